This design comes from an exercise in tuning for small area on the open sky130 flow, not from production work. Function was checked by simulation only, so behaviour that the tests miss may differ from the original. The runs stand in the order in which they began. Some may have run side by side, so a run need not build on the results above it, and the first need not be the original design. Not every run is shown, and edits may drop behaviour that the tests do not exercise. Power is estimated from default activity; no workload was simulated.

File: config.mk
export PLATFORM = sky130hd
export DESIGN_NAME = dma_master_top
export DESIGN_NICKNAME = dma_master_top
export VERILOG_FILES = /design/flow/design.v
export SDC_FILE = /design/flow/constraint.sdc
export NUM_CORES = 4
export LEC_CHECK = 0
export CAP_MARGIN = 20
export CORE_MARGIN = 2
export CORE_UTILIZATION = 40
export SLEW_MARGIN = 20
File: constraint.sdc
create_clock -name core_clock -period 5.0 [get_ports {m_HCLK}]
set_input_delay 1.0000 -clock core_clock [delete_from_list [all_inputs] [get_ports {m_HCLK}]]
set_output_delay 1.0000 -clock core_clock [all_outputs]
set_load 0.01 [all_outputs]
File: design.v
package dma_pkg;
    typedef logic [32-1:0] word_t;
    typedef logic [32-1:0] addr_t;
    typedef logic [5-1:0] beat_t;
    typedef logic [12-3:0]   words_t;   
    typedef enum logic [1:0] {
        IDLE   = 2'b00,
        BUSY   = 2'b01,
        NONSEQ = 2'b10,
        SEQ    = 2'b11
    } htrans_e;
    typedef enum logic [2:0] {
        SINGLE = 3'b000,
        INCR   = 3'b001,
        INCR4  = 3'b011,
        INCR8  = 3'b101,
        INCR16 = 3'b111
    } hburst_e;
    typedef enum logic [2:0] {
        BSEL_SINGLE = 3'd0,
        BSEL_INCR4  = 3'd1,
        BSEL_INCR8  = 3'd2,
        BSEL_INCR16 = 3'd3
    } burst_sel_e;
    typedef enum logic [2:0] {
        SEQ_IDLE,
        SEQ_REQ,
        SEQ_READ,
        SEQ_WRITE,
        SEQ_DONE
    } seq_state_e;
endpackage
`timescale 1ns/10ps
module dma_channel_regs (
    input  logic                m_HCLK,
    input  logic                m_HRESETn,
    input  logic                start,
    input  dma_pkg::addr_t               src_addr,
    input  dma_pkg::addr_t               dest_addr,
    input  logic [12-1:0] xfer_bytes,
    input  dma_pkg::burst_sel_e          burst_sel,
    input  logic                intr_mask,
    input  logic                intr_clear,
    input  logic                src_adv,
    input  logic                dest_adv,
    input  logic                done,
    output dma_pkg::addr_t               src_addr_q,
    output dma_pkg::addr_t               dest_addr_q,
    output dma_pkg::words_t              words_left,
    output dma_pkg::beat_t               burst_len,
    output dma_pkg::hburst_e             burst_code,
    output logic                busy,
    output logic                dma_intr
);
    dma_pkg::burst_sel_e sel_q;
    dma_pkg::beat_t      sel_len;
    dma_pkg::hburst_e    sel_code;
    logic       status;
    logic       load;
    assign load = start && !busy;   
    always_ff @(posedge m_HCLK or negedge m_HRESETn) begin
        if (!m_HRESETn) begin
            busy       <= 1'b0;
            status     <= 1'b0;
            words_left <= '0;
            sel_q      <= dma_pkg::BSEL_SINGLE;
        end else begin
            if (load) begin
                busy       <= 1'b1;
                words_left <= xfer_bytes[12-1:2];
                sel_q      <= burst_sel;
            end else begin
                if (done)
                    busy <= 1'b0;
                if (dest_adv)
                    words_left <= words_left - 1'b1;   
            end
            if (done)
                status <= 1'b1;
            else if (intr_clear)
                status <= 1'b0;
        end
    end
    always_ff @(posedge m_HCLK) begin
        if (load) begin
            src_addr_q  <= src_addr;
            dest_addr_q <= dest_addr;
        end else begin
            if (src_adv)
                src_addr_q <= src_addr_q + 32'd4;
            if (dest_adv)
                dest_addr_q <= dest_addr_q + 32'd4;
        end
    end
    always_comb begin
        case (sel_q)
            dma_pkg::BSEL_SINGLE: begin
                sel_len  = 5'd1;
                sel_code = dma_pkg::SINGLE;
            end
            dma_pkg::BSEL_INCR4: begin
                sel_len  = 5'd4;
                sel_code = dma_pkg::INCR4;
            end
            dma_pkg::BSEL_INCR8: begin
                sel_len  = 5'd8;
                sel_code = dma_pkg::INCR8;
            end
            default: begin
                sel_len  = 5'd16;
                sel_code = dma_pkg::INCR16;
            end
        endcase
        burst_len  = sel_len;
        burst_code = sel_code;
        if (sel_code != dma_pkg::SINGLE && words_left < dma_pkg::words_t'(sel_len)) begin
            burst_len  = dma_pkg::beat_t'(words_left);
            burst_code = dma_pkg::INCR;
        end
    end
    assign dma_intr = status && !intr_mask;
endmodule
`timescale 1ns/10ps
module dma_xfer_seq (
    input  logic   m_HCLK,
    input  logic   m_HRESETn,
    input  logic   start,
    input  logic   hgrant,
    input  logic   hready,
    input  dma_pkg::beat_t  burst_len,
    input  dma_pkg::words_t words_left,
    output logic   hbusreq,
    output logic   cmd_active,
    output logic   cmd_write,
    output logic   cmd_first,
    output logic   src_adv,
    output logic   dest_adv,
    output logic   done,
    output logic   fill_clear,
    output logic   drain_clear
);
    dma_pkg::seq_state_e state;
    dma_pkg::seq_state_e state_nx;
    dma_pkg::beat_t      acnt;       
    dma_pkg::beat_t      dcnt;       
    dma_pkg::beat_t      len_q;      
    logic       a_pend;
    logic       a_wr;
    logic       d_pend;
    logic       d_wr;
    logic       issue;
    logic       rd_done;
    logic       wr_done;
    logic       go_read;
    logic       go_write;
    assign cmd_active = (state == dma_pkg::SEQ_READ || state == dma_pkg::SEQ_WRITE) && (acnt < len_q) && hgrant;
    assign cmd_write  = (state == dma_pkg::SEQ_WRITE);
    assign cmd_first  = (acnt == '0);
    assign issue      = cmd_active && hready;
    assign src_adv    = issue && !cmd_write;
    assign dest_adv   = issue && cmd_write;
    assign rd_done = hready && d_pend && !d_wr;
    assign wr_done = hready && d_pend && d_wr;
    assign hbusreq     = (state != dma_pkg::SEQ_IDLE) && (state != dma_pkg::SEQ_DONE);
    assign done        = (state == dma_pkg::SEQ_DONE);
    assign fill_clear  = go_read;
    assign drain_clear = go_write;
    always_comb begin
        state_nx = state;
        go_read  = 1'b0;
        go_write = 1'b0;
        case (state)
            dma_pkg::SEQ_IDLE: begin
                if (start)
                    state_nx = dma_pkg::SEQ_REQ;
            end
            dma_pkg::SEQ_REQ: begin
                if (hgrant) begin
                    state_nx = dma_pkg::SEQ_READ;
                    go_read  = 1'b1;
                end
            end
            dma_pkg::SEQ_READ: begin
                if (acnt == len_q && dcnt == len_q) begin
                    state_nx = dma_pkg::SEQ_WRITE;
                    go_write = 1'b1;
                end
            end
            dma_pkg::SEQ_WRITE: begin
                if (acnt == len_q) begin
                    if (words_left != '0) begin
                        state_nx = dma_pkg::SEQ_READ;   
                        go_read  = 1'b1;
                    end else if (dcnt == len_q) begin
                        state_nx = dma_pkg::SEQ_DONE;
                    end
                end
            end
            dma_pkg::SEQ_DONE: state_nx = dma_pkg::SEQ_IDLE;
            default:  state_nx = dma_pkg::SEQ_IDLE;
        endcase
    end
    always_ff @(posedge m_HCLK or negedge m_HRESETn) begin
        if (!m_HRESETn) begin
            state  <= dma_pkg::SEQ_IDLE;
            acnt   <= '0;
            dcnt   <= '0;
            len_q  <= '0;
            a_pend <= 1'b0;
            a_wr   <= 1'b0;
            d_pend <= 1'b0;
            d_wr   <= 1'b0;
        end else begin
            state <= state_nx;
            if (go_read)
                len_q <= burst_len;
            if (go_read || go_write) begin
                acnt <= '0;
                dcnt <= '0;
            end else begin
                if (issue)
                    acnt <= acnt + 1'b1;
                if ((state == dma_pkg::SEQ_READ && rd_done) || (state == dma_pkg::SEQ_WRITE && wr_done))
                    dcnt <= dcnt + 1'b1;
            end
            if (hready) begin
                a_pend <= cmd_active;
                a_wr   <= cmd_write;
                d_pend <= a_pend;
                d_wr   <= a_wr;
            end
        end
    end
endmodule
`timescale 1ns/10ps
module dma_burst_buffer (
    input  logic  m_HCLK,
    input  logic  fill_clear,
    input  logic  drain_clear,
    input  logic  wr_en,
    input  dma_pkg::word_t wr_data,
    input  logic  rd_adv,
    output dma_pkg::word_t rd_data
);
    dma_pkg::word_t                    mem [16];
    logic [4-1:0] wr_idx;
    logic [4-1:0] rd_idx;
    always_ff @(posedge m_HCLK) begin
        if (fill_clear)
            wr_idx <= '0;
        else if (wr_en)
            wr_idx <= wr_idx + 1'b1;
    end
    always_ff @(posedge m_HCLK) begin
        if (drain_clear)
            rd_idx <= '0;
        else if (rd_adv)
            rd_idx <= rd_idx + 1'b1;
    end
    always_ff @(posedge m_HCLK) begin
        if (wr_en)
            mem[wr_idx] <= wr_data;
    end
    assign rd_data = mem[rd_idx];   
endmodule
`timescale 1ns/10ps
module dma_ahb_driver (
    input  logic       m_HCLK,
    input  logic       m_HRESETn,
    input  logic       hready,
    input  dma_pkg::word_t      hrdata,
    input  logic       cmd_active,
    input  logic       cmd_write,
    input  logic       cmd_first,
    input  dma_pkg::hburst_e    burst_code,
    input  dma_pkg::addr_t      src_addr_q,
    input  dma_pkg::addr_t      dest_addr_q,
    input  dma_pkg::word_t      buf_data,
    output dma_pkg::htrans_e    htrans,
    output dma_pkg::hburst_e    hburst,
    output logic [2:0] hsize,
    output dma_pkg::addr_t      haddr,
    output logic       hwrite,
    output dma_pkg::word_t      hwdata,
    output logic       cap_en,
    output dma_pkg::word_t      cap_data,
    output logic       buf_adv
);
    logic addr_valid;
    logic dph_valid;   
    logic dph_write;
    assign addr_valid = (htrans == dma_pkg::NONSEQ) || (htrans == dma_pkg::SEQ);
    assign hsize      = 3'b010;
    always_ff @(posedge m_HCLK or negedge m_HRESETn) begin
        if (!m_HRESETn) begin
            htrans    <= dma_pkg::IDLE;
            hburst    <= dma_pkg::SINGLE;
            haddr     <= '0;
            hwrite    <= 1'b0;
            dph_valid <= 1'b0;
            dph_write <= 1'b0;
        end else if (hready) begin
            dph_valid <= addr_valid;
            dph_write <= hwrite;
            hwrite    <= cmd_active && cmd_write;
            if (cmd_active) begin
                haddr <= cmd_write ? dest_addr_q : src_addr_q;
                if (cmd_first) begin
                    htrans <= dma_pkg::NONSEQ;
                    hburst <= burst_code;
                end else if (htrans == dma_pkg::IDLE) begin
                    htrans <= dma_pkg::NONSEQ;   
                    hburst <= dma_pkg::INCR;
                end else begin
                    htrans <= dma_pkg::SEQ;
                end
            end else begin
                htrans <= dma_pkg::IDLE;
            end
        end
    end
    assign buf_adv = hready && addr_valid && hwrite;
    always_ff @(posedge m_HCLK) begin
        if (buf_adv)
            hwdata <= buf_data;
    end
    assign cap_en   = hready && dph_valid && !dph_write;
    assign cap_data = hrdata;
endmodule
`timescale 1ns/10ps
module dma_master_top (
    input  logic                 m_HCLK,
    input  logic                 m_HRESETn,
    input  logic                 start,
    input  dma_pkg::addr_t                src_addr,
    input  dma_pkg::addr_t                dest_addr,
    input  logic [12-1:0] xfer_bytes,
    input  dma_pkg::burst_sel_e           burst_sel,
    input  logic                 intr_mask,
    input  logic                 intr_clear,
    output logic                 busy,
    output logic                 dma_intr,
    output logic                 hbusreq,
    input  logic                 hgrant,
    output dma_pkg::htrans_e              htrans,
    output dma_pkg::hburst_e              hburst,
    output logic [2:0]           hsize,
    output dma_pkg::addr_t                haddr,
    output logic                 hwrite,
    output dma_pkg::word_t                hwdata,
    input  logic                 hready,
    input  dma_pkg::word_t                hrdata
);
    dma_pkg::addr_t   src_addr_q;
    dma_pkg::addr_t   dest_addr_q;
    dma_pkg::words_t  words_left;
    dma_pkg::beat_t   burst_len;
    dma_pkg::hburst_e burst_code;
    logic    src_adv;
    logic    dest_adv;
    logic    done;
    logic    cmd_active;
    logic    cmd_write;
    logic    cmd_first;
    logic    fill_clear;
    logic    drain_clear;
    logic    cap_en;
    dma_pkg::word_t   cap_data;
    logic    buf_adv;
    dma_pkg::word_t   buf_data;
    dma_channel_regs u_regs (
        .m_HCLK      (m_HCLK),
        .m_HRESETn   (m_HRESETn),
        .start       (start),
        .src_addr    (src_addr),
        .dest_addr   (dest_addr),
        .xfer_bytes  (xfer_bytes),
        .burst_sel   (burst_sel),
        .intr_mask   (intr_mask),
        .intr_clear  (intr_clear),
        .src_adv     (src_adv),
        .dest_adv    (dest_adv),
        .done        (done),
        .src_addr_q  (src_addr_q),
        .dest_addr_q (dest_addr_q),
        .words_left  (words_left),
        .burst_len   (burst_len),
        .burst_code  (burst_code),
        .busy        (busy),
        .dma_intr    (dma_intr)
    );
    dma_xfer_seq u_seq (
        .m_HCLK      (m_HCLK),
        .m_HRESETn   (m_HRESETn),
        .start       (start),
        .hgrant      (hgrant),
        .hready      (hready),
        .burst_len   (burst_len),
        .words_left  (words_left),
        .hbusreq     (hbusreq),
        .cmd_active  (cmd_active),
        .cmd_write   (cmd_write),
        .cmd_first   (cmd_first),
        .src_adv     (src_adv),
        .dest_adv    (dest_adv),
        .done        (done),
        .fill_clear  (fill_clear),
        .drain_clear (drain_clear)
    );
    dma_burst_buffer u_buf (
        .m_HCLK      (m_HCLK),
        .fill_clear  (fill_clear),
        .drain_clear (drain_clear),
        .wr_en       (cap_en),
        .wr_data     (cap_data),
        .rd_adv      (buf_adv),
        .rd_data     (buf_data)
    );
    dma_ahb_driver u_drv (
        .m_HCLK      (m_HCLK),
        .m_HRESETn   (m_HRESETn),
        .hready      (hready),
        .hrdata      (hrdata),
        .cmd_active  (cmd_active),
        .cmd_write   (cmd_write),
        .cmd_first   (cmd_first),
        .burst_code  (burst_code),
        .src_addr_q  (src_addr_q),
        .dest_addr_q (dest_addr_q),
        .buf_data    (buf_data),
        .htrans      (htrans),
        .hburst      (hburst),
        .hsize       (hsize),
        .haddr       (haddr),
        .hwrite      (hwrite),
        .hwdata      (hwdata),
        .cap_en      (cap_en),
        .cap_data    (cap_data),
        .buf_adv     (buf_adv)
    );
endmodule
File: run.sh
#!/bin/bash
# synth_recipe.tcl (not shown) runs the flow's synth.tcl, then flattens the netlist and writes it again
# the make line also repeats each setting of config.mk as NAME=value (left out here)
make -C /OpenROAD-flow-scripts/flow DESIGN_CONFIG=/design/flow/config.mk WORK_HOME=/design/flow/orfs CLKGATE_MAP_FILE= SYNTH_SCRIPT=/design/flow/synth_recipe.tcl finish
==> metrics.cfg, run 1 <==
[outcome]
outcome = finished clean

[placement]
port_buffers = 188
gp_congestion = 0.824
post-place-ws_ns = 1.17
dp_cells = 2707
hpwl_mm = 37.9

[critical_path]
criticalPathCategory = primary input to register
crit_fanout = 22
crit_arrival_ns = 3.41
r2r_start = u_buf.rd_idx[0]$_SDFFE_PP0P_
crit_path_max_incr_delay_ns = 0.69
cp-end-kind = register
crit_chain = clkdlybuf4s50_1 -> nand2_1 -> nor2_1 -> nand2_1 -> nor2_4 -> buf_4
worstPathRequired_ns = 5.25
start_kind = primary input
path_common_cell = nand2_1
setup.worst_path.start = hready
critPathSlowestCell = clkdlybuf4s50_1

[layout]
syn2layout_area_growth_pct = 20.0
nets = 1982
final_cell_mix = edfxtp_1 (608), clkdlybuf4s50_1 (187), nand2_1 (179), mux4_2 (160), nor2_1 (78)
layout_commonest_cell = edfxtp_1
drive_above_1_share_pct = 18.0
stdcell_count = 2845

[logic_synthesis]
syn_avg_cell_area_um2 = 17.4
synth_top_area_share_pct = 64.6
yosysWarnings = 4
synth_edf_count = 608
synth_top_area_cell = edfxtp_1
ys_ff_latch = 692
yosysSeqAreaShare_pct = 71.8
synthesis.instances = 1626
yosys_most_used_dff = edfxtp_1
synthArstFlopShare_pct = 11.0
yosysUniqueCellTypes = 57
synth_area_leaders = edfxtp_1 (65%), mux4_2 (13%), dfrtp_1 (6.7%)
syn-cell-area_um2 = 28300

[sta]
rsz0062_at_grt = false
hold_ws_ns = 0.423
fmax_mhz = 317
fin_crit_ns = 3.16
slew_headroom_pct = 29.0
hold_viol_final = 0
fin_crit_sh_pct = 63.1
final.setup.tns_ns = 0
skew_ns = 0.0454
worstMarginPinSlew_ns = 1.05
slew_violations = 0
setup_violations = 0
fin_ws_ns = 1.84

[global_route]
grt_overflow_total = 0
groute.usage.overall_pct = 17.6
grt_pass1_wl_mm = 97.2
grt_max_degree = 132
grt_pass1_vias = 15713
grt_antenna_before_repair = 4

[clock_network]
clk_pin_slew_ns = 0.06
cts-root-buf = clkbuf_16
insertion_delay_ns = 0.62
cts_hold_buffers = 0
post_cts_resized = 0
cts_sinks = 692
postCtsSetupBuffers = 0
cts_tree = built
htree_levels = 3
clk_path_buf_depth = 3
cts_made_buffers = 75

[detailed_routing]
drc = 0
dr.pass1.iters = 5
drt_iter0_drc = 1115
vias = 15085
ant_nets = 0
avgViaCountPerCell = 5.30
routed_wl_mm = 63.6
wl_per_cell_um = 22.3

[run]
cap_violations = 0

[power]
power-per-cell-area_nw_per_um2 = 485
finalPower_w = 0.0165
p_leak_nw = 10.8
vdd_drop_max_mv = 0.390

[die]
io_pins = 194
start_util_pct = 40.4
num_rows = 97
coreArea_um2 = 70000
fp.dieH_um = 270
die_x_um = 270
dieArea_um2 = 72800

[worst_hold_path]
hp-class = primary input to async pin

[metrics by stage]
| step | area (µm²) | utilization [%] |
|---|---|---|
| 3_5_place_dp | 31500 | 44.9 |
| 6_report | 33900 | 48.5 |
| 2_1_floorplan | 28300 | - |
| 4_1_cts | 33900 | 48.5 |
| 3_3_place_gp | 31500 | 44.9 |
| 5_1_grt | 33900 | 48.5 |
[area by class of cell]
type | instances | area (µm²)
Fill cell | 5847 | 36100
Sequential cell | 692 | 20300
Multi-Input combinational cell | 822 | 7550
Timing Repair Buffer | 225 | 2300
Clock buffer | 98 | 2000
Tap cell | 940 | 1180
Clock inverter | 38 | 473
Inverter | 29 | 110
Antenna cell | 1 | 2.50
[critical path: cells and delay by family]
kind | cells | cell delay (ns)
buffers and inverters | 2 | 1.15
AND/OR/NAND/NOR | 4 | 1.25
[kinds of logic (layout without fill, tap and decap cells)]
group | count (synthesis) | after routing | share of synthesized area, %
AO/OA/AOI/OAI | 133 | 133 | 2.65
flip-flops | 692 | 692 | 71.8
buffers and inverters | 113 | 390 | 1.91
adder cells (fa/ha/maj) | 19 | 19 | 0.841
XOR/XNOR | 85 | 85 | 2.63
multiplexers | 170 | 170 | 13.1
other | 2 | 4 | 0.0266
AND/OR/NAND/NOR | 412 | 412 | 6.96
[Yosys cell counts, types with 5 or more instances]
cell type and number:
a21oi_1 12, a31oi_1 33, and2_1 6, and3_1 8, and4_1 6, buf_1 5, buf_2 12, buf_4 5
buf_6 11, clkbuf_1 51, dfrtp_1 76, dfxtp_1 8, edfxtp_1 608, ha_1 19, inv_1 28, mux2i_1 5
mux4_2 160, nand2_1 179, nand2b_1 7, nand3_1 35, nand4_1 28, nor2_1 92, nor3_1 14, nor4_1 13
o21ai_0 30, o21ai_1 45, xnor2_1 43, xor2_1 42
[flip-flops by register name (all words and copies together) (netlist names)]
signal              flops
u_drv.htrans            2
u_seq.dcnt              5
u_buf.mem             512
u_regs.words_left      10
u_regs.sel_q            3
u_seq.d_pend            1
u_regs.dest_addr_q     32
u_drv.haddr            32
u_drv.dph_write         1
u_drv.hwdata           32
u_regs.src_addr_q      32
u_drv.hburst            3
u_drv.hwrite            1
u_regs.busy             1
u_seq.len_q             5
u_drv.dph_valid         1
u_seq.a_wr              1
u_seq.acnt              5
u_buf.rd_idx            4
u_regs.status           1
u_buf.wr_idx            4
u_seq.d_wr              1
u_seq.state             3
[per-layer routing]
metal | wire (µm) | track usage (%) | vias up
met5 | 40 | 0 | -
met4 | 1600 | 5.79 | 6
met3 | 2800 | 3.01 | 105
met2 | 31800 | 29.4 | 327
met1 | 27300 | 23.5 | 7858
li1 | - | - | 6789
[final timing paths]
check,to,slack [ns],cells after the start
setup / recovery,u_buf.mem[13][24]$_DFFE_PP_,1.84,6
hold / removal,u_drv.haddr[12]$_DFFE_PN0P_,0.42,1
setup reg to reg,u_drv.hwdata[4]$_DFFE_PP_,2.37,3
hold reg to reg,u_drv.haddr[11]$_DFFE_PN0P_,0.50,2
max in group asynchronous,u_seq.d_pend$_DFFE_PN0P_,4.03,1
min in group core_clock,u_drv.haddr[11]$_DFFE_PN0P_,0.50,2
[where the power goes]
part	total, W	internal (W)	switching [W]
clock	0.00553	0.00327	0.00226
sequential	0.00724	0.00681	0.000424
combinational	0.00370	0.00189	0.00181
total	0.0165	0.0120	0.00450
==> inputs of run 2 (changes only) <==
==> design.v (replaced) <==
package dma_pkg;
    typedef logic [32-1:0] word_t;
    typedef logic [32-1:0] addr_t;
    typedef logic [5-1:0] beat_t;
    typedef logic [12-3:0]   words_t;   
    typedef enum logic [1:0] {
        IDLE   = 2'b00,
        BUSY   = 2'b01,
        NONSEQ = 2'b10,
        SEQ    = 2'b11
    } htrans_e;
    typedef enum logic [2:0] {
        SINGLE = 3'b000,
        INCR   = 3'b001,
        INCR4  = 3'b011,
        INCR8  = 3'b101,
        INCR16 = 3'b111
    } hburst_e;
    typedef enum logic [2:0] {
        BSEL_SINGLE = 3'd0,
        BSEL_INCR4  = 3'd1,
        BSEL_INCR8  = 3'd2,
        BSEL_INCR16 = 3'd3
    } burst_sel_e;
    typedef enum logic [2:0] {
        SEQ_IDLE,
        SEQ_REQ,
        SEQ_READ,
        SEQ_WRITE,
        SEQ_DONE
    } seq_state_e;
endpackage
`timescale 1ns/10ps
module dma_master_top (
    input  logic        m_HCLK,
    input  logic        m_HRESETn,
    input  logic        start,
    input  logic [31:0] src_addr,
    input  logic [31:0] dest_addr,
    input  logic [11:0] xfer_bytes,
    input  logic [2:0]  burst_sel,
    input  logic        intr_mask,
    input  logic        intr_clear,
    output logic        busy,
    output logic        dma_intr,
    output logic        hbusreq,
    input  logic        hgrant,
    output logic [1:0]  htrans,
    output logic [2:0]  hburst,
    output logic [2:0]  hsize,
    output logic [31:0] haddr,
    output logic        hwrite,
    output logic [31:0] hwdata,
    input  logic        hready,
    input  logic [31:0] hrdata
);
    localparam logic [2:0] S_IDLE  = 3'b000;
    localparam logic [2:0] S_REQ   = 3'b101;
    localparam logic [2:0] S_READ  = 3'b110;
    localparam logic [2:0] S_WRITE = 3'b111;
    localparam logic [2:0] S_DONE  = 3'b100;
    logic [2:0]  state;
    logic        status;
    logic [9:0]  words_left;
    logic [1:0]  sel_q;       
    logic [4:0]  acnt;        
    logic [4:0]  dcnt;        
    logic [4:0]  len_q;       
    logic [3:0]  rp;          
    logic        dph_valid;
    logic        dph_write;
    logic [31:0] a_q;         
    logic [31:0] b_q;         
    logic        first_rd;    
    logic [31:0] mem [16];
    logic is_read, is_write, load, done;
    logic cmd_active, cmd_first, issue, rd_done, wr_done;
    logic go_read, go_write;
    logic a_eq, d_eq;
    logic [4:0] burst_len;
    logic [2:0] burst_code;
    logic [31:0] a_inc;
    assign is_read  = (state == S_READ);
    assign is_write = (state == S_WRITE);
    assign done     = (state == S_DONE);
    assign busy     = state[2];
    assign hbusreq  = state[1] | state[0];
    assign load     = start && !busy;
    assign dma_intr = status && !intr_mask;
    assign hsize    = 3'b010;
    assign a_eq       = (acnt == len_q);
    assign d_eq       = (dcnt == len_q);
    assign cmd_active = state[1] && !a_eq && hgrant;
    assign cmd_first  = (acnt == 5'd0);
    assign issue      = cmd_active && hready;
    assign rd_done    = hready && dph_valid && !dph_write;
    assign wr_done    = hready && dph_valid && dph_write;
    always_comb begin
        logic short;
        case (sel_q)
            2'd0: begin burst_len = 5'd1;  burst_code = 3'b000; short = 1'b0; end
            2'd1: begin burst_len = 5'd4;  burst_code = 3'b011; short = (words_left[9:2] == '0); end
            2'd2: begin burst_len = 5'd8;  burst_code = 3'b101; short = (words_left[9:3] == '0); end
            default: begin burst_len = 5'd16; burst_code = 3'b111; short = (words_left[9:4] == '0); end
        endcase
        if (short) begin
            burst_len  = {1'b0, words_left[3:0]};
            burst_code = 3'b001;
        end
    end
    always_comb begin
        go_read  = 1'b0;
        go_write = 1'b0;
        case (state)
            S_REQ:   go_read  = hgrant;
            S_READ:  go_write = a_eq && d_eq;
            S_WRITE: go_read  = a_eq && (words_left != '0);
            default: ;
        endcase
    end
    always_ff @(posedge m_HCLK or negedge m_HRESETn) begin
        if (!m_HRESETn) begin
            state     <= S_IDLE;
            status    <= 1'b0;
            htrans    <= 2'b00;
            dph_valid <= 1'b0;
        end else begin
            case (state)
                S_IDLE:  if (start) state <= S_REQ;
                S_REQ:   if (hgrant) state <= S_READ;
                S_READ:  if (go_write) state <= S_WRITE;
                S_WRITE: if (go_read) state <= S_READ;
                         else if (a_eq && d_eq) state <= S_DONE;
                default: state <= S_IDLE;
            endcase
            if (done)
                status <= 1'b1;
            else if (intr_clear)
                status <= 1'b0;
            if (hready) begin
                dph_valid <= htrans[1];
                if (!cmd_active)
                    htrans <= 2'b00;
                else if (cmd_first || htrans == 2'b00)
                    htrans <= 2'b10;
                else
                    htrans <= 2'b11;
            end
        end
    end
    always_ff @(posedge m_HCLK) begin
        if (load) begin
            words_left <= xfer_bytes[11:2];
            sel_q      <= {burst_sel[2] | burst_sel[1], burst_sel[2] | burst_sel[0]};
        end else if (issue && is_write) begin
            words_left <= words_left - 1'b1;
        end
        if (go_read)
            len_q <= burst_len;
        if (go_read || go_write) begin
            acnt <= '0;
            dcnt <= '0;
        end else begin
            if (issue)
                acnt <= acnt + 1'b1;
            if ((is_read && rd_done) || (is_write && wr_done))
                dcnt <= dcnt + 1'b1;
        end
        if (go_write)
            rp <= '0;
        else if (wr_done)
            rp <= rp + 1'b1;
        if (hready) begin
            dph_write <= hwrite;
            hwrite    <= cmd_active && is_write;
            if (cmd_active) begin
                if (cmd_first)
                    hburst <= burst_code;
                else if (htrans == 2'b00)
                    hburst <= 3'b001;   
            end
        end
    end
    assign a_inc = {a_q[31:2] + 30'd1, a_q[1:0]};
    assign haddr = a_q;
    always_ff @(posedge m_HCLK) begin
        if (load) begin
            a_q      <= src_addr;
            b_q      <= dest_addr;
            first_rd <= 1'b1;
        end else if (issue) begin
            first_rd <= 1'b0;
            if (!first_rd) begin
                if (cmd_first) begin
                    a_q <= b_q;
                    b_q <= a_inc;
                end else begin
                    a_q <= a_inc;
                end
            end
        end
    end
    always_ff @(posedge m_HCLK) begin
        if (rd_done)
            mem[dcnt[3:0]] <= hrdata;
    end
    always_comb begin
        hwdata = '0;
        for (int i = 0; i < 16; i++)
            hwdata = hwdata | (mem[i] & {32{rp == 4'(i)}});
    end
endmodule
==> metrics.cfg, run 2 <==
[layout]
fin_area_um2 = 30500  ; -10%
fill_cells = 5277  ; -9.7%
layout_commonest_cell = edfxtp_1
multi_input_area_um2 = 6300  ; -17%
syn2layout_area_growth_pct = 21.7
final_cell_mix = edfxtp_1 (598), clkdlybuf4s50_1 (188), nand2_1 (122), a21oi_1 (90), nor2_1 (77)
drive_above_1_share_pct = 10.9  ; -7.0 points
post-route-util_pct = 49.4  ; +0.87 points
regArea_um2 = 18400  ; -9.3%
nets = 2001  ; +0.96%
largest_register_ffs = 512  ; unchanged

[power]
vdd_drop_max_mv = 0.291  ; -25%
p_leak_nw = 9.79  ; -9.6%
finalPower_w = 0.0161  ; -2.1%
power-per-cell-area_nw_per_um2 = 528  ; +8.9%

[sta]
hold_viol_final = 0  ; unchanged
setup_violations = 0  ; unchanged
skew_ns = 0.0230  ; -0.0225 ns
slew_headroom_pct = 42.7  ; +14 points
slew_violations = 0  ; unchanged
worstMarginPinSlew_ns = 0.856  ; -0.195 ns
fmax_mhz = 214  ; -32%
final.setup.tns_ns = 0  ; unchanged
hold_ws_ns = 0.485  ; +0.0620 ns
fin_crit_sh_pct = 93.5  ; +30 points
rsz0062_at_grt = false
fin_crit_ns = 4.67  ; +1.52 ns

[logic_synthesis]
yosys_most_used_dff = edfxtp_1
synth_comb_area_leader = compound AO/OA/AOI/OAI gates
synth_top_area_cell = edfxtp_1
synth_edf_count = 598  ; -1.6%
synth_top_area_share_pct = 71.6  ; +7.1 points
synth_compound_area_share_pct = 12.2  ; +9.5 points
syn_avg_cell_area_um2 = 15.0  ; -14%
yosysUniqueCellTypes = 75  ; +32%
synthesis.instances = 1672  ; +2.8%
synthMuxAreaShare_pct = 2.35  ; -11 points
synthArstFlopShare_pct = 1.13  ; -9.9 points
ys_ff_latch = 620  ; -10%
synth-simple-area-share_pct = 7.45  ; +0.48 points
yosysWarnings = 1  ; -3
synthAdderAreaFrac_pct = 0.599  ; -0.24 points
syn-cell-area_um2 = 25100  ; -11%
synth_most_common_cell = edfxtp_1
yosysSeqAreaShare_pct = 73.5  ; +1.7 points
synth-xor-area-share_pct = 1.75  ; -0.89 points
synth_common_cells = edfxtp_1 (598), nand2_1 (123), a21oi_1 (90)
synth_area_leaders = edfxtp_1 (72%), a22oi_1 (2.1%), nand2_1 (1.8%)

[worst_hold_path]
min_from = hwrite$_DFFE_PP_
worstHoldPathCells = 0
hp-class = register to register
holdPathEnd = dph_write$_DFFE_PP_

[critical_path]
start_kind = register
r2r_start = state[2]$_DFFE_PN0P_
cp-end-kind = output port
regToRegSetupSlack_ns = 2.43  ; +0.06 ns
crit_fanout = 69  ; +210%
crit_path_max_incr_delay_ns = 0.63  ; -0.06 ns
crit_chain = inv_1 -> ha_4 -> buf_12 -> and2_1 -> a221oi_1 -> o21ai_0 -> clkdlybuf4s50_1
criticalPathCategory = register to output port
setup.worst_path.start = rp[0]$_SDFFE_PP0P_
critical_path.reg2reg.endpoint = a_q[19]$_DFFE_PP_
r2r.worst_path.cells = 7  ; +4
critPathSlowestCell = clkdlybuf4s50_1
crit_arrival_ns = 3.67  ; +0.26 ns
worstPathRequired_ns = 4.00  ; -1.25 ns

[placement]
hpwl_mm = 38.0  ; +0.45%
port_buffers = 188  ; unchanged
place_area_um2 = 28300  ; -10%
gp_congestion = 0.812  ; -1.5%

[die]
fp.dieH_um = 254  ; -5.8%
io_pins = 194  ; unchanged
start_util_pct = 40.5  ; +0.15 points
die_x_um = 254  ; -5.8%
num_rows = 91  ; -6.2%
dieArea_um2 = 64700  ; -11%
coreArea_um2 = 61800  ; -12%

[clock_network]
cts-root-buf = clkbuf_16
post_cts_resized = 0  ; unchanged
cts_made_buffers = 68  ; -9.3%
clk_path_buf_depth = 3  ; unchanged
clk_pin_slew_ns = 0.06  ; about the same
insertion_delay_ns = 0.61  ; about the same
postCtsSetupBuffers = 0  ; unchanged
cts_sinks = 620  ; -10%
htree_levels = 3  ; unchanged
cts_hold_buffers = 0  ; unchanged
cts_tree = built

[global_route]
grt_pass1_vias = 15827  ; +0.73%
groute.usage.overall_pct = 20.5  ; +2.9 points
grt_pass1_wl_mm = 99.0  ; +1.8%
grt_antenna_before_repair = 7  ; +3
grt_max_degree = 70  ; -47%
grt_overflow_total = 0  ; unchanged

[outcome]
outcome = finished clean

[detailed_routing]
ant_nets = 0  ; unchanged
drt_iter0_drc = 1562  ; +40%
drc = 0  ; unchanged
vias = 15712  ; +4.2%
routed_wl_mm = 65.9  ; +3.7%
dr.pass1.iters = 5  ; unchanged
wl_per_cell_um = 23.9  ; +6.8%
avgViaCountPerCell = 5.69  ; +7.2%

[run]
cap_violations = 0  ; unchanged

[run 2: changes by cell type in the layout (fill, tap and decap cells not counted), moves of 43 or more]
cell | previous run | this run
a222oi_1 | 0 | 45
a221oi_1 | 0 | 44
nand2_1 | 179 | 122
a21oi_1 | 12 | 90
a22oi_1 | 0 | 71
mux4_2 | 160 | 9
o21ai_0 | 30 | 76
o21ai_1 | 44 | 1
dfrtp_1 | 76 | 7
[run 2: layout make-up]
type,count,share of cell area (%)
flip-flops and latches,620,60.4
multi-input cells,922,20.7
diodes,4,0.0328
clock inverters,34,1.22
well taps,837,3.43
clock buffers,87,6.05
repair buffers,240,7.94
inverters,19,0.234
[run 2: through the flow]
step | std cells | setup slack [ns]
after detailed placement | 2637 | 0.954
final | 2763 | 0.327
after CTS | 2758 | 0.303
after global placement | 2637 | 1.00
after global routing | 2761 | 0.201
after floorplan | 1673 | 0.353
[run 2: cells by family after synthesis]
kind of cell               after synthesis
and+or+nand+nor                        382
buffers and inverters                  131
muxes                                   46
DFF                                    620
other                                    2
AOI/OAI and AO/OA                      429
adders and majority gates               12
xor gates and xnor gates                50
[run 2: worst max-delay path, delay by kind of cell, from the launching register on]
| family | cells | cell delay (ns) |
|---|---|---|
| AOI/OAI and AO/OA | 2 | 0.41 |
| and+or+nand+nor | 1 | 0.50 |
| adders and majority gates | 1 | 0.48 |
| buffers and inverters | 3 | 1.28 |
| DFF | 1 | 0.38 |
[run 2: worst max-delay path by stage]
stage / endpoint / slack (ns) / depth (start not counted)
after detailed placement: hwdata[7] / 0.95 / 7
final: hwdata[7] / 0.33 / 7
after CTS: hwdata[7] / 0.30 / 7
after floorplan: a_q[0]$_DFFE_PP_ / 0.35 / 4
after global placement: hwdata[15] / 1.00 / 7
after global routing: hwdata[15] / 0.20 / 7
[run 2: layer usage]
metal | share of wire [%] | global-route usage [%] | up-vias
met4 | 2.3 | 6.18 | 6
met3 | 7.8 | 4.75 | 114
met1 | 42 | 27.5 | 7908
met2 | 48 | 33.3 | 611
met5 | 0.062 | 0 | -
li1 | - | - | 7073
[run 2: report_power, final]
group | internal [W] | total (W) | switching [W] | leakage, nW
sequential | 0.00614 | 0.00650 | 0.000363 | 5.63
combinational | 0.00198 | 0.00461 | 0.00263 | 3.07
clock | 0.00299 | 0.00501 | 0.00202 | 1.08
total | 0.0111 | 0.0161 | 0.00501 | 9.79
==> inputs of run 3 (changes only) <==
--- a/config.mk
+++ b/config.mk
@@ -9,3 +9,4 @@
 export CORE_MARGIN = 2
 export CORE_UTILIZATION = 40
+export CTS_BUF_LIST = sky130_fd_sc_hd__clkbuf_4
 export SLEW_MARGIN = 20
==> metrics.cfg, run 3 <==
[outcome]
outcome = finished clean

[logic_synthesis]
synth_top_area_cell = edfxtp_1
yosys_most_used_dff = edfxtp_1
yosysSeqAreaShare_pct = 73.5  ; unchanged
synth_area_leaders = edfxtp_1 (72%), a22oi_1 (2.1%), nand2_1 (1.8%)
yosysUniqueCellTypes = 75  ; unchanged
synthArstFlopShare_pct = 1.13  ; unchanged
synth_most_common_cell = edfxtp_1
syn-cell-area_um2 = 25100  ; unchanged
syn_avg_cell_area_um2 = 15.0  ; unchanged
ys_ff_latch = 620  ; unchanged
yosysWarnings = 1  ; unchanged
synth_top_area_share_pct = 71.6  ; unchanged
synth_common_cells = edfxtp_1 (598), nand2_1 (123), a21oi_1 (90)
synthesis.instances = 1672  ; unchanged
synth_edf_count = 598  ; unchanged

[detailed_routing]
wl_per_cell_um = 23.0  ; -3.6%
avgViaCountPerCell = 5.60  ; -1.5%
drc = 0  ; unchanged
dr.pass1.iters = 7  ; +2
ant_nets = 0  ; unchanged
drt_iter0_drc = 1429  ; -8.5%
routed_wl_mm = 67.5  ; +2.3%
vias = 16420  ; +4.5%

[critical_path]
crit_path_max_incr_delay_ns = 0.64  ; about the same
crit_fanout = 23  ; -67%
criticalPathCategory = register to output port
start_kind = register
path_buf_inv = 3  ; unchanged
crit_arrival_ns = 3.80  ; +0.13 ns
crit_family = buffers and inverters
regToRegSetupSlack_ns = 2.43  ; about the same
crit_chain = inv_1 -> ha_4 -> buf_4 -> a222oi_1 -> mux4_2 -> o221ai_1 -> clkdlybuf4s50_1
critPathSlowestCell = clkdlybuf4s50_1
worstPathRequired_ns = 4.00  ; about the same
cp-end-kind = output port

[die]
die_x_um = 254  ; unchanged
start_util_pct = 40.5  ; unchanged
io_pins = 194  ; unchanged
num_rows = 91  ; unchanged
fp.dieH_um = 254  ; unchanged
coreArea_um2 = 61800  ; unchanged
dieArea_um2 = 64700  ; unchanged

[clock_network]
insertion_delay_ns = 1.01  ; +0.40 ns
cts_made_buffers = 165  ; +140%
clk_path_buf_depth = 3  ; unchanged
cts_tree = built
htree_levels = 4  ; +1
clk_pin_slew_ns = 0.06  ; about the same
cts_hold_buffers = 0  ; unchanged
cts_sinks = 620  ; unchanged
cts-root-buf = clkbuf_4

[power]
p_leak_nw = 9.99  ; +2.1%
vdd_drop_max_mv = 0.279  ; -4.1%
finalPower_w = 0.0157  ; -2.8%
power-per-cell-area_nw_per_um2 = 514  ; -2.7%

[sta]
fmax_mhz = 208  ; -2.6%
worstMarginPinSlew_ns = 0.873  ; +0.0172 ns
final.setup.tns_ns = 0  ; unchanged
skew_ns = 0.0727  ; +0.0497 ns
slew_violations = 0  ; unchanged
slew_headroom_pct = 41.6  ; -1.2 points
fin_crit_ns = 4.80  ; +0.126 ns
rsz0062_at_grt = false
setup_violations = 0  ; unchanged
hold_viol_final = 0  ; unchanged
fin_crit_sh_pct = 96.0  ; +2.5 points

[layout]
largest_register_ffs = 512  ; unchanged
syn2layout_area_growth_pct = 21.6  ; about the same
nets = 2101  ; +5.0%
post-route-util_pct = 49.3  ; about the same
final_cell_mix = edfxtp_1 (598), clkbuf_4 (245), clkdlybuf4s50_1 (188), nand2_1 (122), a21oi_1 (90)
drive_above_1_share_pct = 18.4  ; +7.4 points
layout_commonest_cell = edfxtp_1

[run]
cap_violations = 0  ; unchanged

[worst_hold_path]
hp-class = primary input to async pin

[global_route]
grt_pass1_wl_mm = 101  ; +2.0%
grt_antenna_before_repair = 6  ; -1
grt_pass1_vias = 16657  ; +5.2%
grt_max_degree = 70  ; unchanged
groute.usage.overall_pct = 21.0  ; +0.52 points
grt_overflow_total = 0  ; unchanged

[placement]
gp_congestion = 0.812  ; unchanged
port_buffers = 188  ; unchanged
hpwl_mm = 38.0  ; unchanged

run 3: changes by cell type in the layout (fill, tap and decap cells not counted), moves of 3 or more:
cell | before | now
clkinvlp_4 | 1 | 4
clkbuf_16 | 71 | 1
buf_6 | 0 | 3
bufinv_16 | 7 | 3
clkbuf_4 | 0 | 245
clkbuf_1 | 15 | 0
clkinv_1 | 12 | 23
run 3: what timing repair did:
action | CTS | global route
gates cloned | 0 | 1
setup buffers | 1 | 1
gates resized for setup | 4 | 0
pin swaps | 0 | 1
endpoints found under the setup margin | 12 | 2
run 3: per-stage QoR:
stage	instances	worst slack (ns)	hold slack [ns]	cell area, µm²
final	2932	0.201	0.275	30500
after global routing	2930	0.00330	0.255	30500
after CTS	2925	0.00819	0.161	30400
after detailed placement	2637	0.954	0.461	28300
after global placement	2637	1.00	0.436	28300
after floorplan	1673	0.353	0.432	25100
run 3: path summary, 6_finish.rpt:
path / from / endpoint / depth (start not counted)
worst max-delay path: rp[1]$_SDFFE_PP0P_ / hwdata[12] / 7
worst min-delay path: m_HRESETn / status$_DFFE_PN0P_ / 1
worst max register to register: state[2]$_DFFE_PN0P_ / a_q[19]$_DFFE_PP_ / 7
worst min register to register: hwrite$_DFFE_PP_ / dph_write$_DFFE_PP_ / 0
max in group asynchronous: m_HRESETn / htrans[0]$_DFFE_PN0P_ / 1
min in group core_clock: hwrite$_DFFE_PP_ / dph_write$_DFFE_PP_ / 0
run 3: worst reg2reg max path: stages, from the launching register on:
cell and delay, ns:
dfrtp_1 0.49, inv_1 0.13, nand2_4 0.48, inv_2 0.38, buf_12 0.29, nand2_1 0.10, nand2_1 0.05, or3b_1 0.38
run 3: logic make-up after synthesis:
logic type | count (synthesis) | share of synthesized area, %
fa+ha+maj | 12 | 0.599
compound gates | 429 | 12.2
mux | 46 | 2.35
buf+inv | 131 | 2.11
other cells | 2 | 0.0300
xor+xnor | 50 | 1.75
flops | 620 | 73.5
simple gates | 382 | 7.45
run 3: power by group:
part | leakage, nW | switching [W] | total [W] | internal, W
sequential | 5.63 | 0.000363 | 0.00650 | 0.00614
clock | 1.26 | 0.00209 | 0.00449 | 0.00240
combinational | 3.10 | 0.00267 | 0.00468 | 0.00201
run 3: metal layers:
| layer | GRT usage [%] | share of wire, % | up-vias |
|---|---|---|---|
| met5 | 0 | 0.034 | - |
| met4 | 8.24 | 2.0 | 4 |
| met3 | 5.25 | 7.9 | 94 |
| met2 | 34.0 | 48 | 707 |
| met1 | 27.3 | 42 | 8223 |
| li1 | - | - | 7392 |
run 3: cell type report:
| class | count | area [µm²] |
|---|---|---|
| Timing Repair Buffer | 243 | 2490 |
| Sequential cell | 620 | 18400 |
| Clock buffer | 245 | 1840 |
| Tap cell | 837 | 1050 |
| Multi-Input combinational cell | 922 | 6300 |
| Fill cell | 5411 | 31300 |
| Inverter | 19 | 71.3 |
| Clock inverter | 42 | 285 |
| Antenna cell | 4 | 10.0 |
==> inputs of run 4 (changes only) <==
--- a/design.v
+++ b/design.v
@@ -32,4 +32,39 @@
 endpackage
 `timescale 1ns/10ps
+module dma_ao222n (
+    input  logic a1, a2, b1, b2, c1, c2,
+    output logic y
+);
+    assign y = !((a1 && a2) || (b1 && b2) || (c1 && c2));
+endmodule
+module dma_nand2 (
+    input  logic a, b,
+    output logic y
+);
+    assign y = !(a && b);
+endmodule
+module dma_and3n4 (
+    input  logic a, b, c, d, e, f,
+    output logic y
+);
+    logic t;
+    assign t = a && b && c;
+    assign y = !(t && d && e && f);
+endmodule
+module dma_rmux16 (
+    input  logic [15:0] d,
+    input  logic [15:0] s,
+    output logic        y
+);
+    logic [5:0] n;
+    dma_ao222n u0 (.a1(d[0]),  .a2(s[0]),  .b1(d[1]),  .b2(s[1]),  .c1(d[2]),  .c2(s[2]),  .y(n[0]));
+    dma_ao222n u1 (.a1(d[3]),  .a2(s[3]),  .b1(d[4]),  .b2(s[4]),  .c1(d[5]),  .c2(s[5]),  .y(n[1]));
+    dma_ao222n u2 (.a1(d[6]),  .a2(s[6]),  .b1(d[7]),  .b2(s[7]),  .c1(d[8]),  .c2(s[8]),  .y(n[2]));
+    dma_ao222n u3 (.a1(d[9]),  .a2(s[9]),  .b1(d[10]), .b2(s[10]), .c1(d[11]), .c2(s[11]), .y(n[3]));
+    dma_ao222n u4 (.a1(d[12]), .a2(s[12]), .b1(d[13]), .b2(s[13]), .c1(d[14]), .c2(s[14]), .y(n[4]));
+    dma_nand2  u5 (.a(d[15]), .b(s[15]), .y(n[5]));
+    dma_and3n4 u6 (.a(n[0]), .b(n[1]), .c(n[2]), .d(n[3]), .e(n[4]), .f(n[5]), .y(y));
+endmodule
+`timescale 1ns/10ps
 module dma_master_top (
     input  logic        m_HCLK,
@@ -64,8 +99,7 @@
     logic [9:0]  words_left;
     logic [1:0]  sel_q;       
-    logic [4:0]  acnt;        
-    logic [4:0]  dcnt;        
-    logic [4:0]  len_q;       
-    logic [3:0]  rp;          
+    logic [4:0]  arem;        
+    logic        first;       
+    logic [3:0]  ri;          
     logic        dph_valid;
     logic        dph_write;
@@ -74,12 +108,12 @@
     logic        first_rd;    
     logic [31:0] mem [16];
-    logic is_read, is_write, load, done;
-    logic cmd_active, cmd_first, issue, rd_done, wr_done;
+    logic is_write, load, done;
+    logic cmd_active, issue, idle_bus, dph_done;
     logic go_read, go_write;
-    logic a_eq, d_eq;
+    logic a_end;
     logic [4:0] burst_len;
+    logic [3:0] burst_last;
     logic [2:0] burst_code;
     logic [31:0] a_inc;
-    assign is_read  = (state == S_READ);
     assign is_write = (state == S_WRITE);
     assign done     = (state == S_DONE);
@@ -89,21 +123,20 @@
     assign dma_intr = status && !intr_mask;
     assign hsize    = 3'b010;
-    assign a_eq       = (acnt == len_q);
-    assign d_eq       = (dcnt == len_q);
-    assign cmd_active = state[1] && !a_eq && hgrant;
-    assign cmd_first  = (acnt == 5'd0);
+    assign a_end      = (arem == 5'd0);
+    assign cmd_active = state[1] && !a_end && hgrant;
     assign issue      = cmd_active && hready;
-    assign rd_done    = hready && dph_valid && !dph_write;
-    assign wr_done    = hready && dph_valid && dph_write;
+    assign dph_done   = hready && dph_valid;
+    assign idle_bus   = !htrans[1] && !dph_valid;
     always_comb begin
         logic short;
         case (sel_q)
-            2'd0: begin burst_len = 5'd1;  burst_code = 3'b000; short = 1'b0; end
-            2'd1: begin burst_len = 5'd4;  burst_code = 3'b011; short = (words_left[9:2] == '0); end
-            2'd2: begin burst_len = 5'd8;  burst_code = 3'b101; short = (words_left[9:3] == '0); end
-            default: begin burst_len = 5'd16; burst_code = 3'b111; short = (words_left[9:4] == '0); end
+            2'd0: begin burst_len = 5'd1;  burst_last = 4'd0;  burst_code = 3'b000; short = 1'b0; end
+            2'd1: begin burst_len = 5'd4;  burst_last = 4'd3;  burst_code = 3'b011; short = (words_left[9:2] == '0); end
+            2'd2: begin burst_len = 5'd8;  burst_last = 4'd7;  burst_code = 3'b101; short = (words_left[9:3] == '0); end
+            default: begin burst_len = 5'd16; burst_last = 4'd15; burst_code = 3'b111; short = (words_left[9:4] == '0); end
         endcase
         if (short) begin
             burst_len  = {1'b0, words_left[3:0]};
+            burst_last = words_left[3:0] - 1'b1;
             burst_code = 3'b001;
         end
@@ -114,6 +147,6 @@
         case (state)
             S_REQ:   go_read  = hgrant;
-            S_READ:  go_write = a_eq && d_eq;
-            S_WRITE: go_read  = a_eq && (words_left != '0);
+            S_READ:  go_write = a_end && idle_bus;
+            S_WRITE: go_read  = a_end && (words_left != '0);
             default: ;
         endcase
@@ -131,5 +164,5 @@
                 S_READ:  if (go_write) state <= S_WRITE;
                 S_WRITE: if (go_read) state <= S_READ;
-                         else if (a_eq && d_eq) state <= S_DONE;
+                         else if (a_end && idle_bus) state <= S_DONE;
                 default: state <= S_IDLE;
             endcase
@@ -142,5 +175,5 @@
                 if (!cmd_active)
                     htrans <= 2'b00;
-                else if (cmd_first || htrans == 2'b00)
+                else if (first || htrans == 2'b00)
                     htrans <= 2'b10;
                 else
@@ -156,24 +189,18 @@
             words_left <= words_left - 1'b1;
         end
-        if (go_read)
-            len_q <= burst_len;
         if (go_read || go_write) begin
-            acnt <= '0;
-            dcnt <= '0;
-        end else begin
-            if (issue)
-                acnt <= acnt + 1'b1;
-            if ((is_read && rd_done) || (is_write && wr_done))
-                dcnt <= dcnt + 1'b1;
+            arem  <= burst_len;
+            first <= 1'b1;
+        end else if (issue) begin
+            arem  <= arem - 1'b1;
+            first <= 1'b0;
         end
         if (go_write)
-            rp <= '0;
-        else if (wr_done)
-            rp <= rp + 1'b1;
+            ri <= burst_last;
         if (hready) begin
             dph_write <= hwrite;
             hwrite    <= cmd_active && is_write;
             if (cmd_active) begin
-                if (cmd_first)
+                if (first)
                     hburst <= burst_code;
                 else if (htrans == 2'b00)
@@ -192,5 +219,5 @@
             first_rd <= 1'b0;
             if (!first_rd) begin
-                if (cmd_first) begin
+                if (first) begin
                     a_q <= b_q;
                     b_q <= a_inc;
@@ -202,11 +229,20 @@
     end
     always_ff @(posedge m_HCLK) begin
-        if (rd_done)
-            mem[dcnt[3:0]] <= hrdata;
-    end
-    always_comb begin
-        hwdata = '0;
+        if (dph_done) begin
+            mem[0] <= hrdata;
+            for (int i = 1; i < 16; i++)
+                mem[i] <= mem[i-1];
+        end
+    end
+    logic [15:0] rsel;
+    always_comb
         for (int i = 0; i < 16; i++)
-            hwdata = hwdata | (mem[i] & {32{rp == 4'(i)}});
-    end
-endmodule
+            rsel[i] = (ri == 4'(i));
+    for (genvar b = 0; b < 32; b++) begin : g_rd
+        logic [15:0] col;
+        for (genvar i = 0; i < 16; i++) begin : g_col
+            assign col[i] = mem[i][b];
+        end
+        dma_rmux16 u_mux (.d(col), .s(rsel), .y(hwdata[b]));
+    end
+endmodule
--- a/config.mk
+++ b/config.mk
@@ -9,4 +9,7 @@
 export CORE_MARGIN = 2
 export CORE_UTILIZATION = 40
-export CTS_BUF_LIST = sky130_fd_sc_hd__clkbuf_4
+export CTS_CLUSTER_DIAMETER = 80
+export CTS_CLUSTER_SIZE = 25
 export SLEW_MARGIN = 20
+export SYNTH_HIERARCHICAL = 1
+export SYNTH_MINIMUM_KEEP_SIZE = 0
==> metrics.cfg, run 4 <==
[outcome]
outcome = finished clean

[sta]
fin_ws_ns = 0.702  ; +0.501 ns
rsz0062_at_grt = false
skew_ns = 0.0222  ; -0.0505 ns
final.setup.tns_ns = 0  ; unchanged
setup_violations = 0  ; unchanged
slew_headroom_pct = 34.5  ; -7.1 points
fmax_mhz = 233  ; +12%
hold_viol_final = 0  ; unchanged
fin_crit_ns = 4.30  ; -0.501 ns
worstMarginPinSlew_ns = 0.983  ; +0.110 ns
slew_violations = 0  ; unchanged
fin_crit_sh_pct = 86.0  ; -10 points

[critical_path]
setup.worst_path.start = ri[0]$_DFFE_PP_
worstPathRequired_ns = 4.00  ; about the same
criticalPathCategory = register to output port
start_kind = register
regToRegSetupSlack_ns = 2.33  ; -0.10 ns
crit_fanout = 32  ; +39%
critical_path.reg2reg.endpoint = arem[2]$_DFFE_PP_
crit_arrival_ns = 3.30  ; -0.50 ns
cp-end-kind = output port
r2r_start = arem[0]$_DFFE_PP_
r2r.worst_path.cells = 7  ; unchanged
crit_end = hwdata[28]

[logic_synthesis]
yosysWarnings = 8  ; +7
synth_top_area_share_pct = 78.6  ; +7.0 points
syn-cell-area_um2 = 23000  ; -8.4%
yosys_most_used_dff = edfxtp_1
yosysUniqueCellTypes = 50  ; -33%
synth_edf_count = 601  ; +0.50%
synthesis.instances = 1322  ; -21%
synthArstFlopShare_pct = 1.15  ; +0.019 points
synth_top_area_cell = edfxtp_1
synth_most_common_cell = edfxtp_1
ys_ff_latch = 610  ; -1.6%
synth_area_leaders = edfxtp_1 (79%), a222oi_1 (7.0%), nand2_1 (1.4%)
syn_avg_cell_area_um2 = 17.4  ; +16%
synth_common_cells = edfxtp_1 (601), a222oi_1 (160), nand2_1 (83)
yosysSeqAreaShare_pct = 79.5  ; +6.0 points

[clock_network]
cts-root-buf = clkbuf_16
postCtsSetupBuffers = 0  ; -1
clk_path_buf_depth = 3  ; unchanged
clk_pin_slew_ns = 0.10  ; +0.04 ns
cts_hold_buffers = 0  ; unchanged
post_cts_resized = 0  ; -4
cts_made_buffers = 31  ; -81%
cts_tree = built
insertion_delay_ns = 0.63  ; -0.38 ns
cts_sinks = 610  ; -1.6%
htree_levels = 1  ; -3

[placement]
port_buffers = 188  ; unchanged
gp_congestion = 0.836  ; +2.9%
post-place-ws_ns = 1.41  ; +0.453 ns
hpwl_mm = 31.0  ; -19%

[detailed_routing]
dr.pass1.iters = 10  ; +3
topRoutingLayerUsed = met5
ant_nets = 0  ; unchanged
avgViaCountPerCell = 5.83  ; +4.1%
drt_iter0_drc = 2129  ; +49%
vias = 13551  ; -17%
wl_per_cell_um = 22.5  ; -2.0%
routed_wl_mm = 52.4  ; -22%
wl_met3_mm = 4.99  ; -6.9%
dr_wl_met2_mm = 24.1  ; -26%
wl_met1_mm = 22.3  ; -21%
drc = 0  ; unchanged

[die]
fp.dieH_um = 244  ; -4.2%
die_x_um = 244  ; -4.2%
start_util_pct = 40.6  ; about the same
dieArea_um2 = 59300  ; -8.3%
num_rows = 87  ; -4.4%
coreArea_um2 = 56600  ; -8.4%
io_pins = 194  ; unchanged

[layout]
final_cell_mix = edfxtp_1 (601), clkdlybuf4s50_1 (188), a222oi_1 (160), nand2_1 (82), nor2_1 (71)
layout_commonest_cell = edfxtp_1
fill_cells = 4917  ; -9.1%
nets = 1680  ; -20%
drive_above_1_share_pct = 7.78  ; -11 points
largest_register_ffs = 512  ; unchanged
antennaDiodeCount = 0  ; -4
post-route-util_pct = 47.8  ; -1.5 points
syn2layout_area_growth_pct = 17.9

[global_route]
groute.usage.overall_pct = 17.2  ; -3.9 points
grt_max_degree = 74  ; +5.7%
grt_overflow_total = 0  ; unchanged
grt_antenna_before_repair = 3  ; -3
grt_pass1_wl_mm = 80.3  ; -20%
grt_pass1_vias = 13387  ; -20%

[power]
power-per-cell-area_nw_per_um2 = 391  ; -24%
vdd_drop_max_mv = 0.335  ; +20%
p_leak_nw = 8.36  ; -16%
finalPower_w = 0.0106  ; -33%

[run]
cap_violations = 0  ; unchanged

[worst_hold_path]
hp-class = register to register

## run 4: worst max-delay path: stages (launching register included)
cell	delay, ns
edfxtp_1	0.52
nand2b_1	0.29
nor2_2	0.14
buf_4	0.48
a222oi_1	0.23
and4_1	0.28
nand3_1	0.09
clkdlybuf4s50_1	0.64
## run 4: how the worst min path moves through the flow
stage,start,to,cells past startpoint
4_1_cts,mem[12][31]$_DFFE_PP_,mem[13][31]$_DFFE_PP_,0
2_1_floorplan,first_rd$_SDFFE_PP1P_,first_rd$_SDFFE_PP1P_,2
3_5_place_dp,mem[4][12]$_DFFE_PP_,mem[5][12]$_DFFE_PP_,0
3_3_place_gp,mem[12][28]$_DFFE_PP_,mem[13][28]$_DFFE_PP_,0
6_report,mem[12][31]$_DFFE_PP_,mem[13][31]$_DFFE_PP_,0
5_1_grt,mem[12][31]$_DFFE_PP_,mem[13][31]$_DFFE_PP_,0
## run 4: area by class of cell
cell class	count	area, µm²	area share [%]
clock buffers	34	787	2.91
repair buffers	231	2300	8.52
well taps	756	946	3.50
multi-input cells	669	4570	16.9
clock inverters	11	136	0.504
inverters	14	52.6	0.194
flip-flops and latches	610	18300	67.5
## run 4: logic make-up (layout without fill, tap and decap cells)
kind of cell | after synthesis | in the layout | synth area share, %
flops | 610 | 610 | 79.5
simple gates | 337 | 337 | 7.51
compound gates | 271 | 271 | 9.63
buf+inv | 44 | 290 | 0.850
xor+xnor | 35 | 35 | 1.34
mux | 18 | 18 | 0.823
fa+ha+maj | 5 | 5 | 0.272
other cells | 2 | 3 | 0.0327
## run 4: power breakdown
part | total, W | switching (W) | leakage, nW | internal (W)
Sequential | 0.00639 | 0.000271 | 5.55 | 0.00612
Combinational | 0.00138 | 0.000800 | 2.35 | 0.000580
Clock | 0.00281 | 0.00164 | 0.451 | 0.00117
## run 4: per-layer routing
metal,vias to the layer above,GRT usage (%)
met5,-,0
met4,6,3.46
met3,59,4.42
met2,591,26.6
met1,6851,24.6
li1,6044,-
## run 4: modules after synthesis, one instance, submodules excluded, excerpt
module          cells  copies in the design  flops+latches
dma_and3n4          2                    32              0
dma_ao222n          1                   160              0
dma_master_top   1066                     1            610
dma_nand2           1                    32              0
## run 4: per-stage QoR
stage                     cell area (µm²)  cells  hold WS [ns]
after floorplan                     23000   1323         0.419
after global placement              26100   2280         0.427
after detailed placement            26100   2280         0.433
after CTS                           27100   2325         0.444
after global routing                27100   2325         0.447
final                               27100   2325         0.442
==> inputs of run 5 (changes only) <==
==> flow/run.sh (new file) <==
#!/bin/bash
# The standard layout, except that the port buffers use the smallest
# buffer cell (sky130_fd_sc_hd__buf_1) instead of the one buffer_ports picks.
set -euo pipefail
export BUFFER_PORTS_ARGS="-buffer_cell sky130_fd_sc_hd__buf_1"
bash standard.sh finish > standard_flow.log 2>&1
==> standard.sh (new file) <==
#!/bin/bash
# synth_recipe.tcl (not shown) runs the flow's synth.tcl, then flattens the netlist and writes it again
# the make line also repeats each setting of config.mk as NAME=value (left out here)
make -C /OpenROAD-flow-scripts/flow DESIGN_CONFIG=/design/flow/config.mk WORK_HOME=/design/flow/orfs CLKGATE_MAP_FILE= SYNTH_SCRIPT=/design/flow/synth_recipe.tcl "${@:-finish}"
removed: run.sh
==> metrics.cfg, run 5 <==
[critical_path]
start_kind = register
worstPathRequired_ns = 4.00  ; about the same
cp-end-kind = output port
criticalPathCategory = register to output port
crit_arrival_ns = 2.98  ; -0.32 ns
crit_path_max_incr_delay_ns = 0.54  ; -0.10 ns
crit_fanout = 32  ; unchanged
critPathSlowestCell = edfxtp_1
crit_chain = nand2b_1 -> nor2_2 -> buf_4 -> a222oi_1 -> and4_1 -> nand3_1 -> buf_1

[logic_synthesis]
synth_most_common_cell = edfxtp_1
yosysWarnings = 8  ; unchanged
yosys_most_used_dff = edfxtp_1
ys_ff_latch = 610  ; unchanged
synth_area_leaders = edfxtp_1 (79%), a222oi_1 (7.0%), nand2_1 (1.4%)
syn_avg_cell_area_um2 = 17.4  ; unchanged
synth_top_area_cell = edfxtp_1
yosysUniqueCellTypes = 50  ; unchanged
synthesis.instances = 1322  ; unchanged
synth_edf_count = 601  ; unchanged
synth_common_cells = edfxtp_1 (601), a222oi_1 (160), nand2_1 (83)
syn-cell-area_um2 = 23000  ; unchanged
synthArstFlopShare_pct = 1.15  ; unchanged
yosysSeqAreaShare_pct = 79.5  ; unchanged
synth_top_area_share_pct = 78.6  ; unchanged

[clock_network]
clk_path_buf_depth = 3  ; unchanged
cts_sinks = 610  ; unchanged
cts_tree = built
cts-root-buf = clkbuf_16
htree_levels = 1  ; unchanged
postCtsSetupBuffers = 0  ; unchanged
cts_hold_buffers = 0  ; unchanged
insertion_delay_ns = 0.63  ; about the same
post_cts_resized = 0  ; unchanged
clk_pin_slew_ns = 0.09  ; about the same
cts_made_buffers = 31  ; unchanged

[sta]
slew_violations = 0  ; unchanged
setup_violations = 0  ; unchanged
rsz0062_at_grt = false
worstMarginPinSlew_ns = 1.04  ; +0.0545 ns
fin_crit_sh_pct = 79.5  ; -6.4 points
fmax_mhz = 252  ; +8.1%
slew_headroom_pct = 30.8  ; -3.6 points
fin_crit_ns = 3.98  ; -0.322 ns
skew_ns = 0.0251  ; +0.00289 ns
final.setup.tns_ns = 0  ; unchanged
hold_viol_final = 0  ; unchanged

[detailed_routing]
routed_wl_mm = 52.4  ; about the same
avgViaCountPerCell = 5.82  ; -0.15%
ant_nets = 0  ; unchanged
dr.pass1.iters = 9  ; -1
drt_iter0_drc = 2034  ; -4.5%
wl_per_cell_um = 22.6  ; +0.16%
drc = 0  ; unchanged
vias = 13501  ; -0.37%

[global_route]
grt_antenna_before_repair = 4  ; +1
gr-max-usage-layer = met2
met3_usage_pct = 4.05  ; -0.36 points
grt_pass1_wl_mm = 80.7  ; +0.44%
grt.met2_usage_pct = 27.1  ; +0.49 points
grt_overflow_total = 0  ; unchanged
grt_pass1_vias = 13533  ; +1.1%
use_met1_pct = 24.5  ; -0.050 points
groute.usage.overall_pct = 17.2  ; about the same
grt_max_degree = 87  ; +18%

[power]
vdd_drop_max_mv = 0.387  ; +16%
power-per-cell-area_nw_per_um2 = 401  ; +2.6%
p_leak_nw = 7.80  ; -6.6%

[die]
dieArea_um2 = 59300  ; unchanged
start_util_pct = 40.6  ; unchanged
io_pins = 194  ; unchanged
num_rows = 87  ; unchanged
coreArea_um2 = 56600  ; unchanged
fp.dieH_um = 244  ; unchanged
die_x_um = 244  ; unchanged

[outcome]
outcome = finished clean

[layout]
largest_register_ffs = 512  ; unchanged
layout_commonest_cell = edfxtp_1
final_cell_mix = edfxtp_1 (601), buf_1 (188), a222oi_1 (160), nand2_1 (82), nor2_1 (71)
stdcell_count = 2320  ; -0.22%
drive_above_1_share_pct = 7.55  ; -0.23 points
fill_cells = 5028  ; +2.3%
nets = 1676  ; -0.24%
syn2layout_area_growth_pct = 12.4

[placement]
port_buffers = 188  ; unchanged
gp_congestion = 0.849  ; +1.6%
dp_cells = 2276  ; -0.18%
hpwl_mm = 30.5  ; -1.5%

[worst_hold_path]
hp-class = primary input to async pin

[run]
cap_violations = 0  ; unchanged

## run 5: cell counts after synthesis
Identical to the previous run, type by type.
## run 5: kinds of logic after synthesis
| kind of cell | after synthesis | share of synthesized area (%) |
|---|---|---|
| other cells | 2 | 0.0327 |
| buf+inv | 44 | 0.850 |
| compound gates | 271 | 9.63 |
| fa+ha+maj | 5 | 0.272 |
| simple gates | 337 | 7.51 |
| xor+xnor | 35 | 1.34 |
| mux | 18 | 0.823 |
| flops | 610 | 79.5 |
## run 5: per-module statistics from Yosys (local to each module, per instance), excerpt
module / copies in the design / cell area, µm² / cells inside / flip-flops and latches
dma_ao222n: 160 / 10.0 / 1 / 0
dma_and3n4: 32 / 13.8 / 2 / 0
dma_nand2: 32 / 3.75 / 1 / 0
dma_master_top: 1 / 20800 / 1066 / 610
## run 5: layer usage
metal	up-vias	wire length, µm
met1	6815	22500
li1	6032	-
met3	53	4720
met4	6	846
met2	595	24200
met5	-	42
## run 5: report_power, final
part / leakage [nW] / switching [W] / total (W) / internal (W)
sequential: 5.55 / 0.000267 / 0.00639 / 0.00612
combinational: 1.81 / 0.000789 / 0.00118 / 0.000396
clock: 0.442 / 0.00162 / 0.00278 / 0.00117
## run 5: worst paths after layout
check / slack (ns) / cells past startpoint / to / start
min in group core_clock: 0.43 / 0 / mem[4][28]$_DFFE_PP_ / mem[3][28]$_DFFE_PP_
worst max register to register: 2.13 / 8 / b_q[0]$_DFFE_PP_ / arem[0]$_DFFE_PP_
worst min-delay path: 0.31 / 1 / state[1]$_DFFE_PN0P_ / m_HRESETn
worst min register to register: 0.43 / 0 / mem[4][28]$_DFFE_PP_ / mem[3][28]$_DFFE_PP_
worst max-delay path: 1.02 / 7 / hwdata[0] / ri[0]$_DFFE_PP_
max in group asynchronous: 4.34 / 1 / dph_valid$_DFFE_PN0P_ / m_HRESETn
## run 5: stage by stage
stage / hold slack (ns) / instance area (µm²) / total power (W) / utilization [%] / setup WS, ns
6_report: 0.310 / 25800 / 0.0104 / 45.6 / 1.02
5_1_grt: 0.302 / 25800 / 0.0108 / 45.6 / 0.889
4_1_cts: 0.281 / 25800 / 0.0105 / 45.6 / 0.754
3_5_place_dp: 0.433 / 24900 / 0.00769 / 44.0 / 1.44
3_3_place_gp: 0.429 / 24900 / 0.00765 / 44.0 / 1.51
2_1_floorplan: 0.419 / 23000 / 0.00725 / - / 0.00970
## run 5: cell type report
type | count | area [µm²] | share of cell area, %
Sequential cell | 610 | 18300 | 70.7
Multi-Input combinational cell | 669 | 4580 | 17.7
Timing Repair Buffer | 227 | 1060 | 4.11
Tap cell | 756 | 946 | 3.66
Clock buffer | 33 | 783 | 3.03
Clock inverter | 10 | 131 | 0.509
Inverter | 14 | 52.6 | 0.204
Antenna cell | 1 | 2.50 | 0.00969
## run 5: worst max-delay path, delay by kind of cell (launching register included)
family	cells	cell delay (ns)
DFF	1	0.54
AOI/OAI and AO/OA	1	0.21
buffers and inverters	2	0.77
and+or+nand+nor	4	0.82
==> inputs of run 6 (changes only) <==
==> flow/run.sh (replaced) <==
#!/bin/bash
# The standard layout (standard.sh) with three changes:
#  - the port buffers use the smallest buffer cell, sky130_fd_sc_hd__buf_1;
#  - clock tree synthesis adds no dummy loads (same clustering as config.mk);
#  - after global routing, gates with positive slack are downsized
#    (ORFS RECOVER_POWER).
set -euo pipefail
export BUFFER_PORTS_ARGS="-buffer_cell sky130_fd_sc_hd__buf_1"
export CTS_ARGS="-sink_clustering_enable -repair_clock_nets -sink_clustering_size 25 -sink_clustering_max_diameter 80 -dont_use_dummy_load"
export RECOVER_POWER=100
bash standard.sh finish > standard_flow.log 2>&1
==> metrics.cfg, run 6 <==
[logic_synthesis]
synth_common_cells = edfxtp_1 (601), a222oi_1 (160), nand2_1 (83)
synth_top_area_share_pct = 78.6  ; unchanged
ys_ff_latch = 610  ; unchanged
synth_top_area_cell = edfxtp_1
synth_edf_count = 601  ; unchanged
yosysUniqueCellTypes = 50  ; unchanged
yosysSeqAreaShare_pct = 79.5  ; unchanged
syn-cell-area_um2 = 23000  ; unchanged
synth_most_common_cell = edfxtp_1
synthArstFlopShare_pct = 1.15  ; unchanged
yosysWarnings = 8  ; unchanged
synthesis.instances = 1322  ; unchanged
yosys_most_used_dff = edfxtp_1
syn_avg_cell_area_um2 = 17.4  ; unchanged
synth_area_leaders = edfxtp_1 (79%), a222oi_1 (7.0%), nand2_1 (1.4%)

[detailed_routing]
vias = 13514  ; +0.096%
dr.pass1.iters = 8  ; -1
routed_wl_mm = 52.3  ; -0.11%
drt_iter0_drc = 1895  ; -6.8%
ant_nets = 0  ; unchanged
avgViaCountPerCell = 5.86  ; +0.62%
drc = 0  ; unchanged
wl_per_cell_um = 22.7  ; +0.41%

[outcome]
so_faults = max-capacitance violations, max-slew violations
outcome = complete, but fails checks

[power]
vdd_drop_max_mv = 0.269  ; -31%
power-per-cell-area_nw_per_um2 = 397  ; -0.90%
p_leak_nw = 7.69  ; -1.4%

[clock_network]
clk_pin_slew_ns = 0.09  ; about the same
clk_path_buf_depth = 3  ; unchanged
cts-root-buf = clkbuf_16
post_cts_resized = 0  ; unchanged
cts_sinks = 610  ; unchanged
insertion_delay_ns = 0.62  ; about the same
postCtsSetupBuffers = 0  ; unchanged
cts_tree = built
cts_hold_buffers = 0  ; unchanged
htree_levels = 1  ; unchanged
cts_made_buffers = 31  ; unchanged

[critical_path]
criticalPathCategory = register to output port
regToRegSetupSlack_ns = 1.02  ; -1.11 ns
start_kind = register
crit_fanout = 32  ; unchanged
crit_arrival_ns = 3.32  ; +0.34 ns
worstPathRequired_ns = 4.00  ; about the same
cp-end-kind = output port

[run]
cap_violations = 8  ; +8

[layout]
layout_commonest_cell = edfxtp_1
post-route-util_pct = 45.1  ; -0.48 points
drive_above_1_share_pct = 5.93  ; -1.6 points
largest_register_ffs = 512  ; unchanged
final_cell_mix = edfxtp_1 (601), buf_1 (183), a222oi_1 (160), nand2_1 (83), nor2_1 (71)
nets = 1676  ; unchanged
fill_cells = 5068  ; +0.80%
syn2layout_area_growth_pct = 11.3

[die]
num_rows = 87  ; unchanged
start_util_pct = 40.6  ; unchanged
fp.dieH_um = 244  ; unchanged
coreArea_um2 = 56600  ; unchanged
io_pins = 194  ; unchanged
dieArea_um2 = 59300  ; unchanged
die_x_um = 244  ; unchanged

[sta]
fin_crit_sh_pct = 86.4  ; +6.9 points
worstMarginPinSlew_ns = 2.69  ; +1.66 ns
fmax_mhz = 231  ; -8.0%
slew_headroom_pct = -79.5  ; -110 points
fin_crit_ns = 4.32  ; +0.346 ns
fin_ws_ns = 0.678  ; -0.346 ns
rsz0062_at_grt = false
skew_ns = 0.0813  ; +0.0562 ns
setup_violations = 0  ; unchanged
hold_viol_final = 0  ; unchanged
final.setup.tns_ns = 0  ; unchanged
slew_violations = 471  ; +471

[placement]
gp_congestion = 0.849  ; unchanged
post-place-ws_ns = 1.44  ; unchanged
port_buffers = 188  ; unchanged
hpwl_mm = 30.5  ; unchanged

[global_route]
grt_pass1_vias = 13526  ; -0.052%
grt_max_degree = 87  ; unchanged
grt_antenna_before_repair = 4  ; unchanged
grt_pass1_wl_mm = 80.8  ; about the same
grt_overflow_total = 0  ; unchanged
groute.usage.overall_pct = 17.2  ; +0.020 points

[worst_hold_path]
hp-class = primary input to async pin

run 6: changes by cell type in the layout (fill, tap and decap cells not counted), moves of 2 or more:
cell / delta
buf_12: -5
buf_4: -11
inv_6: -2
clkinv_8: -4
buf_1: -5
o21ai_0: +2
clkbuf_2: +5
clkbuf_1: +13
run 6: modules after synthesis, one instance, submodules excluded, excerpt:
module | cells | flip-flops and latches
dma_and3n4 | 2 | 0
dma_nand2 | 1 | 0
dma_master_top | 1066 | 610
dma_ao222n | 1 | 0
run 6: final cells by class:
cell class	count	area, µm²	area share (%)
clock buffers	31	776	3.04
well taps	756	946	3.70
repair buffers	227	953	3.73
diodes	1	2.50	0.00980
flip-flops and latches	610	18300	71.5
multi-input cells	669	4550	17.8
inverters	14	52.6	0.206
run 6: final timing paths:
| kind | from | end | cells past startpoint |
|---|---|---|---|
| min reg2reg | mem[3][28]$_DFFE_PP_ | mem[4][28]$_DFFE_PP_ | 0 |
| min in group core_clock | mem[3][28]$_DFFE_PP_ | mem[4][28]$_DFFE_PP_ | 0 |
| min | m_HRESETn | state[0]$_DFFE_PN0P_ | 1 |
| max | ri[0]$_DFFE_PP_ | hwdata[12] | 7 |
| max reg2reg | arem[0]$_DFFE_PP_ | b_q[0]$_DFFE_PP_ | 8 |
| max in group asynchronous | m_HRESETn | dph_valid$_DFFE_PN0P_ | 1 |
run 6: routing by layer:
metal	part of all wire [%]	global-route usage, %
met3	9.3	4.09
met4	1.7	3.17
met2	46	27.2
met5	0.080	0
met1	42	24.5
run 6: where the power goes:
part | switching (W) | internal (W) | total, W | leakage, nW
registers | 0.000267 | 0.00613 | 0.00640 | 5.55
clock network | 0.00148 | 0.00110 | 0.00258 | 0.382
logic | 0.000783 | 0.000386 | 0.00117 | 1.76
total | 0.00253 | 0.00762 | 0.0102 | 7.69
run 6: logic make-up (layout without fill, tap and decap cells):
group,count (synthesis),count (layout),share of synthesized area [%]
other cells,2,4,0.0327
mux,18,18,0.823
flops,610,610,79.5
simple gates,337,337,7.51
fa+ha+maj,5,5,0.272
compound gates,271,271,9.63
xor+xnor,35,35,1.34
buf+inv,44,272,0.850
run 6: worst max-delay path: stages (launching register included):
cell      delay, ns
edfxtp_1       0.53
nand2b_1       0.30
nor2_2         0.14
clkbuf_2       0.83
a222oi_1       0.30
and4_1         0.32
nand3_1        0.09
clkbuf_1       0.24
run 6: stage by stage:
step,std cells,total power (W),cell area (µm²),hold WS [ns]
after floorplan,1323,0.00725,23000,0.419
after global placement,2276,0.00765,24900,0.429
after detailed placement,2276,0.00769,24900,0.433
after CTS,2307,0.0103,25700,0.327
after global routing,2307,0.0106,25500,0.342
final,2308,0.0102,25500,0.357
==> inputs of run 7 (changes only) <==
--- a/design.v
+++ b/design.v
@@ -66,4 +66,10 @@
     dma_and3n4 u6 (.a(n[0]), .b(n[1]), .c(n[2]), .d(n[3]), .e(n[4]), .f(n[5]), .y(y));
 endmodule
+module dma_ao222 (
+    input  logic a1, a2, b1, b2, c1, c2,
+    output logic y
+);
+    assign y = (a1 && a2) || (b1 && b2) || (c1 && c2);
+endmodule
 `timescale 1ns/10ps
 module dma_master_top (
@@ -114,5 +120,6 @@
     logic [4:0] burst_len;
     logic [3:0] burst_last;
-    logic [2:0] burst_code;
+    logic short;
+    logic hb_incr;
     logic [31:0] a_inc;
     assign is_write = (state == S_WRITE);
@@ -128,18 +135,12 @@
     assign dph_done   = hready && dph_valid;
     assign idle_bus   = !htrans[1] && !dph_valid;
-    always_comb begin
-        logic short;
-        case (sel_q)
-            2'd0: begin burst_len = 5'd1;  burst_last = 4'd0;  burst_code = 3'b000; short = 1'b0; end
-            2'd1: begin burst_len = 5'd4;  burst_last = 4'd3;  burst_code = 3'b011; short = (words_left[9:2] == '0); end
-            2'd2: begin burst_len = 5'd8;  burst_last = 4'd7;  burst_code = 3'b101; short = (words_left[9:3] == '0); end
-            default: begin burst_len = 5'd16; burst_last = 4'd15; burst_code = 3'b111; short = (words_left[9:4] == '0); end
-        endcase
-        if (short) begin
-            burst_len  = {1'b0, words_left[3:0]};
-            burst_last = words_left[3:0] - 1'b1;
-            burst_code = 3'b001;
-        end
-    end
+    assign short = (sel_q == 2'd1) ? (words_left[9:2] == '0) :
+                   (sel_q == 2'd2) ? (words_left[9:3] == '0) :
+                   (sel_q == 2'd3) ? (words_left[9:4] == '0) : 1'b0;
+    assign burst_len  = short ? {1'b0, words_left[3:0]} :
+                        (sel_q == 2'd0) ? 5'd1 : (sel_q == 2'd1) ? 5'd4 :
+                        (sel_q == 2'd2) ? 5'd8 : 5'd16;
+    assign burst_last = short ? words_left[3:0] - 1'b1 : {sel_q[1] & sel_q[0], sel_q[1], sel_q[1] | sel_q[0], sel_q[1] | sel_q[0]};
+    assign hburst = hb_incr ? 3'b001 : {sel_q[1], sel_q[0], sel_q[1] | sel_q[0]};
     always_comb begin
         go_read  = 1'b0;
@@ -203,7 +204,7 @@
             if (cmd_active) begin
                 if (first)
-                    hburst <= burst_code;
+                    hb_incr <= short;
                 else if (htrans == 2'b00)
-                    hburst <= 3'b001;   
+                    hb_incr <= 1'b1;   
             end
         end
@@ -211,20 +212,23 @@
     assign a_inc = {a_q[31:2] + 30'd1, a_q[1:0]};
     assign haddr = a_q;
+    logic        a_sel_sw, a_sel_inc;
+    logic [31:0] a_nx;
+    assign a_sel_sw  = !load && first;
+    assign a_sel_inc = !load && !first;
+    for (genvar b = 0; b < 32; b++) begin : g_anx
+        dma_ao222 u_nx (.a1(load), .a2(src_addr[b]), .b1(a_sel_sw), .b2(b_q[b]),
+                        .c1(a_sel_inc), .c2(a_inc[b]), .y(a_nx[b]));
+    end
     always_ff @(posedge m_HCLK) begin
-        if (load) begin
-            a_q      <= src_addr;
-            b_q      <= dest_addr;
+        if (load || (issue && !first_rd))
+            a_q <= a_nx;
+        if (load)
+            b_q <= dest_addr;
+        else if (issue && !first_rd && first)
+            b_q <= a_inc;
+        if (load)
             first_rd <= 1'b1;
-        end else if (issue) begin
+        else if (issue)
             first_rd <= 1'b0;
-            if (!first_rd) begin
-                if (first) begin
-                    a_q <= b_q;
-                    b_q <= a_inc;
-                end else begin
-                    a_q <= a_inc;
-                end
-            end
-        end
     end
     always_ff @(posedge m_HCLK) begin
==> flow/run.sh (replaced) <==
#!/bin/bash
# The standard layout (standard.sh) with two changes:
#  - the port buffers use the smallest buffer cell, sky130_fd_sc_hd__buf_1;
#  - clock tree synthesis adds no dummy loads (same clustering as config.mk).
set -euo pipefail
export BUFFER_PORTS_ARGS="-buffer_cell sky130_fd_sc_hd__buf_1"
export CTS_ARGS="-sink_clustering_enable -repair_clock_nets -sink_clustering_size 25 -sink_clustering_max_diameter 80 -dont_use_dummy_load"
bash standard.sh finish > standard_flow.log 2>&1
==> metrics.cfg, run 7 <==
[global_route]
grt_pass1_wl_mm = 80.4  ; -0.44%
grt_overflow_total = 0  ; unchanged
grt_antenna_before_repair = 3  ; -1
grt_max_degree = 71  ; -18%
grt_pass1_vias = 13579  ; +0.39%
groute.usage.overall_pct = 17.3  ; +0.075 points

[detailed_routing]
ant_nets = 0  ; unchanged
dr.pass1.iters = 10  ; +2
vias = 13686  ; +1.3%
avgViaCountPerCell = 5.99  ; +2.3%
drc = 0  ; unchanged
routed_wl_mm = 52.4  ; +0.10%
wl_per_cell_um = 22.9  ; +1.1%
drt_iter0_drc = 1987  ; +4.9%

[power]
vdd_drop_max_mv = 0.339  ; +26%
power-per-cell-area_nw_per_um2 = 401  ; +0.99%
p_leak_nw = 7.97  ; +3.6%

[placement]
post-place-ws_ns = 1.37  ; -0.0748 ns
hpwl_mm = 31.2  ; +2.3%
port_buffers = 188  ; unchanged
gp_congestion = 0.814  ; -4.1%

[logic_synthesis]
synth_compound_area_share_pct = 10.3  ; +0.62 points
synth_top_area_share_pct = 78.7  ; +0.086 points
yosysSeqAreaShare_pct = 79.6  ; +0.090 points
synth-simple-area-share_pct = 7.00  ; -0.52 points
synth_edf_count = 599  ; -0.33%
synthesis.instances = 1287  ; -2.6%
synthArstFlopShare_pct = 1.15  ; +0.0038 points
yosysWarnings = 8  ; unchanged
ys_ff_latch = 608  ; -0.33%
syn_avg_cell_area_um2 = 17.8  ; +2.3%
synth_top_area_cell = edfxtp_1
syn-cell-area_um2 = 22900  ; -0.44%
synth_comb_area_leader = compound AO/OA/AOI/OAI gates
synth_area_leaders = edfxtp_1 (79%), a222oi_1 (8.4%), nand2_1 (1.4%)
yosysUniqueCellTypes = 55  ; +10%
synthAdderAreaFrac_pct = 0.274  ; +0.0012 points
synth_common_cells = edfxtp_1 (599), a222oi_1 (192), nand2_1 (88)
yosys_most_used_dff = edfxtp_1
synth_most_common_cell = edfxtp_1
synthMuxAreaShare_pct = 0.712  ; -0.11 points
synth-xor-area-share_pct = 0.881  ; -0.45 points

[critical_path]
crit_chain = nand2b_1 -> nor2_4 -> buf_4 -> a222oi_1 -> and4_1 -> nand3_1 -> buf_1
regToRegSetupSlack_ns = 2.24  ; +1.22 ns
crit_arrival_ns = 3.15  ; -0.17 ns
critical_path.reg2reg.endpoint = a_q[22]$_DFFE_PP_
criticalPathCategory = register to output port
critPathSlowestCell = nor2_4
crit_fanout = 24  ; -25%
r2r.worst_path.cells = 7  ; -1
r2r_start = a_q[2]$_DFFE_PP_
start_kind = register
worstPathRequired_ns = 4.00  ; about the same
cp-end-kind = output port
crit_path_max_incr_delay_ns = 0.75  ; -0.08 ns

[sta]
fin_crit_sh_pct = 83.0  ; -3.5 points
hold_ws_ns = 0.362  ; +0.00487 ns
fin_ws_ns = 0.851  ; +0.173 ns
worstMarginPinSlew_ns = 1.07  ; -1.62 ns
slew_violations = 0  ; -100%
fmax_mhz = 241  ; +4.2%
setup_violations = 0  ; unchanged
fin_crit_ns = 4.15  ; -0.173 ns
final.setup.tns_ns = 0  ; unchanged
hold_viol_final = 0  ; unchanged
rsz0062_at_grt = false
skew_ns = 0.0620  ; -0.0192 ns
slew_headroom_pct = 28.1  ; +110 points

[clock_network]
clk_path_buf_depth = 3  ; unchanged
post_cts_resized = 0  ; unchanged
cts-root-buf = clkbuf_16
cts_made_buffers = 34  ; +9.7%
insertion_delay_ns = 0.57  ; -0.05 ns
cts_tree = built
cts_sinks = 608  ; -0.33%
clk_pin_slew_ns = 0.09  ; about the same
postCtsSetupBuffers = 0  ; unchanged
htree_levels = 2  ; +1
cts_hold_buffers = 0  ; unchanged

[layout]
post-route-util_pct = 45.6  ; +0.49 points
drive_above_1_share_pct = 7.52  ; +1.6 points
nets = 1654  ; -1.3%
largest_register_ffs = 512  ; unchanged
antennaDiodeCount = 0  ; -1
final_cell_mix = edfxtp_1 (599), a222oi_1 (192), buf_1 (188), nand2_1 (88)
fill_cells = 4911  ; -3.1%
syn2layout_area_growth_pct = 12.7
layout_commonest_cell = edfxtp_1

[worst_hold_path]
hp-class = primary input to async pin

[die]
start_util_pct = 40.5  ; -0.10 points
dieArea_um2 = 59100  ; -0.43%
io_pins = 194  ; unchanged
die_x_um = 243  ; -0.22%
fp.dieH_um = 243  ; -0.22%
coreArea_um2 = 56500  ; -0.19%
num_rows = 87  ; unchanged

[outcome]
outcome = finished clean

[run]
cap_violations = 0  ; -8

[run 7: cell types whose count changed in the layout (fill, tap and decap cells not counted), sizes merged, moves of 10 or more]
cell	change
a21oi	-35
inv	+35
a222oi	+32
o21ai	-24
buf	+22
nor2	-22
clkbuf	-17
xor2	-16
a31oi	+13
nor3	-10
[run 7: per-module statistics from Yosys, one instance, submodules excluded, a selection]
module	cell area (µm²)	times used	flip-flops and latches
dma_nand2	3.75	32	0
dma_and3n4	13.8	32	0
dma_ao222	13.8	32	0
dma_master_top	20300	1	608
dma_ao222n	10.0	160	0
[run 7: kinds of logic after synthesis]
group,after synthesis
other,2
multiplexers,15
adder cells (fa/ha/maj),5
flip-flops,608
buffers and inverters,69
AO/OA/AOI/OAI,260
AND/OR/NAND/NOR,305
XOR/XNOR,23
[run 7: worst max-delay path by stage]
stage / cells past startpoint / start / endpoint
CTS: 7 / ri[3]$_DFFE_PP_ / hwdata[17]
floorplan: 1 / hready / mem[0][0]$_DFFE_PP_
detailed placement: 7 / ri[3]$_DFFE_PP_ / hwdata[17]
global route: 7 / ri[1]$_DFFE_PP_ / hwdata[22]
finish: 7 / ri[3]$_DFFE_PP_ / hwdata[11]
global placement: 7 / ri[3]$_DFFE_PP_ / hwdata[17]
[run 7: layout make-up]
type | count | area (µm²) | share of cell area, %
Sequential cell | 608 | 18200 | 70.6
Tap cell | 756 | 946 | 3.67
Multi-Input combinational cell | 611 | 4500 | 17.5
Inverter | 48 | 180 | 0.699
Timing Repair Buffer | 228 | 1090 | 4.24
Clock buffer | 34 | 851 | 3.30
[run 7: power by group]
group | internal [W] | total, W | switching [W]
registers | 0.00612 | 0.00642 | 0.000306
logic | 0.000416 | 0.00118 | 0.000762
clock network | 0.00122 | 0.00274 | 0.00152
total | 0.00775 | 0.0103 | 0.00259
[run 7: worst max-delay path, delay by kind of cell, from the launching register on]
family / cells / cell delay (ns)
buffers and inverters: 2 / 0.50
flip-flops: 1 / 0.53
AND/OR/NAND/NOR: 4 / 1.49
AO/OA/AOI/OAI: 1 / 0.09
[run 7: layer usage]
layer	GRT usage (%)	share of wire [%]	routed length, µm
met5	0	0.084	44
met4	4.35	1.7	886
met3	4.00	10	5330
met2	26.8	46	24000
met1	24.7	42	22100
[run 7: per-stage QoR]
| stage | total power [W] | instance area [µm²] | std cells |
|---|---|---|---|
| after floorplan | 0.00726 | 22900 | 1288 |
| after global placement | 0.00766 | 24900 | 2251 |
| after detailed placement | 0.00771 | 24900 | 2251 |
| after CTS | 0.0105 | 25800 | 2285 |
| after global routing | 0.0108 | 25800 | 2285 |
| final | 0.0103 | 25800 | 2285 |
==> inputs of run 8 (changes only) <==
--- a/design.v
+++ b/design.v
@@ -72,4 +72,27 @@
     assign y = (a1 && a2) || (b1 && b2) || (c1 && c2);
 endmodule
+module dma_ao22n (
+    input  logic a1, a2, b1, b2,
+    output logic y
+);
+    assign y = !((a1 && a2) || (b1 && b2));
+endmodule
+module dma_nand3 (
+    input  logic a, b, c,
+    output logic y
+);
+    assign y = !(a && b && c);
+endmodule
+module dma_rmux8 (
+    input  logic [7:0] d,
+    input  logic [7:0] s,
+    output logic       y
+);
+    logic [2:0] n;
+    dma_ao222n u0 (.a1(d[0]), .a2(s[0]), .b1(d[1]), .b2(s[1]), .c1(d[2]), .c2(s[2]), .y(n[0]));
+    dma_ao222n u1 (.a1(d[3]), .a2(s[3]), .b1(d[4]), .b2(s[4]), .c1(d[5]), .c2(s[5]), .y(n[1]));
+    dma_ao22n  u2 (.a1(d[6]), .a2(s[6]), .b1(d[7]), .b2(s[7]), .y(n[2]));
+    dma_nand3  u3 (.a(n[0]), .b(n[1]), .c(n[2]), .y(y));
+endmodule
 `timescale 1ns/10ps
 module dma_master_top (
@@ -107,5 +130,6 @@
     logic [4:0]  arem;        
     logic        first;       
-    logic [3:0]  ri;          
+    logic [2:0]  ri;          
+    logic        e8;          
     logic        dph_valid;
     logic        dph_write;
@@ -197,6 +221,8 @@
             first <= 1'b0;
         end
+        if (go_read)
+            e8 <= (burst_len <= 5'd8);
         if (go_write)
-            ri <= burst_last;
+            ri <= burst_last[2:0];
         if (hready) begin
             dph_write <= hwrite;
@@ -236,17 +262,17 @@
             mem[0] <= hrdata;
             for (int i = 1; i < 16; i++)
-                mem[i] <= mem[i-1];
-        end
-    end
-    logic [15:0] rsel;
+                mem[i] <= (i == 8 && e8) ? hrdata : mem[i-1];
+        end
+    end
+    logic [7:0] rsel;
     always_comb
-        for (int i = 0; i < 16; i++)
-            rsel[i] = (ri == 4'(i));
+        for (int i = 0; i < 8; i++)
+            rsel[i] = (ri == 3'(i));
     for (genvar b = 0; b < 32; b++) begin : g_rd
-        logic [15:0] col;
-        for (genvar i = 0; i < 16; i++) begin : g_col
-            assign col[i] = mem[i][b];
-        end
-        dma_rmux16 u_mux (.d(col), .s(rsel), .y(hwdata[b]));
-    end
-endmodule
+        logic [7:0] col;
+        for (genvar i = 0; i < 8; i++) begin : g_col
+            assign col[i] = mem[8+i][b];
+        end
+        dma_rmux8 u_mux (.d(col), .s(rsel), .y(hwdata[b]));
+    end
+endmodule
==> metrics.cfg, run 8 <==
[outcome]
outcome = finished clean

[placement]
port_buffers = 188  ; unchanged
gp_congestion = 0.820  ; +0.72%
hpwl_mm = 25.2  ; -19%

[critical_path]
worstPathRequired_ns = 4.00  ; about the same
criticalPathCategory = register to output port
crit_path_max_incr_delay_ns = 0.88  ; +0.13 ns
crit_fanout = 32  ; +33%
crit_chain = nand2_1 -> nor2_4 -> a222oi_1 -> nand3_1 -> buf_1
crit_arrival_ns = 2.69  ; -0.46 ns
crit_family = simple AND/OR/NAND/NOR gates
path_buf_inv = 1  ; -1
cp-end-kind = output port
start_kind = register
critPathSlowestCell = nor2_4

[clock_network]
htree_levels = 2  ; unchanged
clk_pin_slew_ns = 0.10  ; about the same
cts_sinks = 608  ; unchanged
clk_path_buf_depth = 3  ; unchanged
post_cts_resized = 0  ; unchanged
cts_made_buffers = 36  ; +5.9%
cts-root-buf = clkbuf_16
insertion_delay_ns = 0.56  ; about the same
cts_hold_buffers = 0  ; unchanged
cts_tree = built
postCtsSetupBuffers = 0  ; unchanged

[logic_synthesis]
synthArstFlopShare_pct = 1.15  ; unchanged
synth_top_area_share_pct = 81.0  ; +2.3 points
yosys_most_used_dff = edfxtp_1
synth_top_area_cell = edfxtp_1
syn-cell-area_um2 = 22200  ; -2.8%
yosysUniqueCellTypes = 53  ; -3.6%
yosysWarnings = 8  ; unchanged
yosysSeqAreaShare_pct = 81.9  ; +2.3 points
synth_edf_count = 599  ; unchanged
syn_avg_cell_area_um2 = 18.9  ; +6.5%
synth_area_leaders = edfxtp_1 (81%), a222oi_1 (4.3%), mux2_2 (2.1%)
synth_most_common_cell = edfxtp_1
synthesis.instances = 1174  ; -8.8%
synth_common_cells = edfxtp_1 (599), a222oi_1 (96), nand2_1 (58)
ys_ff_latch = 608  ; unchanged

[global_route]
grt_max_degree = 72  ; +1.4%
grt_pass1_wl_mm = 66.6  ; -17%
grt_pass1_vias = 11322  ; -17%
grt_antenna_before_repair = 2  ; -1
groute.usage.overall_pct = 15.0  ; -2.3 points
grt_overflow_total = 0  ; unchanged
gr-max-usage-layer = met2
grt.met2_usage_pct = 23.0  ; -3.8 points
use_met1_pct = 21.7  ; -3.0 points
met3_usage_pct = 3.07  ; -0.94 points

[die]
die_x_um = 240  ; -1.4%
coreArea_um2 = 55000  ; -2.7%
io_pins = 194  ; unchanged
start_util_pct = 40.4  ; -0.065 points
dieArea_um2 = 57400  ; -2.8%
num_rows = 86  ; -1.1%
fp.dieH_um = 240  ; -1.4%

[power]
power-per-cell-area_nw_per_um2 = 417  ; +3.9%
vdd_drop_max_mv = 0.253  ; -25%
p_leak_nw = 7.82  ; -1.9%
finalPower_w = 0.0104  ; +0.54%

[sta]
setup_violations = 0  ; unchanged
worstMarginPinSlew_ns = 1.16  ; +0.0835 ns
skew_ns = 0.0574  ; -0.00467 ns
fin_crit_sh_pct = 73.8  ; -9.2 points
slew_violations = 0  ; unchanged
slew_headroom_pct = 22.8  ; -5.4 points
fmax_mhz = 271  ; +12%
final.setup.tns_ns = 0  ; unchanged
rsz0062_at_grt = false
hold_viol_final = 0  ; unchanged
fin_crit_ns = 3.69  ; -0.461 ns

[detailed_routing]
dr.pass1.iters = 9  ; -1
drc = 0  ; unchanged
avgViaCountPerCell = 5.46  ; -8.9%
drt_iter0_drc = 1520  ; -24%
ant_nets = 0  ; unchanged
vias = 11707  ; -14%
wl_per_cell_um = 20.2  ; -12%
routed_wl_mm = 43.4  ; -17%

[layout]
syn2layout_area_growth_pct = 12.3
drive_above_1_share_pct = 10.9  ; +3.4 points
final_cell_mix = edfxtp_1 (599), buf_1 (188), a222oi_1 (96), nand2_1 (57), inv_1 (46)
post-route-util_pct = 45.3  ; -0.27 points
nets = 1520  ; -8.1%
largest_register_ffs = 512  ; unchanged
layout_commonest_cell = edfxtp_1

[worst_hold_path]
hp-class = primary input to async pin

[run]
cap_violations = 0  ; unchanged

==> run 8: worst reg2reg max path, cell delays in order, from the launching register on <==
cell and delay, ns:
edfxtp_1 0.46, ha_1 0.24, and3_1 0.31, nand4_1 0.56, o31ai_1 0.55, nand2_1 0.09, a222oi_1 0.28, inv_1 0.07
==> run 8: final timing paths <==
check	slack (ns)	start	to	depth (start not counted)
hold / removal	0.34	m_HRESETn	htrans[0]$_DFFE_PN0P_	1
hold reg to reg	0.39	mem[6][24]$_DFFE_PP_	mem[7][24]$_DFFE_PP_	0
max in group asynchronous	4.30	m_HRESETn	status$_DFFE_PN0P_	1
setup / recovery	1.31	ri[0]$_DFFE_PP_	hwdata[0]	5
setup reg to reg	2.20	a_q[2]$_DFFE_PP_	a_q[22]$_DFFE_PP_	7
min in group core_clock	0.39	mem[6][24]$_DFFE_PP_	mem[7][24]$_DFFE_PP_	0
==> run 8: layout make-up <==
class | count | area [µm²]
flip-flops and latches | 608 | 18200
repair buffers | 211 | 953
fillers | 4708 | 30100
inverters | 47 | 176
diodes | 1 | 2.50
well taps | 748 | 936
multi-input cells | 494 | 3760
clock buffers | 36 | 901
==> run 8: through the flow <==
stage | worst slack, ns | instances | cell area [µm²] | hold WS [ns]
floorplan | 0.00970 | 1175 | 22200 | 0.400
global placement | 1.87 | 2108 | 24000 | 0.401
detailed placement | 1.86 | 2108 | 24000 | 0.405
CTS | 1.27 | 2144 | 24900 | 0.329
global route | 1.14 | 2144 | 24900 | 0.352
finish | 1.31 | 2145 | 24900 | 0.340
==> run 8: cell families after synthesis <==
group | share of synthesized area (%)
flops | 81.9
simple gates | 4.91
compound gates | 8.28
buf+inv | 1.34
mux | 2.39
xor+xnor | 0.867
fa+ha+maj | 0.225
other cells | 0.0338
==> run 8: per-layer routing <==
metal  up-vias  wire [µm]
met3        50       3130
met2       407      20200
met1      5966      19100
met5         -         12
met4         2        883
li1       5282          -
==> run 8: per-module statistics from Yosys (local to each module, per instance), a selection <==
module / cells inside / cell area [µm²] / times used
dma_ao22n: 1 / 12.5 / 32
dma_ao222n: 1 / 10.0 / 64
dma_nand3: 1 / 5.00 / 32
dma_master_top: 982 / 20600 / 1
dma_ao222: 2 / 13.8 / 32
==> run 8: power by group <==
part,total (W),internal (W),switching [W]
clock,0.00281,0.00129,0.00152
combinational,0.00120,0.000427,0.000774
sequential,0.00639,0.00611,0.000281
==> inputs of run 9 (changes only) <==
--- a/design.v
+++ b/design.v
@@ -44,26 +44,4 @@
     assign y = !(a && b);
 endmodule
-module dma_and3n4 (
-    input  logic a, b, c, d, e, f,
-    output logic y
-);
-    logic t;
-    assign t = a && b && c;
-    assign y = !(t && d && e && f);
-endmodule
-module dma_rmux16 (
-    input  logic [15:0] d,
-    input  logic [15:0] s,
-    output logic        y
-);
-    logic [5:0] n;
-    dma_ao222n u0 (.a1(d[0]),  .a2(s[0]),  .b1(d[1]),  .b2(s[1]),  .c1(d[2]),  .c2(s[2]),  .y(n[0]));
-    dma_ao222n u1 (.a1(d[3]),  .a2(s[3]),  .b1(d[4]),  .b2(s[4]),  .c1(d[5]),  .c2(s[5]),  .y(n[1]));
-    dma_ao222n u2 (.a1(d[6]),  .a2(s[6]),  .b1(d[7]),  .b2(s[7]),  .c1(d[8]),  .c2(s[8]),  .y(n[2]));
-    dma_ao222n u3 (.a1(d[9]),  .a2(s[9]),  .b1(d[10]), .b2(s[10]), .c1(d[11]), .c2(s[11]), .y(n[3]));
-    dma_ao222n u4 (.a1(d[12]), .a2(s[12]), .b1(d[13]), .b2(s[13]), .c1(d[14]), .c2(s[14]), .y(n[4]));
-    dma_nand2  u5 (.a(d[15]), .b(s[15]), .y(n[5]));
-    dma_and3n4 u6 (.a(n[0]), .b(n[1]), .c(n[2]), .d(n[3]), .e(n[4]), .f(n[5]), .y(y));
-endmodule
 module dma_ao222 (
     input  logic a1, a2, b1, b2, c1, c2,
@@ -72,15 +50,9 @@
     assign y = (a1 && a2) || (b1 && b2) || (c1 && c2);
 endmodule
-module dma_ao22n (
-    input  logic a1, a2, b1, b2,
-    output logic y
-);
-    assign y = !((a1 && a2) || (b1 && b2));
-endmodule
-module dma_nand3 (
-    input  logic a, b, c,
-    output logic y
-);
-    assign y = !(a && b && c);
+module dma_nand4 (
+    input  logic a, b, c, d,
+    output logic y
+);
+    assign y = !(a && b && c && d);
 endmodule
 module dma_rmux8 (
@@ -89,9 +61,10 @@
     output logic       y
 );
-    logic [2:0] n;
+    logic [3:0] n;
     dma_ao222n u0 (.a1(d[0]), .a2(s[0]), .b1(d[1]), .b2(s[1]), .c1(d[2]), .c2(s[2]), .y(n[0]));
     dma_ao222n u1 (.a1(d[3]), .a2(s[3]), .b1(d[4]), .b2(s[4]), .c1(d[5]), .c2(s[5]), .y(n[1]));
-    dma_ao22n  u2 (.a1(d[6]), .a2(s[6]), .b1(d[7]), .b2(s[7]), .y(n[2]));
-    dma_nand3  u3 (.a(n[0]), .b(n[1]), .c(n[2]), .y(y));
+    dma_nand2  u2 (.a(d[6]), .b(s[6]), .y(n[2]));
+    dma_nand2  u3 (.a(d[7]), .b(s[7]), .y(n[3]));
+    dma_nand4  u4 (.a(n[0]), .b(n[1]), .c(n[2]), .d(n[3]), .y(y));
 endmodule
 `timescale 1ns/10ps
@@ -131,5 +104,4 @@
     logic        first;       
     logic [2:0]  ri;          
-    logic        e8;          
     logic        dph_valid;
     logic        dph_write;
@@ -138,5 +110,5 @@
     logic        first_rd;    
     logic [31:0] mem [16];
-    logic is_write, load, done;
+    logic is_read, is_write, load, done, e8;
     logic cmd_active, issue, idle_bus, dph_done;
     logic go_read, go_write;
@@ -147,4 +119,5 @@
     logic hb_incr;
     logic [31:0] a_inc;
+    assign is_read  = (state == S_READ);
     assign is_write = (state == S_WRITE);
     assign done     = (state == S_DONE);
@@ -221,6 +194,4 @@
             first <= 1'b0;
         end
-        if (go_read)
-            e8 <= (burst_len <= 5'd8);
         if (go_write)
             ri <= burst_last[2:0];
@@ -258,4 +229,5 @@
             first_rd <= 1'b0;
     end
+    assign e8 = is_read && (burst_len <= 5'd8);
     always_ff @(posedge m_HCLK) begin
         if (dph_done) begin
==> metrics.cfg, run 9 <==
[outcome]
outcome = finished clean

[sta]
fin_crit_ns = 3.90  ; +0.210 ns
skew_ns = 0.0597  ; +0.00228 ns
fin_ws_ns = 1.10  ; -0.210 ns
slew_violations = 0  ; unchanged
worstMarginPinSlew_ns = 1.05  ; -0.108 ns
fmax_mhz = 256  ; -5.4%
hold_viol_final = 0  ; unchanged
rsz0062_at_grt = false
fin_crit_sh_pct = 78.0  ; +4.2 points
final.setup.tns_ns = 0  ; unchanged
hold_ws_ns = 0.328  ; -0.0118 ns
slew_headroom_pct = 30.0  ; +7.3 points
setup_violations = 0  ; unchanged

[critical_path]
crit_family = simple AND/OR/NAND/NOR gates
setup.worst_path.start = ri[0]$_DFFE_PP_
path_buf_inv = 2  ; +1
crit_arrival_ns = 2.90  ; +0.21 ns
r2r_start = words_left[4]$_DFFE_PP_
crit_path_max_incr_delay_ns = 0.80  ; -0.08 ns
worstPathRequired_ns = 4.00  ; about the same
crit_chain = nand2_1 -> nor2_2 -> buf_4 -> a222oi_1 -> nand4_1 -> buf_1
crit_fanout = 15  ; -53%
cp-end-kind = output port
start_kind = register
r2r.worst_path.cells = 6  ; -1
cp.depth = 6  ; +1
criticalPathCategory = register to output port
critPathSlowestCell = nor2_2

[placement]
port_buffers = 188  ; unchanged
post-place-ws_ns = 1.67  ; -0.194 ns
place_area_um2 = 23700  ; -1.5%
gp_congestion = 0.821  ; +0.15%
hpwl_mm = 25.4  ; +0.77%

[clock_network]
clk_pin_slew_ns = 0.10  ; about the same
cts_sinks = 607  ; -0.16%
insertion_delay_ns = 0.61  ; +0.05 ns
cts-root-buf = clkbuf_16
htree_levels = 1  ; -1
cts_made_buffers = 31  ; -14%
cts_hold_buffers = 0  ; unchanged
cts_tree = built
clk_path_buf_depth = 3  ; unchanged
postCtsSetupBuffers = 0  ; unchanged
post_cts_resized = 0  ; unchanged

[logic_synthesis]
synthAdderAreaFrac_pct = 0.228  ; +0.0027 points
synth_most_common_cell = edfxtp_1
synth_area_leaders = edfxtp_1 (82%), a222oi_1 (4.4%), mux2_2 (2.9%)
synth_top_area_share_pct = 81.8  ; +0.82 points
synth_top_area_cell = edfxtp_1
synth_common_cells = edfxtp_1 (598), nand2_1 (102), a222oi_1 (96)
yosysSeqAreaShare_pct = 82.8  ; +0.83 points
syn_avg_cell_area_um2 = 18.9  ; about the same
yosys_most_used_dff = edfxtp_1
synthArstFlopShare_pct = 1.15  ; +0.0019 points
synth_comb_area_leader = simple AND/OR/NAND/NOR gates
yosysWarnings = 8  ; unchanged
synth-simple-area-share_pct = 5.76  ; +0.84 points
synth_compound_area_share_pct = 5.28  ; -3.0 points
syn-cell-area_um2 = 22000  ; -1.2%
synthesis.instances = 1160  ; -1.2%
synth-xor-area-share_pct = 1.52  ; +0.65 points
yosysUniqueCellTypes = 48  ; -9.4%
synth_edf_count = 598  ; -0.17%
synthMuxAreaShare_pct = 3.10  ; +0.71 points
ys_ff_latch = 607  ; -0.16%

[power]
power-per-cell-area_nw_per_um2 = 414  ; -0.75%
vdd_drop_max_mv = 0.239  ; -5.8%
p_leak_nw = 7.70  ; -1.5%

[detailed_routing]
vias = 11344  ; -3.1%
dr.pass1.iters = 7  ; -2
avgViaCountPerCell = 5.44  ; -0.31%
wl_per_cell_um = 20.9  ; +3.6%
ant_nets = 0  ; unchanged
routed_wl_mm = 43.7  ; +0.67%
drt_iter0_drc = 1471  ; -3.2%
drc = 0  ; unchanged

[global_route]
grt_max_degree = 121  ; +68%
grt_pass1_vias = 11133  ; -1.7%
grt_overflow_total = 0  ; unchanged
grt_antenna_before_repair = 4  ; +2
grt_pass1_wl_mm = 66.5  ; about the same
groute.usage.overall_pct = 15.1  ; +0.076 points

[layout]
syn2layout_area_growth_pct = 11.4
nets = 1509  ; -0.72%
drive_above_1_share_pct = 9.68  ; -1.2 points
layout_commonest_cell = edfxtp_1
largest_register_ffs = 512  ; unchanged
final_cell_mix = edfxtp_1 (598), buf_1 (188), nand2_1 (102), a222oi_1 (96), mux2_2 (56)
fin_area_um2 = 24400  ; -2.0%

[worst_hold_path]
hp-class = primary input to async pin

[die]
num_rows = 85  ; -1.2%
io_pins = 194  ; unchanged
coreArea_um2 = 54000  ; -1.7%
fp.dieH_um = 238  ; -0.57%
dieArea_um2 = 56800  ; -1.1%
start_util_pct = 40.6  ; +0.24 points
die_x_um = 238  ; -0.57%

[run]
cap_violations = 0  ; unchanged

## run 9: changes by cell type in the layout (fill, tap and decap cells not counted), moves of 15 or more
| cell | change |
|---|---|
| nand3_1 | -28 |
| nand2_1 | +45 |
| a31oi_1 | -17 |
| nand4_1 | +32 |
| mux2_2 | +15 |
| a22oi_2 | -32 |
## run 9: path summary, 6_finish.rpt
| check | end | slack, ns |
|---|---|---|
| max in group asynchronous | state[1]$_DFFE_PN0P_ | 4.34 |
| worst max register to register | mem[8][15]$_DFFE_PP_ | 2.30 |
| worst max-delay path | hwdata[27] | 1.10 |
| worst min-delay path | status$_DFFE_PN0P_ | 0.33 |
| min in group core_clock | mem[7][0]$_DFFE_PP_ | 0.39 |
| worst min register to register | mem[7][0]$_DFFE_PP_ | 0.39 |
## run 9: layer usage
layer | routed length, µm | track usage (%)
met5 | 0 | 0
met1 | 19900 | 22.2
met2 | 20200 | 23.5
met3 | 2270 | 1.85
met4 | 1290 | 4.56
## run 9: per-module statistics from Yosys (local to each module, per instance), a selection
module / cells / copies in the design
dma_master_top: 936 / 1
dma_ao222n: 1 / 64
dma_nand4: 1 / 32
dma_ao222: 2 / 32
dma_nand2: 1 / 64
## run 9: through the flow
step | utilization (%) | instances | power, W
2_1_floorplan | - | 1161 | 0.00724
4_1_cts | 45.2 | 2081 | 0.0102
5_1_grt | 45.2 | 2085 | 0.0105
6_report | 45.2 | 2085 | 0.0101
3_3_place_gp | 43.8 | 2050 | 0.00761
3_5_place_dp | 43.8 | 2050 | 0.00767
## run 9: logic make-up (layout without fill, tap and decap cells)
logic type / after synthesis / count (layout)
DFF: 607 / 607
and+or+nand+nor: 254 / 254
AOI/OAI and AO/OA: 130 / 130
buffers and inverters: 64 / 288
muxes: 61 / 61
xor gates and xnor gates: 38 / 38
adders and majority gates: 4 / 4
other: 2 / 7
## run 9: power breakdown
group          internal, W  switching (W)  leakage, nW
Sequential         0.00611       0.000263         5.54
Clock              0.00110        0.00147        0.382
Combinational     0.000432       0.000753         1.78
## run 9: layout make-up
cell class	count	area (µm²)
fill	4699	29600
antenna	4	10.0
tap	696	871
inverter	45	169
sequential	607	18200
multi-input combinational	490	3540
clock buffer	31	776
timing repair buffer	212	911
## run 9: worst register-to-register path, stage by stage (launching register included)
cell and delay (ns):
edfxtp_1 0.47, nor4_2 0.44, and2_1 0.28, a21oi_1 0.15, nor3_4 0.14, buf_4 0.56, mux2_2 0.45
==> inputs of run 10 (changes only) <==
--- a/design.v
+++ b/design.v
@@ -32,16 +32,4 @@
 endpackage
 `timescale 1ns/10ps
-module dma_ao222n (
-    input  logic a1, a2, b1, b2, c1, c2,
-    output logic y
-);
-    assign y = !((a1 && a2) || (b1 && b2) || (c1 && c2));
-endmodule
-module dma_nand2 (
-    input  logic a, b,
-    output logic y
-);
-    assign y = !(a && b);
-endmodule
 module dma_ao222 (
     input  logic a1, a2, b1, b2, c1, c2,
@@ -49,22 +37,4 @@
 );
     assign y = (a1 && a2) || (b1 && b2) || (c1 && c2);
-endmodule
-module dma_nand4 (
-    input  logic a, b, c, d,
-    output logic y
-);
-    assign y = !(a && b && c && d);
-endmodule
-module dma_rmux8 (
-    input  logic [7:0] d,
-    input  logic [7:0] s,
-    output logic       y
-);
-    logic [3:0] n;
-    dma_ao222n u0 (.a1(d[0]), .a2(s[0]), .b1(d[1]), .b2(s[1]), .c1(d[2]), .c2(s[2]), .y(n[0]));
-    dma_ao222n u1 (.a1(d[3]), .a2(s[3]), .b1(d[4]), .b2(s[4]), .c1(d[5]), .c2(s[5]), .y(n[1]));
-    dma_nand2  u2 (.a(d[6]), .b(s[6]), .y(n[2]));
-    dma_nand2  u3 (.a(d[7]), .b(s[7]), .y(n[3]));
-    dma_nand4  u4 (.a(n[0]), .b(n[1]), .c(n[2]), .d(n[3]), .y(y));
 endmodule
 `timescale 1ns/10ps
@@ -103,12 +73,10 @@
     logic [4:0]  arem;        
     logic        first;       
-    logic [2:0]  ri;          
     logic        dph_valid;
-    logic        dph_write;
     logic [31:0] a_q;         
     logic [31:0] b_q;         
     logic        first_rd;    
     logic [31:0] mem [16];
-    logic is_read, is_write, load, done, e8;
+    logic is_read, is_write, load, done;
     logic cmd_active, issue, idle_bus, dph_done;
     logic go_read, go_write;
@@ -194,8 +162,5 @@
             first <= 1'b0;
         end
-        if (go_write)
-            ri <= burst_last[2:0];
         if (hready) begin
-            dph_write <= hwrite;
             hwrite    <= cmd_active && is_write;
             if (cmd_active) begin
@@ -229,22 +194,29 @@
             first_rd <= 1'b0;
     end
-    assign e8 = is_read && (burst_len <= 5'd8);
+    logic [1:0] ent;         
+    logic [1:0] xtra;        
+    logic [1:0] xleft;       
+    logic       shift;
+    assign ent   = ~burst_last[3:2];
+    assign xtra  = 2'd0 - burst_len[1:0];
+    assign shift = dph_done || (go_write && xtra != 2'd0) || (xleft != 2'd0);
+    always_ff @(posedge m_HCLK or negedge m_HRESETn) begin
+        if (!m_HRESETn)
+            xleft <= 2'd0;
+        else if (go_write)
+            xleft <= (xtra == 2'd0) ? 2'd0 : xtra - 1'b1;
+        else if (xleft != 2'd0)
+            xleft <= xleft - 1'b1;
+    end
     always_ff @(posedge m_HCLK) begin
-        if (dph_done) begin
+        if (shift) begin
             mem[0] <= hrdata;
             for (int i = 1; i < 16; i++)
-                mem[i] <= (i == 8 && e8) ? hrdata : mem[i-1];
-        end
-    end
-    logic [7:0] rsel;
-    always_comb
-        for (int i = 0; i < 8; i++)
-            rsel[i] = (ri == 3'(i));
-    for (genvar b = 0; b < 32; b++) begin : g_rd
-        logic [7:0] col;
-        for (genvar i = 0; i < 8; i++) begin : g_col
-            assign col[i] = mem[8+i][b];
-        end
-        dma_rmux8 u_mux (.d(col), .s(rsel), .y(hwdata[b]));
-    end
+                if (i % 4 == 0)
+                    mem[i] <= (is_read && ent == 2'(i / 4)) ? hrdata : mem[i-1];
+                else
+                    mem[i] <= mem[i-1];
+        end
+    end
+    assign hwdata = mem[15];
 endmodule
==> metrics.cfg, run 10 <==
[placement]
post-place-ws_ns = 1.34  ; -0.322 ns
port_buffers = 188  ; unchanged
hpwl_mm = 22.6  ; -11%
dp_cells = 1974  ; -3.7%
gp_congestion = 0.821  ; about the same

[detailed_routing]
drc = 0  ; unchanged
drt_iter0_drc = 885  ; -40%
dr.pass1.iters = 8  ; +1
avgViaCountPerCell = 5.01  ; -7.9%
vias = 10075  ; -11%
wl_per_cell_um = 18.6  ; -11%
ant_nets = 0  ; unchanged
routed_wl_mm = 37.3  ; -15%

[power]
combPwrFrac_pct = 16.9  ; +5.2 points
power-per-cell-area_nw_per_um2 = 632  ; +53%
seq_power_share_pct = 65.1  ; +2.2 points
pwr-share-clk_pct = 18.0  ; -7.3 points
swShare_pct = 26.1  ; +1.5 points
switching_power_w = 0.00399  ; +61%
internal-power_w = 0.0113  ; +48%
p_leak_nw = 8.33  ; +8.2%
vdd_drop_max_mv = 0.317  ; +33%

[sta]
fin_ws_ns = 1.34  ; +0.243 ns
hold_viol_final = 0  ; unchanged
fin_crit_ns = 3.66  ; -0.243 ns
rsz0062_at_grt = false
fin_crit_sh_pct = 73.1  ; -4.9 points
fmax_mhz = 274  ; +6.7%
worstMarginPinSlew_ns = 0.890  ; -0.159 ns
slew_violations = 0  ; unchanged
setup_violations = 0  ; unchanged
slew_headroom_pct = 40.2  ; +10 points
final.setup.tns_ns = 0  ; unchanged
skew_ns = 0.0614  ; +0.00175 ns

[logic_synthesis]
synth_common_cells = edfxtp_1 (595), mux2_2 (114), inv_1 (47)
yosysSeqAreaShare_pct = 83.1  ; +0.36 points
synth_edf_count = 595  ; -0.50%
syn_avg_cell_area_um2 = 19.8  ; +4.8%
synth_top_area_cell = edfxtp_1
yosys_most_used_dff = edfxtp_1
syn-cell-area_um2 = 21800  ; -0.65%
yosysWarnings = 8  ; unchanged
synthArstFlopShare_pct = 1.49  ; +0.33 points
ys_ff_latch = 606  ; -0.16%
synth_top_area_share_pct = 81.9  ; +0.12 points
yosysUniqueCellTypes = 58  ; +21%
synth_area_leaders = edfxtp_1 (82%), mux2_2 (5.9%), a222oi_1 (1.5%)
synth_most_common_cell = edfxtp_1
synthesis.instances = 1100  ; -5.2%

[die]
io_pins = 194  ; unchanged
die_x_um = 238  ; -0.32%
fp.dieH_um = 238  ; -0.32%
start_util_pct = 40.5  ; -0.10 points
coreArea_um2 = 53800  ; -0.39%
dieArea_um2 = 56400  ; -0.64%
num_rows = 85  ; unchanged

[clock_network]
clk_path_buf_depth = 3  ; unchanged
cts-root-buf = clkbuf_16
cts_hold_buffers = 0  ; unchanged
htree_levels = 2  ; +1
insertion_delay_ns = 0.57  ; -0.04 ns
post_cts_resized = 0  ; unchanged
clk_pin_slew_ns = 0.09  ; about the same
cts_tree = built
cts_made_buffers = 35  ; +13%
cts_sinks = 606  ; -0.16%
postCtsSetupBuffers = 0  ; unchanged

[critical_path]
critPathSlowestCell = or4_1
criticalPathCategory = register to register
start_kind = register
crit_path_max_incr_delay_ns = 0.57  ; -0.23 ns
crit_fanout = 93  ; +78
worstPathRequired_ns = 5.18  ; +1.18 ns
crit_chain = or4_1 -> or3_1 -> nor2_4 -> a21oi_1 -> o211ai_1 -> buf_4 -> buf_12
crit_arrival_ns = 3.83  ; +0.93 ns
cp-end-kind = register

[layout]
largest_register_ffs = 512  ; unchanged
fill_cells = 4679  ; -0.43%
nets = 1438  ; -4.7%
drive_above_1_share_pct = 14.7  ; +5.0 points
layout_commonest_cell = edfxtp_1
final_cell_mix = edfxtp_1 (595), buf_1 (188), mux2_2 (114), inv_1 (46), nand2_1 (46)
syn2layout_area_growth_pct = 11.2
stdcell_count = 2010  ; -3.6%
regArea_um2 = 18100  ; -0.22%
multi_input_area_um2 = 3300  ; -6.6%
post-route-util_pct = 45.1  ; -0.17 points

[worst_hold_path]
hp-class = register to register

[run]
cap_violations = 0  ; unchanged

[global_route]
groute.usage.overall_pct = 13.1  ; -2.0 points
grt_pass1_wl_mm = 57.4  ; -14%
grt_overflow_total = 0  ; unchanged
grt_pass1_vias = 10048  ; -9.7%
grt_antenna_before_repair = 2  ; -2
grt_max_degree = 161  ; +33%

[outcome]
outcome = finished clean

-- run 10: cell type report --
cell class	count	share of cell area, %
Antenna cell	1	0.0103
Clock buffer	35	3.61
Inverter	47	0.727
Multi-Input combinational cell	418	13.6
Sequential cell	606	74.7
Tap cell	696	3.59
Timing Repair Buffer	207	3.70
-- run 10: logic make-up after synthesis --
family | synth area share (%)
mux | 6.37
fa+ha+maj | 0.287
buf+inv | 1.82
simple gates | 3.82
compound gates | 2.93
xor+xnor | 1.61
other cells | 0.0344
flops | 83.1
-- run 10: worst paths after layout --
kind | from | to | slack [ns] | depth (start not counted)
min | mem[6][24]$_DFFE_PP_ | mem[7][24]$_DFFE_PP_ | 0.39 | 0
min in group asynchronous | m_HRESETn | status$_DFFE_PN0P_ | 0.43 | 1
max reg2reg | words_left[6]$_DFFE_PP_ | mem[6][17]$_DFFE_PP_ | 1.34 | 7
min reg2reg | mem[6][24]$_DFFE_PP_ | mem[7][24]$_DFFE_PP_ | 0.39 | 0
max in group asynchronous | m_HRESETn | state[1]$_DFFE_PN0P_ | 4.15 | 1
max | words_left[6]$_DFFE_PP_ | mem[6][17]$_DFFE_PP_ | 1.34 | 7
-- run 10: through the flow --
stage | area [µm²] | power [W] | hold slack (ns)
floorplan | 21800 | 0.00967 | 0.400
finish | 24300 | 0.0153 | 0.386
CTS | 24300 | 0.0156 | 0.381
detailed placement | 23400 | 0.0128 | 0.405
global route | 24300 | 0.0162 | 0.377
global placement | 23400 | 0.0125 | 0.400
-- run 10: worst max-delay path: cells and delay by family (launching register included) --
| kind | cells | cell delay, ns |
|---|---|---|
| simple gates | 3 | 1.35 |
| compound gates | 2 | 0.51 |
| flops | 1 | 0.44 |
| buf+inv | 2 | 0.90 |
-- run 10: routing by layer --
layer | share of wire, % | track usage (%) | vias to the layer above | wire [µm]
met5 | 0.032 | 0 | - | 12
met4 | 2.4 | 4.63 | 2 | 880
met3 | 5.3 | 2.28 | 51 | 1990
met2 | 46 | 19.9 | 257 | 17000
met1 | 47 | 19.1 | 5090 | 17500
li1 | - | - | 4675 | -
-- run 10: per-module statistics from Yosys, one instance, submodules excluded --
module / flip-flops and latches / area [µm²] / cells / times used
dma_master_top: 606 / 21400 / 1036 / 1
dma_ao222: 0 / 13.8 / 2 / 32
-- run 10: power by group through the flow --
stage	Clock [W]	Sequential, W	Combinational (W)
after floorplan	0	0.00857	0.00111
after global placement	0	0.00999	0.00255
after detailed placement	0	0.0101	0.00266
after CTS	0.00289	0.0100	0.00266
after global routing	0.00305	0.0103	0.00289
final	0.00275	0.00998	0.00259
==> inputs of run 11 (changes only) <==
--- a/design.v
+++ b/design.v
@@ -37,4 +37,10 @@
 );
     assign y = (a1 && a2) || (b1 && b2) || (c1 && c2);
+endmodule
+module dma_ao22 (
+    input  logic a1, a2, b1, b2,
+    output logic y
+);
+    assign y = (a1 && a2) || (b1 && b2);
 endmodule
 `timescale 1ns/10ps
@@ -178,4 +184,10 @@
     assign a_sel_sw  = !load && first;
     assign a_sel_inc = !load && !first;
+    logic        b_sel_inc;
+    logic [31:0] b_nx;
+    assign b_sel_inc = !load;
+    for (genvar b = 0; b < 32; b++) begin : g_bnx
+        dma_ao22 u_nx (.a1(load), .a2(dest_addr[b]), .b1(b_sel_inc), .b2(a_inc[b]), .y(b_nx[b]));
+    end
     for (genvar b = 0; b < 32; b++) begin : g_anx
         dma_ao222 u_nx (.a1(load), .a2(src_addr[b]), .b1(a_sel_sw), .b2(b_q[b]),
@@ -185,8 +197,6 @@
         if (load || (issue && !first_rd))
             a_q <= a_nx;
-        if (load)
-            b_q <= dest_addr;
-        else if (issue && !first_rd && first)
-            b_q <= a_inc;
+        if (load || (issue && !first_rd && first))
+            b_q <= b_nx;
         if (load)
             first_rd <= 1'b1;
@@ -209,10 +219,20 @@
             xleft <= xleft - 1'b1;
     end
+    logic [3:1]  ent_on, ent_off;
+    logic [31:0] ent_d [4];
+    for (genvar e = 1; e < 4; e++) begin : g_ent
+        assign ent_on[e]  = is_read && ent == 2'(e);
+        assign ent_off[e] = !ent_on[e];
+        for (genvar b = 0; b < 32; b++) begin : g_bit
+            dma_ao22 u_d (.a1(ent_on[e]), .a2(hrdata[b]), .b1(ent_off[e]), .b2(mem[4*e-1][b]),
+                          .y(ent_d[e][b]));
+        end
+    end
+    assign ent_d[0] = hrdata;
     always_ff @(posedge m_HCLK) begin
         if (shift) begin
-            mem[0] <= hrdata;
-            for (int i = 1; i < 16; i++)
+            for (int i = 0; i < 16; i++)
                 if (i % 4 == 0)
-                    mem[i] <= (is_read && ent == 2'(i / 4)) ? hrdata : mem[i-1];
+                    mem[i] <= ent_d[i / 4];
                 else
                     mem[i] <= mem[i-1];
==> metrics.cfg, run 11 <==
[logic_synthesis]
synthesis.instances = 1064  ; -3.3%
yosysUniqueCellTypes = 53  ; -8.6%
synth_top_area_cell = edfxtp_1
synth_area_leaders = edfxtp_1 (84%), a22o_1 (5.3%), a222oi_1 (1.5%)
synth_most_common_cell = edfxtp_1
syn_avg_cell_area_um2 = 20.0  ; +1.1%
yosysWarnings = 11  ; +3
synth_common_cells = edfxtp_1 (595), a22o_1 (128), inv_1 (49)
yosys_most_used_dff = edfxtp_1
syn-cell-area_um2 = 21300  ; -2.2%
synth_top_area_share_pct = 83.8  ; +1.8 points
synth_edf_count = 595  ; unchanged
ys_ff_latch = 606  ; unchanged
synthArstFlopShare_pct = 1.49  ; unchanged
yosysSeqAreaShare_pct = 85.0  ; +1.9 points

[clock_network]
insertion_delay_ns = 0.57  ; about the same
clk_pin_slew_ns = 0.07  ; -0.02 ns
cts_sinks = 606  ; unchanged
post_cts_resized = 0  ; unchanged
htree_levels = 2  ; unchanged
cts_tree = built
clk_path_buf_depth = 3  ; unchanged
postCtsSetupBuffers = 0  ; unchanged
cts_made_buffers = 34  ; -2.9%
cts-root-buf = clkbuf_16
cts_hold_buffers = 0  ; unchanged

[die]
die_x_um = 235  ; -1.1%
start_util_pct = 40.5  ; about the same
io_pins = 194  ; unchanged
coreArea_um2 = 52700  ; -2.2%
num_rows = 84  ; -1.2%
fp.dieH_um = 235  ; -1.1%
dieArea_um2 = 55200  ; -2.2%

[sta]
hold_ws_ns = 0.387  ; +0.000588 ns
skew_ns = 0.0833  ; +0.0219 ns
fmax_mhz = 268  ; -2.1%
fin_crit_sh_pct = 74.7  ; +1.6 points
final.setup.tns_ns = 0  ; unchanged
hold_viol_final = 0  ; unchanged
setup_violations = 0  ; unchanged
fin_crit_ns = 3.73  ; +0.0789 ns
slew_headroom_pct = 34.6  ; -5.6 points
fin_ws_ns = 1.27  ; -0.0789 ns
slew_violations = 0  ; unchanged
rsz0062_at_grt = false
worstMarginPinSlew_ns = 0.981  ; +0.0913 ns

[critical_path]
criticalPathCategory = register to register
crit_family = simple AND/OR/NAND/NOR gates
crit_arrival_ns = 3.89  ; +0.06 ns
crit_chain = inv_1 -> ha_1 -> or4b_1 -> or4_1 -> o21ai_4 -> buf_4
r2r_start = arem[0]$_DFFE_PP_
crit_fanout = 55  ; -41%
cp-end-kind = register
path_buf_inv = 2  ; unchanged
crit_end = mem[15][8]$_DFFE_PP_
cp.depth = 6  ; -1
worstPathRequired_ns = 5.15  ; -0.03 ns
setup.worst_path.start = arem[0]$_DFFE_PP_
r2r.worst_path.cells = 6  ; -1
crit_path_max_incr_delay_ns = 0.74  ; +0.17 ns
critical_path.reg2reg.endpoint = mem[15][8]$_DFFE_PP_
critPathSlowestCell = o21ai_4
start_kind = register
regToRegSetupSlack_ns = 1.27  ; -0.08 ns

[placement]
place_area_um2 = 23000  ; -1.5%
hpwl_mm = 22.3  ; -1.5%
dp_cells = 1936  ; -1.9%
gp_congestion = 0.842  ; +2.6%
port_buffers = 188  ; unchanged
post-place-ws_ns = 1.19  ; -0.157 ns

[detailed_routing]
wl_per_cell_um = 19.5  ; +4.8%
vias = 10356  ; +2.8%
dr.pass1.iters = 6  ; -2
drt_iter0_drc = 1055  ; +19%
ant_nets = 0  ; unchanged
routed_wl_mm = 38.4  ; +2.8%
avgViaCountPerCell = 5.25  ; +4.8%
drc = 0  ; unchanged

[global_route]
groute.usage.overall_pct = 13.6  ; +0.47 points
grt_pass1_vias = 10027  ; -0.21%
grt_antenna_before_repair = 1  ; -1
grt_max_degree = 113  ; -30%
grt_overflow_total = 0  ; unchanged
grt_pass1_wl_mm = 58.9  ; +2.5%

[layout]
antennaDiodeCount = 0  ; -1
nets = 1408  ; -2.1%
syn2layout_area_growth_pct = 12.1
fill_cells = 4501  ; -3.8%
drive_above_1_share_pct = 5.53  ; -9.2 points
layout_commonest_cell = edfxtp_1
fin_area_um2 = 23900  ; -1.5%
final_cell_mix = edfxtp_1 (595), buf_1 (188), a22o_1 (128), inv_1 (48), clkbuf_16 (34)
largest_register_ffs = 512  ; unchanged
stdcell_count = 1971  ; -1.9%

[power]
p_leak_nw = 8.45  ; +1.4%
vdd_drop_max_mv = 0.483  ; +52%
power-per-cell-area_nw_per_um2 = 640  ; +1.4%

[worst_hold_path]
hp-class = register to register

[run]
cap_violations = 0  ; unchanged

[outcome]
outcome = finished clean

run 11: cell types whose count changed after synthesis, moves of 8 or more:
cell	delta
buf_6	-9
nor2_1	-25
mux2_2	-112
xor2_1	-8
nand2_1	-17
a22o_1	+128
run 11: kinds of logic (layout without fill, tap and decap cells):
kind of cell | Yosys count | after routing | synth area share, %
xor+xnor | 38 | 38 | 1.56
buf+inv | 69 | 287 | 1.35
flops | 606 | 606 | 85.0
mux | 6 | 6 | 0.293
compound gates | 202 | 202 | 8.05
simple gates | 136 | 136 | 3.41
fa+ha+maj | 5 | 5 | 0.293
other cells | 2 | 3 | 0.0352
run 11: worst min-delay path by stage:
stage	startpoint	to	slack [ns]	cells past startpoint
4_1_cts	m_HRESETn	status$_DFFE_PN0P_	0.38	1
6_report	mem[10][7]$_DFFE_PP_	mem[11][7]$_DFFE_PP_	0.39	0
2_1_floorplan	mem[9][0]$_DFFE_PP_	mem[10][0]$_DFFE_PP_	0.40	0
5_1_grt	mem[10][7]$_DFFE_PP_	mem[11][7]$_DFFE_PP_	0.39	0
3_5_place_dp	mem[12][16]$_DFFE_PP_	mem[13][16]$_DFFE_PP_	0.40	0
3_3_place_gp	mem[14][19]$_DFFE_PP_	mem[15][19]$_DFFE_PP_	0.40	0
run 11: metrics by stage:
step / power, W / utilization (%)
6_report: 0.0153 / 45.4
5_1_grt: 0.0161 / 45.4
4_1_cts: 0.0155 / 45.3
3_5_place_dp: 0.0128 / 43.7
3_3_place_gp: 0.0126 / 43.7
2_1_floorplan: 0.0122 / -
run 11: where the power goes:
group / internal [W] / switching [W] / leakage [nW]
clock: 0.00122 / 0.00147 / 0.419
combinational: 0.000851 / 0.00175 / 1.91
sequential: 0.00922 / 0.000795 / 6.12
run 11: per-layer routing:
metal / track usage [%] / up-vias / part of all wire [%]
met5: 0 / - / 0.036
met4: 4.35 / 2 / 2.3
met3: 2.44 / 58 / 5.3
met2: 20.8 / 296 / 45
met1: 19.7 / 5254 / 47
li1: - / 4746 / -
run 11: cell type report:
| cell class | count | area, µm² | area share (%) |
|---|---|---|---|
| Multi-Input combinational cell | 390 | 2950 | 12.4 |
| Sequential cell | 606 | 18100 | 75.9 |
| Tap cell | 688 | 861 | 3.60 |
| Timing Repair Buffer | 204 | 921 | 3.85 |
| Clock buffer | 34 | 851 | 3.56 |
| Inverter | 49 | 184 | 0.770 |
run 11: modules after synthesis, one instance, submodules excluded:
module          copies in the design  cells inside  area (µm²)
dma_ao22                         128             1        8.76
dma_ao222                         32             2        13.8
dma_master_top                     1           872       19800
run 11: worst register-to-register path, cell delays in order (launching register included):
cell and delay [ns]:
edfxtp_1 0.42, inv_1 0.10, ha_1 0.15, or4b_1 0.59, or4_1 0.66, o21ai_4 0.74
buf_4 0.70
==> inputs of run 12 (changes only) <==
--- a/flow/run.sh
+++ b/flow/run.sh
@@ -5,4 +5,4 @@
 set -euo pipefail
 export BUFFER_PORTS_ARGS="-buffer_cell sky130_fd_sc_hd__buf_1"
-export CTS_ARGS="-sink_clustering_enable -repair_clock_nets -sink_clustering_size 25 -sink_clustering_max_diameter 80 -dont_use_dummy_load"
+export CTS_ARGS="-sink_clustering_enable -repair_clock_nets -sink_clustering_size 25 -sink_clustering_max_diameter 100 -dont_use_dummy_load"
 bash standard.sh finish > standard_flow.log 2>&1
--- a/config.mk
+++ b/config.mk
@@ -9,5 +9,5 @@
 export CORE_MARGIN = 2
 export CORE_UTILIZATION = 40
-export CTS_CLUSTER_DIAMETER = 80
+export CTS_CLUSTER_DIAMETER = 100
 export CTS_CLUSTER_SIZE = 25
 export SLEW_MARGIN = 20
==> metrics.cfg, run 12 <==
[logic_synthesis]
syn-cell-area_um2 = 21300  ; unchanged
synth_top_area_cell = edfxtp_1
synth_common_cells = edfxtp_1 (595), a22o_1 (128), inv_1 (49)
synth-simple-area-share_pct = 3.41  ; unchanged
yosysWarnings = 11  ; unchanged
yosysUniqueCellTypes = 53  ; unchanged
synthesis.instances = 1064  ; unchanged
synth_most_common_cell = edfxtp_1
synth_top_area_share_pct = 83.8  ; unchanged
yosysSeqAreaShare_pct = 85.0  ; unchanged
synthMuxAreaShare_pct = 0.293  ; unchanged
synth_comb_area_leader = compound AO/OA/AOI/OAI gates
synthArstFlopShare_pct = 1.49  ; unchanged
ys_ff_latch = 606  ; unchanged
synth_edf_count = 595  ; unchanged
synth_area_leaders = edfxtp_1 (84%), a22o_1 (5.3%), a222oi_1 (1.5%)
synthAdderAreaFrac_pct = 0.293  ; unchanged
synth-xor-area-share_pct = 1.56  ; unchanged
synth_compound_area_share_pct = 8.05  ; unchanged
yosys_most_used_dff = edfxtp_1
syn_avg_cell_area_um2 = 20.0  ; unchanged

[critical_path]
start_kind = register
crit_path_max_incr_delay_ns = 0.74  ; about the same
path_buf_inv = 2  ; unchanged
cp-end-kind = register
crit_family = simple AND/OR/NAND/NOR gates
crit_chain = inv_1 -> ha_1 -> or4b_1 -> or4_1 -> o21ai_4 -> buf_4
critPathSlowestCell = o21ai_4
crit_fanout = 55  ; unchanged
criticalPathCategory = register to register
worstPathRequired_ns = 5.18  ; +0.03 ns
crit_arrival_ns = 3.96  ; +0.07 ns

[sta]
slew_violations = 0  ; unchanged
skew_ns = 0.0683  ; -0.0150 ns
hold_viol_final = 0  ; unchanged
fin_ws_ns = 1.21  ; -0.0529 ns
fin_crit_ns = 3.79  ; +0.0529 ns
worstMarginPinSlew_ns = 0.968  ; -0.0131 ns
fmax_mhz = 264  ; -1.4%
final.setup.tns_ns = 0  ; unchanged
rsz0062_at_grt = false
fin_crit_sh_pct = 75.7  ; +1.1 points
setup_violations = 0  ; unchanged
slew_headroom_pct = 35.5  ; +0.87 points

[power]
pwr-share-clk_pct = 16.1  ; -1.5 points
swShare_pct = 26.4  ; +0.11 points
switching_power_w = 0.00396  ; -1.4%
seq_power_share_pct = 66.6  ; +1.2 points
finalPower_w = 0.0150  ; -1.8%
p_leak_nw = 8.37  ; -0.88%
vdd_drop_max_mv = 0.592  ; +23%
combPwrFrac_pct = 17.3  ; +0.3 points
power-per-cell-area_nw_per_um2 = 633  ; -1.2%
internal-power_w = 0.0111  ; -2.0%

[clock_network]
cts_tree = built
cts_hold_buffers = 0  ; unchanged
post_cts_resized = 0  ; unchanged
clk_pin_slew_ns = 0.10  ; +0.03 ns
cts_made_buffers = 28  ; -18%
cts_sinks = 606  ; unchanged
cts-root-buf = clkbuf_16
clk_path_buf_depth = 3  ; unchanged
postCtsSetupBuffers = 0  ; unchanged
htree_levels = 1  ; -1
insertion_delay_ns = 0.60  ; +0.03 ns

[global_route]
grt_antenna_before_repair = 1  ; unchanged
use_met1_pct = 19.6  ; -0.072 points
grt_max_degree = 113  ; unchanged
gr-max-usage-layer = met2
grt_overflow_total = 0  ; unchanged
groute.usage.overall_pct = 13.3  ; -0.28 points
grt.met2_usage_pct = 20.9  ; +0.089 points
grt_pass1_vias = 9983  ; -0.44%
met3_usage_pct = 1.90  ; -0.54 points
grt_pass1_wl_mm = 58.4  ; -0.75%

[outcome]
outcome = finished clean

[die]
dieArea_um2 = 55200  ; unchanged
io_pins = 194  ; unchanged
start_util_pct = 40.5  ; unchanged
coreArea_um2 = 52700  ; unchanged
fp.dieH_um = 235  ; unchanged
num_rows = 84  ; unchanged
die_x_um = 235  ; unchanged

[layout]
antennaDiodeCount = 0  ; unchanged
syn2layout_area_growth_pct = 11.4
nets = 1402  ; -0.43%
final_cell_mix = edfxtp_1 (595), buf_1 (188), a22o_1 (128), inv_1 (48)
post-route-util_pct = 45.1  ; -0.29 points
largest_register_ffs = 512  ; unchanged
layout_commonest_cell = edfxtp_1
drive_above_1_share_pct = 5.09  ; -0.44 points

[detailed_routing]
routed_wl_mm = 38.1  ; -0.86%
vias = 10354  ; -0.019%
drt_iter0_drc = 1023  ; -3.0%
drc = 0  ; unchanged
dr.pass1.iters = 6  ; unchanged
wl_per_cell_um = 19.4  ; -0.55%
avgViaCountPerCell = 5.27  ; +0.29%
ant_nets = 0  ; unchanged

[placement]
gp_congestion = 0.842  ; unchanged
hpwl_mm = 22.3  ; unchanged
post-place-ws_ns = 1.19  ; unchanged
port_buffers = 188  ; unchanged

[run]
cap_violations = 0  ; unchanged

[worst_hold_path]
hp-class = register to register

## run 12: cell count changes in the layout (fill, tap and decap cells not counted), sizes merged
cell | previous run | this run
clkbuf | 34 | 28
## run 12: per-stage QoR
| stage | instance area, µm² | hold slack, ns | std cells |
|---|---|---|---|
| 2_1_floorplan | 21300 | 0.400 | 1065 |
| 3_3_place_gp | 23000 | 0.400 | 1936 |
| 3_5_place_dp | 23000 | 0.405 | 1936 |
| 4_1_cts | 23700 | 0.353 | 1964 |
| 5_1_grt | 23800 | 0.357 | 1965 |
| 6_report | 23800 | 0.371 | 1965 |
## run 12: area by class of cell
cell class                 count  area (µm²)
fill                        4511       28900
inverter                      49         184
timing repair buffer         204         921
clock buffer                  28         701
multi-input combinational    390        2950
sequential                   606       18100
tap                          688         861
## run 12: cell families after synthesis
group	after synthesis
flip-flops	606
AO/OA/AOI/OAI	202
AND/OR/NAND/NOR	136
buffers and inverters	69
XOR/XNOR	38
multiplexers	6
adder cells (fa/ha/maj)	5
other	2
## run 12: worst paths after layout
path,endpoint,from,cells after the start,slack [ns]
max,mem[12][15]$_DFFE_PP_,arem[0]$_DFFE_PP_,6,1.21
min,mem[10][10]$_DFFE_PP_,mem[9][10]$_DFFE_PP_,0,0.37
max reg2reg,mem[12][15]$_DFFE_PP_,arem[0]$_DFFE_PP_,6,1.21
min reg2reg,mem[10][10]$_DFFE_PP_,mem[9][10]$_DFFE_PP_,0,0.37
max in group asynchronous,state[0]$_DFFE_PN0P_,m_HRESETn,1,4.28
min in group asynchronous,status$_DFFE_PN0P_,m_HRESETn,1,0.38
## run 12: power by group through the flow
stage | Clock (W) | Sequential [W] | Combinational [W]
after global placement | 0 | 0.0100 | 0.00255
after detailed placement | 0 | 0.0101 | 0.00264
after floorplan | 0 | 0.0105 | 0.00166
after CTS | 0.00253 | 0.0100 | 0.00265
final | 0.00242 | 0.0100 | 0.00259
after global routing | 0.00268 | 0.0103 | 0.00288
## run 12: layer usage
| layer | share of wire [%] | up-vias |
|---|---|---|
| li1 | - | 4731 |
| met1 | 47 | 5267 |
| met2 | 46 | 303 |
| met3 | 5.4 | 51 |
| met4 | 1.8 | 2 |
| met5 | 0.037 | - |
## run 12: Yosys stat by module, one instance, submodules excluded
module / area (µm²) / times used / cells / flip-flops and latches
dma_ao22: 8.76 / 128 / 1 / 0
dma_ao222: 13.8 / 32 / 2 / 0
dma_master_top: 19800 / 1 / 872 / 606
==> inputs of run 13 (changes only) <==
--- a/design.v
+++ b/design.v
@@ -80,6 +80,6 @@
     logic        first;       
     logic        dph_valid;
-    logic [31:0] a_q;         
-    logic [31:0] b_q;         
+    logic [9:0]  a_q;         
+    logic [9:0]  b_q;         
     logic        first_rd;    
     logic [31:0] mem [16];
@@ -92,5 +92,4 @@
     logic short;
     logic hb_incr;
-    logic [31:0] a_inc;
     assign is_read  = (state == S_READ);
     assign is_write = (state == S_WRITE);
@@ -178,25 +177,50 @@
         end
     end
-    assign a_inc = {a_q[31:2] + 30'd1, a_q[1:0]};
-    assign haddr = a_q;
+    logic [19:0] src_hi, dst_hi;
+    logic [1:0]  src_b, dst_b;
+    logic        a_c, b_c;
+    logic [10:0] a_inc;       
+    logic [19:0] hi_base;
+    assign a_inc = {1'b0, a_q} + 11'd1;
+    for (genvar b = 0; b < 20; b++) begin : g_hi
+        dma_ao22 u_hi (.a1(hwrite), .a2(dst_hi[b]), .b1(!hwrite), .b2(src_hi[b]), .y(hi_base[b]));
+    end
+    assign haddr = {hi_base + {19'd0, a_c}, a_q, hwrite ? dst_b : src_b};
     logic        a_sel_sw, a_sel_inc;
-    logic [31:0] a_nx;
+    logic [9:0]  a_nx;
     assign a_sel_sw  = !load && first;
     assign a_sel_inc = !load && !first;
     logic        b_sel_inc;
-    logic [31:0] b_nx;
+    logic [9:0]  b_nx;
     assign b_sel_inc = !load;
-    for (genvar b = 0; b < 32; b++) begin : g_bnx
-        dma_ao22 u_nx (.a1(load), .a2(dest_addr[b]), .b1(b_sel_inc), .b2(a_inc[b]), .y(b_nx[b]));
-    end
-    for (genvar b = 0; b < 32; b++) begin : g_anx
-        dma_ao222 u_nx (.a1(load), .a2(src_addr[b]), .b1(a_sel_sw), .b2(b_q[b]),
+    for (genvar b = 0; b < 10; b++) begin : g_bnx
+        dma_ao22 u_nx (.a1(load), .a2(dest_addr[b+2]), .b1(b_sel_inc), .b2(a_inc[b]), .y(b_nx[b]));
+    end
+    for (genvar b = 0; b < 10; b++) begin : g_anx
+        dma_ao222 u_nx (.a1(load), .a2(src_addr[b+2]), .b1(a_sel_sw), .b2(b_q[b]),
                         .c1(a_sel_inc), .c2(a_inc[b]), .y(a_nx[b]));
     end
     always_ff @(posedge m_HCLK) begin
+        if (load) begin
+            src_hi <= src_addr[31:12];
+            dst_hi <= dest_addr[31:12];
+            src_b  <= src_addr[1:0];
+            dst_b  <= dest_addr[1:0];
+        end
         if (load || (issue && !first_rd))
             a_q <= a_nx;
         if (load || (issue && !first_rd && first))
             b_q <= b_nx;
+        if (load) begin
+            a_c <= 1'b0;
+            b_c <= 1'b0;
+        end else if (issue && !first_rd) begin
+            if (first) begin
+                a_c <= b_c;
+                b_c <= a_c || a_inc[10];
+            end else begin
+                a_c <= a_c || a_inc[10];
+            end
+        end
         if (load)
             first_rd <= 1'b1;
==> metrics.cfg, run 13 <==
[die]
dieArea_um2 = 54700  ; -0.92%
start_util_pct = 40.3  ; -0.22 points
coreArea_um2 = 52400  ; -0.40%
io_pins = 194  ; unchanged
num_rows = 84  ; unchanged
fp.dieH_um = 234  ; -0.46%
die_x_um = 234  ; -0.46%

[logic_synthesis]
syn_avg_cell_area_um2 = 20.6  ; +2.7%
synthAdderAreaFrac_pct = 0.414  ; +0.12 points
syn-cell-area_um2 = 21100  ; -0.94%
ys_ff_latch = 608  ; +0.33%
synthArstFlopShare_pct = 1.48  ; -0.0049 points
synth_comb_area_leader = compound AO/OA/AOI/OAI gates
synth_most_common_cell = edfxtp_1
synth_edf_count = 595  ; unchanged
yosysUniqueCellTypes = 55  ; +3.8%
yosysWarnings = 11  ; unchanged
yosys_most_used_dff = edfxtp_1
synth_top_area_cell = edfxtp_1
synthesis.instances = 1026  ; -3.6%
synth-simple-area-share_pct = 3.22  ; -0.19 points
synth_area_leaders = edfxtp_1 (85%), a22o_1 (5.2%), dfrtp_1 (1.1%)
synthMuxAreaShare_pct = 0.414  ; +0.12 points
synth_common_cells = edfxtp_1 (595), a22o_1 (126), nand2_1 (33)
synth_compound_area_share_pct = 7.31  ; -0.73 points
yosysSeqAreaShare_pct = 86.0  ; +0.99 points
synth_top_area_share_pct = 84.6  ; +0.79 points
synth-xor-area-share_pct = 1.62  ; +0.056 points

[placement]
port_buffers = 188  ; unchanged
hpwl_mm = 21.5  ; -3.5%
place_area_um2 = 22800  ; -0.84%
post-place-ws_ns = 1.11  ; -0.0823 ns
gp_congestion = 0.817  ; -3.0%

[layout]
final_cell_mix = edfxtp_1 (595), buf_1 (188), a22o_1 (126), nand2_1 (33), clkbuf_16 (28)
nets = 1373  ; -2.1%
layout_commonest_cell = edfxtp_1
drive_above_1_share_pct = 5.54  ; +0.45 points
fill_cells = 4528  ; +0.38%
largest_register_ffs = 512  ; unchanged
fin_area_um2 = 23500  ; -0.90%
syn2layout_area_growth_pct = 11.4  ; about the same
multi_input_area_um2 = 2810  ; -4.7%
antennaDiodeCount = 0  ; unchanged
regArea_um2 = 18200  ; +0.22%
post-route-util_pct = 44.9  ; -0.23 points

[sta]
fin_ws_ns = 0.468  ; -0.745 ns
hold_ws_ns = 0.360  ; -0.0110 ns
slew_violations = 0  ; unchanged
rsz0062_at_grt = false
worstMarginPinSlew_ns = 1.09  ; +0.119 ns
hold_viol_final = 0  ; unchanged
fin_crit_sh_pct = 90.6  ; +15 points
skew_ns = 0.0292  ; -0.0391 ns
fin_crit_ns = 4.53  ; +0.745 ns
setup_violations = 0  ; unchanged
slew_headroom_pct = 27.0  ; -8.4 points
fmax_mhz = 221  ; -16%

[clock_network]
postCtsSetupBuffers = 0  ; unchanged
clk_pin_slew_ns = 0.10  ; about the same
cts-root-buf = clkbuf_16
cts_hold_buffers = 0  ; unchanged
htree_levels = 1  ; unchanged
cts_tree = built
insertion_delay_ns = 0.58  ; -0.02 ns
cts_made_buffers = 28  ; unchanged
post_cts_resized = 0  ; unchanged
clk_path_buf_depth = 3  ; unchanged
cts_sinks = 608  ; +0.33%

[run]
cap_violations = 0  ; unchanged

[detailed_routing]
drc = 0  ; unchanged
dr.pass1.iters = 6  ; unchanged
wl_per_cell_um = 19.0  ; -2.1%
vias = 9986  ; -3.6%
ant_nets = 0  ; unchanged
drt_iter0_drc = 926  ; -9.5%
avgViaCountPerCell = 5.16  ; -2.0%
routed_wl_mm = 36.7  ; -3.6%

[worst_hold_path]
hp-class = primary input to async pin

[critical_path]
crit_fanout = 24  ; -56%
crit_arrival_ns = 3.53  ; -0.43 ns
crit_path_max_incr_delay_ns = 0.61  ; -0.13 ns
path_buf_inv = 5  ; +3
worstPathRequired_ns = 4.00  ; -1.18 ns
crit_chain = buf_4 -> inv_1 -> buf_4 -> a22o_1 -> ha_1 -> ha_1 -> inv_1 -> or4_1 -> nor2_1 -> xor2_1 -> buf_1
cp-end-kind = output port
crit_family = buffers and inverters
critPathSlowestCell = or4_1
criticalPathCategory = register to output port
start_kind = register

[global_route]
grt_max_degree = 155  ; +37%
groute.usage.overall_pct = 12.8  ; -0.45 points
grt_pass1_vias = 9555  ; -4.3%
grt_overflow_total = 0  ; unchanged
grt_pass1_wl_mm = 54.8  ; -6.3%
grt_antenna_before_repair = 0  ; -1

[power]
finalPower_w = 0.0146  ; -3.1%
power-per-cell-area_nw_per_um2 = 619  ; -2.2%
vdd_drop_max_mv = 0.440  ; -26%
p_leak_nw = 8.20  ; -2.1%

[outcome]
outcome = finished clean

==> run 13: final timing paths <==
| path | startpoint | end | slack (ns) | cells past startpoint |
|---|---|---|---|---|
| worst max-delay path | hwrite$_DFFE_PP_ | haddr[30] | 0.47 | 11 |
| worst min-delay path | m_HRESETn | state[2]$_DFFE_PN0P_ | 0.36 | 1 |
| worst max register to register | arem[0]$_DFFE_PP_ | mem[8][13]$_DFFE_PP_ | 1.36 | 8 |
| worst min register to register | mem[12][28]$_DFFE_PP_ | mem[13][28]$_DFFE_PP_ | 0.42 | 0 |
| max in group asynchronous | m_HRESETn | htrans[0]$_DFFE_PN0P_ | 4.28 | 1 |
| min in group core_clock | mem[12][28]$_DFFE_PP_ | mem[13][28]$_DFFE_PP_ | 0.42 | 0 |
==> run 13: area by class of cell <==
class | instances | area share, %
Multi-Input combinational cell | 375 | 11.9
Sequential cell | 608 | 77.2
Tap cell | 688 | 3.66
Timing Repair Buffer | 207 | 3.76
Inverter | 28 | 0.447
Clock buffer | 28 | 2.98
==> run 13: cell families after synthesis <==
| family | after synthesis |
|---|---|
| buffers and inverters | 44 |
| adders and majority gates | 7 |
| DFF | 608 |
| and+or+nand+nor | 130 |
| xor gates and xnor gates | 39 |
| AOI/OAI and AO/OA | 188 |
| other | 2 |
| muxes | 8 |
==> run 13: worst register-to-register path: cells and delay by family, from the launching register on <==
family          cells  cell delay [ns]
compound gates      2             0.48
fa+ha+maj           1             0.17
buf+inv             3             1.08
flops               1             0.42
simple gates        2             0.96
==> run 13: per-module statistics from Yosys (local to each module, per instance) <==
module / copies in the design / cells / flip-flops and latches
dma_ao22: 126 / 1 / 0
dma_ao222: 10 / 2 / 0
dma_master_top: 1 / 880 / 608
==> run 13: power by group <==
| part | switching, W | leakage (nW) | internal (W) | total [W] |
|---|---|---|---|---|
| registers | 0.000724 | 6.13 | 0.00915 | 0.00988 |
| clock network | 0.00144 | 0.345 | 0.00100 | 0.00244 |
| logic | 0.00155 | 1.73 | 0.000695 | 0.00225 |
| total | 0.00371 | 8.20 | 0.0108 | 0.0146 |
==> run 13: per-layer routing <==
metal  GRT usage (%)  routed length (µm)  vias up
met1            18.9               17300     5146
met4            3.01                 780        0
met5               0                   0        -
met3            2.12                1840       45
met2            20.0               16800      241
li1                -                   -     4554
==> run 13: per-stage QoR <==
stage	setup TNS, ns	cells
2_1_floorplan	-5009.68	1027
3_3_place_gp	0	1906
3_5_place_dp	0	1906
4_1_cts	0	1934
5_1_grt	0	1934
6_report	0	1934

-- port drivers added, routing unchanged --
The flow's constraints put no driver on any port. The routed layouts listed below were extracted and timed again, unchanged, in two steps.
Step 1 sets driving cells, clkbuf_16 on the clock port and buf_2 on the other inputs (assumed; they add their load-dependent delay and slew).
Step 2 moves the port delays by t, midway between the first and last clock arrival at a register: inputs arrive t later, outputs are due t later. That takes back most of the time a late clock gives input paths.
Slacks: no drivers / after step 1 / after step 2; pairs: no drivers / after step 1.
run	t (ns)	setup WS [ns]	cell pins on the clock port's net
run 1	0.665	1.844 / 1.852 / 1.188	1
run 2	0.658	0.327 / 0.267 / 0.925	1
run 3	1.030	0.201 / 0.144 / 1.174	1
run 4	0.679	0.702 / 0.646 / 1.325	1
run 5	0.668	1.024 / 0.970 / 1.631	1
run 6	0.642	0.678 / 0.624 / 0.533	1
run 7	0.598	0.851 / 0.792 / 1.389	1
run 8	0.600	1.312 / 1.254 / 1.854	1
run 9	0.639	1.101 / 1.044 / 1.683	1
run 10	0.592	1.344 / 1.344 / 1.344	1
run 11	0.583	1.266 / 1.266 / 1.266	1
run 12	0.624	1.213 / 1.213 / 1.213	1
run 13	0.621	0.468 / 0.414 / 1.035	1
For run 1, which loses most, drivers alone change the setup slack by +0.008 ns; drivers and shift together by -0.656 ns.
